Background: an optimization exercise with open tools, aiming at small area, a short achievable clock period and few clock cycles per item. Do not read the settings as production practice. At most, simulation tests tie the RTL to the original design; equivalence was not proved. The runs stand in the order in which they began. Some may have run side by side, so a run need not build on the results above it, and the first need not be the original design. The series may have gaps, and a smaller design here may also do less where the tests do not look. Function not checked in runs 3, 5, 6, 8 and 19: the RTL went through the layout flow alone. Power and IR drop assume default switching activity.

==> flow/design.v <==
module icache #(
  parameter int WIDTH = 32,
  parameter int LINES = 16,
  parameter int WPL   = 4
) (
  input  logic             clk,
  input  logic             rst,
  input  logic [WIDTH-1:0] pc_fetch,
  input  logic             inv_all,
  output logic [WIDTH-1:0] instr_fetch,
  output logic             stall_pc,
  output logic             mem_req,
  output logic [WIDTH-1:0] mem_addr,
  input  logic [WIDTH-1:0] mem_rdata,
  input  logic             mem_rvalid
);
  localparam int OFF_W    = $clog2(WPL);
  localparam int IDX_W    = $clog2(LINES);
  localparam int LINE_LSB = 2 + OFF_W;
  localparam int TAG_W    = WIDTH - LINE_LSB - IDX_W;
  localparam logic [OFF_W-1:0] LAST_BEAT = OFF_W'(WPL - 1);
  typedef enum logic [1:0] {
    S_IDLE      = 2'd0,
    S_REFILL    = 2'd1,
    S_FILL_DONE = 2'd2
  } state_t;
  state_t            state_q, state_d;
  logic [OFF_W-1:0]  beat_q, beat_d;
  logic              cancel_q, cancel_d;
  logic              mem_req_q, mem_req_d;
  logic [WIDTH-1:0]  mem_addr_q, mem_addr_d;
  logic [LINES-1:0]  valid_q, valid_d;
  logic [TAG_W-1:0]  tag_q  [LINES];
  logic [WIDTH-1:0]  data_q [LINES][WPL];
  logic [OFF_W-1:0]  pc_off;
  logic [IDX_W-1:0]  pc_idx;
  logic [TAG_W-1:0]  pc_tag;
  logic [IDX_W-1:0]  fill_idx;
  logic [TAG_W-1:0]  fill_tag;
  logic              hit;
  logic              beat_fire;
  logic              last_beat;
  logic              unused_bits;
  assign pc_off   = pc_fetch[LINE_LSB-1:2];
  assign pc_idx   = pc_fetch[LINE_LSB+IDX_W-1:LINE_LSB];
  assign pc_tag   = pc_fetch[WIDTH-1:LINE_LSB+IDX_W];
  assign fill_idx = mem_addr_q[LINE_LSB+IDX_W-1:LINE_LSB];
  assign fill_tag = mem_addr_q[WIDTH-1:LINE_LSB+IDX_W];
  assign unused_bits = ^{pc_fetch[1:0], mem_addr_q[LINE_LSB-1:0]};
  assign hit       = valid_q[pc_idx] && (tag_q[pc_idx] == pc_tag);
  assign beat_fire = (state_q == S_REFILL) && mem_rvalid;
  assign last_beat = beat_fire && (beat_q == LAST_BEAT);
  always_comb begin
    stall_pc    = (state_q != S_IDLE) || !hit;
    instr_fetch = '0;
    if (!stall_pc) begin
      instr_fetch = data_q[pc_idx][pc_off];
    end
  end
  assign mem_req  = mem_req_q;
  assign mem_addr = mem_addr_q;
  always_comb begin
    state_d    = state_q;
    beat_d     = beat_q;
    cancel_d   = cancel_q;
    mem_req_d  = mem_req_q;
    mem_addr_d = mem_addr_q;
    valid_d    = valid_q;
    case (state_q)
      S_IDLE: begin
        if (!hit) begin
          state_d    = S_REFILL;
          mem_req_d  = 1'b1;
          mem_addr_d = {pc_fetch[WIDTH-1:LINE_LSB], {LINE_LSB{1'b0}}};
          beat_d     = '0;
          cancel_d   = 1'b0;
        end
      end
      S_REFILL: begin
        if (inv_all) begin
          cancel_d = 1'b1;
        end
        if (beat_fire) begin
          beat_d = beat_q + 1'b1;
          if (last_beat) begin
            state_d   = S_FILL_DONE;
            mem_req_d = 1'b0;
            cancel_d  = 1'b0;
          end
        end
      end
      S_FILL_DONE: begin
        state_d = S_IDLE;
      end
      default: begin
        state_d   = S_IDLE;
        mem_req_d = 1'b0;
      end
    endcase
    if (inv_all) begin
      valid_d = '0;
    end else if (last_beat && !cancel_q) begin
      valid_d[fill_idx] = 1'b1;
    end
  end
  always_ff @(posedge clk) begin
    if (rst) begin
      state_q    <= S_IDLE;
      beat_q     <= '0;
      cancel_q   <= 1'b0;
      mem_req_q  <= 1'b0;
      mem_addr_q <= '0;
      valid_q    <= '0;
    end else begin
      state_q    <= state_d;
      beat_q     <= beat_d;
      cancel_q   <= cancel_d;
      mem_req_q  <= mem_req_d;
      mem_addr_q <= mem_addr_d;
      valid_q    <= valid_d;
    end
  end
  always_ff @(posedge clk) begin
    if (beat_fire && !rst) begin
      data_q[fill_idx][beat_q] <= mem_rdata;
    end
    if (last_beat && !rst) begin
      tag_q[fill_idx] <= fill_tag;
    end
  end
endmodule
==> flow/run.sh <==
#!/bin/bash
# synth_recipe.tcl (not shown) runs the flow's synth.tcl, then flattens the netlist and writes it again
# the make line also repeats each setting of config.mk as NAME=value (left out here)
make -C /OpenROAD-flow-scripts/flow DESIGN_CONFIG=/design/flow/config.mk WORK_HOME=/design/flow/orfs CLKGATE_MAP_FILE= SYNTH_SCRIPT=/design/flow/synth_recipe.tcl finish
==> flow/config.mk <==
export PLATFORM = sky130hd
export DESIGN_NAME = icache
export DESIGN_NICKNAME = icache
export VERILOG_FILES = /design/flow/design.v
export SDC_FILE = /design/flow/constraint.sdc
export NUM_CORES = 4
export LEC_CHECK = 0
export CAP_MARGIN = 20
export CORE_MARGIN = 2
export CORE_UTILIZATION = 40
export SLEW_MARGIN = 20
==> flow/constraint.sdc <==
create_clock -name core_clock -period 5.5 [get_ports {clk}]
set_input_delay 1.1000 -clock core_clock [delete_from_list [all_inputs] [get_ports {clk}]]
set_output_delay 1.1000 -clock core_clock [all_outputs]
set_load 0.01 [all_outputs]
==> reports/metrics.yaml, run 1 <==
cpMostUsedCell: "buf_4"
finalNetCount: 4539
finalHoldViolCount: 0
start_util_pct: 40.19
min_period_over_period_pct: 98.96
cts.sinks: 2482
max_stage_delay_ns: 0.58
timing.final.ws_setup_ns: 0.05728
min_path_type: "reg2reg"
ys_warn_count: 1
cts_max_path_buffers: 3
numCtsBuffers: 237
drtIter0Drc: 4381
totalWireLength_um: 226500
cp_top_family: "buffers and inverters"
cap_violations: 0
worstSetupPathType: "in2out"
synth_area_mm2: 0.09550
core_area_mm2: 0.2376
num_io_pins: 134
max-slew-margin-rel_pct: 19.08
fin_worst_skew_ns: 0.06076
syn_avg_cell_area_um2: 23.87
instances_no_fill: 7854
grt_pass1_wl_um: 324400
grtUsageTotal_pct: 18.56
dp_cells: 7382
vias: 43830
area_delta_synth_final_pct: 16.91
synth_edf_count: 2432
synth.top_cell.area_share_pct: 76.47
wl_per_cell_um: 28.84
path_cells: "buf_16, buf_4, mux4_1, mux2i_2, xnor2_1, or3_1, a211oi_2, and4_4, nand3_2, buf_12, nor2b_2, buf_4, clkdlybuf4s50_1"
die_x_um: 492.6
synth_seq_cells: 2482
die_height_um: 492.6
n_fill_cell: 19110
tritoncts: "built"
htreeDepth: 4
synth_area_leader_cell: "edfxtp_1"
cts_hold_buf: 0
max-vdd-ir-drop_v: 0.0002628
port_buffers: 127
core.rowCount: 179
drt_pre_antenna_iters: 7
final_common_cell: "edfxtp_1"
synth_flop_cell: "edfxtp_1"
synth_area_leaders: "edfxtp_1, mux4_2, dfxtp_1"
path_max_fanout: 12
yosysUniqueCellTypes: 61
finalCriticalPeriod_ns: 5.443
fin_hold_ws_ns: 0.4605
antenna_found_initial: 16
drive_gt1_share_pct: 33.23
async_flop_share_pct: 0
cp_num_buf_inv: 5
grt_max_degree: 67
insertion_delay_ns: 0.87
status: "timing/DRC/antenna clean"
pre_cts_ws_ns: -0.2513
ant_nets: 0
power_density_mw_per_mm2: 349.3
mostFrequentLayoutCells: "edfxtp_1, mux4_2, buf_4"
crit_required_ns: 4.40
setup_violations: 0
hpwlAfterDp_um: 134200
drc: 0
leakage_nw: 35.35
tightest_slew_ns: 1.210
max_freq_mhz: 183.7
grt_overflow_total: 0
grt_pass1_vias: 45310
gp_congestion: 0.7908
synthCells: 4001
root_buffer: "clkbuf_16"
synth_seq_area_share_pct: 77.52
critical-path-slowest-cell: "mux4_1"
startpoint_type: "input pin"
end_kind: "output port"
cts.clk_slew.worst_paths_ns: 0.06
via_per_inst: 5.580
die_area_mm2: 0.2427
worstPathArrival_ns: 4.34
maxSlewViolCount: 0
[stage by stage]
stage	total power [mW]	instance area (µm²)	util, %	TNS (ns)
6_report	39.00	111600	46.98	0
5_1_grt	40.15	111600	46.97	-0.03745
4_1_cts	39.31	111200	46.81	-0.009399
3_5_place_dp	23.26	103400	43.51	-7.335
3_3_place_gp	23.22	103400	43.50	-8.865
2_1_floorplan	22.32	95510	-	0
[timing repair]
item / in CTS / in global routing
setup buffers: 0 / 8
gates cloned: 1 / 1
gates resized for setup: 17 / 56
pin swaps: 2 / 3
endpoints found under the setup margin: 33 / 32
[synth_stat cells (6+ instances only)]
cell       count
xor2_1        18
nor2_1       114
nand3_1       17
o21ai_0        7
buf_4         18
nand2_1       85
nor2b_1       42
o2111ai_1      7
ha_1           6
edfxtp_1    2432
a22oi_1       12
buf_6          8
mux2i_1       97
nor3_1        13
buf_2         30
xnor2_1       16
dfxtp_1       50
buf_1         38
mux4_2       751
nor3b_1        7
a211oi_1       6
nand2b_1      10
a21oi_1       22
inv_1          9
clkbuf_1     115
[power breakdown]
| part | switching (mW) | internal [mW] | leakage (nW) |
|---|---|---|---|
| Combinational | 1.11 | 0.887 | 9.21 |
| Sequential | 0.0776 | 20.8 | 22.4 |
| Clock | 6.97 | 9.15 | 3.77 |
[tightest hold or removal path, cell delays in order (launching register included)]
cell and delay (ns):
dfxtp_1 0.32, a21oi_1 0.04, nor2_1 0.07
[flip-flops by register name, indices dropped and copies added, names as in the netlist]
signal and flops:
valid_q 16, mem_addr_q 28, state_q 2, cancel_q 1, beat_q 2, mem_req_q 1, data_q 2048, tag_q 384
[final timing paths]
path | endpoint | slack (ns) | depth (start not counted) | startpoint
worst max register to register | data_q[55][6]$_DFFE_PP_ | 2.12 | 8 | state_q[0]$_SDFFE_PP0P_
worst min-delay path | valid_q[3]$_SDFFE_PP0P_ | 0.46 | 2 | valid_q[3]$_SDFFE_PP0P_
worst min register to register | valid_q[3]$_SDFFE_PP0P_ | 0.46 | 2 | valid_q[3]$_SDFFE_PP0P_
worst max-delay path | instr_fetch[20] | 0.06 | 13 | pc_fetch[5]
[area by class of cell]
class | count | area (µm²) | share of cell area, %
antenna | 14 | 35.03 | 0.03138
sequential | 2482 | 74030 | 66.31
inverter | 10 | 37.54 | 0.03362
clock inverter | 139 | 1388 | 1.243
tap | 3167 | 3963 | 3.549
multi-input combinational | 1302 | 21220 | 19.01
clock buffer | 308 | 6331 | 5.671
timing repair buffer | 432 | 4636 | 4.152
[cells by family (layout without fill, tap and decap cells)]
group,after synthesis,count (layout),share of synthesized area [%]
compound gates,90,90,0.6879
fa+ha+maj,6,6,0.07861
other cells,1,18,0.003927
simple gates,314,314,1.538
xor+xnor,34,34,0.3118
flops,2482,2482,77.52
mux,854,854,18.81
buf+inv,220,889,1.042
[layer usage]
layer	share of wire [%]	wire (µm)	vias up	global-route usage (%)
li1	-	-	18120	-
met4	1.9	4357	10	4.535
met2	50	114400	1385	30.99
met5	0.030	69	-	0
met1	41	91920	24010	24.81
met3	7.0	15790	295	4.152
Testbench counts, summed over its fixed seeds: cycles 56,504, fetches 24,000.
==> run 2: changes to the inputs <==
==> flow/design.v (replaced) <==
module icache #(
  parameter int WIDTH = 32,
  parameter int LINES = 16,
  parameter int WPL   = 4
) (
  input  logic             clk,
  input  logic             rst,
  input  logic [WIDTH-1:0] pc_fetch,
  input  logic             inv_all,
  output logic [WIDTH-1:0] instr_fetch,
  output logic             stall_pc,
  output logic             mem_req,
  output logic [WIDTH-1:0] mem_addr,
  input  logic [WIDTH-1:0] mem_rdata,
  input  logic             mem_rvalid
);
  localparam int OFF_W    = $clog2(WPL);
  localparam int IDX_W    = $clog2(LINES);
  localparam int LINE_LSB = 2 + OFF_W;
  localparam int TAG_W    = WIDTH - LINE_LSB - IDX_W;
  localparam int LA_W     = WIDTH - LINE_LSB;
  localparam logic [OFF_W-1:0] LAST_BEAT = OFF_W'(WPL - 1);
  logic              open_q;
  logic [LA_W-1:0]   addr_q;
  logic [OFF_W-1:0]  beat_q;
  logic              taint_q;
  logic [LINES-1:0]  valid_q;
  logic [TAG_W-1:0]  tag_q  [LINES];
  logic [WIDTH-1:0]  data_q [LINES][WPL];
  logic [OFF_W-1:0]  pc_off;
  logic [IDX_W-1:0]  pc_idx;
  logic [TAG_W-1:0]  pc_tag;
  logic [IDX_W-1:0]  fill_idx;
  logic [IDX_W-1:0]  wr_idx;
  logic [OFF_W-1:0]  wr_off;
  logic [LINES-1:0]  line_hit;
  logic [LINES-1:0]  line_match;
  logic              hit;
  logic              tag_match;
  logic              part_ok;
  logic              start;
  logic              beat;
  logic              last_beat;
  logic              bypass;
  logic [WIDTH-1:0]  rd_word;
  logic              unused_bits;
  assign pc_off   = pc_fetch[LINE_LSB-1:2];
  assign pc_idx   = pc_fetch[LINE_LSB+IDX_W-1:LINE_LSB];
  assign pc_tag   = pc_fetch[WIDTH-1:LINE_LSB+IDX_W];
  assign fill_idx = addr_q[IDX_W-1:0];
  assign unused_bits = ^pc_fetch[1:0];
  always_comb begin
    for (int i = 0; i < LINES; i++) begin
      line_match[i] = (tag_q[i] == pc_tag);
      line_hit[i]   = line_match[i] && valid_q[i];
    end
  end
  assign tag_match = line_match[pc_idx];
  assign part_ok = open_q && !taint_q && (pc_idx == fill_idx) &&
                   ((pc_off < beat_q) || ((pc_off == beat_q) && mem_rvalid));
  assign hit      = line_hit[pc_idx] || (tag_match && part_ok);
  assign stall_pc = !hit;
  assign bypass  = mem_rvalid && (pc_idx == fill_idx) && (pc_off == beat_q);
  assign rd_word = data_q[pc_idx][pc_off];
  assign instr_fetch = bypass ? mem_rdata : rd_word;
  assign start    = !open_q && !line_hit[pc_idx];
  assign mem_req  = open_q || start;
  assign mem_addr = open_q ? {addr_q, {LINE_LSB{1'b0}}}
                           : {pc_fetch[WIDTH-1:LINE_LSB], {LINE_LSB{1'b0}}};
  assign beat      = mem_rvalid && (open_q || start);
  assign last_beat = beat && open_q && (beat_q == LAST_BEAT);
  assign wr_idx    = open_q ? fill_idx : pc_idx;
  assign wr_off    = open_q ? beat_q : '0;
  always_ff @(posedge clk) begin
    if (rst) begin
      open_q  <= 1'b0;
      beat_q  <= '0;
      taint_q <= 1'b0;
      valid_q <= '0;
    end else begin
      if (start) begin
        open_q  <= 1'b1;
        beat_q  <= OFF_W'(beat);
        taint_q <= inv_all;
      end else if (open_q) begin
        if (beat) beat_q <= beat_q + 1'b1;
        if (inv_all) taint_q <= 1'b1;
        if (last_beat) open_q <= 1'b0;
      end
      if (inv_all) begin
        valid_q <= '0;
      end else begin
        if (start) valid_q[pc_idx] <= 1'b0;
        if (last_beat && !taint_q) valid_q[fill_idx] <= 1'b1;
      end
    end
  end
  always_ff @(posedge clk) begin
    if (start) begin
      addr_q <= pc_fetch[WIDTH-1:LINE_LSB];
    end
  end
  always_ff @(posedge clk) begin
    if (start && !rst) begin
      tag_q[pc_idx] <= pc_tag;
    end
    if (beat && !rst) begin
      data_q[wr_idx][wr_off] <= mem_rdata;
    end
  end
endmodule
==> reports/metrics.yaml, run 2 <==
setup_violations: 0  # unchanged
finalHoldViolCount: 0  # unchanged
n_fill_cell: 19480  # +1.9%
gp_congestion: 0.8096  # +2.4%
core.rowCount: 180  # +0.56%
min_period_over_period_pct: 99.03  # about the same
dpl-instance-area_mm2: 0.1056  # +2.1%
synth_xor_area_share_pct: 3.352  # +3.0 points
stdcell_area_mm2: 0.1140  # +2.1%
tritoncts: "built"
antenna_found_initial: 22  # +6
cts_hold_buf: 0  # unchanged
hpwlAfterDp_um: 143000  # +6.6%
cts.clk_slew.worst_paths_ns: 0.06  # about the same
largest_reg_flops: 2048  # unchanged
synth_common_cells: "edfxtp_1, mux4_2, xnor2_1"
crit_required_ns: 4.40  # about the same
grt_pass1_wl_um: 338100  # +4.2%
synth_seq_area_share_pct: 76.41  # -1.1 points
core_area_mm2: 0.2410  # +1.4%
max-vdd-ir-drop_v: 0.0003272  # +25%
synth.top_cell.area_share_pct: 76.00  # -0.48 points
top_regs: "data_q: 2048 flops, tag_q: 384 flops, addr_q: 28 flops"
grt_overflow_total: 0  # unchanged
worstSetupPathType: "in2out"
yosys.area_share.simple_pct: 1.854  # +0.32 points
min_path_type: "reg2reg"
htreeDepth: 5  # +1
cts.sinks: 2480  # -0.081%
mostFrequentLayoutCells: "edfxtp_1, mux4_2, clkbuf_16"
synth.most_common_cell: "edfxtp_1"
final_common_cell: "edfxtp_1"
synth_compound_area_share_pct: 0.7221  # +0.034 points
cts_max_path_buffers: 4  # +1
cpMostUsedCell: "mux4_2"
end_kind: "output port"
synth_fa_ha_area_share_pct: 0.1545  # +0.076 points
startpoint_type: "input pin"
r2r_slack_ns: 1.75  # -0.37 ns
pre_cts_ws_ns: -0.1641  # +0.08721 ns
critical-path-slowest-cell: "mux4_2"
async_flop_share_pct: 0  # unchanged
ys_warn_count: 1  # unchanged
num_io_pins: 134  # unchanged
cap_violations: 0  # unchanged
finalCriticalPeriod_ns: 5.446  # +0.003762 ns
regMostFlops: "data_q"
synth_flop_cell: "edfxtp_1"
root_buffer: "clkbuf_16"
grtUsageTotal_pct: 18.89  # +0.33 points
die_area_mm2: 0.2470  # +1.8%
totalWireLength_um: 235200  # +3.8%
wl_per_cell_um: 28.60  # -0.83%
insertion_delay_ns: 0.89  # +0.02 ns
path_cells: "buf_8, buf_12, buf_12, mux4_2, mux4_2, mux4_2, mux2_2, clkdlybuf4s50_1"
drtIter0Drc: 4886  # +12%
max-slew-margin-rel_pct: 28.81  # +9.7 points
power_mw: 40.62  # +4.2%
finalNetCount: 4931  # +8.6%
drive_gt1_share_pct: 31.51  # -1.7 points
vias: 45420  # +3.6%
grt_pass1_vias: 46610  # +2.9%
power_density_mw_per_mm2: 356.3  # +2.0%
path_max_fanout: 21  # +9
port_buffers: 127  # unchanged
via_per_inst: 5.524  # -1.0%
yosys-mux-area-fraction_pct: 16.22  # -2.6 points
max_freq_mhz: 183.6  # about the same
synth_seq_cells: 2480  # -0.081%
drt_pre_antenna_iters: 6  # -1
ant_nets: 0  # unchanged
rsz0062_at_grt: "no"
tightest_slew_ns: 1.062  # -0.1482 ns
synth_comb_area_leader: "multiplexers"
start_util_pct: 40.34  # +0.15 points
syn_avg_cell_area_um2: 22.54  # -5.6%
die_height_um: 497.0  # +0.88%
die_x_um: 497.0  # +0.88%
area_delta_synth_final_pct: 17.31
synth_edf_count: 2460  # +1.2%
drc: 0  # unchanged
synthCells: 4313  # +7.8%
grt_max_degree: 66  # -1.5%
max_stage_delay_ns: 0.57  # about the same
status: "timing/DRC/antenna clean"
numCtsBuffers: 275  # +16%
fin_worst_skew_ns: 0.05016  # -0.01059 ns
fin_hold_ws_ns: 0.4638  # +0.003304 ns
yosysUniqueCellTypes: 66  # +8.2%
synth_area_mm2: 0.09720  # +1.8%
synth_area_leader_cell: "edfxtp_1"
leakage_nw: 35.61  # +0.73%
timing.final.ws_setup_ns: 0.05351  # -0.003762 ns
synth_area_leaders: "edfxtp_1, mux4_2, xnor2_1"
maxSlewViolCount: 0  # unchanged
worstPathArrival_ns: 4.35  # about the same
==> run 2: cell types whose count changed in the layout (fill, tap and decap cells not counted), sizes merged, moves of 50 or more <==
cell / before / now
mux2i: 97 / 7
mux4: 752 / 674
xor2: 18 / 170
nand4: 2 / 52
xnor2: 16 / 202
buf: 342 / 421
==> run 2: layout make-up <==
class	instances	area [µm²]	area share, %
well taps	3185	3985	3.495
clock buffers	354	7411	6.499
flip-flops and latches	2480	74270	65.14
diodes	1	2.502	0.002195
inverters	40	157.7	0.1383
multi-input cells	1568	22310	19.57
clock inverters	108	904.6	0.7934
repair buffers	486	4980	4.367
==> run 2: kinds of logic after synthesis <==
kind of cell / Yosys count
AO/OA/AOI/OAI: 96
AND/OR/NAND/NOR: 357
flip-flops: 2480
multiplexers: 727
buffers and inverters: 268
XOR/XNOR: 372
adder cells (fa/ha/maj): 12
other: 1
==> run 2: path summary, 6_finish.rpt <==
path / from / endpoint / cells after the start
max: pc_fetch[2] / instr_fetch[1] / 8
min: valid_q[8]$_SDFF_PP0_ / valid_q[8]$_SDFF_PP0_ / 2
max reg2reg: tag_q[11][14]$_DFFE_PP_ / data_q[4][7]$_DFFE_PP_ / 10
min reg2reg: valid_q[8]$_SDFF_PP0_ / valid_q[8]$_SDFF_PP0_ / 2
==> run 2: through the flow <==
step                utilization, %  cells  setup TNS [ns]
floorplan                        -   4316          -24.24
global placement             43.81   7756         -0.2105
detailed placement           43.81   7757         -0.1641
CTS                          47.30   8220               0
global route                 47.32   8221               0
finish                       47.32   8222               0
==> run 2: repair_timing <==
action / in CTS / in global routing
endpoints found under the setup margin: 1 / 2
cloned: 0 / 1
pin swaps: 1 / 0
setup buffers: 1 / 0
resized for setup: 14 / 2
==> run 2: per-layer routing <==
layer	share of wire, %	GRT usage (%)
met5	0.0030	0
met3	6.2	3.509
met2	50	31.26
met4	2.4	5.057
met1	42	25.78
==> run 2: worst max-delay path, delay by kind of cell <==
kind     cells  cell delay (ns)
buf+inv      4             1.21
mux          4             1.97
==> run 2: report_power, final <==
group          total (mW)  switching, mW  internal [mW]
Clock                17.3           7.06           10.2
Sequential           20.9         0.0336           20.9
Combinational        2.46           1.42           1.04
Total                40.6           8.51           32.1
Testbench counts for the RTL of run 2, summed over its fixed seeds: cycles 34,783, fetches 24,000.
==> run 3: changes to the inputs <==
--- a/flow/design.v
+++ b/flow/design.v
@@ -63,3 +63,7 @@
   assign bypass  = mem_rvalid && (pc_idx == fill_idx) && (pc_off == beat_q);
-  assign rd_word = data_q[pc_idx][pc_off];
+  always_comb begin
+    rd_word = '0;
+    for (int i = 0; i < LINES; i++)
+      rd_word = rd_word | (data_q[i][pc_off] & {WIDTH{pc_idx == IDX_W'(i)}});
+  end
   assign instr_fetch = bypass ? mem_rdata : rd_word;
--- a/flow/config.mk
+++ b/flow/config.mk
@@ -10,2 +10,3 @@
 export CORE_UTILIZATION = 40
+export SETUP_SLACK_MARGIN = 1.2
 export SLEW_MARGIN = 20
==> reports/metrics.yaml, run 3 <==
cts.sinks: 2480  # unchanged
gp_congestion: 0.8194  # +1.2%
via_per_inst: 5.983  # +8.3%
synth_edf_count: 2460  # unchanged
insertion_delay_ns: 0.90  # about the same
cts_hold_buf: 0  # unchanged
vias: 52440  # +15%
worstSetupPathType: "in2out"
min_path_type: "in2reg"
final_common_cell: "edfxtp_1"
tritoncts: "built"
regMostFlops: "data_q"
numCtsBuffers: 238  # -13%
grtUsageTotal_pct: 23.82  # +4.9 points
crit_required_ns: 4.40  # about the same
finalSetupTns_ns: 0  # unchanged
area_delta_synth_final_pct: 23.25
status: "timing/DRC/antenna clean"
synth_flop_cell: "edfxtp_1"
worstPathArrival_ns: 3.43  # -0.92 ns
grt_pass1_vias: 50240  # +7.8%
hpwlAfterDp_um: 159800  # +12%
pre_cts_ws_ns: -0.01535  # +0.1488 ns
synth_seq_area_share_pct: 77.25  # +0.84 points
stdcell_area_mm2: 0.1185  # +3.9%
max_freq_mhz: 220.8  # +20%
leakage_nw: 37.42  # +5.1%
end_kind: "output port"
timing.final.ws_setup_ns: 0.9714  # +0.9179 ns
synth_area_leaders: "edfxtp_1, mux4_2, xnor2_1"
totalWireLength_um: 296800  # +26%
yosysUniqueCellTypes: 54  # -18%
die_x_um: 494.3  # -0.54%
cts_max_path_buffers: 3  # -1
htreeDepth: 4  # -1
grt_pass1_wl_um: 404200  # +20%
path_max_fanout: 3  # -86%
dpl-instance-area_mm2: 0.1052  # -0.37%
ant_nets: 0  # unchanged
drt_pre_antenna_iters: 5  # -1
synth.top_cell.area_share_pct: 76.83  # +0.84 points
rsz0062_at_grt: "yes"
mostFrequentLayoutCells: "edfxtp_1, mux4_2, buf_4"
min_period_over_period_pct: 82.34  # -17 points
finalHoldViolCount: 0  # unchanged
setup_violations: 0  # unchanged
top_regs: "data_q: 2048 flops, tag_q: 384 flops, addr_q: 28 flops"
finalNetCount: 5489  # +11%
die_area_mm2: 0.2443  # -1.1%
power_density_mw_per_mm2: 333.7  # -6.3%
cts.clk_slew.worst_paths_ns: 0.06  # about the same
max-slew-margin-rel_pct: 28.26  # -0.55 points
wl_per_cell_um: 33.86  # +18%
cap_violations: 0  # unchanged
grt_overflow_total: 0  # unchanged
tightest_slew_ns: 1.070  # +0.008156 ns
maxSlewViolCount: 0  # unchanged
syn_avg_cell_area_um2: 21.12  # -6.3%
max-vdd-ir-drop_v: 0.0003054  # -6.7%
antenna_found_initial: 10  # -55%
synth_seq_cells: 2480  # unchanged
drtIter0Drc: 7648  # +57%
multi_input_comb_area_mm2: 0.02234  # +0.13%
root_buffer: "clkbuf_16"
drc: 0  # unchanged
core_area_mm2: 0.2385  # -1.0%
startpoint_type: "input pin"
port_buffers: 127  # unchanged
drive_gt1_share_pct: 35.87  # +4.4 points
async_flop_share_pct: 0  # unchanged
synthCells: 4553  # +5.6%
fin_worst_skew_ns: 0.09376  # +0.04360 ns
n_fill_cell: 19000  # -2.5%
core.rowCount: 179  # -0.56%
synth_common_cells: "edfxtp_1, mux4_2, xnor2_1"
largest_reg_flops: 2048  # unchanged
power_mw: 39.54  # -2.7%
synth_area_leader_cell: "edfxtp_1"
die_height_um: 494.3  # -0.54%
synth_area_mm2: 0.09614  # -1.1%
num_io_pins: 134  # unchanged
finalCriticalPeriod_ns: 4.529  # -0.9179 ns
synth.most_common_cell: "edfxtp_1"
grt_max_degree: 66  # unchanged
register_area_mm2: 0.07427  # about the same
ys_warn_count: 1  # unchanged
start_util_pct: 40.31  # about the same
-- run 3: final timing paths --
| check | startpoint | to | slack [ns] | cells past startpoint |
|---|---|---|---|---|
| max | pc_fetch[23] | stall_pc | 0.97 | 12 |
| min | pc_fetch[16] | tag_q[6][8]$_DFFE_PP_ | 0.46 | 1 |
| max reg2reg | tag_q[8][15]$_DFFE_PP_ | data_q[60][27]$_DFFE_PP_ | 1.89 | 13 |
| min reg2reg | valid_q[2]$_SDFF_PP0_ | valid_q[2]$_SDFF_PP0_ | 0.48 | 2 |
-- run 3: metrics by stage --
| stage | util [%] | hold slack [ns] | cells |
|---|---|---|---|
| finish | 49.68 | 0.4589 | 8764 |
| floorplan | - | 0.4348 | 4556 |
| global route | 49.68 | 0.4090 | 8762 |
| detailed placement | 44.10 | 0.4643 | 8013 |
| global placement | 44.10 | 0.4654 | 8013 |
| CTS | 48.89 | 0.3848 | 8648 |
-- run 3: power breakdown --
part	switching (mW)	internal (mW)
Clock	7.15	8.79
Sequential	0.0307	20.9
Combinational	1.50	1.21
-- run 3: per-layer routing --
metal	vias up	wire length (µm)	global-route usage [%]
met5	-	48	0
met4	8	9208	6.828
met3	476	30270	4.619
met2	3023	140600	37.82
met1	28310	116700	33.59
li1	20620	-	-
-- run 3: cells by family after synthesis --
group | synth area share (%)
flip-flops | 77.25
multiplexers | 12.36
AND/OR/NAND/NOR | 2.599
XOR/XNOR | 3.544
AO/OA/AOI/OAI | 2.682
buffers and inverters | 1.403
adder cells (fa/ha/maj) | 0.1562
other | 0.003900
-- run 3: worst max-delay path, stage by stage --
cell and delay, ns:
buf_8 0.11, buf_12 0.13, buf_12 0.13, xnor2_4 0.11, nand4_1 0.20, nor4_4 0.36, buf_4 0.17, nand4_1 0.19
a32oi_2 0.36, nand4_4 0.18, a21boi_4 0.20, buf_6 0.17
-- run 3: cell type report --
| class | count | area share (%) |
|---|---|---|
| flip-flops and latches | 2480 | 62.68 |
| multi-input cells | 1801 | 18.85 |
| repair buffers | 865 | 8.734 |
| clock buffers | 293 | 5.200 |
| well taps | 3167 | 3.344 |
| clock inverters | 133 | 1.105 |
| inverters | 23 | 0.08236 |
| diodes | 2 | 0.004223 |
-- run 3: what timing repair did --
item                                    CTS  global route
endpoints found under the setup margin   36            35
gates cloned                             26            16
pin swaps                               114           128
resized for setup                       502           161
setup buffers                           183            98
==> run 4: changes to the inputs <==
--- a/flow/design.v
+++ b/flow/design.v
@@ -28,3 +28,7 @@
   logic [TAG_W-1:0]  tag_q  [LINES];
-  logic [WIDTH-1:0]  data_q [LINES][WPL];
+  logic [IDX_W-1:0]  rot_q;
+  logic [WIDTH-1:0]  ring_q [LINES][WPL];
+  logic [WIDTH-1:0]  fb_q   [WPL];
+  logic [WPL-1:0]    fb_pend_q;
+  logic [IDX_W-1:0]  fb_idx_q [WPL];
   logic [OFF_W-1:0]  pc_off;
@@ -37,5 +41,8 @@
   logic [LINES-1:0]  line_match;
-  logic              hit;
+  logic [LINES-1:0]  slot_sel;
+  logic [LINES-1:0]  slot_wr;
+  logic [WPL-1:0]    fb_out;
   logic              tag_match;
   logic              part_ok;
+  logic              hit;
   logic              start;
@@ -44,3 +51,4 @@
   logic              bypass;
-  logic [WIDTH-1:0]  rd_word;
+  logic              fb_rd;
+  logic [WIDTH-1:0]  ring_rd;
   logic              unused_bits;
@@ -62,9 +70,12 @@
   assign stall_pc = !hit;
-  assign bypass  = mem_rvalid && (pc_idx == fill_idx) && (pc_off == beat_q);
   always_comb begin
-    rd_word = '0;
-    for (int i = 0; i < LINES; i++)
-      rd_word = rd_word | (data_q[i][pc_off] & {WIDTH{pc_idx == IDX_W'(i)}});
+    ring_rd = '0;
+    for (int p = 0; p < LINES; p++) begin
+      slot_sel[p] = (pc_idx == IDX_W'(p) - rot_q);
+      ring_rd = ring_rd | (ring_q[p][pc_off] & {WIDTH{slot_sel[p]}});
+    end
   end
-  assign instr_fetch = bypass ? mem_rdata : rd_word;
+  assign fb_rd  = fb_pend_q[pc_off] && (fb_idx_q[pc_off] == pc_idx);
+  assign bypass = mem_rvalid && (pc_idx == fill_idx) && (pc_off == beat_q);
+  assign instr_fetch = bypass ? mem_rdata : (fb_rd ? fb_q[pc_off] : ring_rd);
   assign start    = !open_q && !line_hit[pc_idx];
@@ -77,9 +88,22 @@
   assign wr_off    = open_q ? beat_q : '0;
+  always_comb begin
+    for (int k = 0; k < WPL; k++) begin
+      fb_out[k] = fb_pend_q[k] &&
+                  (OFF_W'(fb_idx_q[k] + rot_q + 1'b1) == OFF_W'(k));
+    end
+    for (int p = 0; p < LINES; p++) begin
+      slot_wr[p] = fb_pend_q[p % WPL] &&
+                   (fb_idx_q[p % WPL] + rot_q + 1'b1 == IDX_W'(p));
+    end
+  end
   always_ff @(posedge clk) begin
     if (rst) begin
-      open_q  <= 1'b0;
-      beat_q  <= '0;
-      taint_q <= 1'b0;
-      valid_q <= '0;
+      open_q    <= 1'b0;
+      beat_q    <= '0;
+      taint_q   <= 1'b0;
+      valid_q   <= '0;
+      rot_q     <= '0;
+      fb_pend_q <= '0;
     end else begin
+      rot_q <= rot_q + 1'b1;
       if (start) begin
@@ -99,2 +123,6 @@
       end
+      for (int k = 0; k < WPL; k++) begin
+        if (fb_out[k]) fb_pend_q[k] <= 1'b0;
+      end
+      if (beat) fb_pend_q[wr_off] <= 1'b1;
     end
@@ -111,3 +139,15 @@
     if (beat && !rst) begin
-      data_q[wr_idx][wr_off] <= mem_rdata;
+      fb_q[wr_off]     <= mem_rdata;
+      fb_idx_q[wr_off] <= wr_idx;
+    end
+  end
+  always_ff @(posedge clk) begin
+    for (int p = 0; p < LINES; p++) begin
+      for (int k = 0; k < WPL; k++) begin
+        if (k == p % WPL && slot_wr[p]) begin
+          ring_q[p][k] <= fb_q[k];
+        end else begin
+          ring_q[p][k] <= ring_q[(p + LINES - 1) % LINES][k];
+        end
+      end
     end
--- a/flow/config.mk
+++ b/flow/config.mk
@@ -9,3 +9,5 @@
 export CORE_MARGIN = 2
-export CORE_UTILIZATION = 40
+export CORE_UTILIZATION = 60
+export CTS_BUF_LIST = sky130_fd_sc_hd__clkbuf_8 sky130_fd_sc_hd__clkbuf_16
+export CTS_CLUSTER_SIZE = 30
 export SETUP_SLACK_MARGIN = 1.2
==> reports/metrics.yaml, run 4 <==
insertion_delay_ns: 0.89  # about the same
maxSlewViolCount: 0  # unchanged
fin_worst_skew_ns: 0.08134  # -0.01242 ns
regMostFlops: "ring_q"
worstSetupPathType: "in2out"
status: "timing/DRC/antenna clean"
grt_pass1_wl_um: 361900  # -10%
die_height_um: 387.8  # -22%
antenna_found_initial: 2  # -8
finalNetCount: 6280  # +14%
startpoint_type: "input pin"
cpMostUsedCell: "buf_12"
synth_seq_cells: 2632  # +6.1%
cts.clk_slew.worst_paths_ns: 0.06  # about the same
async_flop_share_pct: 0  # unchanged
min_period_over_period_pct: 87.78  # +5.4 points
critical-path-slowest-cell: "or3_4"
wl_per_cell_um: 30.55  # -9.8%
max_stage_delay_ns: 0.39  # +0.03 ns
top_regs: "ring_q: 2048 flops, tag_q: 384 flops, fb_q: 128 flops"
rsz0062_at_grt: "yes"
reg2reg_from: "rot_q[0]$_SDFF_PP0_"
grtUsageTotal_pct: 33.14  # +9.3 points
r2r_slack_ns: 1.87  # -0.02 ns
start_util_pct: 60.57  # +20 points
instances_no_fill: 8291  # -5.4%
vias: 51320  # -2.1%
drt_pre_antenna_iters: 6  # +1
dpl-instance-area_mm2: 0.09532  # -9.4%
min_path_type: "reg2reg"
synth_area_leader_cell: "dfxtp_1"
synth.top_cell.area_share_pct: 47.02  # -30 points
synthCells: 5498  # +21%
synth_edf_count: 556  # -77%
ys_warn_count: 2  # +1
drtIter0Drc: 4818  # -37%
path_cells: "buf_2, buf_12, xnor2_4, buf_12, or3_4, and2_4, buf_12, buf_4, nand2_1, a21oi_1, a2111oi_4, buf_4, a41oi_2, mux2_2, buf_2"
max-vdd-ir-drop_v: 0.0003414  # +12%
dp_cells: 7641  # -4.6%
numCtsBuffers: 274  # +15%
htreeDepth: 5  # +1
cap_violations: 0  # unchanged
grt_max_degree: 70  # +6.1%
tightest_slew_ns: 1.156  # +0.08573 ns
gp_congestion: 0.8549  # +4.3%
r2r_end: "ring_q[31][12]$_DFF_P_"
mostFrequentLayoutCells: "dfxtp_1, edfxtp_1, mux4_2"
cp_num_buf_inv: 7  # +2
synth_flop_cell: "dfxtp_1"
min_path_cells: 0  # -1
crit_required_ns: 4.40  # about the same
finalCriticalPeriod_ns: 4.828  # +0.2993 ns
grt_pass1_vias: 52210  # +3.9%
syn_avg_cell_area_um2: 16.08  # -24%
synth_seq_area_share_pct: 65.91  # -11 points
num_io_pins: 134  # unchanged
largest_reg_flops: 2048  # unchanged
core_area_mm2: 0.1459  # -39%
synth_common_cells: "dfxtp_1, edfxtp_1, mux4_2"
synth_area_leaders: "dfxtp_1, edfxtp_1, mux4_2"
port_buffers: 127  # unchanged
antenna_cells: 0  # -2
stdcell_area_mm2: 0.1082  # -8.7%
via_per_inst: 6.190  # +3.5%
yosysUniqueCellTypes: 71  # +31%
ant_nets: 0  # unchanged
cp_top_family: "buffers and inverters"
tritoncts: "built"
hpwlAfterDp_um: 151300  # -5.3%
worstPathArrival_ns: 3.73  # +0.30 ns
power_density_mw_per_mm2: 394.3  # +18%
totalWireLength_um: 253300  # -15%
die_area_mm2: 0.1504  # -38%
core.rowCount: 140  # -22%
cts.sinks: 2632  # +6.1%
cts_max_path_buffers: 4  # +1
area_delta_synth_final_pct: 22.46
max-slew-margin-rel_pct: 22.93  # -5.3 points
max_freq_mhz: 207.1  # -6.2%
drive_gt1_share_pct: 37.61  # +1.7 points
synth.most_common_cell: "dfxtp_1"
hold-path-endpoint: "ring_q[49][22]$_DFF_P_"
finalSetupTns_ns: 0  # unchanged
root_buffer: "clkbuf_16"
finalHoldViolCount: 0  # unchanged
hold_start: "ring_q[45][22]$_DFF_P_"
final_common_cell: "dfxtp_1"
die_x_um: 387.8  # -22%
end_kind: "output port"
drc: 0  # unchanged
path_max_fanout: 6  # +3
final_core_util_pct: 74.18  # +24 points
synth_area_mm2: 0.08839  # -8.1%
power_mw: 42.68  # +7.9%
leakage_nw: 40.76  # +8.9%
grt_overflow_total: 0  # unchanged
setup_violations: 0  # unchanged
reg2reg_depth: 9  # -4
## run 4: routing by layer
layer / part of all wire, % / vias up / track usage (%)
met5: 0 / - / 0
met2: 47 / 2288 / 52.27
met4: 3.3 / 0 / 10.11
li1: - / 21860 / -
met1: 42 / 26700 / 47.56
met3: 7.5 / 474 / 5.445
## run 4: area by class of cell
cell class | count | area [µm²]
flip-flops and latches | 2632 | 58270
inverters | 30 | 122.6
repair buffers | 712 | 8342
fillers | 9077 | 37680
clock buffers | 334 | 7829
well taps | 1917 | 2399
multi-input cells | 2529 | 30280
clock inverters | 137 | 991.0
## run 4: stage by stage
stage          setup slack (ns)  hold WS [ns]
2_1_floorplan            0.7262        0.3259
3_3_place_gp            -0.4239        0.3292
3_5_place_dp            -0.3192        0.3309
4_1_cts                  0.5624        0.2957
5_1_grt                  0.5881        0.3051
6_report                 0.6721        0.2959
## run 4: cells by family after synthesis
| logic type | after synthesis | share of synthesized area [%] |
|---|---|---|
| simple gates | 557 | 3.097 |
| mux | 1127 | 21.31 |
| other cells | 1 | 0.004243 |
| xor+xnor | 427 | 4.295 |
| flops | 2632 | 65.91 |
| compound gates | 381 | 3.062 |
| buf+inv | 340 | 1.837 |
| fa+ha+maj | 33 | 0.4841 |
## run 4: timing repair
item / in CTS / in global routing
gates cloned: 14 / 10
endpoints found under the hold margin: 0 / 0
hold buffers: 0 / 0
setup endpoints to repair: 38 / 36
pin swaps: 126 / 62
setup buffers: 116 / 38
resized for setup: 443 / 152
## run 4: worst max-delay path by stage
stage                   startpoint                endpoint  cells past startpoint
6_report               pc_fetch[7]          instr_fetch[6]                     15
5_1_grt        rot_q[0]$_SDFF_PP0_          instr_fetch[6]                     16
4_1_cts        rot_q[0]$_SDFF_PP0_         instr_fetch[23]                     13
3_5_place_dp           pc_fetch[7]          instr_fetch[6]                     12
3_3_place_gp           pc_fetch[7]          instr_fetch[6]                     12
2_1_floorplan          pc_fetch[9]  tag_q[10][0]$_DFFE_PP_                     10
## run 4: report_power, final
part	internal, mW	switching [mW]	leakage (nW)	total [mW]
logic	1.75	1.62	14.3	3.37
registers	20.7	0.531	21.8	21.2
clock network	10.7	7.34	4.62	18.1
total	33.2	9.49	40.8	42.7
Testbench counts for the RTL of run 4, summed over its fixed seeds: cycles 34,783, fetches 24,000.
==> run 5: changes to the inputs <==
--- a/flow/design.v
+++ b/flow/design.v
@@ -27,4 +27,6 @@
   logic [LINES-1:0]  valid_q;
-  logic [TAG_W-1:0]  tag_q  [LINES];
+  logic [TAG_W-1:0]  tring_q [LINES];
+  logic              tpend_q;
   logic [IDX_W-1:0]  rot_q;
+  logic [IDX_W-1:0]  lid_q [LINES];    
   logic [WIDTH-1:0]  ring_q [LINES][WPL];
@@ -39,4 +41,7 @@
   logic [OFF_W-1:0]  wr_off;
-  logic [LINES-1:0]  line_hit;
-  logic [LINES-1:0]  line_match;
+  logic [LINES-1:0]  slot_match;
+  logic [LINES-1:0]  tw_start;
+  logic [LINES-1:0]  tw_pend;
+  logic              ring_hit;
+  logic              fill_match;
   logic [LINES-1:0]  slot_sel;
@@ -44,3 +49,2 @@
   logic [WPL-1:0]    fb_out;
-  logic              tag_match;
   logic              part_ok;
@@ -60,11 +64,14 @@
   always_comb begin
-    for (int i = 0; i < LINES; i++) begin
-      line_match[i] = (tag_q[i] == pc_tag);
-      line_hit[i]   = line_match[i] && valid_q[i];
+    ring_hit = 1'b0;
+    for (int p = 0; p < LINES; p++) begin
+      slot_sel[p]   = (pc_idx == lid_q[p]);
+      slot_match[p] = (tring_q[p] == pc_tag);
+      ring_hit      = ring_hit | (slot_sel[p] && slot_match[p]);
     end
+    ring_hit = ring_hit && valid_q[pc_idx];
   end
-  assign tag_match = line_match[pc_idx];
-  assign part_ok = open_q && !taint_q && (pc_idx == fill_idx) &&
+  assign fill_match = (pc_fetch[WIDTH-1:LINE_LSB] == addr_q);
+  assign part_ok = open_q && !taint_q &&
                    ((pc_off < beat_q) || ((pc_off == beat_q) && mem_rvalid));
-  assign hit      = line_hit[pc_idx] || (tag_match && part_ok);
+  assign hit      = ring_hit || (fill_match && part_ok);
   assign stall_pc = !hit;
@@ -73,4 +80,4 @@
     for (int p = 0; p < LINES; p++) begin
-      slot_sel[p] = (pc_idx == IDX_W'(p) - rot_q);
-      ring_rd = ring_rd | (ring_q[p][pc_off] & {WIDTH{slot_sel[p]}});
+      for (int k = 0; k < WPL; k++)
+        ring_rd = ring_rd | (ring_q[p][k] & {WIDTH{slot_sel[p] && (pc_off == OFF_W'(k))}});
     end
@@ -80,3 +87,3 @@
   assign instr_fetch = bypass ? mem_rdata : (fb_rd ? fb_q[pc_off] : ring_rd);
-  assign start    = !open_q && !line_hit[pc_idx];
+  assign start    = !open_q && !ring_hit;
   assign mem_req  = open_q || start;
@@ -88,2 +95,8 @@
   assign wr_off    = open_q ? beat_q : '0;
+  always_comb begin
+    for (int p = 0; p < LINES; p++) begin
+      tw_start[p] = (p % WPL == 0) && start && slot_sel[(p + LINES - 1) % LINES];
+      tw_pend[p]  = (p % WPL == 0) && tpend_q && (fill_idx + rot_q + 1'b1 == IDX_W'(p));
+    end
+  end
   always_comb begin
@@ -106,4 +119,6 @@
       fb_pend_q <= '0;
+      tpend_q   <= 1'b0;
     end else begin
-      rot_q <= rot_q + 1'b1;
+      rot_q   <= rot_q + 1'b1;
+      tpend_q <= (start && !(|tw_start)) || (tpend_q && !(|tw_pend));
       if (start) begin
@@ -135,5 +150,2 @@
   always_ff @(posedge clk) begin
-    if (start && !rst) begin
-      tag_q[pc_idx] <= pc_tag;
-    end
     if (beat && !rst) begin
@@ -144,2 +156,16 @@
   always_ff @(posedge clk) begin
+    for (int p = 0; p < LINES; p++) begin
+      if (rst) begin
+        lid_q[p] <= IDX_W'(p);
+      end else begin
+        lid_q[p] <= lid_q[(p + LINES - 1) % LINES];
+      end
+    end
+    for (int p = 0; p < LINES; p++) begin
+      if (tw_start[p] || tw_pend[p]) begin
+        tring_q[p] <= tpend_q ? addr_q[LA_W-1:IDX_W] : pc_tag;
+      end else begin
+        tring_q[p] <= tring_q[(p + LINES - 1) % LINES];
+      end
+    end
     for (int p = 0; p < LINES; p++) begin
--- a/flow/config.mk
+++ b/flow/config.mk
@@ -10,4 +10,2 @@
 export CORE_UTILIZATION = 60
-export CTS_BUF_LIST = sky130_fd_sc_hd__clkbuf_8 sky130_fd_sc_hd__clkbuf_16
-export CTS_CLUSTER_SIZE = 30
 export SETUP_SLACK_MARGIN = 1.2
==> reports/metrics.yaml, run 5 <==
leakage_nw: 44.31  # +8.7%
grt_pass1_vias: 62920  # +21%
drtIter0Drc: 10030  # +110%
cp_num_buf_inv: 10  # +3
cp_top_family: "buffers and inverters"
antenna_found_initial: 18  # +16
root_buffer: "clkbuf_16"
top_regs: "ring_q: 2048 flops, tring_q: 384 flops, fb_q: 128 flops"
via_per_inst: 6.764  # +9.3%
wl_per_cell_um: 37.55  # +23%
max-slew-margin-rel_pct: 13.48  # -9.5 points
hpwlAfterDp_um: 226300  # +50%
dp_cells: 8750  # +15%
drc: 0  # unchanged
power_density_mw_per_mm2: 409.3  # +3.8%
synth_area_leader_cell: "dfxtp_1"
min_path_type: "reg2reg"
syn_avg_cell_area_um2: 13.07  # -19%
finalCriticalPeriod_ns: 4.986  # +0.1586 ns
finalHoldViolCount: 0  # unchanged
worstSetupPathType: "in2out"
register_area_mm2: 0.05571  # -4.4%
gp_congestion: 0.9982  # +17%
max_freq_mhz: 200.5  # -3.2%
p_seq_share_pct: 50.8  # +1.1 points
min_period_over_period_pct: 90.66  # +2.9 points
rsz0062_at_grt: "yes"
p_int_mw: 34.28  # +3.3%
netSwitchingPower_mw: 10.90  # +15%
tightest_slew_ns: 1.298  # +0.1418 ns
regMostFlops: "ring_q"
port_buffers: 127  # unchanged
num_io_pins: 134  # unchanged
status: "timing/DRC/antenna clean"
htreeDepth: 5  # unchanged
synth_edf_count: 172  # -69%
die_x_um: 381.7  # -1.6%
finalSetupTns_ns: 0  # unchanged
comb_power_share_pct: 8.0  # about the same
crit_required_ns: 4.40  # about the same
start_util_pct: 60.45  # -0.13 points
ys_warn_count: 4  # +2
worstPathArrival_ns: 3.89  # +0.16 ns
critical-path-slowest-cell: "a2111oi_4"
finalNetCount: 7496  # +19%
ant_nets: 0  # unchanged
synth.most_common_cell: "dfxtp_1"
min_path_cells: 0  # unchanged
cts_max_path_buffers: 4  # unchanged
core.rowCount: 138  # -1.4%
n_fill_cell: 8607  # -5.2%
area_delta_synth_final_pct: 28.97
cpMostUsedCell: "buf_6"
synth_seq_area_share_pct: 65.10  # -0.81 points
instances_no_fill: 9492  # +14%
synth_flop_cell: "dfxtp_1"
reg2reg_depth: 14  # +5
synthCells: 6547  # +19%
final_core_util_pct: 77.96  # +3.8 points
pwr-share-clk_pct: 41.2  # -1.2 points
tritoncts: "built"
insertion_delay_ns: 0.92  # +0.03 ns
grtUsageTotal_pct: 46.94  # +14 points
cts.sinks: 2697  # +2.5%
final_common_cell: "dfxtp_1"
numCtsBuffers: 279  # +1.8%
grt_pass1_wl_um: 479000  # +32%
drive_gt1_share_pct: 32.37  # -5.2 points
synth_area_mm2: 0.08558  # -3.2%
end_kind: "output port"
multi_input_comb_area_mm2: 0.03075  # +1.5%
startpoint_type: "input pin"
maxSlewViolCount: 0  # unchanged
p_sw_share_pct: 24.12  # +1.9 points
cts.clk_slew.worst_paths_ns: 0.06  # about the same
grt_overflow_total: 0  # unchanged
synth_area_leaders: "dfxtp_1, a22oi_1, mux2_2"
setup_violations: 0  # unchanged
yosysUniqueCellTypes: 63  # -11%
path_cells: "buf_8, buf_6, buf_8, buf_6, xor2_4, nor4_4, buf_12, buf_8, and2_4, buf_12, buf_4, a2111oi_4, nand3_1, nor4_2, and3_4, o21ai_2, buf_6, buf_6"
core_area_mm2: 0.1416  # -3.0%
async_flop_share_pct: 0  # unchanged
die_area_mm2: 0.1457  # -3.1%
totalWireLength_um: 356400  # +41%
grt_max_degree: 74  # +5.7%
path_max_fanout: 4  # -2
vias: 64210  # +25%
synth.top_cell.area_share_pct: 59.06  # +12 points
synth_seq_cells: 2697  # +2.5%
synth_common_cells: "dfxtp_1, a22oi_1, mux2_2"
fin_worst_skew_ns: 0.07135  # -0.009985 ns
drt_pre_antenna_iters: 8  # +2
largest_reg_flops: 2048  # unchanged
mostFrequentLayoutCells: "dfxtp_1, a22oi_1, mux2_2"
max-vdd-ir-drop_v: 0.0004017  # +18%
die_height_um: 381.7  # -1.6%
max_stage_delay_ns: 0.34  # -0.05 ns
cap_violations: 0  # unchanged
worst-path-stages: 18  # +3
## run 5: logic make-up (layout without fill, tap and decap cells)
family                     Yosys count  count (layout)  synth area share [%]
DFF                               2697            2697                 65.10
AOI/OAI and AO/OA                 1111            1111                 9.700
and+or+nand+nor                   1040            1041                 6.744
muxes                              713             713                 10.28
xor gates and xnor gates           507             507                 5.188
buffers and inverters              449            1492                 2.547
adders and majority gates           29              29                0.4415
other                                1              12              0.004382
## run 5: layer usage
metal | share of wire (%) | global-route usage (%) | vias up
met4 | 8.4 | 32.16 | 18
met3 | 13 | 12.75 | 1594
met5 | 0.055 | 0 | -
met1 | 36 | 59.79 | 31760
met2 | 43 | 69.70 | 5264
li1 | - | - | 25570
## run 5: final timing paths
| path | start | endpoint | slack, ns |
|---|---|---|---|
| max reg2reg | lid_q[15][2]$_SDFF_PP1_ | fb_q[0][5]$_DFFE_PP_ | 1.75 |
| max | pc_fetch[6] | instr_fetch[23] | 0.51 |
| min reg2reg | ring_q[34][0]$_DFF_P_ | ring_q[38][0]$_DFF_P_ | 0.31 |
| min | ring_q[34][0]$_DFF_P_ | ring_q[38][0]$_DFF_P_ | 0.31 |
## run 5: what timing repair did
action	CTS	global route
gates resized for setup	627	211
pin swaps	190	149
setup endpoints to repair	35	34
setup buffers	196	37
cloned	10	15
hold buffers	0	0
## run 5: worst reg2reg max path: cells and delay by family (launching register included)
family / cells / cell delay [ns]
buffers and inverters: 7 / 1.40
AND/OR/NAND/NOR: 4 / 0.61
XOR/XNOR: 1 / 0.25
AO/OA/AOI/OAI: 2 / 0.50
flip-flops: 1 / 0.50
## run 5: final cells by class
cell class	count	share of cell area (%)
inverter	33	0.1122
multi-input combinational	3405	27.86
antenna	8	0.01814
tap	1890	2.142
clock buffer	413	7.520
clock inverter	63	0.5498
sequential	2697	50.47
timing repair buffer	983	11.32
## run 5: power groups by stage
stage / clock network (mW) / logic (mW) / registers (mW)
global placement: 0 / 3.19 / 23.1
detailed placement: 0 / 3.21 / 23.2
floorplan: 0 / 1.93 / 22.7
finish: 18.6 / 3.63 / 22.9
global route: 19.3 / 3.70 / 23.0
CTS: 18.5 / 3.41 / 22.8
## run 5: per-stage QoR
stage               setup slack, ns  cell area (µm²)  hold WS (ns)  power, mW
floorplan                     1.172            85760        0.3231      24.63
global placement            -0.4106            95180        0.3253      26.32
detailed placement          -0.3904            95200        0.3284      26.38
CTS                          0.1092           108600        0.3048      44.72
global route                 0.4608           110400        0.3211      46.06
finish                       0.5135           110400        0.3131      45.18
==> run 6: changes to the inputs <==
--- a/flow/design.v
+++ b/flow/design.v
@@ -30,3 +30,2 @@
   logic [IDX_W-1:0]  rot_q;
-  logic [IDX_W-1:0]  lid_q [LINES];    
   logic [WIDTH-1:0]  ring_q [LINES][WPL];
@@ -42,4 +41,6 @@
   logic [LINES-1:0]  slot_match;
-  logic [LINES-1:0]  tw_start;
-  logic [LINES-1:0]  tw_pend;
+  logic [IDX_W-1:0]  tag_idx;
+  logic [TAG_W-1:0]  tag_wdata;
+  logic              tag_pend;
+  logic              tag_out;
   logic              ring_hit;
@@ -66,3 +67,3 @@
     for (int p = 0; p < LINES; p++) begin
-      slot_sel[p]   = (pc_idx == lid_q[p]);
+      slot_sel[p]   = (pc_idx == IDX_W'(p) - rot_q);
       slot_match[p] = (tring_q[p] == pc_tag);
@@ -95,8 +96,6 @@
   assign wr_off    = open_q ? beat_q : '0;
-  always_comb begin
-    for (int p = 0; p < LINES; p++) begin
-      tw_start[p] = (p % WPL == 0) && start && slot_sel[(p + LINES - 1) % LINES];
-      tw_pend[p]  = (p % WPL == 0) && tpend_q && (fill_idx + rot_q + 1'b1 == IDX_W'(p));
-    end
-  end
+  assign tag_pend  = start || tpend_q;
+  assign tag_idx   = start ? pc_idx : fill_idx;
+  assign tag_wdata = start ? pc_tag : addr_q[LA_W-1:IDX_W];
+  assign tag_out   = tag_pend && (OFF_W'(tag_idx + rot_q + 1'b1) == '0);
   always_comb begin
@@ -122,3 +121,3 @@
       rot_q   <= rot_q + 1'b1;
-      tpend_q <= (start && !(|tw_start)) || (tpend_q && !(|tw_pend));
+      tpend_q <= tag_pend && !tag_out;
       if (start) begin
@@ -157,11 +156,5 @@
     for (int p = 0; p < LINES; p++) begin
-      if (rst) begin
-        lid_q[p] <= IDX_W'(p);
-      end else begin
-        lid_q[p] <= lid_q[(p + LINES - 1) % LINES];
-      end
-    end
-    for (int p = 0; p < LINES; p++) begin
-      if (tw_start[p] || tw_pend[p]) begin
-        tring_q[p] <= tpend_q ? addr_q[LA_W-1:IDX_W] : pc_tag;
+      if (p % WPL == 0 && tag_out &&
+          tag_idx + rot_q + 1'b1 == IDX_W'(p)) begin
+        tring_q[p] <= tag_wdata;
       end else begin
==> reports/metrics.yaml, run 6 <==
crit_required_ns: 4.40  # about the same
synth_flop_cell: "dfxtp_1"
highest_layer: "met5"
fin_worst_skew_ns: 0.03361  # -0.03775 ns
area_delta_synth_final_pct: 28.45
num_io_pins: 134  # unchanged
synth_seq_cells: 2633  # -2.4%
cts.clk_slew.worst_paths_ns: 0.07  # about the same
mostFrequentLayoutCells: "dfxtp_1, buf_4, mux2_2"
leakage_nw: 42.37  # -4.4%
setup_violations: 0  # unchanged
numCtsBuffers: 239  # -14%
synth_edf_count: 172  # unchanged
worstPathArrival_ns: 4.35  # +0.46 ns
synth.top_cell.area_share_pct: 59.74  # +0.68 points
yosysUniqueCellTypes: 83  # +32%
n_fill_cell: 8536  # -0.82%
power_density_mw_per_mm2: 420.8  # +2.8%
maxSlewViolCount: 0  # unchanged
drtIter0Drc: 11110  # +11%
grtUsageTotal_pct: 48.05  # +1.1 points
rsz0062_at_grt: "yes"
port_buffers: 127  # unchanged
core_area_mm2: 0.1370  # -3.3%
cts.sinks: 2633  # -2.4%
tightest_slew_ns: 1.290  # -0.008147 ns
startpoint_type: "flip-flop"
die_area_mm2: 0.1404  # -3.6%
max_freq_mhz: 183.6  # -8.4%
regMostFlops: "ring_q"
final_common_cell: "dfxtp_1"
top_regs: "ring_q: 2048 flops, tring_q: 384 flops, fb_q: 128 flops"
fin_hold_ws_ns: 0.3401  # +0.02699 ns
end_kind: "output port"
largest_reg_flops: 2048  # unchanged
register_area_mm2: 0.05444  # -2.3%
ant_nets: 0  # unchanged
synth_seq_area_share_pct: 66.01  # +0.91 points
min_period_over_period_pct: 99.01  # +8.3 points
grt_overflow_total: 0  # unchanged
grt_pass1_vias: 60660  # -3.6%
wl_met3_um: 52040  # +16%
gp_congestion: 1.009  # +1.1%
synthCells: 6184  # -5.5%
root_buffer: "clkbuf_16"
tritoncts: "built"
status: "timing/DRC/antenna clean"
wl_per_cell_um: 38.24  # +1.8%
cts_hold_buf: 0  # unchanged
async_flop_share_pct: 0  # unchanged
max-vdd-ir-drop_v: 0.0003501  # -13%
drc: 0  # unchanged
max-slew-margin-rel_pct: 14.02  # +0.54 points
antenna_found_initial: 11  # -7
finalNetCount: 7266  # -3.1%
wl_met2_um: 141600  # -7.2%
grt_max_degree: 38  # -49%
syn_avg_cell_area_um2: 13.34  # +2.0%
cap_violations: 0  # unchanged
drt_pre_antenna_iters: 8  # unchanged
stdcell_area_mm2: 0.1059  # -4.0%
synth_area_leader_cell: "dfxtp_1"
finalHoldViolCount: 0  # unchanged
synth_area_mm2: 0.08247  # -3.6%
path_max_fanout: 8  # +4
ys_warn_count: 3  # -1
synth_area_leaders: "dfxtp_1, mux2_2, edfxtp_1"
start_util_pct: 60.20  # -0.24 points
insertion_delay_ns: 0.87  # -0.05 ns
min_path_type: "reg2reg"
die_x_um: 374.7  # -1.8%
hpwlAfterDp_um: 232900  # +2.9%
vias: 63730  # -0.74%
die_height_um: 374.7  # -1.8%
dpl-instance-area_mm2: 0.09280  # -2.5%
htreeDepth: 4  # -1
synth.most_common_cell: "dfxtp_1"
multi_input_comb_area_mm2: 0.02917  # -5.1%
grt_pass1_wl_um: 471800  # -1.5%
drt-met1-wl_um: 133000  # +3.3%
cts_max_path_buffers: 3  # -1
worstSetupPathType: "reg2out"
totalWireLength_um: 350700  # -1.6%
synth_common_cells: "dfxtp_1, mux2_2, a22oi_1"
drive_gt1_share_pct: 34.12  # +1.7 points
finalCriticalPeriod_ns: 5.445  # +0.4588 ns
via_per_inst: 6.949  # +2.7%
core.rowCount: 136  # -1.4%
## run 6: final cells by class
cell class,count,share of cell area (%)
clock inverter,100,1.091
inverter,28,0.1063
tap,1794,2.119
multi-input combinational,3141,27.54
antenna,5,0.01181
timing repair buffer,1120,11.11
clock buffer,350,6.623
sequential,2633,51.40
## run 6: per-stage QoR
stage | util [%] | std cells | setup TNS (ns) | worst slack [ns] | total power, mW
after global routing | 77.32 | 9167 | -0.01231 | -0.01204 | 45.45
final | 77.33 | 9171 | 0 | 0.05471 | 44.57
after detailed placement | 67.75 | 8519 | -78.81 | -1.130 | 26.93
after CTS | 76.24 | 9116 | 0 | 0.09524 | 43.97
after global placement | 67.74 | 8518 | -141.72 | -1.761 | 26.88
after floorplan | - | 6187 | 0 | 0.6001 | 24.65
## run 6: worst paths after layout
path | from | end | slack [ns] | cells past startpoint
min reg2reg | ring_q[8][13]$_DFF_P_ | ring_q[12][13]$_DFF_P_ | 0.34 | 0
min | ring_q[8][13]$_DFF_P_ | ring_q[12][13]$_DFF_P_ | 0.34 | 0
max | rot_q[1]$_SDFF_PP0_ | instr_fetch[25] | 0.05 | 19
max reg2reg | rot_q[1]$_SDFF_PP0_ | tring_q[0][8]$_DFF_P_ | 0.45 | 24
## run 6: power by group
group / leakage [nW] / internal [mW] / switching [mW]
Clock: 4.01 / 9.67 / 7.57
Combinational: 16.8 / 2.07 / 2.30
Sequential: 21.6 / 21.3 / 1.66
Total: 42.4 / 33.0 / 11.5
## run 6: routing by layer
layer	up-vias	track usage [%]
met3	1457	14.88
met1	31320	66.17
met5	-	0
met4	10	26.93
li1	25030	-
met2	5916	67.12
## run 6: kinds of logic after synthesis
logic type,synth area share [%]
other,0.004547
AO/OA/AOI/OAI,11.79
buffers and inverters,2.124
AND/OR/NAND/NOR,4.967
XOR/XNOR,4.989
adder cells (fa/ha/maj),0.5492
flip-flops,66.01
multiplexers,9.575
## run 6: what timing repair did
item | CTS | global route
pin swaps | 205 | 125
setup buffers | 145 | 41
resized for setup | 573 | 190
gates cloned | 2 | 8
endpoints found under the setup margin | 182 | 168
## run 6: critical path, stage by stage, from the launching register on
cell,delay [ns]
dfxtp_2,0.36
inv_2,0.07
buf_6,0.13
ha_4,0.32
xnor2_4,0.12
nor3_4,0.23
or3b_4,0.48
buf_4,0.17
buf_6,0.12
nor2_4,0.09
buf_4,0.13
buf_8,0.19
a22o_1,0.20
a221oi_2,0.04
nand4_1,0.16
o22ai_2,0.12
buf_4,0.16
o21ai_4,0.19
buf_6,0.12
buf_6,0.09
==> run 7: changes to the inputs <==
==> flow/design.v: back to that of run 4 <==
==> reports/metrics.yaml, run 7 <==
status: "timing/DRC/antenna clean"
die_area_mm2: 0.1504  # +7.1%
finalCriticalPeriod_ns: 4.817  # -0.6279 ns
cpMostUsedCell: "buf_12"
antenna_found_initial: 2  # -9
gp_congestion: 0.8549  # -15%
stdcell_area_mm2: 0.1082  # +2.2%
core_area_mm2: 0.1459  # +6.5%
drtIter0Drc: 4862  # -56%
synthCells: 5498  # -11%
leakage_nw: 40.49  # -4.4%
largest_reg_flops: 2048  # unchanged
grt_max_degree: 70  # +84%
mostFrequentLayoutCells: "dfxtp_1, edfxtp_1, mux4_2"
hpwlAfterDp_um: 151300  # -35%
max_freq_mhz: 207.6  # +13%
synth_common_cells: "dfxtp_1, edfxtp_1, mux4_2"
top_regs: "ring_q: 2048 flops, tag_q: 384 flops, fb_q: 128 flops"
drt_pre_antenna_iters: 6  # -2
area_delta_synth_final_pct: 22.46
final_common_cell: "dfxtp_1"
tritoncts: "built"
htreeDepth: 5  # +1
die_height_um: 387.8  # +3.5%
cp_num_buf_inv: 7  # -2
cts.sinks: 2632  # -0.038%
yosysUniqueCellTypes: 71  # -14%
tightest_slew_ns: 1.162  # -0.1276 ns
maxSlewViolCount: 0  # unchanged
cp_top_family: "buffers and inverters"
min_path_type: "reg2reg"
min_period_over_period_pct: 87.59  # -11 points
n_fill_cell: 9076  # +6.3%
power_mw: 42.80  # -4.0%
synth_area_mm2: 0.08839  # +7.2%
cts_max_path_buffers: 4  # +1
grtUsageTotal_pct: 33.14  # -15 points
max-vdd-ir-drop_v: 0.0003403  # -2.8%
critical-path-slowest-cell: "or3_4"
grt_overflow_total: 0  # unchanged
async_flop_share_pct: 0  # unchanged
die_x_um: 387.8  # +3.5%
finalSetupTns_ns: 0  # unchanged
ant_nets: 0  # unchanged
antenna_cells: 0  # -5
synth.top_cell.area_share_pct: 47.02  # -13 points
drive_gt1_share_pct: 37.64  # +3.5 points
numCtsBuffers: 274  # +15%
wl_per_cell_um: 30.54  # -20%
via_per_inst: 6.188  # -11%
setup_violations: 0  # unchanged
worstSetupPathType: "in2out"
dpl-instance-area_mm2: 0.09532  # +2.7%
totalWireLength_um: 253200  # -28%
synth_seq_area_share_pct: 65.91  # -0.094 points
num_io_pins: 134  # unchanged
synth_area_leader_cell: "dfxtp_1"
register_area_mm2: 0.05827  # +7.0%
synth_edf_count: 556  # +220%
worstPathArrival_ns: 3.72  # -0.63 ns
dp_cells: 7641  # -10%
synth_area_leaders: "dfxtp_1, edfxtp_1, mux4_2"
cap_violations: 0  # unchanged
ys_warn_count: 2  # -1
root_buffer: "clkbuf_16"
max-slew-margin-rel_pct: 22.53  # +8.5 points
finalHoldViolCount: 0  # unchanged
grt_pass1_wl_um: 361900  # -23%
port_buffers: 127  # unchanged
syn_avg_cell_area_um2: 16.08  # +21%
drc: 0  # unchanged
max_stage_delay_ns: 0.39  # -0.09 ns
regMostFlops: "ring_q"
path_max_fanout: 6  # -2
end_kind: "output port"
vias: 51300  # -19%
core.rowCount: 140  # +2.9%
synth_flop_cell: "dfxtp_1"
synth_seq_cells: 2632  # -0.038%
instances_no_fill: 8291  # -9.6%
multi_input_comb_area_mm2: 0.03028  # +3.8%
fin_worst_skew_ns: 0.08150  # +0.04789 ns
insertion_delay_ns: 0.89  # +0.02 ns
crit_required_ns: 4.40  # about the same
power_density_mw_per_mm2: 395.4  # -6.0%
finalNetCount: 6280  # -14%
rsz0062_at_grt: "yes"
start_util_pct: 60.57  # +0.37 points
cts_hold_buf: 0  # unchanged
startpoint_type: "input pin"
path_cells: "buf_2, buf_12, xnor2_4, buf_12, or3_4, and2_4, buf_12, buf_8, nand2_4, a21oi_4, buf_6, a2111oi_4, a41oi_2, mux2_4, buf_6"
synth.most_common_cell: "dfxtp_1"
grt_pass1_vias: 52200  # -14%
cts.clk_slew.worst_paths_ns: 0.06  # about the same
## run 7: cell families (layout without fill, tap and decap cells)
group / after synthesis / in the layout / share of synthesized area [%]
AOI/OAI and AO/OA: 381 / 381 / 3.062
other: 1 / 4 / 0.004243
DFF: 2632 / 2632 / 65.91
muxes: 1127 / 1127 / 21.31
and+or+nand+nor: 557 / 557 / 3.097
xor gates and xnor gates: 427 / 427 / 4.295
adders and majority gates: 33 / 33 / 0.4841
buffers and inverters: 340 / 1213 / 1.837
## run 7: metrics by stage
stage / setup slack (ns) / utilization, % / hold WS [ns]
after detailed placement: -0.3192 / 65.33 / 0.3309
after floorplan: 0.7262 / - / 0.3259
after global routing: 0.5881 / 74.18 / 0.3051
after global placement: -0.4239 / 65.33 / 0.3292
final: 0.6826 / 74.18 / 0.2947
after CTS: 0.5624 / 73.29 / 0.2957
## run 7: timing repair
action / CTS / global route
setup buffers: 116 / 38
setup endpoints to repair: 38 / 36
pin swaps: 126 / 62
gates resized for setup: 443 / 152
gates cloned: 14 / 10
## run 7: final timing paths
check,start,end,slack (ns),cells past startpoint
hold reg to reg,ring_q[45][22]$_DFF_P_,ring_q[49][22]$_DFF_P_,0.29,0
setup reg to reg,rot_q[0]$_SDFF_PP0_,ring_q[31][12]$_DFF_P_,1.87,9
setup / recovery,pc_fetch[7],instr_fetch[30],0.68,15
hold / removal,ring_q[45][22]$_DFF_P_,ring_q[49][22]$_DFF_P_,0.29,0
## run 7: power breakdown
| part | total [mW] | internal, mW | switching (mW) |
|---|---|---|---|
| combinational | 3.37 | 1.75 | 1.62 |
| clock | 18.2 | 10.9 | 7.33 |
| sequential | 21.2 | 20.7 | 0.530 |
| total | 42.8 | 33.3 | 9.48 |
## run 7: cell type report
| type | instances | area share, % |
|---|---|---|
| well taps | 1917 | 2.216 |
| clock buffers | 401 | 7.470 |
| multi-input cells | 2529 | 27.98 |
| repair buffers | 712 | 7.707 |
| flip-flops and latches | 2632 | 53.83 |
| clock inverters | 70 | 0.6832 |
| inverters | 30 | 0.1133 |
## run 7: per-layer routing
layer | global-route usage (%) | wire (µm) | up-vias | part of all wire (%)
li1 | - | - | 21870 | -
met1 | 47.56 | 107400 | 26710 | 42
met2 | 52.27 | 118900 | 2251 | 47
met3 | 5.445 | 18780 | 467 | 7.4
met4 | 10.11 | 8135 | 0 | 3.2
met5 | 0 | 0 | - | 0
Testbench counts for the RTL of run 7, summed over its fixed seeds: cycles 34,783, fetches 24,000.
==> run 8: changes to the inputs <==
--- a/flow/design.v
+++ b/flow/design.v
@@ -27,4 +27,5 @@
   logic [LINES-1:0]  valid_q;
-  logic [TAG_W-1:0]  tag_q  [LINES];
-  logic [IDX_W-1:0]  rot_q;
+  logic [TAG_W-1:0]  tring_q [LINES];
+  logic              tpend_q;
+  logic [OFF_W-1:0]  rot_q;
   logic [WIDTH-1:0]  ring_q [LINES][WPL];
@@ -39,8 +40,12 @@
   logic [OFF_W-1:0]  wr_off;
-  logic [LINES-1:0]  line_hit;
-  logic [LINES-1:0]  line_match;
+  logic [LINES-1:0]  slot_match;
+  logic [LINES-1:0]  tw_start;
+  logic [LINES-1:0]  tw_pend;
+  logic              ring_hit;
+  logic              fill_match;
   logic [LINES-1:0]  slot_sel;
+  logic [WPL-1:0]    hi_sel;
+  logic [WPL-1:0]    lo_sel;
   logic [LINES-1:0]  slot_wr;
   logic [WPL-1:0]    fb_out;
-  logic              tag_match;
   logic              part_ok;
@@ -53,2 +58,3 @@
   logic [WIDTH-1:0]  ring_rd;
+  logic [WIDTH-1:0]  side_rd;
   logic              unused_bits;
@@ -60,11 +66,18 @@
   always_comb begin
-    for (int i = 0; i < LINES; i++) begin
-      line_match[i] = (tag_q[i] == pc_tag);
-      line_hit[i]   = line_match[i] && valid_q[i];
+    for (int q = 0; q < WPL; q++) begin
+      hi_sel[q] = (pc_idx[IDX_W-1:OFF_W] == OFF_W'(q));
+      lo_sel[q] = (pc_idx[OFF_W-1:0] == OFF_W'(OFF_W'(q) - rot_q));
     end
+    ring_hit = 1'b0;
+    for (int p = 0; p < LINES; p++) begin
+      slot_sel[p]   = hi_sel[p / WPL] && lo_sel[p % WPL];
+      slot_match[p] = (tring_q[p] == pc_tag);
+      ring_hit      = ring_hit | (slot_sel[p] && slot_match[p]);
+    end
+    ring_hit = ring_hit && valid_q[pc_idx];
   end
-  assign tag_match = line_match[pc_idx];
-  assign part_ok = open_q && !taint_q && (pc_idx == fill_idx) &&
+  assign fill_match = (pc_fetch[WIDTH-1:LINE_LSB] == addr_q);
+  assign part_ok = open_q && !taint_q &&
                    ((pc_off < beat_q) || ((pc_off == beat_q) && mem_rvalid));
-  assign hit      = line_hit[pc_idx] || (tag_match && part_ok);
+  assign hit      = ring_hit || (fill_match && part_ok);
   assign stall_pc = !hit;
@@ -73,4 +86,4 @@
     for (int p = 0; p < LINES; p++) begin
-      slot_sel[p] = (pc_idx == IDX_W'(p) - rot_q);
-      ring_rd = ring_rd | (ring_q[p][pc_off] & {WIDTH{slot_sel[p]}});
+      for (int k = 0; k < WPL; k++)
+        ring_rd = ring_rd | (ring_q[p][k] & {WIDTH{slot_sel[p] && (pc_off == OFF_W'(k))}});
     end
@@ -79,4 +92,5 @@
   assign bypass = mem_rvalid && (pc_idx == fill_idx) && (pc_off == beat_q);
-  assign instr_fetch = bypass ? mem_rdata : (fb_rd ? fb_q[pc_off] : ring_rd);
-  assign start    = !open_q && !line_hit[pc_idx];
+  assign side_rd     = bypass ? mem_rdata : fb_q[pc_off];
+  assign instr_fetch = (bypass || fb_rd) ? side_rd : ring_rd;
+  assign start    = !open_q && !ring_hit;
   assign mem_req  = open_q || start;
@@ -89,9 +103,17 @@
   always_comb begin
+    for (int p = 0; p < LINES; p++) begin
+      tw_start[p] = (p % WPL == 0) && start && slot_sel[p + WPL - 1];
+      tw_pend[p]  = (p % WPL == 0) && tpend_q &&
+                    (fill_idx[IDX_W-1:OFF_W] == OFF_W'(p / WPL)) &&
+                    (OFF_W'(fill_idx[OFF_W-1:0] + rot_q + 1'b1) == '0);
+    end
+  end
+  always_comb begin
     for (int k = 0; k < WPL; k++) begin
       fb_out[k] = fb_pend_q[k] &&
-                  (OFF_W'(fb_idx_q[k] + rot_q + 1'b1) == OFF_W'(k));
+                  (OFF_W'(fb_idx_q[k][OFF_W-1:0] + rot_q + 1'b1) == OFF_W'(k));
     end
     for (int p = 0; p < LINES; p++) begin
-      slot_wr[p] = fb_pend_q[p % WPL] &&
-                   (fb_idx_q[p % WPL] + rot_q + 1'b1 == IDX_W'(p));
+      slot_wr[p] = fb_out[p % WPL] &&
+                   (fb_idx_q[p % WPL][IDX_W-1:OFF_W] == OFF_W'(p / WPL));
     end
@@ -106,4 +128,6 @@
       fb_pend_q <= '0;
+      tpend_q   <= 1'b0;
     end else begin
-      rot_q <= rot_q + 1'b1;
+      rot_q   <= rot_q + 1'b1;
+      tpend_q <= (start && !(|tw_start)) || (tpend_q && !(|tw_pend));
       if (start) begin
@@ -135,5 +159,2 @@
   always_ff @(posedge clk) begin
-    if (start && !rst) begin
-      tag_q[pc_idx] <= pc_tag;
-    end
     if (beat && !rst) begin
@@ -145,2 +166,9 @@
     for (int p = 0; p < LINES; p++) begin
+      if (tw_start[p] || tw_pend[p]) begin
+        tring_q[p] <= tpend_q ? addr_q[LA_W-1:IDX_W] : pc_tag;
+      end else begin
+        tring_q[p] <= tring_q[(p / WPL) * WPL + (p + WPL - 1) % WPL];
+      end
+    end
+    for (int p = 0; p < LINES; p++) begin
       for (int k = 0; k < WPL; k++) begin
@@ -149,3 +177,3 @@
         end else begin
-          ring_q[p][k] <= ring_q[(p + LINES - 1) % LINES][k];
+          ring_q[p][k] <= ring_q[(p / WPL) * WPL + (p + WPL - 1) % WPL][k];
         end
==> flow/flow/run.sh (new file) <==
#!/bin/bash
# The standard layout, with the port buffers inserted as plain buf_4 cells
# instead of the delay cells buffer_ports picks by default.
set -euo pipefail
export BUFFER_PORTS_ARGS="-buffer_cell sky130_fd_sc_hd__buf_4"
bash standard.sh > standard_flow.log 2>&1
==> flow/standard.sh (new file) <==
#!/bin/bash
# synth_recipe.tcl (not shown) runs the flow's synth.tcl, then flattens the netlist and writes it again
# the make line also repeats each setting of config.mk as NAME=value (left out here)
make -C /OpenROAD-flow-scripts/flow DESIGN_CONFIG=/design/flow/config.mk WORK_HOME=/design/flow/orfs CLKGATE_MAP_FILE= SYNTH_SCRIPT=/design/flow/synth_recipe.tcl "${@:-finish}"
--- a/flow/config.mk
+++ b/flow/config.mk
@@ -9,3 +9,6 @@
 export CORE_MARGIN = 2
-export CORE_UTILIZATION = 60
+export CORE_UTILIZATION = 65
+export CTS_BUF_LIST = sky130_fd_sc_hd__clkbuf_16
+export CTS_CLUSTER_DIAMETER = 80
+export CTS_CLUSTER_SIZE = 24
 export SETUP_SLACK_MARGIN = 1.2
removed: flow/run.sh
==> reports/metrics.yaml, run 8 <==
grt_pass1_vias: 55930  # +7.1%
finalHoldViolCount: 0  # unchanged
via_per_inst: 7.185  # +16%
drc: 0  # unchanged
synthCells: 6091  # +11%
totalWireLength_um: 322900  # +28%
synth_xor_area_share_pct: 4.682  # +0.39 points
synth_compound_area_share_pct: 10.45  # +7.4 points
path_max_fanout: 14  # +8
async_flop_share_pct: 0  # unchanged
gp_congestion: 0.9503  # +11%
synth_flop_cell: "dfxtp_1"
ant_nets: 0  # unchanged
tritoncts: "built"
synth_seq_cells: 2631  # -0.038%
worstPathArrival_ns: 3.97  # +0.25 ns
die_height_um: 359.1  # -7.4%
hpwlAfterDp_um: 183800  # +21%
instances_no_fill: 8226  # -0.78%
r2r_slack_ns: 1.65  # -0.22 ns
grt_max_degree: 40  # -43%
die_area_mm2: 0.1290  # -14%
reg2reg_from: "rot_q[1]$_SDFF_PP0_"
synth_edf_count: 172  # -69%
startpoint_type: "input pin"
area_delta_synth_final_pct: 16.06
rsz0062_at_grt: "yes"
crit_required_ns: 4.40  # about the same
htreeDepth: 4  # -1
drtIter0Drc: 10820  # +120%
mostFrequentLayoutCells: "dfxtp_1, a22oi_1, mux2_2"
yosysUniqueCellTypes: 65  # -8.5%
top_regs: "ring_q: 2048 flops, tring_q: 384 flops, fb_q: 128 flops"
synth.most_common_cell: "dfxtp_1"
comb_power_share_pct: 7.6  # -0.3 points
hold_start: "ring_q[55][5]$_DFF_P_"
status: "timing/DRC/antenna clean"
finalSetupTns_ns: 0  # unchanged
setup_violations: 0  # unchanged
tightest_slew_ns: 1.303  # +0.1412 ns
yosys.area_share.simple_pct: 5.138  # +2.0 points
cts_hold_buf: 0  # unchanged
yosys-mux-area-fraction_pct: 10.91  # -10 points
grtUsageTotal_pct: 47.79  # +15 points
netSwitchingPower_mw: 8.647  # -8.8%
ys_warn_count: 6  # +4
grt_overflow_total: 0  # unchanged
grt_pass1_wl_um: 431800  # +19%
synth.top_cell.area_share_pct: 60.06  # +13 points
synth_area_mm2: 0.08197  # -7.3%
synth_seq_area_share_pct: 66.36  # +0.45 points
regMostFlops: "ring_q"
min_period_over_period_pct: 92.09  # +4.5 points
largest_reg_flops: 2048  # unchanged
final_common_cell: "dfxtp_1"
dp_cells: 7731  # +1.2%
finalNetCount: 6581  # +4.8%
pwr-share-clk_pct: 31.1  # -11 points
worstSetupPathType: "in2out"
min_path_type: "reg2reg"
max_freq_mhz: 197.4  # -4.9%
leakage_nw: 37.67  # -7.0%
hold-path-endpoint: "ring_q[59][5]$_DFF_P_"
multi_input_comb_area_mm2: 0.02734  # -9.7%
drt_pre_antenna_iters: 10  # +4
numCtsBuffers: 131  # -52%
power_mw: 35.29  # -18%
synth_common_cells: "dfxtp_1, a22oi_1, mux2_2"
root_buffer: "clkbuf_16"
syn_avg_cell_area_um2: 13.46  # -16%
p_seq_share_pct: 61.4  # +12 points
num_io_pins: 134  # unchanged
p_int_mw: 26.64  # -20%
register_area_mm2: 0.05440  # -6.6%
min_path_cells: 0  # unchanged
start_util_pct: 65.36  # +4.8 points
max-vdd-ir-drop_v: 0.0003092  # -9.2%
die_x_um: 359.1  # -7.4%
insertion_delay_ns: 0.83  # -0.06 ns
drive_gt1_share_pct: 26.85  # -11 points
p_sw_share_pct: 24.50  # +2.3 points
finalCriticalPeriod_ns: 5.065  # +0.2478 ns
cts_max_path_buffers: 3  # -1
synth_fa_ha_area_share_pct: 0.1984  # -0.29 points
maxSlewViolCount: 0  # unchanged
port_buffers: 127  # unchanged
vias: 59100  # +15%
end_kind: "output port"
core.rowCount: 130  # -7.1%
synth_comb_area_leader: "multiplexers"
max-slew-margin-rel_pct: 13.12  # -9.4 points
reg2reg_depth: 15  # +6
wl_per_cell_um: 39.25  # +29%
power_density_mw_per_mm2: 370.9  # -6.2%
r2r_end: "tring_q[12][0]$_DFF_P_"
cap_violations: 0  # unchanged
synth_area_leaders: "dfxtp_1, mux2_2, a22oi_1"
fin_worst_skew_ns: 0.04440  # -0.03709 ns
n_fill_cell: 8119  # -11%
antenna_found_initial: 15  # +13
synth_area_leader_cell: "dfxtp_1"
cts.clk_slew.worst_paths_ns: 0.10  # +0.04 ns
cts.sinks: 2631  # -0.038%
core_area_mm2: 0.1254  # -14%
==> run 8: cells by family (layout without fill, tap and decap cells) <==
| group | after synthesis | count (layout) |
|---|---|---|
| flip-flops | 2631 | 2631 |
| buffers and inverters | 408 | 874 |
| AO/OA/AOI/OAI | 1108 | 1108 |
| multiplexers | 742 | 742 |
| other | 1 | 14 |
| adder cells (fa/ha/maj) | 13 | 13 |
| AND/OR/NAND/NOR | 755 | 761 |
| XOR/XNOR | 433 | 433 |
==> run 8: cell type report <==
class                   instances  share of cell area [%]
inverters                      20                 0.07891
diodes                         10                 0.02630
clock buffers                 142                   3.735
multi-input cells            3061                   28.74
well taps                    1650                   2.170
clock inverters                57                  0.3262
repair buffers                655                   7.744
flip-flops and latches       2631                   57.18
==> run 8: what timing repair did <==
action                     in CTS  in global routing
setup endpoints to repair      34                 34
gates cloned                   11                  8
setup buffers                 173                 94
pin swaps                      41                 68
resized for setup             140                166
==> run 8: worst max path at each step <==
stage	startpoint	to	slack [ns]	cells past startpoint
floorplan	pc_fetch[5]	instr_fetch[13]	1.19	12
global placement	pc_fetch[4]	instr_fetch[8]	0.02	12
CTS	pc_fetch[5]	instr_fetch[18]	0.58	16
global route	rot_q[1]$_SDFF_PP0_	instr_fetch[24]	0.41	15
detailed placement	pc_fetch[4]	instr_fetch[5]	0.1	13
finish	pc_fetch[2]	instr_fetch[8]	0.43	12
==> run 8: power by group through the flow <==
stage | combinational (mW) | clock [mW] | sequential [mW]
4_1_cts | 2.49 | 10.8 | 21.6
2_1_floorplan | 1.52 | 0 | 21.7
3_3_place_gp | 2.28 | 0 | 22.0
5_1_grt | 2.75 | 11.5 | 21.8
6_report | 2.66 | 11.0 | 21.7
3_5_place_dp | 2.30 | 0 | 22.0
==> run 8: worst max-delay path: stages <==
cell and delay (ns):
buf_4 0.24, nand2_1 0.17, buf_4 0.23, nor4_4 0.81, buf_6 0.35, a22oi_1 0.14
nand3_1 0.15, or4_1 0.15, nor4_2 0.05, a22oi_1 0.20, buf_4 0.20, buf_4 0.13
==> run 8: metal layers <==
layer  global-route usage [%]  share of wire (%)  vias to the layer above
met5                        0              0.032                        -
met4                    27.40                7.3                       14
met3                    16.50                 15                     1443
met2                    67.90                 41                     5321
met1                    63.58                 37                    29070
li1                         -                  -                    23260
==> run 8: through the flow <==
step                setup slack, ns  hold WS (ns)  utilization, %  instance area (µm²)
finish                       0.4348        0.3311           75.86                95140
global route                 0.4127        0.3479           75.84                95110
CTS                          0.5759        0.3399           74.23                93090
detailed placement          0.09983        0.3355           68.96                86480
global placement            0.02033        0.3315           68.92                86430
floorplan                     1.186        0.3298               -                82330
==> run 9: changes to the inputs <==
--- a/flow/design.v
+++ b/flow/design.v
@@ -58,2 +58,3 @@
   logic [WIDTH-1:0]  ring_rd;
+  logic [WIDTH-1:0]  slot_word [WPL];
   logic [WIDTH-1:0]  side_rd;
@@ -84,8 +85,9 @@
   always_comb begin
-    ring_rd = '0;
-    for (int p = 0; p < LINES; p++) begin
-      for (int k = 0; k < WPL; k++)
-        ring_rd = ring_rd | (ring_q[p][k] & {WIDTH{slot_sel[p] && (pc_off == OFF_W'(k))}});
+    for (int k = 0; k < WPL; k++) begin
+      slot_word[k] = '0;
+      for (int p = 0; p < LINES; p++)
+        slot_word[k] = slot_word[k] | (ring_q[p][k] & {WIDTH{slot_sel[p]}});
     end
   end
+  assign ring_rd = slot_word[pc_off];
   assign fb_rd  = fb_pend_q[pc_off] && (fb_idx_q[pc_off] == pc_idx);
==> flow/flow/run.sh (replaced) <==
#!/bin/bash
# The standard layout, with two changes:
# - the port buffers are inserted as plain buf_4 cells instead of the delay
#   cells buffer_ports picks by default;
# - the slow 4-input OR/NOR cells (four PMOS in series) are added to the
#   platform's don't-use list, for synthesis and the resizer alike. The list
#   below is the platform's own DONT_USE_CELLS followed by those cells.
set -euo pipefail
export BUFFER_PORTS_ARGS="-buffer_cell sky130_fd_sc_hd__buf_4"
DU="sky130_fd_sc_hd__probe_p_8 sky130_fd_sc_hd__probec_p_8 sky130_fd_sc_hd__lpflow_bleeder_1 sky130_fd_sc_hd__lpflow_clkbufkapwr_1 sky130_fd_sc_hd__lpflow_clkbufkapwr_16 sky130_fd_sc_hd__lpflow_clkbufkapwr_2 sky130_fd_sc_hd__lpflow_clkbufkapwr_4 sky130_fd_sc_hd__lpflow_clkbufkapwr_8 sky130_fd_sc_hd__lpflow_clkinvkapwr_1 sky130_fd_sc_hd__lpflow_clkinvkapwr_16 sky130_fd_sc_hd__lpflow_clkinvkapwr_2 sky130_fd_sc_hd__lpflow_clkinvkapwr_4 sky130_fd_sc_hd__lpflow_clkinvkapwr_8 sky130_fd_sc_hd__lpflow_decapkapwr_12 sky130_fd_sc_hd__lpflow_decapkapwr_3 sky130_fd_sc_hd__lpflow_decapkapwr_4 sky130_fd_sc_hd__lpflow_decapkapwr_6 sky130_fd_sc_hd__lpflow_decapkapwr_8 sky130_fd_sc_hd__lpflow_inputiso0n_1 sky130_fd_sc_hd__lpflow_inputiso0p_1 sky130_fd_sc_hd__lpflow_inputiso1n_1 sky130_fd_sc_hd__lpflow_inputiso1p_1 sky130_fd_sc_hd__lpflow_inputisolatch_1 sky130_fd_sc_hd__lpflow_isobufsrc_1 sky130_fd_sc_hd__lpflow_isobufsrc_16 sky130_fd_sc_hd__lpflow_isobufsrc_2 sky130_fd_sc_hd__lpflow_isobufsrc_4 sky130_fd_sc_hd__lpflow_isobufsrc_8 sky130_fd_sc_hd__lpflow_isobufsrckapwr_16 sky130_fd_sc_hd__lpflow_lsbuf_lh_hl_isowell_tap_1 sky130_fd_sc_hd__lpflow_lsbuf_lh_hl_isowell_tap_2 sky130_fd_sc_hd__lpflow_lsbuf_lh_hl_isowell_tap_4 sky130_fd_sc_hd__lpflow_lsbuf_lh_isowell_4 sky130_fd_sc_hd__lpflow_lsbuf_lh_isowell_tap_1 sky130_fd_sc_hd__lpflow_lsbuf_lh_isowell_tap_2 sky130_fd_sc_hd__lpflow_lsbuf_lh_isowell_tap_4 sky130_fd_sc_hd__fill_1 sky130_fd_sc_hd__fill_2 sky130_fd_sc_hd__fill_4 sky130_fd_sc_hd__fill_8  sky130_fd_sc_hd__a2111o_1 sky130_fd_sc_hd__a2111o_2 sky130_fd_sc_hd__a2111o_4 sky130_fd_sc_hd__a2111oi_0 sky130_fd_sc_hd__a2111oi_1 sky130_fd_sc_hd__a2111oi_2 sky130_fd_sc_hd__a2111oi_4 sky130_fd_sc_hd__nor4_1 sky130_fd_sc_hd__nor4_2 sky130_fd_sc_hd__nor4_4 sky130_fd_sc_hd__nor4b_1 sky130_fd_sc_hd__nor4b_2 sky130_fd_sc_hd__nor4b_4 sky130_fd_sc_hd__nor4bb_1 sky130_fd_sc_hd__nor4bb_2 sky130_fd_sc_hd__nor4bb_4 sky130_fd_sc_hd__or4_1 sky130_fd_sc_hd__or4_2 sky130_fd_sc_hd__or4_4 sky130_fd_sc_hd__or4b_1 sky130_fd_sc_hd__or4b_2 sky130_fd_sc_hd__or4b_4 sky130_fd_sc_hd__or4bb_1 sky130_fd_sc_hd__or4bb_2 sky130_fd_sc_hd__or4bb_4 "
bash standard.sh "DONT_USE_CELLS=$DU" finish > standard_flow.log 2>&1
==> reports/metrics.yaml, run 9 <==
finalNetCount: 6568  # -0.20%
synth_flop_cell: "dfxtp_1"
wl_per_cell_um: 33.63  # -14%
status: "timing/DRC/antenna clean"
ant_nets: 0  # unchanged
finalSetupTns_ns: 0  # unchanged
core.rowCount: 130  # unchanged
cts.clk_slew.worst_paths_ns: 0.10  # about the same
hpwlAfterDp_um: 147100  # -20%
num_io_pins: 134  # unchanged
synth_compound_area_share_pct: 11.16  # +0.71 points
n_fill_cell: 7949  # -2.1%
async_flop_share_pct: 0  # unchanged
grt_overflow_total: 0  # unchanged
yosysUniqueCellTypes: 71  # +9.2%
die_height_um: 360.2  # +0.31%
regMostFlops: "ring_q"
cap_violations: 0  # unchanged
end_kind: "output port"
max_freq_mhz: 208.6  # +5.6%
numCtsBuffers: 120  # -8.4%
synth_area_leaders: "dfxtp_1, mux2_2, edfxtp_1"
fin_worst_skew_ns: 0.04889  # +0.004490 ns
drive_gt1_share_pct: 26.08  # -0.77 points
mostFrequentLayoutCells: "dfxtp_1, mux2_2, xnor2_1"
tritoncts: "built"
worstSetupPathType: "reg2out"
startpoint_type: "flip-flop"
largest_reg_flops: 2048  # unchanged
stdcell_area_mm2: 0.09556  # +0.45%
hold-path-endpoint: "ring_q[62][24]$_DFF_P_"
totalWireLength_um: 276100  # -14%
synth.most_common_cell: "dfxtp_1"
max-vdd-ir-drop_v: 0.0003863  # +25%
r2r_end: "tring_q[12][17]$_DFF_P_"
core_area_mm2: 0.1257  # +0.26%
reg2reg_from: "rot_q[1]$_SDFF_PP0_"
drc: 0  # unchanged
finalHoldViolCount: 0  # unchanged
grt_pass1_vias: 54460  # -2.6%
tightest_slew_ns: 1.196  # -0.1077 ns
setup_violations: 0  # unchanged
die_x_um: 360.2  # +0.31%
register_area_mm2: 0.05440  # about the same
critical-path-slowest-cell: "dfxtp_4"
synth_seq_area_share_pct: 65.95  # -0.41 points
root_buffer: "clkbuf_16"
ys_warn_count: 7  # +1
min_path_type: "reg2reg"
synth_fa_ha_area_share_pct: 0.1972  # -0.0012 points
synth_edf_count: 172  # unchanged
syn_avg_cell_area_um2: 13.43  # -0.23%
reg2reg_depth: 15  # unchanged
final_core_util_pct: 76.01  # +0.14 points
crit_required_ns: 4.40  # about the same
power_density_mw_per_mm2: 367.3  # -0.98%
synth_xor_area_share_pct: 4.674  # -0.0077 points
max-slew-margin-rel_pct: 20.29  # +7.2 points
leakage_nw: 36.44  # -3.3%
hold_start: "ring_q[58][24]$_DFF_P_"
synthCells: 6143  # +0.85%
synth_area_leader_cell: "dfxtp_1"
vias: 56110  # -5.1%
insertion_delay_ns: 0.81  # -0.02 ns
multi_input_comb_area_mm2: 0.02772  # +1.4%
antenna_found_initial: 11  # -4
synth_seq_cells: 2631  # unchanged
drt_pre_antenna_iters: 8  # -2
top_regs: "ring_q: 2048 flops, tring_q: 384 flops, fb_q: 128 flops"
path_cells: "xor2_4, mux2i_4, and2_4, buf_12, a22oi_1, o2111a_1, nand3_1, a21oi_1, o31ai_2, buf_4"
grtUsageTotal_pct: 40.94  # -6.8 points
start_util_pct: 65.60  # +0.24 points
maxSlewViolCount: 0  # unchanged
synth_comb_area_leader: "multiplexers"
rsz0062_at_grt: "yes"
yosys.area_share.simple_pct: 4.404  # -0.73 points
grt_pass1_wl_um: 386600  # -10%
grt_max_degree: 38  # -5.0%
worstPathArrival_ns: 3.69  # -0.28 ns
htreeDepth: 3  # -1
finalCriticalPeriod_ns: 4.795  # -0.2706 ns
gp_congestion: 0.8812  # -7.3%
yosys-mux-area-fraction_pct: 11.48  # +0.57 points
cts_hold_buf: 0  # unchanged
via_per_inst: 6.834  # -4.9%
die_area_mm2: 0.1298  # +0.62%
drtIter0Drc: 8278  # -23%
dpl-instance-area_mm2: 0.08649  # about the same
cts.sinks: 2631  # unchanged
cts_max_path_buffers: 3  # unchanged
synth_area_mm2: 0.08248  # +0.62%
min_period_over_period_pct: 87.17  # -4.9 points
power_mw: 35.10  # -0.54%
synth.top_cell.area_share_pct: 59.68  # -0.37 points
area_delta_synth_final_pct: 15.86
final_common_cell: "dfxtp_1"
min_path_cells: 0  # unchanged
port_buffers: 127  # unchanged
synth_common_cells: "dfxtp_1, mux2_2, xnor2_1"
max_stage_delay_ns: 0.45  # -0.36 ns
path_max_fanout: 31  # +17
r2r_slack_ns: 1.62  # -0.03 ns
fin_hold_ws_ns: 0.3192  # -0.01196 ns
==> run 9: critical path: cells and delay by family, from the launching register on <==
family                 cells  cell delay (ns)
AO/OA/AOI/OAI              4             0.72
XOR/XNOR                   1             0.28
buffers and inverters      2             0.47
flip-flops                 1             0.45
multiplexers               1             0.45
AND/OR/NAND/NOR            2             0.51
==> run 9: metrics by stage <==
step                      std cells  setup slack, ns
after global routing           8209           0.6555
after global placement         7727           0.1845
after detailed placement       7727           0.1856
final                          8210           0.7055
after floorplan                6146            1.178
after CTS                      8165           0.8342
==> run 9: per-layer routing <==
metal / GRT usage, % / up-vias / wire length [µm]
met2: 63.26 / 3685 / 121800
li1: - / 23380 / -
met4: 20.11 / 8 / 16010
met3: 7.988 / 852 / 30230
met5: 0 / - / 43
met1: 55.47 / 28180 / 108100
==> run 9: logic make-up (layout without fill, tap and decap cells) <==
| group | after synthesis | in the layout |
|---|---|---|
| fa+ha+maj | 13 | 13 |
| flops | 2631 | 2631 |
| buf+inv | 419 | 830 |
| simple gates | 674 | 674 |
| other cells | 1 | 7 |
| xor+xnor | 435 | 435 |
| mux | 800 | 800 |
| compound gates | 1170 | 1170 |
==> run 9: worst max-delay path by stage <==
stage | end | depth (start not counted) | start
4_1_cts | instr_fetch[8] | 10 | rot_q[1]$_SDFF_PP0_
3_3_place_gp | instr_fetch[9] | 12 | pc_fetch[4]
3_5_place_dp | instr_fetch[31] | 11 | pc_fetch[4]
6_report | instr_fetch[18] | 10 | rot_q[1]$_SDFF_PP0_
2_1_floorplan | instr_fetch[12] | 11 | pc_fetch[5]
5_1_grt | instr_fetch[8] | 10 | rot_q[1]$_SDFF_PP0_
==> run 9: layout make-up <==
type                       count  share of cell area [%]
clock buffer                 122                   3.195
multi-input combinational   3096                   29.01
tap                         1650                   2.160
inverter                      23                 0.09296
antenna                        3                0.007856
sequential                  2631                   56.93
timing repair buffer         615                   8.238
clock inverter                70                  0.3731
==> run 9: timing repair <==
action / CTS / global route
gates cloned: 47 / 9
endpoints found under the setup margin: 34 / 34
pin swaps: 141 / 95
resized for setup: 332 / 84
setup buffers: 199 / 33
==> run 9: where the power goes <==
group | switching, mW | leakage [nW] | internal, mW
clock network | 5.98 | 1.87 | 4.09
logic | 1.83 | 13.0 | 1.68
registers | 0.900 | 21.6 | 20.6
Testbench counts for the RTL of run 9, summed over its fixed seeds: cycles 34,783, fetches 24,000.
==> run 10: changes to the inputs <==
==> flow/flow/run.sh (replaced) <==
#!/bin/bash
# The standard layout, with the port buffers inserted as plain buf_4 cells
# instead of the delay cells buffer_ports picks by default.
set -euo pipefail
export BUFFER_PORTS_ARGS="-buffer_cell sky130_fd_sc_hd__buf_4"
bash standard.sh > standard_flow.log 2>&1
==> reports/metrics.yaml, run 10 <==
min_period_over_period_pct: 86.63  # -0.55 points
grtUsageTotal_pct: 41.18  # +0.23 points
n_fill_cell: 8135  # +2.3%
synth_area_mm2: 0.08239  # -0.11%
synth_flop_cell: "dfxtp_1"
p_sw_share_pct: 25.04  # +0.21 points
core.rowCount: 130  # unchanged
worstSetupPathType: "in2out"
power_mw: 34.82  # -0.79%
insertion_delay_ns: 0.80  # about the same
p_int_mw: 26.10  # -1.1%
tightest_slew_ns: 1.280  # +0.08446 ns
path_cells: "buf_16, xor2_4, buf_12, mux2i_4, buf_12, buf_16, buf_4, a221oi_1, a31oi_1, o21ai_1, a221oi_2, buf_4, buf_6"
top_regs: "ring_q: 2048 flops, tring_q: 384 flops, fb_q: 128 flops"
regMostFlops: "ring_q"
finalSetupTns_ns: 0  # unchanged
startpoint_type: "input pin"
finalHoldViolCount: 0  # unchanged
cts_hold_buf: 0  # unchanged
synth_area_leader_cell: "dfxtp_1"
die_height_um: 360.0  # about the same
synthCells: 6177  # +0.55%
hpwlAfterDp_um: 153000  # +4.0%
netSwitchingPower_mw: 8.717  # about the same
antenna_found_initial: 7  # -4
yosysUniqueCellTypes: 78  # +9.9%
wl_per_cell_um: 33.62  # about the same
num_io_pins: 134  # unchanged
port_buffers: 127  # unchanged
path_max_fanout: 26  # -16%
largest_reg_flops: 2048  # unchanged
instances_no_fill: 8230  # +0.24%
cp_top_family: "buffers and inverters"
synth_edf_count: 172  # unchanged
grt_pass1_vias: 54330  # -0.25%
numCtsBuffers: 120  # unchanged
synth.top_cell.area_share_pct: 59.75  # +0.063 points
totalWireLength_um: 276700  # +0.20%
grt_max_degree: 51  # +34%
min_path_type: "reg2reg"
htreeDepth: 3  # unchanged
power_density_mw_per_mm2: 365.6  # -0.45%
die_area_mm2: 0.1296  # -0.10%
gp_congestion: 0.8932  # +1.4%
drtIter0Drc: 7636  # -7.8%
cts.sinks: 2631  # unchanged
mostFrequentLayoutCells: "dfxtp_1, mux2_2, a22oi_1"
root_buffer: "clkbuf_16"
max-slew-margin-rel_pct: 14.66  # -5.6 points
synth_common_cells: "dfxtp_1, mux2_2, a22oi_1"
via_per_inst: 6.773  # -0.88%
finalCriticalPeriod_ns: 4.764  # -0.03008 ns
syn_avg_cell_area_um2: 13.34  # -0.66%
crit_required_ns: 4.40  # about the same
async_flop_share_pct: 0  # unchanged
cts_max_path_buffers: 3  # unchanged
drt_pre_antenna_iters: 9  # +1
finalNetCount: 6587  # +0.29%
area_delta_synth_final_pct: 15.59
final_core_util_pct: 75.75  # -0.26 points
cts.clk_slew.worst_paths_ns: 0.10  # about the same
grt_overflow_total: 0  # unchanged
max_freq_mhz: 209.9  # +0.63%
final_common_cell: "dfxtp_1"
drive_gt1_share_pct: 25.57  # -0.51 points
ant_nets: 0  # unchanged
p_seq_share_pct: 61.6  # +0.3 points
max_stage_delay_ns: 0.29  # -0.16 ns
tritoncts: "built"
core_area_mm2: 0.1257  # unchanged
die_x_um: 360.0  # about the same
worstPathArrival_ns: 3.66  # -0.03 ns
rsz0062_at_grt: "yes"
vias: 55750  # -0.64%
cap_violations: 0  # unchanged
cp_num_buf_inv: 7  # +5
synth_seq_area_share_pct: 66.02  # +0.070 points
max-vdd-ir-drop_v: 0.0002897  # -25%
ys_warn_count: 7  # unchanged
maxSlewViolCount: 0  # unchanged
end_kind: "output port"
fin_worst_skew_ns: 0.02975  # -0.01914 ns
critical-path-slowest-cell: "a221oi_2"
drc: 0  # unchanged
pwr-share-clk_pct: 28.8  # about the same
setup_violations: 0  # unchanged
synth_seq_cells: 2631  # unchanged
synth_area_leaders: "dfxtp_1, mux2_2, edfxtp_1"
comb_power_share_pct: 9.6  # -0.4 points
dp_cells: 7783  # +0.72%
synth.most_common_cell: "dfxtp_1"
start_util_pct: 65.53  # -0.070 points
grt_pass1_wl_um: 388500  # +0.49%
leakage_nw: 37.14  # +1.9%
status: "timing/DRC/antenna clean"
run 10: cell types whose count changed after synthesis, moves of 19 or more:
cell	delta
xor2_1	+297
a21oi_1	+36
nor4_1	+86
xnor2_1	-297
nand4_1	-61
and4_1	-31
and3_1	-28
a22o_1	-49
nand2_1	+43
mux2_1	+19
a221oi_1	-72
a22oi_1	+108
run 10: what timing repair did:
action | in CTS | in global routing
pin swaps | 104 | 120
endpoints found under the hold margin | 0 | 0
resized for setup | 296 | 138
gates cloned | 41 | 5
endpoints found under the setup margin | 65 | 34
setup buffers | 172 | 33
run 10: worst reg2reg max path, cell delays in order (launching register included):
cell and delay (ns):
dfxtp_4 0.38, buf_12 0.13, or4b_4 0.55, mux2i_4 0.29, buf_12 0.19, buf_4 0.14
buf_8 0.13, nand3_4 0.07, o22a_1 0.20, nand3_2 0.10, o31ai_4 0.08, buf_6 0.14
buf_4 0.13, buf_4 0.19, a32oi_2 0.23, buf_4 0.39, mux2_2 0.43
run 10: layout make-up:
class	count	area, µm²	area share (%)
inverter	18	67.56	0.07094
multi-input combinational	3139	27760	29.15
clock buffer	122	3053	3.206
timing repair buffer	596	7545	7.922
clock inverter	69	330.3	0.3468
sequential	2631	54400	57.12
antenna	5	12.51	0.01314
tap	1650	2064	2.168
run 10: power groups by stage:
stage / Clock [mW] / Combinational [mW] / Sequential, mW
global route: 10.7 / 3.44 / 21.6
global placement: 0 / 2.74 / 21.8
finish: 10.0 / 3.35 / 21.4
detailed placement: 0 / 2.75 / 21.8
floorplan: 0 / 1.69 / 21.6
CTS: 9.99 / 3.18 / 21.4
run 10: kinds of logic (layout without fill, tap and decap cells):
kind of cell	after synthesis	in the layout	share of synthesized area [%]
DFF	2631	2631	66.02
AOI/OAI and AO/OA	1207	1207	11.28
muxes	803	803	11.57
and+or+nand+nor	677	677	4.200
xor gates and xnor gates	435	435	4.692
buffers and inverters	410	805	2.047
adders and majority gates	13	13	0.1974
other	1	9	0.004551
run 10: per-stage QoR:
step / area [µm²] / hold WS, ns / worst slack, ns
2_1_floorplan: 82880 / 0.3257 / 0.9959
3_3_place_gp: 86700 / 0.3289 / 0.2600
3_5_place_dp: 86700 / 0.3329 / 0.2323
4_1_cts: 94140 / 0.3313 / 0.7442
5_1_grt: 95230 / 0.3433 / 0.6232
6_report: 95240 / 0.3396 / 0.7356
run 10: path summary, 6_finish.rpt:
path / from / endpoint / slack [ns] / depth (start not counted)
min reg2reg: ring_q[19][14]$_DFF_P_ / ring_q[23][14]$_DFF_P_ / 0.34 / 0
max: pc_fetch[5] / instr_fetch[11] / 0.74 / 13
max reg2reg: rot_q[0]$_SDFF_PP0_ / tring_q[4][6]$_DFF_P_ / 1.61 / 16
min: ring_q[19][14]$_DFF_P_ / ring_q[23][14]$_DFF_P_ / 0.34 / 0
run 10: metal layers:
layer	global-route usage, %	vias up	wire [µm]
li1	-	23400	-
met1	55.78	27870	108900
met2	63.32	3643	122600
met3	8.286	831	29780
met4	20.32	0	15440
met5	0	-	0
==> run 11: changes to the inputs <==
--- a/flow/design.v
+++ b/flow/design.v
@@ -48,2 +48,3 @@
   logic [WPL-1:0]    lo_sel;
+  logic [WPL-1:0]    lo_dec;
   logic [LINES-1:0]  slot_wr;
@@ -58,3 +59,2 @@
   logic [WIDTH-1:0]  ring_rd;
-  logic [WIDTH-1:0]  slot_word [WPL];
   logic [WIDTH-1:0]  side_rd;
@@ -69,3 +69,6 @@
       hi_sel[q] = (pc_idx[IDX_W-1:OFF_W] == OFF_W'(q));
-      lo_sel[q] = (pc_idx[OFF_W-1:0] == OFF_W'(OFF_W'(q) - rot_q));
+      lo_dec[q] = (pc_idx[OFF_W-1:0] == OFF_W'(q));
+    end
+    for (int q = 0; q < WPL; q++) begin
+      lo_sel[q] = lo_dec[OFF_W'(OFF_W'(q) - rot_q)];
     end
@@ -85,9 +88,6 @@
   always_comb begin
-    for (int k = 0; k < WPL; k++) begin
-      slot_word[k] = '0;
-      for (int p = 0; p < LINES; p++)
-        slot_word[k] = slot_word[k] | (ring_q[p][k] & {WIDTH{slot_sel[p]}});
-    end
+    ring_rd = '0;
+    for (int p = 0; p < LINES; p++)
+      ring_rd = ring_rd | (ring_q[p][pc_off] & {WIDTH{slot_sel[p]}});
   end
-  assign ring_rd = slot_word[pc_off];
   assign fb_rd  = fb_pend_q[pc_off] && (fb_idx_q[pc_off] == pc_idx);
==> flow/flow/run.sh: back to that of run 9 <==
==> reports/metrics.yaml, run 11 <==
synth_area_leaders: "dfxtp_1, mux4_2, mux2_2"
max_stage_delay_ns: 0.52  # +0.23 ns
min_period_over_period_pct: 84.39  # -2.2 points
synthCells: 5541  # -10%
synth_seq_cells: 2631  # unchanged
dpl-instance-area_mm2: 0.08894  # +2.6%
status: "timing/DRC/antenna clean"
critical-path-slowest-cell: "mux4_2"
path_max_fanout: 7  # -73%
yosysUniqueCellTypes: 58  # -26%
synth_flop_cell: "dfxtp_1"
drtIter0Drc: 5474  # -28%
synth.most_common_cell: "dfxtp_1"
cp_num_buf_inv: 5  # -2
path_cells: "buf_12, inv_8, ha_4, mux4_2, buf_6, and2_4, buf_12, nand4_1, nand4_1, o31ai_4, nand2b_4, buf_6"
max_freq_mhz: 215.4  # +2.6%
final_common_cell: "dfxtp_1"
synth_common_cells: "dfxtp_1, mux2_2, mux4_2"
synth_seq_area_share_pct: 63.46  # -2.6 points
gp_congestion: 0.9711  # +8.7%
insertion_delay_ns: 0.77  # -0.03 ns
grt_max_degree: 82  # +61%
hpwlAfterDp_um: 139100  # -9.1%
regMostFlops: "ring_q"
cts_hold_buf: 0  # unchanged
stdcell_area_mm2: 0.09483  # -0.43%
synth_area_leader_cell: "dfxtp_1"
top_regs: "ring_q: 2048 flops, tring_q: 384 flops, fb_q: 128 flops"
cts.sinks: 2631  # unchanged
power_density_mw_per_mm2: 366.8  # +0.31%
die_height_um: 367.1  # +2.0%
die_area_mm2: 0.1348  # +4.0%
drt_pre_antenna_iters: 5  # -4
max-slew-margin-rel_pct: 19.56  # +4.9 points
mostFrequentLayoutCells: "dfxtp_1, mux2_2, mux4_2"
finalNetCount: 5737  # -13%
grt_pass1_vias: 49080  # -9.7%
tightest_slew_ns: 1.207  # -0.07352 ns
startpoint_type: "input pin"
via_per_inst: 6.500  # -4.0%
leakage_nw: 35.25  # -5.1%
grt_overflow_total: 0  # unchanged
finalCriticalPeriod_ns: 4.642  # -0.1228 ns
n_fill_cell: 8648  # +6.3%
wl_per_cell_um: 32.17  # -4.3%
finalHoldViolCount: 0  # unchanged
totalWireLength_um: 240700  # -13%
fin_worst_skew_ns: 0.02599  # -0.003768 ns
antenna_found_initial: 9  # +2
min_path_type: "reg2reg"
worstSetupPathType: "in2out"
vias: 48640  # -13%
largest_reg_flops: 2048  # unchanged
setup_violations: 0  # unchanged
maxSlewViolCount: 0  # unchanged
rsz0062_at_grt: "yes"
ys_warn_count: 6  # -1
synth_area_mm2: 0.08570  # +4.0%
grt_pass1_wl_um: 343200  # -12%
register_area_mm2: 0.05440  # about the same
die_x_um: 367.1  # +2.0%
cap_violations: 0  # unchanged
root_buffer: "clkbuf_16"
cts_max_path_buffers: 3  # unchanged
ant_nets: 0  # unchanged
crit_required_ns: 4.40  # about the same
drive_gt1_share_pct: 32.20  # +6.6 points
max-vdd-ir-drop_v: 0.0003761  # +30%
synth.top_cell.area_share_pct: 57.44  # -2.3 points
async_flop_share_pct: 0  # unchanged
tritoncts: "built"
synth_edf_count: 172  # unchanged
multi_input_comb_area_mm2: 0.03092  # +11%
r2r_slack_ns: 1.41  # -0.20 ns
htreeDepth: 3  # unchanged
syn_avg_cell_area_um2: 15.47  # +16%
worstPathArrival_ns: 3.54  # -0.12 ns
numCtsBuffers: 121  # +0.83%
grtUsageTotal_pct: 35.21  # -6.0 points
port_buffers: 127  # unchanged
start_util_pct: 65.36  # -0.17 points
cp_top_family: "simple AND/OR/NAND/NOR gates"
core.rowCount: 133  # +2.3%
end_kind: "output port"
drc: 0  # unchanged
cts.clk_slew.worst_paths_ns: 0.09  # about the same
area_delta_synth_final_pct: 10.64
core_area_mm2: 0.1311  # +4.3%
num_io_pins: 134  # unchanged
finalSetupTns_ns: 0  # unchanged
-- run 11: power breakdown --
group	switching, mW	internal (mW)	total (mW)
combinational	1.70	1.63	3.33
clock	5.90	4.12	10.0
sequential	0.848	20.6	21.4
total	8.45	26.3	34.8
-- run 11: what timing repair did --
| action | CTS | global route |
|---|---|---|
| pin swaps | 50 | 66 |
| cloned | 21 | 6 |
| resized for setup | 164 | 83 |
| endpoints found under the setup margin | 34 | 58 |
| setup buffers | 46 | 11 |
-- run 11: cell type report --
type,instances,share of cell area (%)
Sequential cell,2631,57.37
Multi-Input combinational cell,2574,32.60
Timing Repair Buffer,313,4.013
Clock buffer,123,3.246
Tap cell,1755,2.316
Clock inverter,71,0.3800
Inverter,14,0.07125
Antenna cell,2,0.005278
-- run 11: metal layers --
metal / track usage [%] / part of all wire, %
met3: 6.436 / 8.6
met2: 54.28 / 46
met5: 0 / 0.020
met4: 11.53 / 3.3
met1: 50.88 / 42
-- run 11: kinds of logic (layout without fill, tap and decap cells) --
family / Yosys count / after routing / synth area share, %
buffers and inverters: 342 / 521 / 1.656
adders and majority gates: 14 / 14 / 0.2044
DFF: 2631 / 2631 / 63.46
other: 1 / 6 / 0.004375
xor gates and xnor gates: 431 / 431 / 4.405
and+or+nand+nor: 509 / 511 / 3.514
AOI/OAI and AO/OA: 364 / 365 / 3.059
muxes: 1249 / 1249 / 23.69
-- run 11: path summary, 6_finish.rpt --
path	startpoint	to	depth (start not counted)
worst max-delay path	pc_fetch[5]	mem_req	12
worst min-delay path	ring_q[29][4]$_DFF_P_	ring_q[17][4]$_DFF_P_	0
worst max register to register	rot_q[1]$_SDFF_PP0_	fb_q[0][27]$_DFFE_PP_	14
worst min register to register	ring_q[29][4]$_DFF_P_	ring_q[17][4]$_DFF_P_	0
-- run 11: metrics by stage --
step / utilization [%] / cells / setup slack, ns / hold WS, ns / total power [mW]
5_1_grt: 72.31 / 7482 / 0.8660 / 0.3436 / 35.78
4_1_cts: 71.84 / 7463 / 0.8807 / 0.3450 / 34.73
3_5_place_dp: 67.83 / 7202 / 0.3911 / 0.3309 / 24.86
6_report: 72.31 / 7483 / 0.8583 / 0.3411 / 34.78
2_1_floorplan: - / 5544 / 0.8151 / 0.3259 / 23.71
3_3_place_gp: 67.79 / 7198 / 0.4060 / 0.3271 / 24.82
Testbench counts for the RTL of run 11, summed over its fixed seeds: cycles 34,783, fetches 24,000.
==> run 12: changes to the inputs <==
==> flow/flow/run.sh (replaced) <==
#!/bin/bash
# The standard layout, with the port buffers inserted as plain buf_4 cells
# instead of the delay cells buffer_ports picks by default.
set -euo pipefail
export BUFFER_PORTS_ARGS="-buffer_cell sky130_fd_sc_hd__buf_4"
bash standard.sh > standard_flow.log 2>&1
==> reports/metrics.yaml, run 12 <==
status: "timing/DRC/antenna clean"
min_period_over_period_pct: 84.94  # +0.55 points
path_max_fanout: 5  # -2
top_regs: "ring_q: 2048 flops, tring_q: 384 flops, fb_q: 128 flops"
worstPathArrival_ns: 3.57  # +0.03 ns
drc: 0  # unchanged
synth_area_leaders: "dfxtp_1, mux4_2, mux2_2"
synth.top_cell.area_share_pct: 57.39  # about the same
via_per_inst: 6.502  # about the same
cap_violations: 0  # unchanged
hpwlAfterDp_um: 142600  # +2.5%
finalHoldViolCount: 0  # unchanged
cts.clk_slew.worst_paths_ns: 0.09  # about the same
mostFrequentLayoutCells: "dfxtp_1, mux2_2, mux4_2"
leakage_nw: 36.15  # +2.5%
grt_max_degree: 92  # +12%
fin_worst_skew_ns: 0.02016  # -0.005829 ns
cts_max_path_buffers: 3  # unchanged
synth_comb_area_leader: "multiplexers"
cpMostUsedCell: "nand4_1"
grtUsageTotal_pct: 35.02  # -0.20 points
n_fill_cell: 8628  # -0.23%
synth_area_mm2: 0.08577  # about the same
yosys-mux-area-fraction_pct: 23.93  # +0.23 points
gp_congestion: 0.9719  # about the same
tritoncts: "built"
grt_pass1_vias: 49080  # -0.0041%
end_kind: "output port"
dpl-instance-area_mm2: 0.08908  # +0.15%
grt_overflow_total: 0  # unchanged
start_util_pct: 65.33  # about the same
largest_reg_flops: 2048  # unchanged
synthCells: 5508  # -0.60%
finalSetupTns_ns: 0  # unchanged
synth_xor_area_share_pct: 4.401  # about the same
maxSlewViolCount: 0  # unchanged
cts_hold_buf: 0  # unchanged
ys_warn_count: 6  # unchanged
synth_common_cells: "dfxtp_1, mux2_2, mux4_2"
final_common_cell: "dfxtp_1"
antenna_found_initial: 6  # -3
yosysUniqueCellTypes: 58  # unchanged
cts.sinks: 2631  # unchanged
finalCriticalPeriod_ns: 4.672  # +0.03014 ns
min_path_type: "reg2reg"
drive_gt1_share_pct: 32.48  # +0.28 points
totalWireLength_um: 238000  # -1.1%
finalNetCount: 5691  # -0.80%
synth_area_leader_cell: "dfxtp_1"
path_cells: "buf_16, inv_8, ha_4, mux4_2, and3_4, nand4_1, nand4_1, or4_4, a32oi_2, buf_4"
grt_pass1_wl_um: 341500  # -0.52%
core_area_mm2: 0.1313  # +0.13%
htreeDepth: 3  # unchanged
cp_num_buf_inv: 3  # -2
max-slew-margin-rel_pct: 23.68  # +4.1 points
drt_pre_antenna_iters: 5  # unchanged
multi_input_comb_area_mm2: 0.03090  # about the same
max_stage_delay_ns: 0.61  # +0.09 ns
max_freq_mhz: 214.0  # -0.65%
insertion_delay_ns: 0.78  # about the same
wl_per_cell_um: 32.01  # -0.49%
synth_compound_area_share_pct: 3.081  # +0.022 points
die_x_um: 367.3  # about the same
synth.most_common_cell: "dfxtp_1"
num_io_pins: 134  # unchanged
die_area_mm2: 0.1349  # about the same
register_area_mm2: 0.05440  # unchanged
yosys.area_share.simple_pct: 3.252  # -0.26 points
synth_seq_cells: 2631  # unchanged
worstSetupPathType: "in2out"
drtIter0Drc: 5089  # -7.0%
final_core_util_pct: 72.02  # -0.29 points
crit_required_ns: 4.40  # about the same
core.rowCount: 133  # unchanged
synth_flop_cell: "dfxtp_1"
synth_fa_ha_area_share_pct: 0.2042  # about the same
synth_edf_count: 172  # unchanged
rsz0062_at_grt: "yes"
tightest_slew_ns: 1.142  # -0.06447 ns
syn_avg_cell_area_um2: 15.57  # +0.68%
numCtsBuffers: 120  # -0.83%
regMostFlops: "ring_q"
max-vdd-ir-drop_v: 0.0003160  # -16%
stdcell_area_mm2: 0.09457  # -0.27%
vias: 48350  # -0.60%
cp_top_family: "simple AND/OR/NAND/NOR gates"
async_flop_share_pct: 0  # unchanged
synth_seq_area_share_pct: 63.41  # about the same
root_buffer: "clkbuf_16"
setup_violations: 0  # unchanged
area_delta_synth_final_pct: 10.25
startpoint_type: "input pin"
power_density_mw_per_mm2: 366.2  # -0.16%
port_buffers: 127  # unchanged
ant_nets: 0  # unchanged
die_height_um: 367.3  # about the same
critical-path-slowest-cell: "mux4_2"
-- run 12: cell count changes after synthesis, moves of 5 or more --
cell | previous run | this run
xnor2_1 | 405 | 18
and4_1 | 75 | 12
mux2_2 | 638 | 596
nand2_1 | 37 | 28
buf_6 | 4 | 13
nor3_1 | 58 | 43
buf_4 | 10 | 5
mux2_4 | 0 | 60
mux2_1 | 20 | 2
nand4_1 | 195 | 108
o22ai_1 | 1 | 8
xor2_1 | 26 | 413
nor4_1 | 0 | 174
nor2_1 | 75 | 38
-- run 12: area by class of cell --
cell class | instances | share of cell area [%]
Tap cell | 1755 | 2.322
Antenna cell | 4 | 0.01058
Timing Repair Buffer | 306 | 3.779
Clock inverter | 69 | 0.4181
Inverter | 14 | 0.07145
Clock buffer | 121 | 3.202
Multi-Input combinational cell | 2536 | 32.67
Sequential cell | 2631 | 57.52
-- run 12: worst paths after layout --
| path | from | end | slack (ns) | cells past startpoint |
|---|---|---|---|---|
| hold / removal | ring_q[16][5]$_DFF_P_ | ring_q[20][5]$_DFF_P_ | 0.34 | 0 |
| hold reg to reg | ring_q[16][5]$_DFF_P_ | ring_q[20][5]$_DFF_P_ | 0.34 | 0 |
| setup reg to reg | rot_q[0]$_SDFF_PP0_ | fb_q[0][26]$_DFFE_PP_ | 1.31 | 11 |
| setup / recovery | pc_fetch[4] | stall_pc | 0.83 | 10 |
-- run 12: routing by layer --
metal / wire, µm / vias up / global-route usage [%] / share of wire, %
met5: 25 / - / 0 / 0.011
met2: 109500 / 2105 / 54.44 / 46
met4: 10260 / 4 / 13.11 / 4.3
met1: 100000 / 25140 / 50.00 / 42
li1: - / 20640 / - / -
met3: 18180 / 464 / 5.652 / 7.6
-- run 12: repair_timing --
action / 4_1_cts / 5_1_grt
gates resized for setup: 184 / 53
endpoints found under the setup margin: 68 / 34
cloned: 13 / 1
pin swaps: 56 / 58
setup buffers: 48 / 10
-- run 12: kinds of logic after synthesis --
family,Yosys count
and+or+nand+nor,475
DFF,2631
xor gates and xnor gates,431
adders and majority gates,14
buffers and inverters,344
AOI/OAI and AO/OA,364
other,1
muxes,1248
-- run 12: power breakdown --
part           internal [mW]  switching (mW)  leakage (nW)  total (mW)
sequential              20.6           0.851          21.6        21.4
combinational           1.49            1.71          12.7        3.20
clock                   4.11            5.90          1.88        10.0
total                   26.2            8.46          36.1        34.6
-- run 12: stage by stage --
step / cells / hold WS [ns] / worst slack [ns] / total power, mW
2_1_floorplan: 5511 / 0.3259 / 0.4542 / 23.64
3_3_place_gp: 7170 / 0.3265 / 0.3590 / 24.77
3_5_place_dp: 7170 / 0.3314 / 0.3247 / 24.81
4_1_cts: 7421 / 0.3358 / 0.8504 / 34.62
5_1_grt: 7434 / 0.3479 / 0.8266 / 35.65
6_report: 7436 / 0.3397 / 0.8282 / 34.63
==> run 13: changes to the inputs <==
--- a/flow/config.mk
+++ b/flow/config.mk
@@ -13,3 +13,3 @@
 export CTS_CLUSTER_SIZE = 24
-export SETUP_SLACK_MARGIN = 1.2
+export SETUP_SLACK_MARGIN = 1.6
 export SLEW_MARGIN = 20
==> reports/metrics.yaml, run 13 <==
wl_per_cell_um: 33.13  # +3.5%
finalNetCount: 5737  # +0.81%
drc: 0  # unchanged
finalCriticalPeriod_ns: 4.723  # +0.05160 ns
register_area_mm2: 0.05440  # unchanged
synth_flop_cell: "dfxtp_1"
antenna_cells: 0  # -4
yosysUniqueCellTypes: 58  # unchanged
fin_hold_ws_ns: 0.3360  # -0.003779 ns
min_period_over_period_pct: 85.88  # +0.94 points
grt_pass1_vias: 48720  # -0.74%
path_max_fanout: 5  # unchanged
n_fill_cell: 8269  # -4.2%
synth_area_mm2: 0.08577  # unchanged
finalHoldViolCount: 0  # unchanged
cts_max_path_buffers: 3  # unchanged
tritoncts: "built"
num_io_pins: 134  # unchanged
cts.sinks: 2631  # unchanged
root_buffer: "clkbuf_16"
setup_violations: 0  # unchanged
synth_area_leaders: "dfxtp_1, mux4_2, mux2_2"
startpoint_type: "input pin"
multi_input_comb_area_mm2: 0.03156  # +2.1%
power_density_mw_per_mm2: 362.0  # -1.2%
die_x_um: 367.3  # unchanged
reg2reg_from: "rot_q[1]$_SDFF_PP0_"
largest_reg_flops: 2048  # unchanged
cts_hold_buf: 0  # unchanged
mostFrequentLayoutCells: "dfxtp_1, mux2_2, mux4_2"
final_common_cell: "dfxtp_1"
drt_pre_antenna_iters: 6  # +1
cap_violations: 0  # unchanged
maxSlewViolCount: 0  # unchanged
htreeDepth: 3  # unchanged
die_area_mm2: 0.1349  # unchanged
synth_seq_cells: 2631  # unchanged
totalWireLength_um: 247800  # +4.1%
die_height_um: 367.3  # unchanged
top_regs: "ring_q: 2048 flops, tring_q: 384 flops, fb_q: 128 flops"
grtUsageTotal_pct: 36.35  # +1.3 points
max-vdd-ir-drop_v: 0.0003455  # +9.3%
synthCells: 5508  # unchanged
startpoint: "pc_fetch[4]"
max-slew-margin-rel_pct: 19.55  # -4.1 points
core_area_mm2: 0.1313  # unchanged
rsz0062_at_grt: "yes"
drtIter0Drc: 5680  # +12%
grt_pass1_wl_um: 350700  # +2.7%
port_buffers: 127  # unchanged
final_core_util_pct: 73.44  # +1.4 points
grt_max_degree: 77  # -16%
ys_warn_count: 6  # unchanged
vias: 48700  # +0.73%
regMostFlops: "ring_q"
leakage_nw: 36.77  # +1.7%
antenna_found_initial: 5  # -1
numCtsBuffers: 120  # unchanged
finalSetupTns_ns: 0  # unchanged
fin_worst_skew_ns: 0.04143  # +0.02127 ns
end_kind: "output port"
worstPathArrival_ns: 3.62  # +0.05 ns
tightest_slew_ns: 1.207  # +0.06468 ns
cts.clk_slew.worst_paths_ns: 0.10  # about the same
core.rowCount: 133  # unchanged
gp_congestion: 0.9823  # +1.1%
via_per_inst: 6.510  # +0.12%
drive_gt1_share_pct: 34.37  # +1.9 points
grt_overflow_total: 0  # unchanged
hold_start: "ring_q[4][1]$_DFF_P_"
insertion_delay_ns: 0.79  # about the same
synth_common_cells: "dfxtp_1, mux2_2, mux4_2"
min_path_type: "reg2reg"
area_delta_synth_final_pct: 12.41
synth_area_leader_cell: "dfxtp_1"
synth_seq_area_share_pct: 63.41  # unchanged
ant_nets: 0  # unchanged
hpwlAfterDp_um: 139100  # -2.5%
max_freq_mhz: 211.7  # -1.1%
worstSetupPathType: "in2out"
start_util_pct: 65.33  # unchanged
crit_required_ns: 4.40  # about the same
syn_avg_cell_area_um2: 15.57  # unchanged
synth.most_common_cell: "dfxtp_1"
synth.top_cell.area_share_pct: 57.39  # unchanged
status: "timing/DRC/antenna clean"
async_flop_share_pct: 0  # unchanged
synth_edf_count: 172  # unchanged
==> run 13: worst paths after layout <==
path / to / slack [ns] / cells past startpoint
setup / recovery: stall_pc / 0.78 / 11
hold / removal: ring_q[8][1]$_DFF_P_ / 0.34 / 0
setup reg to reg: tring_q[0][0]$_DFF_P_ / 1.37 / 15
hold reg to reg: ring_q[8][1]$_DFF_P_ / 0.34 / 0
==> run 13: metal layers <==
metal,share of wire [%],global-route usage (%),up-vias
li1,-,-,20720
met1,42,51.80,25240
met2,46,55.67,2292
met3,8.6,6.871,445
met4,4.2,14.14,6
met5,0.019,0,-
==> run 13: metrics by stage <==
stage | power, mW | worst slack (ns) | instance area, µm² | std cells
after CTS | 34.74 | 0.8076 | 95410 | 7446
final | 34.90 | 0.7766 | 96420 | 7481
after global routing | 35.87 | 0.7828 | 96420 | 7481
after global placement | 24.81 | 0.3799 | 89480 | 7152
after floorplan | 23.67 | 0.4542 | 86730 | 5511
after detailed placement | 24.83 | 0.3759 | 89480 | 7152
==> run 13: cell type report <==
type / count / area share [%]
Sequential cell: 2631 / 56.42
Timing Repair Buffer: 351 / 4.923
Clock inverter: 71 / 0.4140
Multi-Input combinational cell: 2537 / 32.73
Inverter: 14 / 0.07267
Clock buffer: 122 / 3.166
Tap cell: 1755 / 2.277
==> run 13: kinds of logic (layout without fill, tap and decap cells) <==
logic type,Yosys count,after routing,share of synthesized area (%)
AOI/OAI and AO/OA,364,364,3.081
xor gates and xnor gates,431,431,4.401
adders and majority gates,14,14,0.2042
buffers and inverters,344,558,1.717
DFF,2631,2631,63.41
muxes,1248,1248,23.93
other,1,4,0.004372
and+or+nand+nor,475,476,3.252
==> run 13: what timing repair did <==
action,in CTS,in global routing
pin swaps,87,74
setup buffers,68,29
gates cloned,33,6
resized for setup,180,132
endpoints found under the setup margin,201,209
==> run 13: worst max-delay path, cell delays in order <==
cell and delay [ns]:
buf_12 0.11, inv_8 0.04, ha_4 0.17, mux4_2 0.61, buf_6 0.18, and2_4 0.19
nand4_1 0.17, nand4_1 0.14, or4_4 0.57, a32oi_2 0.19, buf_4 0.14
==> run 13: where the power goes <==
part           internal [mW]  switching [mW]
Combinational           1.58            1.82
Clock                   4.13            5.94
Sequential              20.6           0.857
==> run 14: changes to the inputs <==
--- a/flow/config.mk
+++ b/flow/config.mk
@@ -9,3 +9,3 @@
 export CORE_MARGIN = 2
-export CORE_UTILIZATION = 65
+export CORE_UTILIZATION = 58
 export CTS_BUF_LIST = sky130_fd_sc_hd__clkbuf_16
@@ -13,3 +13,3 @@
 export CTS_CLUSTER_SIZE = 24
-export SETUP_SLACK_MARGIN = 1.6
+export SETUP_SLACK_MARGIN = 1.2
 export SLEW_MARGIN = 20
==> reports/metrics.yaml, run 14 <==
status: "timing/DRC/antenna clean"
ant_nets: 0  # unchanged
multi_input_comb_area_mm2: 0.03091  # -2.0%
min_path_type: "reg2reg"
leakage_nw: 36.54  # -0.60%
core_area_mm2: 0.1473  # +12%
max-vdd-ir-drop_v: 0.0003282  # -5.0%
dpl-instance-area_mm2: 0.08949  # about the same
cpMostUsedCell: "nand4_1"
drtIter0Drc: 4503  # -21%
cts.sinks: 2631  # unchanged
num_io_pins: 134  # unchanged
p_seq_share_pct: 60.3  # -1.1 points
final_common_cell: "dfxtp_1"
worstPathArrival_ns: 3.59  # -0.03 ns
p_int_mw: 26.77  # +1.8%
core.rowCount: 141  # +6.0%
drt_pre_antenna_iters: 6  # unchanged
rsz0062_at_grt: "yes"
finalCriticalPeriod_ns: 4.691  # -0.03228 ns
synth_common_cells: "dfxtp_1, mux2_2, mux4_2"
wl_per_cell_um: 32.09  # -3.1%
comb_power_share_pct: 9.1  # -0.6 points
pwr-share-clk_pct: 30.5  # +1.6 points
path_cells: "buf_16, inv_8, ha_4, mux4_2, and2_4, nand4_1, nand4_1, or4_4, a32oi_2, buf_4"
hpwlAfterDp_um: 147200  # +5.8%
critical-path-slowest-cell: "or4_4"
die_x_um: 388.6  # +5.8%
die_height_um: 388.6  # +5.8%
syn_avg_cell_area_um2: 15.57  # unchanged
port_buffers: 127  # unchanged
synth_edf_count: 172  # unchanged
cap_violations: 0  # unchanged
synth_area_leader_cell: "dfxtp_1"
synthCells: 5508  # unchanged
finalHoldViolCount: 0  # unchanged
synth_seq_cells: 2631  # unchanged
yosysUniqueCellTypes: 58  # unchanged
setup_violations: 0  # unchanged
grt_pass1_wl_um: 348000  # -0.76%
grt_pass1_vias: 48480  # -0.48%
p_sw_share_pct: 24.64  # -0.036 points
path_max_fanout: 8  # +3
gp_congestion: 0.9547  # -2.8%
n_fill_cell: 10680  # +29%
vias: 48160  # -1.1%
async_flop_share_pct: 0  # unchanged
cp_top_family: "simple AND/OR/NAND/NOR gates"
fin_worst_skew_ns: 0.02792  # -0.01350 ns
cts_hold_buf: 0  # unchanged
synth.top_cell.area_share_pct: 57.39  # unchanged
grt_overflow_total: 0  # unchanged
drc: 0  # unchanged
instances_no_fill: 7666  # +2.5%
synth_area_leaders: "dfxtp_1, mux4_2, mux2_2"
cts.clk_slew.worst_paths_ns: 0.09  # about the same
die_area_mm2: 0.1510  # +12%
crit_required_ns: 4.40  # about the same
min_period_over_period_pct: 85.29  # -0.59 points
max_stage_delay_ns: 0.59  # -0.02 ns
end_kind: "output port"
worst-path-stages: 10  # -1
reg2reg_depth: 12  # -3
cts_max_path_buffers: 3  # unchanged
stdcell_area_mm2: 0.09562  # -0.83%
tightest_slew_ns: 1.221  # +0.01411 ns
numCtsBuffers: 131  # +9.2%
max_freq_mhz: 213.2  # +0.69%
ys_warn_count: 6  # unchanged
grt_max_degree: 93  # +21%
pre_cts_ws_ns: 0.2902  # -0.08568 ns
power_mw: 35.51  # +1.8%
synth_seq_area_share_pct: 63.41  # unchanged
synth_flop_cell: "dfxtp_1"
dp_cells: 7360  # +2.9%
top_regs: "ring_q: 2048 flops, tring_q: 384 flops, fb_q: 128 flops"
regMostFlops: "ring_q"
timing.final.ws_setup_ns: 0.8089  # +0.03228 ns
root_buffer: "clkbuf_16"
final_core_util_pct: 64.91  # -8.5 points
max-slew-margin-rel_pct: 18.61  # -0.94 points
maxSlewViolCount: 0  # unchanged
mostFrequentLayoutCells: "dfxtp_1, mux2_2, mux4_2"
finalSetupTns_ns: 0  # unchanged
via_per_inst: 6.282  # -3.5%
synth_area_mm2: 0.08577  # unchanged
totalWireLength_um: 246000  # -0.73%
synth.most_common_cell: "dfxtp_1"
min_path_cells: 0  # unchanged
finalNetCount: 5734  # -0.052%
drive_gt1_share_pct: 33.08  # -1.3 points
register_area_mm2: 0.05440  # about the same
fin_hold_ws_ns: 0.3286  # -0.007375 ns
power_density_mw_per_mm2: 371.4  # +2.6%
tritoncts: "built"
startpoint_type: "input pin"
insertion_delay_ns: 0.80  # about the same
netSwitchingPower_mw: 8.750  # +1.6%
worstSetupPathType: "in2out"
grtUsageTotal_pct: 32.10  # -4.3 points
area_delta_synth_final_pct: 11.48
start_util_pct: 58.23  # -7.1 points
largest_reg_flops: 2048  # unchanged
antenna_found_initial: 9  # +4
cp_num_buf_inv: 3  # -1
htreeDepth: 4  # +1
## run 14: layer usage
| metal | part of all wire [%] | vias to the layer above | global-route usage (%) | wire length [µm] |
|---|---|---|---|---|
| li1 | - | 20770 | - | - |
| met1 | 44 | 25010 | 46.13 | 107300 |
| met2 | 46 | 1993 | 49.48 | 112400 |
| met3 | 7.6 | 379 | 6.071 | 18670 |
| met4 | 3.1 | 6 | 10.18 | 7587 |
| met5 | 0.019 | - | 0 | 46 |
## run 14: final timing paths
check                                      startpoint  slack (ns)               endpoint
worst max-delay path                      pc_fetch[4]        0.81               stall_pc
worst min-delay path            ring_q[42][1]$_DFF_P_        0.33  ring_q[46][1]$_DFF_P_
worst max register to register    rot_q[1]$_SDFF_PP0_        1.28  fb_q[0][14]$_DFFE_PP_
worst min register to register  ring_q[42][1]$_DFF_P_        0.33  ring_q[46][1]$_DFF_P_
## run 14: final cells by class
type | instances | area share (%)
Antenna cell | 2 | 0.005234
Clock buffer | 135 | 3.533
Clock inverter | 80 | 0.5574
Inverter | 14 | 0.06804
Multi-Input combinational cell | 2539 | 32.33
Sequential cell | 2631 | 56.89
Tap cell | 1930 | 2.525
Timing Repair Buffer | 335 | 4.090
## run 14: timing repair
item / CTS / global route
setup endpoints to repair: 105 / 95
gates resized for setup: 184 / 67
cloned: 12 / 4
pin swaps: 68 / 46
setup buffers: 58 / 15
## run 14: power groups by stage
stage / sequential [mW] / combinational, mW / clock (mW)
finish: 21.4 / 3.25 / 10.8
global route: 21.6 / 3.40 / 11.6
CTS: 21.4 / 3.18 / 11.0
detailed placement: 21.8 / 3.02 / 0
global placement: 21.8 / 3.04 / 0
floorplan: 21.5 / 2.11 / 0
## run 14: kinds of logic (layout without fill, tap and decap cells)
kind of cell | after synthesis | in the layout | synth area share [%]
and+or+nand+nor | 475 | 477 | 3.252
buffers and inverters | 344 | 564 | 1.717
xor gates and xnor gates | 431 | 431 | 4.401
adders and majority gates | 14 | 14 | 0.2042
muxes | 1248 | 1249 | 23.93
DFF | 2631 | 2631 | 63.41
other | 1 | 6 | 0.004372
AOI/OAI and AO/OA | 364 | 364 | 3.081
==> run 15: changes to the inputs <==
--- a/flow/config.mk
+++ b/flow/config.mk
@@ -9,3 +9,3 @@
 export CORE_MARGIN = 2
-export CORE_UTILIZATION = 58
+export CORE_UTILIZATION = 65
 export CTS_BUF_LIST = sky130_fd_sc_hd__clkbuf_16
@@ -13,3 +13,3 @@
 export CTS_CLUSTER_SIZE = 24
-export SETUP_SLACK_MARGIN = 1.2
+export SETUP_SLACK_MARGIN = 0.9
 export SLEW_MARGIN = 20
==> reports/metrics.yaml, run 15 <==
syn_avg_cell_area_um2: 15.57  # unchanged
synth_fa_ha_area_share_pct: 0.2042  # unchanged
p_sw_share_pct: 24.71  # +0.069 points
grt_pass1_vias: 49070  # +1.2%
htreeDepth: 3  # -1
synth_common_cells: "dfxtp_1, mux2_2, mux4_2"
fin_worst_skew_ns: 0.05507  # +0.02715 ns
max-vdd-ir-drop_v: 0.0003859  # +18%
drt-met1-wl_um: 102200  # -4.7%
num_io_pins: 134  # unchanged
core.rowCount: 133  # -5.7%
wl_met2_um: 111300  # -0.96%
multi_input_comb_area_mm2: 0.03071  # -0.67%
synthCells: 5508  # unchanged
end_kind: "output port"
synth_flop_cell: "dfxtp_1"
root_buffer: "clkbuf_16"
leakage_nw: 36.33  # -0.58%
worstSetupPathType: "in2out"
gp_congestion: 0.9677  # +1.4%
power_density_mw_per_mm2: 366.6  # -1.3%
maxSlewViolCount: 0  # unchanged
cts.clk_slew.worst_paths_ns: 0.10  # about the same
critical-path-slowest-cell: "mux4_2"
rsz0062_at_grt: "yes"
p_seq_share_pct: 61.6  # +1.3 points
finalCriticalPeriod_ns: 4.717  # +0.02572 ns
antenna_cells: 0  # -2
highest_layer: "met5"
synth.most_common_cell: "dfxtp_1"
status: "timing/DRC/antenna clean"
grt_pass1_wl_um: 343100  # -1.4%
path_max_fanout: 6  # -2
dp_cells: 7183  # -2.4%
wl_per_cell_um: 32.64  # +1.7%
yosys.area_share.simple_pct: 3.252  # unchanged
min_path_type: "reg2reg"
via_per_inst: 6.526  # +3.9%
totalWireLength_um: 243700  # -0.94%
cts_max_path_buffers: 3  # unchanged
final_common_cell: "dfxtp_1"
min_period_over_period_pct: 85.76  # +0.47 points
core_area_mm2: 0.1313  # -11%
path_cells: "buf_12, inv_8, ha_4, mux4_2, buf_6, and2_4, buf_12, nand4_1, nand4_1, or4_4, nand3b_1, buf_4"
die_height_um: 367.3  # -5.5%
yosysUniqueCellTypes: 58  # unchanged
drc: 0  # unchanged
hpwlAfterDp_um: 141500  # -3.8%
drive_gt1_share_pct: 32.32  # -0.76 points
tritoncts: "built"
die_area_mm2: 0.1349  # -11%
numCtsBuffers: 121  # -7.6%
largest_reg_flops: 2048  # unchanged
finalSetupTns_ns: 0  # unchanged
crit_required_ns: 4.40  # about the same
max_freq_mhz: 212.0  # -0.55%
synth_area_leader_cell: "dfxtp_1"
finalHoldViolCount: 0  # unchanged
pre_cts_ws_ns: 0.3289  # +0.03873 ns
yosys-mux-area-fraction_pct: 23.93  # unchanged
netSwitchingPower_mw: 8.590  # -1.8%
fin_hold_ws_ns: 0.3154  # -0.01323 ns
grt_overflow_total: 0  # unchanged
top_regs: "ring_q: 2048 flops, tring_q: 384 flops, fb_q: 128 flops"
grtUsageTotal_pct: 35.25  # +3.2 points
synth.top_cell.area_share_pct: 57.39  # unchanged
cap_violations: 0  # unchanged
setup_violations: 0  # unchanged
register_area_mm2: 0.05440  # about the same
drtIter0Drc: 5680  # +26%
synth_xor_area_share_pct: 4.401  # unchanged
ant_nets: 0  # unchanged
vias: 48720  # +1.2%
ys_warn_count: 6  # unchanged
drt_pre_antenna_iters: 6  # unchanged
mostFrequentLayoutCells: "dfxtp_1, mux2_2, mux4_2"
synth_area_leaders: "dfxtp_1, mux4_2, mux2_2"
port_buffers: 127  # unchanged
synth_compound_area_share_pct: 3.081  # unchanged
instances_no_fill: 7466  # -2.6%
worstPathArrival_ns: 3.62  # +0.03 ns
synth_comb_area_leader: "multiplexers"
antenna_found_initial: 4  # -5
start_util_pct: 65.33  # +7.1 points
timing.final.ws_setup_ns: 0.7831  # -0.02572 ns
synth_area_mm2: 0.08577  # unchanged
startpoint_type: "input pin"
p_int_mw: 26.18  # -2.2%
tightest_slew_ns: 1.140  # -0.08126 ns
insertion_delay_ns: 0.80  # about the same
grt_max_degree: 91  # -2.2%
n_fill_cell: 8470  # -21%
area_delta_synth_final_pct: 10.57
synth_seq_area_share_pct: 63.41  # unchanged
wl_met3_um: 19700  # +5.5%
max_stage_delay_ns: 0.57  # -0.02 ns
cts.sinks: 2631  # unchanged
synth_seq_cells: 2631  # unchanged
power_mw: 34.77  # -2.1%
synth_edf_count: 172  # unchanged
finalNetCount: 5725  # -0.16%
comb_power_share_pct: 9.4  # +0.3 points
pwr-share-clk_pct: 29.0  # -1.5 points
regMostFlops: "ring_q"
die_x_um: 367.3  # -5.5%
max-slew-margin-rel_pct: 24.03  # +5.4 points
async_flop_share_pct: 0  # unchanged
[run 15: cell counts after synthesis]
No cell type changed its count.
[run 15: routing by layer]
layer	vias up	GRT usage, %
li1	20670	-
met1	25330	49.77
met2	2215	54.56
met3	496	6.421
met4	4	13.89
met5	-	0
[run 15: cell families (layout without fill, tap and decap cells)]
| family | count (synthesis) | count (layout) |
|---|---|---|
| muxes | 1248 | 1249 |
| adders and majority gates | 14 | 14 |
| AOI/OAI and AO/OA | 364 | 364 |
| DFF | 2631 | 2631 |
| and+or+nand+nor | 475 | 477 |
| other | 1 | 4 |
| buffers and inverters | 344 | 541 |
| xor gates and xnor gates | 431 | 431 |
[run 15: path summary, 6_finish.rpt]
path | startpoint | end | slack [ns] | depth (start not counted)
worst max-delay path | pc_fetch[5] | mem_req | 0.78 | 12
worst min-delay path | tring_q[6][5]$_DFF_P_ | tring_q[7][5]$_DFF_P_ | 0.32 | 0
worst max register to register | rot_q[1]$_SDFF_PP0_ | fb_q[0][10]$_DFFE_PP_ | 1.35 | 11
worst min register to register | tring_q[6][5]$_DFF_P_ | tring_q[7][5]$_DFF_P_ | 0.32 | 0
[run 15: power by group through the flow]
stage          Sequential [mW]  Combinational [mW]  Clock (mW)
3_3_place_gp              21.8                3.01           0
3_5_place_dp              21.8                3.00           0
4_1_cts                   21.4                3.14        10.1
5_1_grt                   21.6                3.40        10.8
6_report                  21.4                3.26        10.1
2_1_floorplan             21.5                2.08           0
[run 15: what timing repair did]
item                       4_1_cts  5_1_grt
gates resized for setup         90       94
setup endpoints to repair       34       34
hold buffers                     0        0
gates cloned                    13        9
pin swaps                       25       37
setup buffers                   40       30
[run 15: cell type report]
cell class	instances	area share, %
clock inverter	67	0.3654
inverter	14	0.07124
timing repair buffer	336	4.241
multi-input combinational	2539	32.38
clock buffer	124	3.272
tap	1755	2.315
sequential	2631	57.36
[run 15: worst max-delay path, delay by kind of cell]
family        cells  cell delay [ns]
mux               1             0.57
simple gates      5             1.12
buf+inv           5             0.61
fa+ha+maj         1             0.18
[run 15: metrics by stage]
step	utilization, %	area [µm²]
after floorplan	-	85940
after global placement	67.95	89210
after detailed placement	67.96	89230
after CTS	71.52	93900
after global routing	72.23	94840
final	72.23	94840
==> run 16: changes to the inputs <==
--- a/flow/design.v
+++ b/flow/design.v
@@ -30,2 +30,3 @@
   logic [OFF_W-1:0]  rot_q;
+  logic [WPL-1:0]    lo_map_q [WPL];   
   logic [WIDTH-1:0]  ring_q [LINES][WPL];
@@ -72,3 +73,3 @@
     for (int q = 0; q < WPL; q++) begin
-      lo_sel[q] = lo_dec[OFF_W'(OFF_W'(q) - rot_q)];
+      lo_sel[q] = |(lo_dec & lo_map_q[q]);
     end
@@ -167,2 +168,9 @@
   always_ff @(posedge clk) begin
+    for (int q = 0; q < WPL; q++) begin
+      if (rst) begin
+        lo_map_q[q] <= WPL'(1) << q;
+      end else begin
+        lo_map_q[q] <= lo_map_q[(q + WPL - 1) % WPL];
+      end
+    end
     for (int p = 0; p < LINES; p++) begin
==> flow/flow/run.sh: back to that of run 9 <==
--- a/flow/config.mk
+++ b/flow/config.mk
@@ -13,3 +13,3 @@
 export CTS_CLUSTER_SIZE = 24
-export SETUP_SLACK_MARGIN = 0.9
+export SETUP_SLACK_MARGIN = 1.2
 export SLEW_MARGIN = 20
==> reports/metrics.yaml, run 16 <==
antenna_found_initial: 10  # +6
fin_hold_ws_ns: 0.3162  # +0.0007950 ns
grt_overflow_total: 0  # unchanged
synth_area_mm2: 0.08606  # +0.34%
comb_power_share_pct: 8.6  # -0.8 points
start_util_pct: 65.46  # +0.14 points
tightest_slew_ns: 1.231  # +0.09126 ns
core_area_mm2: 0.1315  # +0.13%
ant_nets: 0  # unchanged
cap_violations: 0  # unchanged
netSwitchingPower_mw: 8.075  # -6.0%
stdcell_area_mm2: 0.09601  # +1.2%
maxSlewViolCount: 0  # unchanged
drc: 0  # unchanged
startpoint_type: "input pin"
die_height_um: 367.9  # +0.17%
core.rowCount: 133  # unchanged
largest_reg_flops: 2048  # unchanged
power_density_mw_per_mm2: 357.8  # -2.4%
syn_avg_cell_area_um2: 15.67  # +0.63%
synth_common_cells: "dfxtp_1, mux2_2, mux4_2"
die_x_um: 367.9  # +0.17%
top_regs: "ring_q: 2048 flops, tring_q: 384 flops, fb_q: 128 flops"
mostFrequentLayoutCells: "dfxtp_1, mux2_2, mux4_2"
gr-usage-met2_pct: 52.64  # -1.9 points
min_path_type: "reg2reg"
grt_pass1_wl_um: 337900  # -1.5%
cp_top_family: "simple AND/OR/NAND/NOR gates"
worstSetupPathType: "in2out"
status: "timing/DRC/antenna clean"
synthCells: 5492  # -0.29%
grt_max_degree: 46  # -49%
port_buffers: 127  # unchanged
dpl-instance-area_mm2: 0.08958  # +0.38%
synth.top_cell.area_share_pct: 57.57  # +0.18 points
via_per_inst: 6.418  # -1.6%
use_met3_pct: 6.277  # -0.14 points
p_sw_share_pct: 23.50  # -1.2 points
htreeDepth: 3  # unchanged
path_cells: "buf_4, xnor2_1, nand4_1, nor2_1, nand2_1, nand4b_1, nand4_1, o31ai_4, buf_6, nand2b_4, buf_4"
root_buffer: "clkbuf_16"
rsz0062_at_grt: "yes"
end_kind: "output port"
totalWireLength_um: 238300  # -2.2%
worstPathArrival_ns: 3.29  # -0.33 ns
drtIter0Drc: 5169  # -9.0%
async_flop_share_pct: 0  # unchanged
pwr-share-clk_pct: 29.5  # +0.5 points
grt.met1_usage_pct: 50.81  # +1.0 points
drt_pre_antenna_iters: 8  # +2
cts.clk_slew.worst_paths_ns: 0.10  # about the same
timing.final.ws_setup_ns: 1.107  # +0.3234 ns
grtUsageTotal_pct: 34.47  # -0.77 points
gp_congestion: 0.9522  # -1.6%
critical-path-slowest-cell: "xnor2_1"
n_fill_cell: 8408  # -0.73%
tritoncts: "built"
drive_gt1_share_pct: 32.64  # +0.32 points
fin_worst_skew_ns: 0.05559  # +0.0005186 ns
hpwlAfterDp_um: 136700  # -3.4%
max_freq_mhz: 227.6  # +7.4%
synth_seq_cells: 2647  # +0.61%
finalHoldViolCount: 0  # unchanged
die_area_mm2: 0.1353  # +0.33%
cts_max_path_buffers: 3  # unchanged
numCtsBuffers: 121  # unchanged
wl_per_cell_um: 31.74  # -2.7%
synth_edf_count: 172  # unchanged
leakage_nw: 36.05  # -0.76%
synth_seq_area_share_pct: 63.57  # +0.16 points
regMostFlops: "ring_q"
cp_num_buf_inv: 3  # -2
num_io_pins: 134  # unchanged
yosysUniqueCellTypes: 56  # -3.4%
setup_violations: 0  # unchanged
synth_area_leaders: "dfxtp_1, mux4_2, mux2_2"
max-slew-margin-rel_pct: 17.08  # -7.0 points
max-vdd-ir-drop_v: 0.0003916  # +1.5%
p_seq_share_pct: 61.9  # +0.3 points
cts.sinks: 2647  # +0.61%
insertion_delay_ns: 0.78  # -0.02 ns
grt_pass1_vias: 48090  # -2.0%
synth_flop_cell: "dfxtp_1"
max_stage_delay_ns: 0.49  # -0.08 ns
synth_area_leader_cell: "dfxtp_1"
grt.busiest_layer: "met2"
ys_warn_count: 7  # +1
vias: 48190  # -1.1%
pre_cts_ws_ns: 0.5691  # +0.2401 ns
finalSetupTns_ns: 0  # unchanged
p_int_mw: 26.28  # +0.40%
final_common_cell: "dfxtp_1"
area_delta_synth_final_pct: 11.56
crit_required_ns: 4.40  # about the same
cts_hold_buf: 0  # unchanged
min_period_over_period_pct: 79.88  # -5.9 points
path_max_fanout: 20  # +14
finalNetCount: 5763  # +0.66%
synth.most_common_cell: "dfxtp_1"
finalCriticalPeriod_ns: 4.393  # -0.3234 ns
run 16: cell types whose count changed after synthesis, moves of 16 or more:
cell / before / now
xor2_1: 413 / 11
xnor2_1: 18 / 419
nor4_1: 174 / 0
nand4_1: 108 / 180
buf_4: 5 / 50
nor2_1: 38 / 77
buf_2: 50 / 17
nand2_1: 28 / 49
mux2_4: 60 / 80
mux2_2: 596 / 577
nor3b_1: 5 / 22
dfxtp_1: 2459 / 2475
nand3_1: 27 / 11
run 16: logic make-up (layout without fill, tap and decap cells):
kind of cell | Yosys count | after routing | synth area share, %
adder cells (fa/ha/maj) | 14 | 14 | 0.2035
AND/OR/NAND/NOR | 428 | 428 | 2.804
flip-flops | 2647 | 2647 | 63.57
other | 1 | 7 | 0.004357
AO/OA/AOI/OAI | 387 | 387 | 3.409
XOR/XNOR | 430 | 430 | 4.376
buffers and inverters | 341 | 596 | 1.801
multiplexers | 1244 | 1244 | 23.83
run 16: power by group through the flow:
| stage | registers [mW] | clock network [mW] | logic, mW |
|---|---|---|---|
| after floorplan | 21.4 | 0 | 1.95 |
| after global placement | 21.6 | 0 | 2.67 |
| after detailed placement | 21.7 | 0 | 2.67 |
| after CTS | 21.2 | 10.2 | 2.87 |
| after global routing | 21.4 | 10.9 | 3.09 |
| final | 21.3 | 10.1 | 2.95 |
run 16: layout make-up:
class                      count  area, µm²  area share, %
clock inverter                66      336.6         0.3505
timing repair buffer         385       4935          5.140
antenna                        3      7.507       0.007819
sequential                  2647      54720          56.99
clock buffer                 126       3153          3.284
tap                         1755       2196          2.287
inverter                      19      86.33        0.08992
multi-input combinational   2507      30580          31.85
run 16: path summary, 6_finish.rpt:
kind         slack (ns)  cells past startpoint                 startpoint                    end
max                1.11                     11               pc_fetch[12]                mem_req
max reg2reg        1.93                     15  lo_map_q[3][0]$_SDFF_PP0_  fb_q[0][27]$_DFFE_PP_
min                0.32                      0      ring_q[40][7]$_DFF_P_  ring_q[44][7]$_DFF_P_
min reg2reg        0.32                      0      ring_q[40][7]$_DFF_P_  ring_q[44][7]$_DFF_P_
run 16: layer usage:
layer | up-vias | part of all wire, % | wire [µm]
li1 | 20610 | - | -
met1 | 24920 | 43 | 102200
met2 | 2213 | 45 | 107800
met3 | 429 | 8.5 | 20380
met4 | 18 | 3.3 | 7800
met5 | - | 0.054 | 128
run 16: what timing repair did:
item                       in CTS  in global routing
setup endpoints to repair      34                 34
setup buffers                  75                 22
cloned                         28                  9
pin swaps                      54                 23
resized for setup             113                 58
run 16: through the flow:
stage	cells	utilization, %	total power [mW]
after floorplan	5495	-	23.36
after global placement	7177	68.12	24.30
after detailed placement	7179	68.14	24.33
after CTS	7474	72.48	34.29
after global routing	7507	73.03	35.36
final	7508	73.03	34.36
Testbench counts for the RTL of run 16, summed over its fixed seeds: cycles 34,783, fetches 24,000.
==> run 17: changes to the inputs <==
==> flow/flow/run.sh (replaced) <==
#!/bin/bash
# The standard layout, with the port buffers inserted as plain buf_4 cells
# instead of the delay cells buffer_ports picks by default.
set -euo pipefail
export BUFFER_PORTS_ARGS="-buffer_cell sky130_fd_sc_hd__buf_4"
bash standard.sh > standard_flow.log 2>&1
==> reports/metrics.yaml, run 17 <==
status: "timing/DRC/antenna clean"
synth_seq_cells: 2647  # unchanged
antenna_found_initial: 7  # -3
synth.top_cell.area_share_pct: 57.81  # +0.24 points
r2r_slack_ns: 1.88  # -0.05 ns
power_mw: 34.47  # +0.32%
hold_start: "ring_q[7][19]$_DFF_P_"
r2r_end: "fb_q[0][21]$_DFFE_PP_"
synth_common_cells: "dfxtp_1, mux2_2, mux4_2"
maxSlewViolCount: 0  # unchanged
fin_hold_ws_ns: 0.3413  # +0.02511 ns
hpwlAfterDp_um: 141100  # +3.2%
cts.sinks: 2647  # unchanged
core_area_mm2: 0.1311  # -0.25%
grt_pass1_wl_um: 344500  # +2.0%
setup_violations: 0  # unchanged
numCtsBuffers: 121  # unchanged
min_path_cells: 0  # unchanged
wl_per_cell_um: 32.64  # +2.8%
fin_worst_skew_ns: 0.02996  # -0.02564 ns
min_period_over_period_pct: 81.15  # +1.3 points
instances_no_fill: 7590  # +1.1%
die_area_mm2: 0.1348  # -0.40%
critical-path-slowest-cell: "mux4_2"
top_regs: "ring_q: 2048 flops, tring_q: 384 flops, fb_q: 128 flops"
finalHoldViolCount: 0  # unchanged
syn_avg_cell_area_um2: 15.66  # about the same
async_flop_share_pct: 0  # unchanged
via_per_inst: 6.474  # +0.87%
finalCriticalPeriod_ns: 4.463  # +0.06978 ns
startpoint_type: "input pin"
core.rowCount: 133  # unchanged
regMostFlops: "ring_q"
die_x_um: 367.1  # -0.20%
synthCells: 5474  # -0.33%
worstSetupPathType: "in2out"
ant_nets: 0  # unchanged
synth_area_leader_cell: "dfxtp_1"
area_delta_synth_final_pct: 13.95
cap_violations: 0  # unchanged
path_max_fanout: 8  # -60%
synth_edf_count: 172  # unchanged
tightest_slew_ns: 1.154  # -0.07664 ns
finalSetupTns_ns: 0  # unchanged
drt_pre_antenna_iters: 6  # -2
max_freq_mhz: 224.1  # -1.6%
cts.clk_slew.worst_paths_ns: 0.09  # about the same
final_common_cell: "dfxtp_1"
synth.most_common_cell: "dfxtp_1"
grt_pass1_vias: 49890  # +3.7%
finalNetCount: 5837  # +1.3%
max-vdd-ir-drop_v: 0.0003371  # -14%
path_cells: "buf_16, mux4_2, xnor2_2, nor3_4, a31o_4, buf_12, buf_12, buf_12, nor3_2, a21oi_1, buf_4"
cts_max_path_buffers: 3  # unchanged
port_buffers: 127  # unchanged
hold-path-endpoint: "ring_q[11][19]$_DFF_P_"
min_path_type: "reg2reg"
end_kind: "output port"
htreeDepth: 3  # unchanged
grt_max_degree: 62  # +35%
crit_required_ns: 4.40  # about the same
rsz0062_at_grt: "yes"
drtIter0Drc: 5192  # +0.44%
leakage_nw: 37.44  # +3.8%
yosysUniqueCellTypes: 61  # +8.9%
root_buffer: "clkbuf_16"
max-slew-margin-rel_pct: 23.05  # +6.0 points
synth_seq_area_share_pct: 63.83  # +0.26 points
totalWireLength_um: 247700  # +3.9%
dp_cells: 7169  # -0.14%
cts_hold_buf: 0  # unchanged
num_io_pins: 134  # unchanged
reg2reg_depth: 13  # -2
drive_gt1_share_pct: 34.76  # +2.1 points
synth_area_mm2: 0.08571  # -0.41%
worstPathArrival_ns: 3.36  # +0.07 ns
die_height_um: 367.1  # -0.20%
drc: 0  # unchanged
power_density_mw_per_mm2: 352.9  # -1.4%
start_util_pct: 65.36  # -0.10 points
grtUsageTotal_pct: 35.31  # +0.84 points
vias: 49140  # +2.0%
tritoncts: "built"
insertion_delay_ns: 0.79  # about the same
grt_overflow_total: 0  # unchanged
largest_reg_flops: 2048  # unchanged
synth_area_leaders: "dfxtp_1, mux4_2, mux2_2"
synth_flop_cell: "dfxtp_1"
mostFrequentLayoutCells: "dfxtp_1, mux2_2, mux4_2"
ys_warn_count: 7  # unchanged
reg2reg_from: "lo_map_q[3][2]$_SDFF_PP0_"
gp_congestion: 0.9174  # -3.7%
cpMostUsedCell: "buf_12"
max_stage_delay_ns: 0.55  # +0.06 ns
## run 17: cell type report
type	instances	area, µm²
fillers	8235	33460
clock inverters	74	352.8
flip-flops and latches	2647	54720
repair buffers	472	6332
well taps	1755	2196
clock buffers	123	3078
inverters	21	93.84
diodes	6	15.01
multi-input cells	2492	30890
## run 17: worst max-delay path, delay by kind of cell
family / cells / cell delay (ns)
XOR/XNOR: 1 / 0.18
AND/OR/NAND/NOR: 2 / 0.29
multiplexers: 1 / 0.55
buffers and inverters: 5 / 0.78
AO/OA/AOI/OAI: 2 / 0.42
## run 17: layer usage
| layer | wire length (µm) | global-route usage, % | vias to the layer above |
|---|---|---|---|
| li1 | - | - | 20780 |
| met1 | 100400 | 48.70 | 25520 |
| met2 | 116400 | 56.37 | 2352 |
| met3 | 20940 | 6.264 | 471 |
| met4 | 9847 | 13.25 | 10 |
| met5 | 76 | 0 | - |
## run 17: cells by family after synthesis
family | Yosys count | synth area share [%]
AOI/OAI and AO/OA | 401 | 3.517
xor gates and xnor gates | 431 | 4.404
adders and majority gates | 14 | 0.2044
buffers and inverters | 340 | 1.714
DFF | 2647 | 63.83
muxes | 1245 | 23.75
other | 1 | 0.004375
and+or+nand+nor | 395 | 2.577
## run 17: where the power goes
| part | internal, mW | total [mW] | switching (mW) | leakage [nW] |
|---|---|---|---|---|
| sequential | 20.6 | 21.3 | 0.762 | 21.7 |
| combinational | 1.55 | 3.07 | 1.53 | 13.8 |
| clock | 4.08 | 10.1 | 5.98 | 1.91 |
## run 17: repair_timing
| item | 4_1_cts | 5_1_grt |
|---|---|---|
| endpoints found under the hold margin | 0 | 0 |
| endpoints found under the setup margin | 34 | 34 |
| pin swaps | 41 | 59 |
| setup buffers | 109 | 52 |
| gates resized for setup | 193 | 153 |
| gates cloned | 34 | 23 |
## run 17: through the flow
stage               setup WS, ns  instance area [µm²]  utilization, %
global placement          0.3606                89350           68.14
detailed placement        0.4063                89370           68.15
floorplan                  1.202                85890               -
finish                     1.037                97670           74.48
CTS                        1.107                95870           73.11
global route               1.018                97650           74.47
## run 17: how the worst max path moves through the flow
stage,startpoint,endpoint,cells after the start
after floorplan,pc_fetch[2],instr_fetch[17],8
after CTS,pc_fetch[2],instr_fetch[0],9
after global placement,pc_fetch[4],instr_fetch[3],9
after detailed placement,pc_fetch[4],instr_fetch[30],10
final,pc_fetch[2],instr_fetch[30],11
after global routing,pc_fetch[4],stall_pc,14
==> run 18: changes to the inputs <==
==> flow/flow/run.sh: back to that of run 9 <==
--- a/flow/config.mk
+++ b/flow/config.mk
@@ -13,3 +13,3 @@
 export CTS_CLUSTER_SIZE = 24
-export SETUP_SLACK_MARGIN = 1.2
+export SETUP_SLACK_MARGIN = 1.5
 export SLEW_MARGIN = 20
==> reports/metrics.yaml, run 18 <==
drtIter0Drc: 5546  # +6.8%
wl_met2_um: 111500  # -4.2%
insertion_delay_ns: 0.79  # about the same
numCtsBuffers: 130  # +7.4%
top_regs: "ring_q: 2048 flops, tring_q: 384 flops, fb_q: 128 flops"
ant_nets: 0  # unchanged
worstSetupPathType: "in2out"
syn_avg_cell_area_um2: 15.67  # about the same
synth_flop_cell: "dfxtp_1"
grt_pass1_wl_um: 342700  # -0.52%
final_core_util_pct: 73.76  # -0.72 points
start_util_pct: 65.46  # +0.10 points
fin_worst_skew_ns: 0.03146  # +0.001499 ns
synth.most_common_cell: "dfxtp_1"
synth_area_leader_cell: "dfxtp_1"
grt_overflow_total: 0  # unchanged
synth_seq_cells: 2647  # unchanged
core_area_mm2: 0.1315  # +0.25%
synth_area_mm2: 0.08606  # +0.41%
cap_violations: 0  # unchanged
die_area_mm2: 0.1353  # +0.41%
ys_warn_count: 7  # unchanged
finalNetCount: 5782  # -0.94%
cts.clk_slew.worst_paths_ns: 0.09  # about the same
grt_max_degree: 51  # -18%
end_kind: "output port"
gp_congestion: 0.9235  # +0.66%
startpoint_type: "input pin"
port_buffers: 127  # unchanged
mostFrequentLayoutCells: "dfxtp_1, mux2_2, mux4_2"
path_max_fanout: 6  # -2
min_period_over_period_pct: 80.39  # -0.76 points
power_density_mw_per_mm2: 359.8  # +2.0%
highest_layer: "met5"
crit_required_ns: 4.40  # about the same
status: "timing/DRC/antenna clean"
antenna_found_initial: 6  # -1
synth.top_cell.area_share_pct: 57.57  # -0.24 points
maxSlewViolCount: 0  # unchanged
reg2reg_from: "lo_map_q[2][0]$_SDFF_PP0_"
cts_max_path_buffers: 3  # unchanged
finalSetupTns_ns: 0  # unchanged
max-slew-margin-rel_pct: 18.01  # -5.0 points
drc: 0  # unchanged
cts_hold_buf: 0  # unchanged
root_buffer: "clkbuf_16"
min_path_type: "reg2reg"
rsz0062_at_grt: "yes"
hpwlAfterDp_um: 134700  # -4.5%
grtUsageTotal_pct: 35.10  # -0.22 points
max-vdd-ir-drop_v: 0.0003360  # -0.35%
synth_edf_count: 172  # unchanged
setup_violations: 0  # unchanged
critPathCapture: "instr_fetch[28]"
synth_seq_area_share_pct: 63.57  # -0.26 points
synthCells: 5492  # +0.33%
via_per_inst: 6.464  # -0.17%
tritoncts: "built"
worstPathArrival_ns: 3.32  # -0.04 ns
die_x_um: 367.9  # +0.20%
max_freq_mhz: 226.2  # +0.94%
reg2reg_depth: 14  # +1
r2r_end: "fb_q[0][15]$_DFFE_PP_"
htreeDepth: 4  # +1
tightest_slew_ns: 1.227  # +0.07273 ns
synth_area_leaders: "dfxtp_1, mux4_2, mux2_2"
cts.sinks: 2647  # unchanged
drive_gt1_share_pct: 33.38  # -1.4 points
core.rowCount: 133  # unchanged
r2r_slack_ns: 1.95  # +0.07 ns
final_common_cell: "dfxtp_1"
grt_pass1_vias: 48710  # -2.4%
yosysUniqueCellTypes: 56  # -8.2%
largest_reg_flops: 2048  # unchanged
regMostFlops: "ring_q"
finalCriticalPeriod_ns: 4.422  # -0.04156 ns
vias: 48710  # -0.88%
async_flop_share_pct: 0  # unchanged
wl_per_cell_um: 32.44  # -0.62%
startpoint: "pc_fetch[2]"
drt_pre_antenna_iters: 6  # unchanged
num_io_pins: 134  # unchanged
totalWireLength_um: 244400  # -1.3%
drt-met1-wl_um: 102300  # +1.9%
finalHoldViolCount: 0  # unchanged
leakage_nw: 36.47  # -2.6%
synth_common_cells: "dfxtp_1, mux2_2, mux4_2"
die_height_um: 367.9  # +0.20%
wl_met3_um: 22310  # +6.5%
area_delta_synth_final_pct: 12.67
[run 18: cell count changes after synthesis, sizes merged, moves of 5 or more]
cell / change
xor2: -261
nand2: -9
nor2: +34
and4bb: +5
xnor2: +260
nor4: -74
o32ai: -5
nor3b: +12
a21oi: -11
nand3: -8
nand4: +65
and4: +10
[run 18: cells by family after synthesis]
group,synth area share (%)
mux,23.83
other cells,0.004357
simple gates,2.804
flops,63.57
xor+xnor,4.376
fa+ha+maj,0.2035
compound gates,3.409
buf+inv,1.801
[run 18: layout make-up]
| type | instances | area [µm²] |
|---|---|---|
| Fill cell | 8352 | 34500 |
| Multi-Input combinational cell | 2507 | 30850 |
| Timing Repair Buffer | 395 | 5336 |
| Antenna cell | 2 | 5.005 |
| Clock inverter | 74 | 345.3 |
| Tap cell | 1755 | 2196 |
| Clock buffer | 137 | 3428 |
| Inverter | 19 | 93.84 |
| Sequential cell | 2647 | 54720 |
[run 18: stage by stage]
step | setup WS [ns] | hold slack [ns] | area, µm² | total power, mW | std cells
after CTS | 1.158 | 0.3383 | 95550 | 34.79 | 7458
after global routing | 1.072 | 0.3440 | 96960 | 35.88 | 7534
final | 1.078 | 0.3315 | 96970 | 34.89 | 7536
after detailed placement | 0.5884 | 0.3309 | 89620 | 24.34 | 7150
after global placement | 0.6087 | 0.3271 | 89620 | 24.30 | 7150
after floorplan | 0.7667 | 0.3259 | 86900 | 23.40 | 5495
[run 18: critical path, stage by stage]
cell	delay, ns
buf_16	0.13
mux4_2	0.56
xnor2_2	0.16
nor3_2	0.20
a31o_4	0.27
buf_12	0.16
buf_16	0.17
buf_12	0.14
nor3_4	0.04
a21oi_2	0.19
buf_4	0.16
[run 18: how the worst min path moves through the flow]
stage                     cells past startpoint                     end                    from  slack [ns]
after floorplan                               0   ring_q[14][0]$_DFF_P_   ring_q[10][0]$_DFF_P_        0.33
after global placement                        0  ring_q[50][12]$_DFF_P_  ring_q[62][12]$_DFF_P_        0.33
after detailed placement                      0  ring_q[62][17]$_DFF_P_  ring_q[58][17]$_DFF_P_        0.33
after CTS                                     0  ring_q[33][31]$_DFF_P_  ring_q[45][31]$_DFF_P_        0.34
after global routing                          0  ring_q[34][31]$_DFF_P_  ring_q[46][31]$_DFF_P_        0.34
final                                         0  ring_q[50][31]$_DFF_P_  ring_q[62][31]$_DFF_P_        0.33
[run 18: what timing repair did]
item | CTS | global route
gates resized for setup | 96 | 96
pin swaps | 30 | 48
cloned | 33 | 19
endpoints found under the hold margin | 0 | 0
endpoints found under the setup margin | 70 | 54
setup buffers | 64 | 57
[run 18: report_power, final]
part | switching [mW] | internal (mW) | total [mW] | leakage (nW)
clock network | 6.04 | 4.56 | 10.6 | 2.07
logic | 1.43 | 1.60 | 3.02 | 12.7
registers | 0.748 | 20.5 | 21.3 | 21.7
[run 18: per-layer routing]
layer  GRT usage, %  up-vias
met5         0.2849        -
met4          10.69       12
met3          7.368      439
met2          53.74     2350
met1          50.69    25260
li1               -    20650
==> run 19: changes to the inputs <==
--- a/flow/design.v
+++ b/flow/design.v
@@ -42,2 +42,3 @@
   logic [LINES-1:0]  slot_match;
+  logic [LINES-1:0]  slot_valid;
   logic [LINES-1:0]  tw_start;
@@ -78,6 +79,6 @@
       slot_sel[p]   = hi_sel[p / WPL] && lo_sel[p % WPL];
-      slot_match[p] = (tring_q[p] == pc_tag);
+      slot_valid[p] = |(valid_q[(p / WPL) * WPL +: WPL] & lo_map_q[p % WPL]);
+      slot_match[p] = (tring_q[p] == pc_tag) && slot_valid[p];
       ring_hit      = ring_hit | (slot_sel[p] && slot_match[p]);
     end
-    ring_hit = ring_hit && valid_q[pc_idx];
   end
--- a/flow/config.mk
+++ b/flow/config.mk
@@ -13,3 +13,3 @@
 export CTS_CLUSTER_SIZE = 24
-export SETUP_SLACK_MARGIN = 1.5
+export SETUP_SLACK_MARGIN = 1.2
 export SLEW_MARGIN = 20
==> reports/metrics.yaml, run 19 <==
status: "timing/DRC/antenna clean"
start_util_pct: 65.21  # -0.25 points
p_int_mw: 26.64  # -0.10%
p_seq_share_pct: 60.9  # about the same
synth_edf_count: 172  # unchanged
max_freq_mhz: 220.0  # -2.7%
min_path_type: "reg2reg"
path_max_fanout: 6  # unchanged
area_delta_synth_final_pct: 11.64
finalNetCount: 5925  # +2.5%
htreeDepth: 4  # unchanged
hpwlAfterDp_um: 146200  # +8.5%
max-slew-margin-rel_pct: 19.04  # +1.0 points
cts.sinks: 2647  # unchanged
grt.busiest_layer: "met2"
cap_violations: 0  # unchanged
die_x_um: 369.2  # +0.37%
comb_power_share_pct: 9.3  # +0.6 points
regMostFlops: "ring_q"
synthCells: 5655  # +3.0%
synth_area_mm2: 0.08670  # +0.74%
vias: 50810  # +4.3%
leakage_nw: 36.09  # -1.0%
multi_input_comb_area_mm2: 0.03136  # +1.7%
wl_per_cell_um: 33.09  # +2.0%
max-vdd-ir-drop_v: 0.0003730  # +11%
tightest_slew_ns: 1.214  # -0.01259 ns
async_flop_share_pct: 0  # unchanged
die_area_mm2: 0.1363  # +0.73%
totalWireLength_um: 254600  # +4.2%
antenna_found_initial: 13  # +7
cts_max_path_buffers: 3  # unchanged
drive_gt1_share_pct: 31.43  # -1.9 points
synth.top_cell.area_share_pct: 57.15  # -0.42 points
insertion_delay_ns: 0.81  # +0.02 ns
worstSetupPathType: "in2out"
largest_reg_flops: 2048  # unchanged
grt_pass1_wl_um: 360600  # +5.2%
n_fill_cell: 8534  # +2.2%
core.rowCount: 134  # +0.75%
tritoncts: "built"
grt_pass1_vias: 50810  # +4.3%
port_buffers: 127  # unchanged
synth_area_leaders: "dfxtp_1, mux4_2, mux2_2"
synth_seq_cells: 2647  # unchanged
grt_overflow_total: 0  # unchanged
grtUsageTotal_pct: 37.07  # +2.0 points
drtIter0Drc: 6075  # +9.5%
pwr-share-clk_pct: 29.8  # -0.6 points
top_regs: "ring_q: 2048 flops, tring_q: 384 flops, fb_q: 128 flops"
synth_flop_cell: "dfxtp_1"
synth.most_common_cell: "dfxtp_1"
die_height_um: 369.2  # +0.37%
register_area_mm2: 0.05472  # unchanged
final_common_cell: "dfxtp_1"
mostFrequentLayoutCells: "dfxtp_1, mux2_2, mux4_2"
synth_common_cells: "dfxtp_1, mux2_2, mux4_2"
crit_required_ns: 4.40  # about the same
finalCriticalPeriod_ns: 4.546  # +0.1245 ns
power_density_mw_per_mm2: 363.2  # +0.95%
grt.met1_usage_pct: 52.99  # +2.3 points
yosysUniqueCellTypes: 56  # unchanged
rsz0062_at_grt: "yes"
via_per_inst: 6.603  # +2.2%
numCtsBuffers: 130  # unchanged
use_met3_pct: 7.934  # +0.57 points
end_kind: "output port"
fin_worst_skew_ns: 0.03494  # +0.003484 ns
gr-usage-met2_pct: 55.93  # +2.2 points
gp_congestion: 1.032  # +12%
worstPathArrival_ns: 3.45  # +0.13 ns
drt_pre_antenna_iters: 6  # unchanged
synth_area_leader_cell: "dfxtp_1"
grt_max_degree: 82  # +61%
netSwitchingPower_mw: 8.511  # +3.6%
finalSetupTns_ns: 0  # unchanged
startpoint_type: "input pin"
drc: 0  # unchanged
ys_warn_count: 7  # unchanged
num_io_pins: 134  # unchanged
p_sw_share_pct: 24.21  # +0.65 points
root_buffer: "clkbuf_16"
finalHoldViolCount: 0  # unchanged
synth_seq_area_share_pct: 63.11  # -0.47 points
core_area_mm2: 0.1330  # +1.1%
power_mw: 35.15  # +0.76%
ant_nets: 0  # unchanged
setup_violations: 0  # unchanged
min_period_over_period_pct: 82.66  # +2.3 points
syn_avg_cell_area_um2: 15.33  # -2.2%
cts.clk_slew.worst_paths_ns: 0.10  # about the same
maxSlewViolCount: 0  # unchanged
## run 19: worst max-delay path, stage by stage
cell and delay [ns]:
buf_12 0.11, inv_8 0.04, ha_4 0.16, buf_4 0.13, a22oi_2 0.23, buf_12 0.17
a21oi_4 0.06, buf_6 0.17, and4_1 0.14, nand4_1 0.13, nand4_1 0.16, nor3_1 0.21
nand4_1 0.16, buf_6 0.18, a31oi_4 0.15, buf_6 0.13
## run 19: timing repair
item                                    in CTS  in global routing
gates resized for setup                    122                100
gates cloned                                32                  7
setup buffers                               76                 21
hold buffers                                 0                  0
endpoints found under the setup margin     100                 41
pin swaps                                   30                 39
## run 19: final timing paths
kind	startpoint	endpoint	slack [ns]	depth (start not counted)
worst min-delay path	ring_q[34][22]$_DFF_P_	ring_q[38][22]$_DFF_P_	0.33	0
worst max register to register	lo_map_q[3][2]$_SDFF_PP0_	tring_q[12][22]$_DFF_P_	1.29	11
worst max-delay path	pc_fetch[5]	stall_pc	0.95	16
worst min register to register	ring_q[34][22]$_DFF_P_	ring_q[38][22]$_DFF_P_	0.33	0
## run 19: power groups by stage
| stage | Clock (mW) | Combinational [mW] | Sequential [mW] |
|---|---|---|---|
| 4_1_cts | 10.6 | 3.18 | 21.4 |
| 6_report | 10.5 | 3.28 | 21.4 |
| 5_1_grt | 11.3 | 3.42 | 21.5 |
| 2_1_floorplan | 0 | 2.09 | 21.5 |
| 3_3_place_gp | 0 | 2.98 | 21.8 |
| 3_5_place_dp | 0 | 2.96 | 21.8 |
## run 19: cell type report
cell class              count  area share [%]
clock inverters            73          0.3594
clock buffers             134           3.464
well taps                1768           2.285
multi-input cells        2682           32.40
repair buffers            367           4.866
diodes                      9         0.02327
flip-flops and latches   2647           56.53
inverters                  15         0.07368
## run 19: logic make-up (layout without fill, tap and decap cells)
logic type,count (synthesis),after routing,share of synthesized area (%)
flops,2647,2647,63.11
mux,1239,1239,23.18
simple gates,559,559,3.739
compound gates,434,434,3.702
xor+xnor,432,432,4.364
buf+inv,329,589,1.707
fa+ha+maj,14,14,0.2020
other cells,1,13,0.004325
## run 19: metrics by stage
step	area, µm²	cells	utilization, %	hold WS [ns]	setup slack (ns)
2_1_floorplan	86800	5658	-	0.3259	1.211
3_3_place_gp	89970	7343	67.67	0.3272	0.1716
3_5_place_dp	89970	7343	67.67	0.3309	0.1452
4_1_cts	96020	7658	72.22	0.3326	1.017
5_1_grt	96780	7689	72.79	0.3455	0.9474
6_report	96790	7695	72.80	0.3284	0.9537
## run 19: per-layer routing
layer  vias to the layer above  routed length, µm
li1                      21340                  -
met1                     26370             105400
met2                      2594             115300
met3                       511              23680
met4                         2              10280
met5                         -                 16

-- what the ideal ports hide --
The flow's constraints put no driver on any port. The routed layouts listed below were extracted and timed again, unchanged, in two steps.
Step 1 assumes that a clkbuf_16 drives the clock port and a buf_2 every other input.
Step 2 adds t to the input delays and takes it off the output delays; t is the mean of the earliest and latest rising clock arrival at the registers after step 1. Input paths then give back, and output paths get back, about the clock's delay inside the block.
a / b / c = ideal / step 1 / step 2; a / b = the first two.
run | shift t [ns] | setup slack, ns | hold WS [ns] | slew at the worst register clock pin (ns) | pins driven straight from the clock port
run 1 | 0.924 | 0.057 / -0.050 / -0.050 | 0.461 / 0.461 / 0.461 | 0.07 / 0.07 | 1
run 2 | 0.976 | 0.054 / 0.003 / 0.003 | 0.464 / 0.450 / 0.464 | 0.06 / 0.06 | 1
run 3 | 0.943 | 0.971 / 0.832 / 0.721 | 0.459 / 0.409 / 0.483 | 0.07 / 0.07 | 1
run 4 | 0.929 | 0.672 / 0.619 / 0.649 | 0.296 / 0.296 / 0.296 | 0.07 / 0.07 | 1
run 5 | 0.965 | 0.514 / 0.470 / 0.470 | 0.313 / 0.313 / 0.313 | 0.07 / 0.07 | 1
run 6 | 0.950 | 0.055 / -0.037 / -0.377 | 0.340 / 0.340 / 0.340 | 0.07 / 0.07 | 1
run 7 | 0.929 | 0.683 / 0.633 / 0.651 | 0.295 / 0.295 / 0.295 | 0.07 / 0.07 | 1
run 8 | 0.888 | 0.435 / 0.361 / 0.393 | 0.331 / 0.331 / 0.331 | 0.11 / 0.11 | 1
run 9 | 0.856 | 0.705 / 0.629 / 0.629 | 0.319 / 0.319 / 0.319 | 0.10 / 0.10 | 1
run 10 | 0.857 | 0.736 / 0.566 / 0.566 | 0.340 / 0.340 / 0.340 | 0.10 / 0.10 | 1
run 11 | 0.844 | 0.858 / 0.775 / 0.428 | 0.341 / 0.341 / 0.341 | 0.10 / 0.10 | 1
run 12 | 0.848 | 0.828 / 0.705 / 0.327 | 0.340 / 0.340 / 0.340 | 0.10 / 0.10 | 1
run 13 | 0.859 | 0.777 / 0.699 / 0.392 | 0.336 / 0.336 / 0.336 | 0.10 / 0.10 | 1
run 14 | 0.869 | 0.809 / 0.721 / 0.312 | 0.329 / 0.329 / 0.329 | 0.10 / 0.10 | 1
run 15 | 0.865 | 0.783 / 0.714 / 0.369 | 0.315 / 0.315 / 0.315 | 0.10 / 0.10 | 1
run 16 | 0.842 | 1.107 / 0.931 / 0.732 | 0.316 / 0.316 / 0.316 | 0.10 / 0.10 | 1
run 17 | 0.855 | 1.037 / 0.751 / 0.618 | 0.341 / 0.341 / 0.341 | 0.10 / 0.10 | 1
run 18 | 0.847 | 1.078 / 0.846 / 0.727 | 0.331 / 0.331 / 0.331 | 0.10 / 0.10 | 1
run 19 | 0.876 | 0.954 / 0.785 / 0.301 | 0.328 / 0.328 / 0.328 | 0.10 / 0.10 | 1
Met with ideal ports but missed after step 2: setup timing in run 1 and run 6. For run 19, which loses most, drivers alone change the setup slack by -0.169 ns; drivers and shift together by -0.653 ns.
